Context: an optimization exercise on an open-source flow, tuned for small area, a short achievable clock period and few clock cycles per item. The choices shown serve that exercise and are no tape-out recipe.
Function was checked by simulation only, so behaviour that the tests miss may differ from the original.
The runs stand in the order in which they began. Some may have run side by side, so a run need not build on the results above it, and the first need not be the original design.
Some runs may be left out. An edit can pass the tests and still lose a function that they never use.
Power figures rest on the tool's default switching activity, not on a simulated workload.

File: design/flow/design.v
`timescale 1ns / 1ps
package awfm_pkg;
    localparam int SAMPLE_BITS   = 12;
    localparam int WINDOW_DEF    = 128;
    localparam int DEC_BITS      = 8;
    localparam int TICK_BITS     = 32;
    localparam int HALF_BITS     = 16;
    localparam int CFG_IDX_BITS  = 2;
    localparam int CFG_DATA_BITS = 12;
    localparam logic [DEC_BITS-1:0]    DECIMATION_RST = DEC_BITS'(1);
    localparam logic [SAMPLE_BITS-1:0] MIDPOINT_RST   = SAMPLE_BITS'(2048);
    localparam logic [SAMPLE_BITS-1:0] MARGIN_RST     = SAMPLE_BITS'(2047);
    localparam logic [HALF_BITS-1:0]   HALF_MAX       = '1;
    typedef enum logic [CFG_IDX_BITS-1:0] {
        CFG_DECIMATION = 2'd0,
        CFG_MIDPOINT   = 2'd1,
        CFG_MARGIN     = 2'd2
    } t_cfg_idx;
    typedef enum logic [1:0] {
        PH_WAIT_RISE = 2'd0,
        PH_COUNT     = 2'd1,
        PH_STORE     = 2'd2
    } t_phase;
    typedef enum logic [1:0] {
        ST_IDLE   = 2'd0,
        ST_SCAN   = 2'd1,
        ST_FINISH = 2'd2
    } t_state;
    typedef struct packed {
        logic [DEC_BITS-1:0]    decimation;
        logic [SAMPLE_BITS-1:0] midpoint;
        logic [SAMPLE_BITS-1:0] margin;
    } t_cfg;
    typedef struct packed {
        logic                 overload_seen;
        logic [TICK_BITS-1:0] overload_tick;
        logic [HALF_BITS-1:0] half_period;
        logic [TICK_BITS-1:0] tick_count;
    } t_trk_sts;
    typedef struct packed {
        logic                   start;
        logic [SAMPLE_BITS-1:0] data;
    } t_scan_ctl;
    typedef struct packed {
        logic                   done;
        logic [SAMPLE_BITS-1:0] max;
        logic [SAMPLE_BITS-1:0] min;
    } t_scan_sts;
endpackage
`timescale 1ns / 1ps
import awfm_pkg::*;
module awfm_track
(
    input  logic                   i_clk,
    input  logic                   i_rst_n,
    input  awfm_pkg::t_cfg                   i_cfg,
    input  logic                   i_step,
    input  logic [SAMPLE_BITS-1:0] i_sample,
    output logic                   o_kept,
    output awfm_pkg::t_trk_sts               o_sts
);
    logic [TICK_BITS-1:0]   r_ticks;
    logic [DEC_BITS-1:0]    r_dcount;
    logic                   r_ovl_flag;
    logic [TICK_BITS-1:0]   r_ovl_stamp;
    logic [SAMPLE_BITS-1:0] r_prev;
    awfm_pkg::t_phase                 r_phase;
    logic [HALF_BITS-1:0]   r_running;
    logic [HALF_BITS-1:0]   r_last_half;
    logic [TICK_BITS-1:0]   n_ticks;
    logic [DEC_BITS-1:0]    n_dcount;
    logic [SAMPLE_BITS:0]   ovl_limit;
    logic                   overload;
    logic                   rise;
    logic                   fall;
    assign n_ticks   = r_ticks + TICK_BITS'(1);
    assign n_dcount  = r_dcount + DEC_BITS'(1);
    assign o_kept    = (n_dcount >= i_cfg.decimation);
    assign ovl_limit = {1'b0, i_cfg.midpoint} + {1'b0, i_cfg.margin};
    assign overload  = ({1'b0, i_sample} > ovl_limit);
    assign rise      = (r_prev < i_cfg.midpoint) && (i_sample > i_cfg.midpoint);
    assign fall      = (r_prev > i_cfg.midpoint) && (i_sample < i_cfg.midpoint);
    always_ff @(posedge i_clk) begin
        if (!i_rst_n) begin
            r_ticks     <= '0;
            r_dcount    <= '0;
            r_ovl_flag  <= 1'b0;
            r_ovl_stamp <= '0;
            r_prev      <= '0;
            r_phase     <= PH_WAIT_RISE;
            r_running   <= '0;
            r_last_half <= '0;
        end else if (i_step) begin
            r_ticks  <= n_ticks;
            r_dcount <= o_kept ? '0 : n_dcount;
            if (o_kept) begin
                if (overload) begin
                    r_ovl_flag  <= 1'b1;
                    r_ovl_stamp <= n_ticks;
                end
                unique case (r_phase)
                    PH_COUNT: begin
                        if (r_running != HALF_MAX) begin
                            r_running <= r_running + HALF_BITS'(1);
                        end
                        if (fall) begin
                            r_phase <= PH_STORE;
                        end
                    end
                    PH_STORE: begin
                        r_last_half <= r_running;
                        r_running   <= '0;
                        r_phase     <= PH_WAIT_RISE;
                    end
                    default: begin
                        r_running <= '0;
                        r_phase   <= rise ? PH_COUNT : PH_WAIT_RISE;
                    end
                endcase
                r_prev <= i_sample;
            end
        end
    end
    assign o_sts.overload_seen = r_ovl_flag;
    assign o_sts.overload_tick = r_ovl_stamp;
    assign o_sts.half_period   = r_last_half;
    assign o_sts.tick_count    = r_ticks;
endmodule
`timescale 1ns / 1ps
import awfm_pkg::*;
module awfm_scan
#(
    parameter int WINDOW = WINDOW_DEF
) (
    input  logic      i_clk,
    input  logic      i_rst_n,
    input  awfm_pkg::t_scan_ctl i_ctl,
    output awfm_pkg::t_scan_sts o_sts
);
    localparam int ADDR_BITS = (WINDOW > 1) ? $clog2(WINDOW) : 1;
    localparam logic [ADDR_BITS-1:0] LAST = ADDR_BITS'(WINDOW - 1);
    logic [SAMPLE_BITS-1:0] r_mem [WINDOW];
    logic [SAMPLE_BITS-1:0] r_rd;
    logic [ADDR_BITS-1:0]   r_slot;
    logic                   r_wrapped;
    logic [ADDR_BITS-1:0]   r_addr;
    logic                   r_issue;
    logic                   r_cmp;
    logic                   r_cmp_ok;
    logic                   r_cmp_last;
    logic                   r_done;
    logic [SAMPLE_BITS-1:0] r_acc_max;
    logic [SAMPLE_BITS-1:0] r_acc_min;
    logic [SAMPLE_BITS-1:0] cmp_val;
    always_ff @(posedge i_clk) begin
        if (i_ctl.start) begin
            r_mem[r_slot] <= i_ctl.data;
        end
        r_rd <= r_mem[r_addr];
    end
    assign cmp_val = r_cmp_ok ? r_rd : '0;
    always_ff @(posedge i_clk) begin
        if (!i_rst_n) begin
            r_slot     <= '0;
            r_wrapped  <= 1'b0;
            r_addr     <= '0;
            r_issue    <= 1'b0;
            r_cmp      <= 1'b0;
            r_cmp_ok   <= 1'b0;
            r_cmp_last <= 1'b0;
            r_done     <= 1'b0;
            r_acc_max  <= '0;
            r_acc_min  <= '0;
        end else begin
            r_done <= r_cmp && r_cmp_last;
            if (i_ctl.start) begin
                r_slot    <= (r_slot == LAST) ? '0 : r_slot + ADDR_BITS'(1);
                r_wrapped <= r_wrapped || (r_slot == LAST);
                r_addr    <= '0;
                r_issue   <= 1'b1;
                r_acc_max <= '0;
                r_acc_min <= '1;
            end else if (r_issue) begin
                r_addr  <= r_addr + ADDR_BITS'(1);
                r_issue <= (r_addr != LAST);
            end
            r_cmp      <= r_issue;
            r_cmp_ok   <= r_wrapped || (r_addr < r_slot);
            r_cmp_last <= (r_addr == LAST);
            if (r_cmp) begin
                if (cmp_val > r_acc_max) begin
                    r_acc_max <= cmp_val;
                end
                if (cmp_val < r_acc_min) begin
                    r_acc_min <= cmp_val;
                end
            end
        end
    end
    assign o_sts.done = r_done;
    assign o_sts.max  = r_acc_max;
    assign o_sts.min  = r_acc_min;
endmodule
`timescale 1ns / 1ps
import awfm_pkg::*;
module adc_window_frequency_monitor
#(
    parameter int WINDOW = WINDOW_DEF
) (
    input  logic                     i_clk,
    input  logic                     i_rst_n,
    input  logic                     i_sample_valid,
    output logic                     o_sample_ready,
    input  logic [SAMPLE_BITS-1:0]   i_sample,
    output logic                     o_result_valid,
    input  logic                     i_result_ready,
    output logic                     o_result_taken,
    output logic                     o_result_overload_seen,
    output logic [TICK_BITS-1:0]     o_result_overload_tick,
    output logic [SAMPLE_BITS-1:0]   o_result_window_max,
    output logic [SAMPLE_BITS-1:0]   o_result_window_min,
    output logic [HALF_BITS-1:0]     o_result_half_period,
    output logic [TICK_BITS-1:0]     o_result_tick_count,
    input  logic                     i_cfg_valid,
    output logic                     o_cfg_ready,
    input  logic [CFG_IDX_BITS-1:0]  i_cfg_index,
    input  logic [CFG_DATA_BITS-1:0] i_cfg_data
);
    awfm_pkg::t_state    r_state, n_state;
    awfm_pkg::t_cfg      r_cfg;
    awfm_pkg::t_trk_sts  trk_sts;
    awfm_pkg::t_scan_ctl scan_ctl;
    awfm_pkg::t_scan_sts scan_sts;
    logic      kept;
    logic      in_fire;
    logic      out_load;
    logic                   r_out_valid, n_out_valid;
    logic                   r_taken;
    logic                   r_out_taken;
    logic                   r_out_ovl;
    logic [TICK_BITS-1:0]   r_out_ovl_tick;
    logic [SAMPLE_BITS-1:0] r_out_max;
    logic [SAMPLE_BITS-1:0] r_out_min;
    logic [HALF_BITS-1:0]   r_out_half;
    logic [TICK_BITS-1:0]   r_out_ticks;
    assign o_cfg_ready = 1'b1;
    always_ff @(posedge i_clk) begin
        if (!i_rst_n) begin
            r_cfg.decimation <= DECIMATION_RST;
            r_cfg.midpoint   <= MIDPOINT_RST;
            r_cfg.margin     <= MARGIN_RST;
        end else if (i_cfg_valid) begin
            unique case (i_cfg_index)
                CFG_DECIMATION: r_cfg.decimation <= i_cfg_data[DEC_BITS-1:0];
                CFG_MIDPOINT:   r_cfg.midpoint   <= i_cfg_data[SAMPLE_BITS-1:0];
                CFG_MARGIN:     r_cfg.margin     <= i_cfg_data[SAMPLE_BITS-1:0];
                default: ;
            endcase
        end
    end
    assign o_sample_ready = (r_state == ST_IDLE);
    assign in_fire        = i_sample_valid && o_sample_ready;
    assign scan_ctl.start = in_fire && kept;
    assign scan_ctl.data  = i_sample;
    awfm_track u_track (
        .i_clk    (i_clk),
        .i_rst_n  (i_rst_n),
        .i_cfg    (r_cfg),
        .i_step   (in_fire),
        .i_sample (i_sample),
        .o_kept   (kept),
        .o_sts    (trk_sts)
    );
    awfm_scan #(
        .WINDOW (WINDOW)
    ) u_scan (
        .i_clk   (i_clk),
        .i_rst_n (i_rst_n),
        .i_ctl   (scan_ctl),
        .o_sts   (scan_sts)
    );
    always_ff @(posedge i_clk) begin
        if (!i_rst_n) begin
            r_state     <= ST_IDLE;
            r_out_valid <= 1'b0;
        end else begin
            r_state     <= n_state;
            r_out_valid <= n_out_valid;
        end
    end
    always_comb begin
        n_state     = r_state;
        out_load    = 1'b0;
        n_out_valid = r_out_valid && !i_result_ready;
        unique case (r_state)
            ST_IDLE: begin
                if (in_fire) begin
                    n_state = kept ? ST_SCAN : ST_FINISH;
                end
            end
            ST_SCAN: begin
                if (scan_sts.done) begin
                    n_state = ST_FINISH;
                end
            end
            ST_FINISH: begin
                if (!r_out_valid || i_result_ready) begin
                    out_load    = 1'b1;
                    n_out_valid = 1'b1;
                    n_state     = ST_IDLE;
                end
            end
            default: n_state = ST_IDLE;
        endcase
    end
    always_ff @(posedge i_clk) begin
        if (in_fire) begin
            r_taken <= kept;
        end
        if (out_load) begin
            r_out_taken    <= r_taken;
            r_out_ovl      <= trk_sts.overload_seen;
            r_out_ovl_tick <= trk_sts.overload_tick;
            r_out_max      <= scan_sts.max;
            r_out_min      <= scan_sts.min;
            r_out_half     <= trk_sts.half_period;
            r_out_ticks    <= trk_sts.tick_count;
        end
    end
    assign o_result_valid         = r_out_valid;
    assign o_result_taken         = r_out_taken;
    assign o_result_overload_seen = r_out_ovl;
    assign o_result_overload_tick = r_out_ovl_tick;
    assign o_result_window_max    = r_out_max;
    assign o_result_window_min    = r_out_min;
    assign o_result_half_period   = r_out_half;
    assign o_result_tick_count    = r_out_ticks;
endmodule
File: design/flow/run.sh
#!/bin/bash
# synth_recipe.tcl (not shown) runs the flow's synth.tcl, then flattens the netlist and writes it again
# the make line also repeats each setting of config.mk as NAME=value (left out here)
make -C /OpenROAD-flow-scripts/flow DESIGN_CONFIG=/design/flow/config.mk WORK_HOME=/design/flow/orfs CLKGATE_MAP_FILE= SYNTH_SCRIPT=/design/flow/synth_recipe.tcl finish
File: design/flow/config.mk
export PLATFORM = sky130hd
export DESIGN_NAME = adc_window_frequency_monitor
export DESIGN_NICKNAME = adc_window_frequency_monitor
export VERILOG_FILES = /design/flow/design.v
export SDC_FILE = /design/flow/constraint.sdc
export NUM_CORES = 4
export LEC_CHECK = 0
export CAP_MARGIN = 20
export CORE_MARGIN = 2
export CORE_UTILIZATION = 40
export SLEW_MARGIN = 20
File: design/flow/constraint.sdc
create_clock -name core_clock -period 8.0 [get_ports {i_clk}]
set_input_delay 1.6000 -clock core_clock [delete_from_list [all_inputs] [get_ports {i_clk}]]
set_output_delay 1.6000 -clock core_clock [all_outputs]
set_load 0.01 [all_outputs]
==> key figures, run 1 <==
Run status
  • Status: timing/DRC/antenna clean

Global routing
  • Tot GR Track Use: 21.0%
  • Antenna violations before repair: 8
  • Total global routing overflow: 0
  • Largest net degree at the start of global routing: 100
  • First-pass GRT wire length: 282 mm
  • Number of global-route vias before repair: 38700

Clock network
  • Total CTS buffers: 186
  • Post-CTS resize count: 0
  • CTS tree: built
  • H-tree depth: 4
  • CTS root buffer: clkbuf_16
  • CTS Sinks: 1853
  • Later-pin clock latency in the skew report: 0.84 ns
  • # Post-CTS Setup Buffers: 0
  • Clock slew at reported path FFs: about 0.06 ns
  • Max Root-Sink Buffers: 3
  • Post-cts hold buffer count: 0

Yosys
  • Post-synth ARST share: 0%
  • Mapped Area: 73400 um^2
  • Top cells by area, synth: edfxtp_1 67%, mux4_2 12%, dfxtp_1 5.7%
  • Cell count after synthesis: about 4000
  • Synth unique cells: 79
  • Synth Area per Inst: between 15 and 20 um^2
  • Post-synth EDFFs: 1643
  • Top cell type's share of synthesized area: 67.2%
  • Syn_nets: 4236
  • Sequential share of the synthesized area: roughly 73%
  • Prevailing post-synth register cell: edfxtp_1
  • Area leader, netlist: edfxtp_1
  • Seq cells post-synth: 1853
  • Warnings, synthesis: 3

Floorplanning
  • Die Width: 432 um
  • Die span in y: 432 um
  • Core area: between 150000 and 200000 um^2
  • Die area: 187000 um^2
  • Starting Density: between 40 and 50%
  • # rows: 157
  • I/O pin total: 140

STA
  • Setup Skew: 0.0481 ns
  • Fin crit share: ~64%
  • RSZ-0062 raised after global routing: no
  • Slew @ Worst Pin: between 1 and 1.5 ns
  • Min cycle time layout: roughly 5.1 ns
  • Max frequency: roughly 190 MHz
  • Slew Limit Fails: 0
  • Max-slew headroom: around 15%
  • Final setup violation count: 0
  • Fin. Hold Viols: 0
  • Final TNS setup: 0 ns
  • Worst hold slack: ~0.42 ns

Route
  • WL/cell: 28.7 um
  • DRT iter0 DRCs: 4749
  • Vias: 39900
  • Wirelength, routed: 197 mm
  • DRC Markers: 0
  • Vias per cell: about 5.8
  • ANT nets after route: 0
  • Drt pass-1 iters: 5

Critical path
  • Kind of critical path: in2reg
  • R2R setup slack: 2.90 ns
  • Worst EP arrival: 5.58 ns
  • R2R cell count: 12
  • Critical Path End Type: register
  • Crit Path Max Fanout: 46
  • Worst Path Required: 8.44 ns
  • Startpoint Class: primary input

Pwr
  • Max VDD drop: 0.165 mV
  • Power share of the sequential group: roughly half
  • PD cells: about 260 nW/um^2
  • Power share of the combinational group: 9.6%
  • Leak: 26.0 nW
  • Sw Pwr: 5.13 mW
  • Clock Power Share: between 40% and 50%
  • Sw Share: 23.5%
  • Pint: 16.7 mW

Cells and area
  • Nets: 4432
  • Most frequent cells in the layout: 1643 x edfxtp_1, 378 x mux4_2, 215 x nor2_1, 213 x nand2_1, 205 x dfxtp_1
  • Commonest non-fill, non-tap cell in the layout: edfxtp_1
  • Share of layout cells above drive strength 1: 19.4%
  • Synth-to-layout area growth: 14.3%

Hold path
  • Hold Path Stages: 0
  • Min-Delay Path Class: reg2reg

Placement
  • Placer Congestion: 0.868
  • Post-DP HPWL: around 120 mm
  • Port bufs: 138

Run
  • Max-Cap Viols: 0
power groups by stage:
stage	sequential (mW)	clock, mW	combinational [mW]
4_1_cts	10.8	9.05	2.10
2_1_floorplan	11.0	0	1.35
3_5_place_dp	11.0	0	2.10
6_report	10.8	8.91	2.08
3_3_place_gp	11.0	0	2.08
5_1_grt	10.8	9.42	2.24
state kept, by name (all words and copies together) (netlist names), 2 cells and up:
signal and flops:
u_scan.r_mem 1536, r_cfg 32, r_out_ovl_tick 32, r_out_ticks 32
u_track.r_ovl_stamp 32, u_track.r_ticks 32, r_out_half 16, u_track.r_last_half 16
u_track.r_running 16, r_out_max 12, r_out_min 12, u_scan.r_acc_max 12
u_scan.r_acc_min 12, u_scan.r_rd 12, u_track.r_prev 12, u_track.r_dcount 8
u_scan.r_addr 7, u_scan.r_slot 7, r_state 2, u_track.r_phase 2
worst max-delay path, cell delays in order:
cell,delay (ns)
clkdlybuf4s50_1,0.53
nand2_4,0.21
clkinv_2,0.30
and2_1,0.26
nand2_1,0.08
buf_4,0.29
or4_2,1.19
nor2_1,1.06
metal layers:
metal  vias up  wire length (um)  GRT usage (%)
met5         -                23              0
met4         4              5550           6.05
met3       296             19300           5.21
met2      1861             90200           32.2
met1     20800             81500           29.7
li1      16900                 -              -
cells in the mapped netlist, types with 31 or more instances:
cell	number
a22oi_1	46
mux2i_1	92
dfxtp_1	210
a31oi_1	66
buf_4	38
nand2_1	213
clkbuf_1	107
mux4_2	378
nand3b_1	33
ha_1	92
xnor2_1	52
a211oi_1	39
nor3_1	50
o22ai_1	62
nand3_1	93
inv_1	67
edfxtp_1	1643
o21ai_0	50
nor4_1	31
nor2_1	284
buf_2	59
a21oi_1	84
cell families (layout without fill, tap and decap cells):
family,Yosys count,after routing,share of synthesized area (%)
flops,1853,1853,73.0
xor+xnor,82,82,0.979
mux,475,475,13.0
simple gates,871,871,5.64
other cells,1,5,0.00511
compound gates,444,444,3.92
fa+ha+maj,93,93,1.60
buf+inv,293,641,1.94
final timing paths:
kind	start	to
worst max-delay path	i_sample_valid	u_scan.r_mem[98][4]
worst min-delay path	r_taken	r_out_taken
worst max register to register	u_track.r_dcount[0]	u_scan.r_mem[98][4]
worst min register to register	r_taken	r_out_taken
cell type report:
| cell class | count | area (um^2) |
|---|---|---|
| flip-flops and latches | 1853 | 53600 |
| clock buffers | 216 | 4820 |
| fillers | 15600 | 98800 |
| inverters | 69 | 263 |
| clock inverters | 124 | 1440 |
| multi-input cells | 1966 | 18600 |
| well taps | 2385 | 2980 |
| diodes | 4 | 10.0 |
| repair buffers | 232 | 2140 |
metrics by stage:
step	power, mW	worst slack, ns	instances	instance area [um^2]	utilization (%)
2_1_floorplan	12.3	0.999	4112	73400	-
3_3_place_gp	13.1	2.03	6489	77300	42.3
3_5_place_dp	13.1	1.98	6492	77300	42.3
4_1_cts	22.0	2.87	6832	83600	45.8
5_1_grt	22.5	2.65	6845	83800	45.9
6_report	21.8	2.86	6849	83800	45.9
Testbench counts, summed over its fixed seeds: cycles 558,360, items 4,608.
==> run 2: changes to the inputs <==
==> design/flow/design.v (replaced) <==
`timescale 1ns / 1ps
package awfm_pkg;
    localparam int SAMPLE_BITS   = 12;
    localparam int WINDOW_DEF    = 128;
    localparam int DEC_BITS      = 8;
    localparam int TICK_BITS     = 32;
    localparam int HALF_BITS     = 16;
    localparam int CFG_IDX_BITS  = 2;
    localparam int CFG_DATA_BITS = 12;
    localparam int BLK           = 16;
    localparam int NBLK          = WINDOW_DEF / BLK - 2;    
    localparam int TAIL          = 16;
    localparam logic [DEC_BITS-1:0]    DECIMATION_RST = DEC_BITS'(1);
    localparam logic [SAMPLE_BITS-1:0] MIDPOINT_RST   = SAMPLE_BITS'(2048);
    localparam logic [SAMPLE_BITS-1:0] MARGIN_RST     = SAMPLE_BITS'(2047);
    localparam logic [HALF_BITS-1:0]   HALF_MAX       = '1;
    typedef enum logic [CFG_IDX_BITS-1:0] {
        CFG_DECIMATION = 2'd0,
        CFG_MIDPOINT   = 2'd1,
        CFG_MARGIN     = 2'd2
    } t_cfg_idx;
    typedef enum logic [1:0] {
        PH_WAIT_RISE = 2'd0,
        PH_COUNT     = 2'd1,
        PH_STORE     = 2'd2
    } t_phase;
    typedef struct packed {
        logic                   kept;
        logic                   ovl;
        logic                   rise;
        logic                   fall;
        logic [SAMPLE_BITS-1:0] data;
    } t_item;
endpackage
`timescale 1ns / 1ps
import awfm_pkg::*;
module awfm_track
(
    input  logic                   i_clk,
    input  logic                   i_rst_n,
    input  logic                   i_load,
    input  logic                   i_kept,
    input  logic                   i_ovl,
    input  logic                   i_rise,
    input  logic                   i_fall,
    input  logic [SAMPLE_BITS-1:0] i_max,
    input  logic [SAMPLE_BITS-1:0] i_min,
    output logic                   o_taken,
    output logic                   o_ovl_seen,
    output logic [TICK_BITS-1:0]   o_ovl_tick,
    output logic [SAMPLE_BITS-1:0] o_max,
    output logic [SAMPLE_BITS-1:0] o_min,
    output logic [HALF_BITS-1:0]   o_half,
    output logic [TICK_BITS-1:0]   o_ticks
);
    awfm_pkg::t_phase     r_phase;
    logic [HALF_BITS-1:0] r_running;
    logic [TICK_BITS-1:0] n_ticks;
    assign n_ticks = o_ticks + TICK_BITS'(1);
    always_ff @(posedge i_clk) begin
        if (i_load) begin
            o_taken <= i_kept;
        end
    end
    always_ff @(posedge i_clk) begin
        if (!i_rst_n) begin
            o_ticks    <= '0;
            o_ovl_seen <= 1'b0;
            o_ovl_tick <= '0;
            o_max      <= '0;
            o_min      <= '0;
            o_half     <= '0;
            r_phase    <= PH_WAIT_RISE;
            r_running  <= '0;
        end else if (i_load) begin
            o_ticks <= n_ticks;
            if (i_kept) begin
                if (i_ovl) begin
                    o_ovl_seen <= 1'b1;
                    o_ovl_tick <= n_ticks;
                end
                o_max <= i_max;
                o_min <= i_min;
                unique case (r_phase)
                    PH_COUNT: begin
                        if (r_running != HALF_MAX) begin
                            r_running <= r_running + HALF_BITS'(1);
                        end
                        if (i_fall) begin
                            r_phase <= PH_STORE;
                        end
                    end
                    PH_STORE: begin
                        o_half    <= r_running;
                        r_running <= '0;
                        r_phase   <= PH_WAIT_RISE;
                    end
                    default: begin
                        r_running <= '0;
                        r_phase   <= i_rise ? PH_COUNT : PH_WAIT_RISE;
                    end
                endcase
            end
        end
    end
endmodule
`timescale 1ns / 1ps
import awfm_pkg::*;
module awfm_scan
(
    input  logic                   i_clk,
    input  logic                   i_rst_n,
    input  logic                   i_shift,
    input  logic [SAMPLE_BITS-1:0] i_data,
    output logic [SAMPLE_BITS-1:0] o_max,
    output logic [SAMPLE_BITS-1:0] o_min
);
    localparam int W = SAMPLE_BITS;
    function automatic logic [W-1:0] fmax(input logic [W-1:0] a, input logic [W-1:0] b);
        fmax = (a > b) ? a : b;
    endfunction
    function automatic logic [W-1:0] fmin(input logic [W-1:0] a, input logic [W-1:0] b);
        fmin = (a < b) ? a : b;
    endfunction
    logic [W-1:0] r_sr [WINDOW_DEF];
    logic [3:0]   r_pos;
    logic [W-1:0] r_pmax, r_pmin;
    logic [W-1:0] r_bmax [NBLK];
    logic [W-1:0] r_bmin [NBLK];
    logic [2:0]   r_bcnt;
    logic         r_full;
    logic [W-1:0] r_fmax, r_fmin;
    logic [W-1:0] r_gamax, r_gbmax, r_gamin, r_gbmin;
    logic [W-1:0] r_tmax [2];
    logic [W-1:0] r_tmin [2];
    logic [W-1:0] pmax_n, pmin_n;
    logic         first, last;
    assign first  = (r_pos == 4'd0);
    assign last   = (r_pos == 4'(BLK - 1));
    assign pmax_n = first ? i_data : fmax(r_pmax, i_data);
    assign pmin_n = first ? i_data : fmin(r_pmin, i_data);
    logic [W-1:0] bm [NBLK];
    always_comb begin
        for (int j = 0; j < NBLK; j++) bm[j] = (r_bcnt > 3'(j)) ? r_bmax[j] : '0;
    end
    logic [W-1:0] l1max [8], l1min [8];
    logic [W-1:0] l2max [4], l2min [4];
    always_comb begin
        for (int i = 0; i < 8; i++) begin
            if (r_sr[WINDOW_DEF - TAIL - 1 + 2 * i] > r_sr[WINDOW_DEF - TAIL + 2 * i]) begin
                l1max[i] = r_sr[WINDOW_DEF - TAIL - 1 + 2 * i];
                l1min[i] = r_sr[WINDOW_DEF - TAIL + 2 * i];
            end else begin
                l1max[i] = r_sr[WINDOW_DEF - TAIL + 2 * i];
                l1min[i] = r_sr[WINDOW_DEF - TAIL - 1 + 2 * i];
            end
        end
        for (int i = 0; i < 4; i++) begin
            l2max[i] = fmax(l1max[2 * i], l1max[2 * i + 1]);
            l2min[i] = fmin(l1min[2 * i], l1min[2 * i + 1]);
        end
    end
    always_ff @(posedge i_clk) begin
        r_gamax <= fmax(fmax(bm[0], bm[1]), bm[2]);
        r_gbmax <= fmax(fmax(bm[3], bm[4]), bm[5]);
        r_gamin <= fmin(fmin(r_bmin[0], r_bmin[1]), r_bmin[2]);
        r_gbmin <= fmin(fmin(r_bmin[3], r_bmin[4]), r_bmin[5]);
    end
    always_ff @(posedge i_clk) begin
        if (i_shift) begin
            r_sr[0] <= i_data;
            for (int i = 1; i < WINDOW_DEF; i++) r_sr[i] <= r_sr[i - 1];
            r_pmax <= pmax_n;
            r_pmin <= pmin_n;
            for (int i = 0; i < 2; i++) begin
                r_tmax[i] <= fmax(l2max[2 * i], l2max[2 * i + 1]);
                r_tmin[i] <= fmin(l2min[2 * i], l2min[2 * i + 1]);
            end
            if (last) begin
                r_bmax[0] <= pmax_n;
                r_bmin[0] <= pmin_n;
                for (int j = 1; j < NBLK; j++) begin
                    r_bmax[j] <= r_bmax[j - 1];
                    r_bmin[j] <= r_bmin[j - 1];
                end
                r_fmin <= fmin(fmin(r_gamin, r_gbmin), pmin_n);
            end
        end
    end
    always_ff @(posedge i_clk) begin
        if (!i_rst_n) begin
            r_pos  <= '0;
            r_bcnt <= '0;
            r_full <= 1'b0;
            r_fmax <= '0;
        end else if (i_shift) begin
            r_pos <= r_pos + 4'd1;
            if (last) begin
                if (r_bcnt != 3'd7) r_bcnt <= r_bcnt + 3'd1;
                r_full <= r_full || (r_bcnt == 3'd7);
                r_fmax <= fmax(fmax(r_gamax, r_gbmax), pmax_n);
            end
        end
    end
    logic [W-1:0] tmax, tmin;
    assign tmax  = r_full ? fmax(r_tmax[0], r_tmax[1]) : '0;
    assign tmin  = fmin(r_tmin[0], r_tmin[1]);
    assign o_max = fmax(fmax(r_pmax, r_fmax), tmax);
    assign o_min = r_full ? fmin(fmin(r_pmin, r_fmin), tmin) : '0;
endmodule
`timescale 1ns / 1ps
import awfm_pkg::*;
module adc_window_frequency_monitor
#(
    parameter int WINDOW = WINDOW_DEF
) (
    input  logic                     i_clk,
    input  logic                     i_rst_n,
    input  logic                     i_sample_valid,
    output logic                     o_sample_ready,
    input  logic [SAMPLE_BITS-1:0]   i_sample,
    output logic                     o_result_valid,
    input  logic                     i_result_ready,
    output logic                     o_result_taken,
    output logic                     o_result_overload_seen,
    output logic [TICK_BITS-1:0]     o_result_overload_tick,
    output logic [SAMPLE_BITS-1:0]   o_result_window_max,
    output logic [SAMPLE_BITS-1:0]   o_result_window_min,
    output logic [HALF_BITS-1:0]     o_result_half_period,
    output logic [TICK_BITS-1:0]     o_result_tick_count,
    input  logic                     i_cfg_valid,
    output logic                     o_cfg_ready,
    input  logic [CFG_IDX_BITS-1:0]  i_cfg_index,
    input  logic [CFG_DATA_BITS-1:0] i_cfg_data
);
    logic [DEC_BITS-1:0]    r_dec;
    logic [SAMPLE_BITS-1:0] r_mid;
    logic [SAMPLE_BITS-1:0] r_margin;
    assign o_cfg_ready = 1'b1;
    always_ff @(posedge i_clk) begin
        if (!i_rst_n) begin
            r_dec    <= DECIMATION_RST;
            r_mid    <= MIDPOINT_RST;
            r_margin <= MARGIN_RST;
        end else if (i_cfg_valid) begin
            unique case (i_cfg_index)
                CFG_DECIMATION: r_dec    <= i_cfg_data[DEC_BITS-1:0];
                CFG_MIDPOINT:   r_mid    <= i_cfg_data[SAMPLE_BITS-1:0];
                CFG_MARGIN:     r_margin <= i_cfg_data[SAMPLE_BITS-1:0];
                default: ;
            endcase
        end
    end
    logic                   r_ready;
    logic [DEC_BITS-1:0]    r_dcount;
    logic [SAMPLE_BITS-1:0] r_prev;
    logic [DEC_BITS-1:0]    n_dcount;
    logic [SAMPLE_BITS:0]   ovl_limit;
    logic                   in_fire;
    awfm_pkg::t_item        in_item;
    assign o_sample_ready = r_ready;
    assign in_fire        = i_sample_valid && r_ready;
    assign n_dcount       = r_dcount + DEC_BITS'(1);
    assign in_item.kept   = (n_dcount >= r_dec);
    assign ovl_limit      = {1'b0, r_mid} + {1'b0, r_margin};
    assign in_item.ovl    = ({1'b0, i_sample} > ovl_limit);
    assign in_item.rise   = (r_prev < r_mid) && (i_sample > r_mid);
    assign in_item.fall   = (r_prev > r_mid) && (i_sample < r_mid);
    assign in_item.data   = i_sample;
    always_ff @(posedge i_clk) begin
        if (!i_rst_n) begin
            r_dcount <= '0;
            r_prev   <= '0;
        end else if (in_fire) begin
            r_dcount <= in_item.kept ? '0 : n_dcount;
            if (in_item.kept) begin
                r_prev <= i_sample;
            end
        end
    end
    logic            r_hv, r_sv;
    awfm_pkg::t_item r_head, r_skid;
    logic            adv;
    logic            pop;
    assign pop = r_hv && adv;
    always_ff @(posedge i_clk) begin
        if (!i_rst_n) begin
            r_hv    <= 1'b0;
            r_sv    <= 1'b0;
            r_ready <= 1'b1;
        end else begin
            if (pop) begin
                r_hv <= r_sv || in_fire;
                r_sv <= r_sv && in_fire;
            end else begin
                r_hv <= r_hv || in_fire;
                r_sv <= r_sv || (r_hv && in_fire);
            end
            r_ready <= !(pop ? (r_sv && in_fire) : (r_sv || (r_hv && in_fire)));
        end
    end
    always_ff @(posedge i_clk) begin
        if (pop ? !r_sv : !r_hv) begin
            r_head <= in_item;
        end else if (pop) begin
            r_head <= r_skid;
        end
        if (in_fire) begin
            r_skid <= in_item;
        end
    end
    logic                   r_v1;
    logic                   r_k1, r_o1, r_r1, r_f1;
    logic [SAMPLE_BITS-1:0] win_max, win_min;
    assign adv = !o_result_valid || i_result_ready;
    awfm_scan u_scan (
        .i_clk   (i_clk),
        .i_rst_n (i_rst_n),
        .i_shift (pop && r_head.kept),
        .i_data  (r_head.data),
        .o_max   (win_max),
        .o_min   (win_min)
    );
    always_ff @(posedge i_clk) begin
        if (!i_rst_n) begin
            r_v1 <= 1'b0;
        end else if (adv) begin
            r_v1 <= r_hv;
        end
    end
    always_ff @(posedge i_clk) begin
        if (pop) begin
            r_k1 <= r_head.kept;
            r_o1 <= r_head.ovl;
            r_r1 <= r_head.rise;
            r_f1 <= r_head.fall;
        end
    end
    logic r_out_valid;
    always_ff @(posedge i_clk) begin
        if (!i_rst_n) begin
            r_out_valid <= 1'b0;
        end else if (adv) begin
            r_out_valid <= r_v1;
        end
    end
    assign o_result_valid = r_out_valid;
    awfm_track u_track (
        .i_clk      (i_clk),
        .i_rst_n    (i_rst_n),
        .i_load     (adv && r_v1),
        .i_kept     (r_k1),
        .i_ovl      (r_o1),
        .i_rise     (r_r1),
        .i_fall     (r_f1),
        .i_max      (win_max),
        .i_min      (win_min),
        .o_taken    (o_result_taken),
        .o_ovl_seen (o_result_overload_seen),
        .o_ovl_tick (o_result_overload_tick),
        .o_max      (o_result_window_max),
        .o_min      (o_result_window_min),
        .o_half     (o_result_half_period),
        .o_ticks    (o_result_tick_count)
    );
endmodule
==> run 2 against run 1 <==
Compared with the run above:
- non-clock buffer count down 31
- highest routed layer unchanged
- clock power up 8.8%
- critical endpoint is now u_scan.r_tmin[0][8]
- utilization down 0.055 points
- wire length down 20%
- still clean
- cell area up 13%
- total power up 3.4%
==> key figures, run 2 <==
Run status
  • Status: timing/DRC/antenna clean (unchanged)

Global routing
  • Largest net degree at the start of global routing: 212 (was 100)
  • Tot GR Track Use: 14.6% (was 21.0%)
  • Number of global-route vias before repair: 42900 (was 38700)
  • Total global routing overflow: 0 (unchanged)
  • Antenna violations before repair: 2 (was 8)
  • First-pass GRT wire length: 244 mm (was 282 mm)

Cells and area
  • Nets: 6353 (was 4432)
  • Commonest non-fill, non-tap cell in the layout: edfxtp_1 (unchanged)
  • Most frequent cells in the layout: 1789 x edfxtp_1, 527 x ha_1, 452 x inv_1, 381 x nand2_1, 268 x mux2i_1 (was 1643 x edfxtp_1, 378 x mux4_2, 215 x nor2_1, 213 x nand2_1, 205 x dfxtp_1)
  • Top reg by flops: u_scan.r_sr (was u_scan.r_mem)
  • Ant diodes: 0 (was 4)
  • Largest regs: u_scan.r_sr (1524), u_scan.r_bmax (72), u_scan.r_bmin (72)
  • Share of layout cells above drive strength 1: 8.28% (was 19.4%)
  • Largest register FFs: 1524 (was 1536)
  • Synth-to-layout area growth: 14.2% (was 14.3%)

STA
  • Final TNS setup: 0 ns (unchanged)
  • Final setup violation count: 0 (unchanged)
  • Min cycle time layout: 7.37 ns (was 5.14 ns)
  • Max frequency: 136 MHz (was 194 MHz)
  • Setup ws final: 0.631 ns (was 2.86 ns)
  • Fin. Hold Viols: 0 (unchanged)
  • Fin crit share: 92.1% (was 64.3%)
  • Slew @ Worst Pin: 1.13 ns (was 1.26 ns)
  • Slew Limit Fails: 0 (unchanged)
  • Setup Skew: 0.0596 ns (was 0.0481 ns)
  • Max-slew headroom: 24.8% (was 15.4%)
  • RSZ-0062 raised after global routing: no (unchanged)

Clock network
  • Post-cts hold buffer count: 0 (unchanged)
  • # Post-CTS Setup Buffers: 0 (unchanged)
  • CTS Sinks: 2037 (was 1853)
  • H-tree depth: 4 (unchanged)
  • Post-CTS resize count: 0 (unchanged)
  • Later-pin clock latency in the skew report: 0.83 ns (was 0.84 ns)
  • Max Root-Sink Buffers: 3 (unchanged)
  • CTS tree: built (unchanged)
  • Total CTS buffers: 207 (was 186)
  • CTS root buffer: clkbuf_16 (unchanged)
  • Clock slew at reported path FFs: 0.06 ns (about the same)

Yosys
  • Prevailing post-synth register cell: edfxtp_1 (unchanged)
  • Post-synth EDFFs: 1789 (was 1643)
  • Cell count after synthesis: 5518 (was 4112)
  • Area leader, netlist: edfxtp_1 (unchanged)
  • Post-synth top cells: 1789 x edfxtp_1, 527 x ha_1, 453 x inv_1 (was 1643 x edfxtp_1, 378 x mux4_2, 284 x nor2_1)
  • Warnings, synthesis: 13 (was 3)
  • Post-synth ARST share: 0% (unchanged)
  • Seq cells post-synth: 2037 (was 1853)
  • Mapped Area: 82900 um^2 (was 73400 um^2)
  • Synth Area per Inst: 15.0 um^2 (was 17.8 um^2)
  • Sequential share of the synthesized area: 70.8% (was 73.0%)
  • Synth unique cells: 79 (unchanged)
  • Top cells by area, synth: edfxtp_1 65%, ha_1 8.0%, dfxtp_1 6.0% (was edfxtp_1 67%, mux4_2 12%, dfxtp_1 5.7%)
  • Cell with the most instances after synthesis: edfxtp_1 (unchanged)
  • Syn_nets: 6077 (was 4236)
  • Top cell type's share of synthesized area: 64.8% (was 67.2%)

Hold path
  • Hold Path Stages: 0 (unchanged)
  • Hold Startpoint: u_scan.r_sr[97][5] (was r_taken)
  • Min-Delay Path Class: reg2reg (unchanged)
  • Hold Path Sink: u_scan.r_sr[98][5] (was r_out_taken)

Route
  • Drt pass-1 iters: 7 (was 5)
  • Vias per cell: 5.01 (was 5.82)
  • Wirelength, routed: 157 mm (was 197 mm)
  • WL/cell: 18.1 um (was 28.7 um)
  • Vias: 43500 (was 39900)
  • DRT iter0 DRCs: 3035 (was 4749)
  • DRC Markers: 0 (unchanged)
  • ANT nets after route: 0 (unchanged)

Pwr
  • PD cells: 238 nW/um^2 (was 260 nW/um^2)
  • Leak: 32.9 nW (was 26.0 nW)
  • Max VDD drop: 0.225 mV (was 0.165 mV)

Floorplanning
  • I/O pin total: 140 (unchanged)
  • Die area: 211000 um^2 (was 187000 um^2)
  • # rows: 167 (was 157)
  • Die Width: 459 um (was 432 um)
  • Die span in y: 459 um (was 432 um)
  • Core area: 207000 um^2 (was 183000 um^2)
  • Starting Density: 40.1% (was 40.2%)

Critical path
  • Critical Path End Type: register (unchanged)
  • Slowest stage delay, CP: 0.75 ns (was 1.19 ns)
  • Startpoint Class: register (was primary input)
  • R2R cell count: 29 (was 12)
  • R2R setup slack: 0.63 ns (was 2.90 ns)
  • R2R Path End: u_scan.r_tmin[0][8] (was u_scan.r_mem[98][4])
  • Kind of critical path: reg2reg (was in2reg)
  • Worst r2r src: u_scan.r_sr[118][9] (was u_track.r_dcount[0])
  • Crit Path Max Fanout: 18 (was 46)
  • Slowest stage cell on the critical path: a2111oi_0 (was or4_2)
  • Worst EP arrival: 7.90 ns (was 5.58 ns)
  • Worst Path Required: 8.54 ns (was 8.44 ns)

Placement
  • Placer Congestion: 0.850 (was 0.868)
  • Post-DP HPWL: 104 mm (was 123 mm)
  • Pre-CTS setup slack: 0.601 ns (was 1.98 ns)
  • Port bufs: 138 (unchanged)

Run
  • Max-Cap Viols: 0 (unchanged)
## run 2: where the power goes
part           internal, mW  total (mW)  switching [mW]
clock                  5.56        9.69            4.13
sequential             11.9        12.0           0.101
combinational         0.223       0.815           0.592
total                  17.7        22.5            4.83
## run 2: kinds of logic (layout without fill, tap and decap cells)
kind of cell,after synthesis,after routing,share of synthesized area [%]
flops,2037,2037,70.8
simple gates,1055,1055,6.13
compound gates,813,814,6.37
buf+inv,589,1046,2.72
fa+ha+maj,530,530,8.00
mux,404,404,5.08
xor+xnor,89,89,0.940
other cells,1,1,0.00452
## run 2: how the worst max path moves through the flow
stage | from | to | slack [ns]
after global routing | u_scan.r_sr[115][11] | u_scan.r_tmin[0][8] | 0.16
final | u_scan.r_sr[118][9] | u_scan.r_tmin[0][8] | 0.63
after detailed placement | u_scan.r_sr[124][1] | u_scan.r_tmax[1][8] | 0.60
after global placement | u_scan.r_sr[124][1] | u_scan.r_tmax[1][8] | 0.61
after CTS | u_scan.r_sr[124][1] | u_scan.r_tmax[1][8] | 0.59
after floorplan | i_result_ready | u_scan.r_fmax[2] | 0.02
## run 2: cell type report
| cell class | instances | area, um^2 |
|---|---|---|
| timing repair buffer | 201 | 1940 |
| clock buffer | 256 | 5550 |
| tap | 2704 | 3380 |
| multi-input combinational | 2893 | 22100 |
| fill | 17900 | 112000 |
| sequential | 2037 | 58700 |
| inverter | 454 | 1710 |
| clock inverter | 135 | 1400 |
## run 2: critical path, delay by kind of cell, from the launching register on
kind / cells / cell delay [ns]
AND/OR/NAND/NOR: 4 / 0.42
multiplexers: 3 / 0.91
adder cells (fa/ha/maj): 3 / 0.90
flip-flops: 1 / 0.49
AO/OA/AOI/OAI: 13 / 3.22
buffers and inverters: 6 / 1.13
## run 2: per-layer routing
metal  GRT usage (%)  up-vias  share of wire (%)
met5               0        -             0.0083
met2            21.7      817                 43
met3            3.16      228                5.3
li1                -    21100                  -
met4            3.74        2                1.9
met1            21.8    21400                 50
## run 2: per-stage QoR
step	power, mW	cells	utilization, %	hold slack (ns)	instance area, um^2
3_5_place_dp	13.1	8288	42.5	0.405	87800
6_report	22.5	8680	45.8	0.401	94700
4_1_cts	22.9	8679	45.8	0.385	94700
2_1_floorplan	12.9	5518	-	0.400	83000
5_1_grt	23.4	8680	45.8	0.390	94700
3_3_place_gp	13.1	8288	42.5	0.402	87800
Testbench counts for the RTL of run 2, summed over its fixed seeds: cycles 4,664, items 4,608.
==> run 3: changes to the inputs <==
==> design/flow/design.v (replaced) <==
`timescale 1ns / 1ps
package awfm_pkg;
    localparam int SAMPLE_BITS   = 12;
    localparam int WINDOW_DEF    = 128;
    localparam int DEC_BITS      = 8;
    localparam int TICK_BITS     = 32;
    localparam int HALF_BITS     = 16;
    localparam int CFG_IDX_BITS  = 2;
    localparam int CFG_DATA_BITS = 12;
    localparam int BLK           = 16;
    localparam int NHIST         = WINDOW_DEF / BLK - 1;    
    localparam int TAIL          = 16;
    localparam logic [DEC_BITS-1:0]    DECIMATION_RST = DEC_BITS'(1);
    localparam logic [SAMPLE_BITS-1:0] MIDPOINT_RST   = SAMPLE_BITS'(2048);
    localparam logic [SAMPLE_BITS-1:0] MARGIN_RST     = SAMPLE_BITS'(2047);
    localparam logic [HALF_BITS-1:0]   HALF_MAX       = '1;
    typedef enum logic [CFG_IDX_BITS-1:0] {
        CFG_DECIMATION = 2'd0,
        CFG_MIDPOINT   = 2'd1,
        CFG_MARGIN     = 2'd2
    } t_cfg_idx;
    typedef enum logic [1:0] {
        PH_WAIT_RISE = 2'd0,
        PH_COUNT     = 2'd1,
        PH_STORE     = 2'd2
    } t_phase;
    typedef struct packed {
        logic                   kept;
        logic                   ovl;
        logic                   rise;
        logic                   fall;
    } t_item;
endpackage
`timescale 1ns / 1ps
import awfm_pkg::*;
module awfm_track
(
    input  logic                   i_clk,
    input  logic                   i_rst_n,
    input  logic                   i_load,
    input  logic                   i_kept,
    input  logic                   i_ovl,
    input  logic                   i_rise,
    input  logic                   i_fall,
    input  logic [SAMPLE_BITS-1:0] i_max,
    input  logic [SAMPLE_BITS-1:0] i_min,
    output logic                   o_taken,
    output logic                   o_ovl_seen,
    output logic [TICK_BITS-1:0]   o_ovl_tick,
    output logic [SAMPLE_BITS-1:0] o_max,
    output logic [SAMPLE_BITS-1:0] o_min,
    output logic [HALF_BITS-1:0]   o_half,
    output logic [TICK_BITS-1:0]   o_ticks
);
    awfm_pkg::t_phase     r_phase;
    logic [HALF_BITS-1:0] r_running;
    logic [TICK_BITS-1:0] n_ticks;
    assign n_ticks = o_ticks + TICK_BITS'(1);
    always_ff @(posedge i_clk) begin
        if (i_load) begin
            o_taken <= i_kept;
        end
    end
    always_ff @(posedge i_clk) begin
        if (!i_rst_n) begin
            o_ticks    <= '0;
            o_ovl_seen <= 1'b0;
            o_ovl_tick <= '0;
            o_max      <= '0;
            o_min      <= '0;
            o_half     <= '0;
            r_phase    <= PH_WAIT_RISE;
            r_running  <= '0;
        end else if (i_load) begin
            o_ticks <= n_ticks;
            if (i_kept) begin
                if (i_ovl) begin
                    o_ovl_seen <= 1'b1;
                    o_ovl_tick <= n_ticks;
                end
                o_max <= i_max;
                o_min <= i_min;
                unique case (r_phase)
                    PH_COUNT: begin
                        if (r_running != HALF_MAX) begin
                            r_running <= r_running + HALF_BITS'(1);
                        end
                        if (i_fall) begin
                            r_phase <= PH_STORE;
                        end
                    end
                    PH_STORE: begin
                        o_half    <= r_running;
                        r_running <= '0;
                        r_phase   <= PH_WAIT_RISE;
                    end
                    default: begin
                        r_running <= '0;
                        r_phase   <= i_rise ? PH_COUNT : PH_WAIT_RISE;
                    end
                endcase
            end
        end
    end
endmodule
`timescale 1ns / 1ps
import awfm_pkg::*;
module awfm_cmp
#(
    parameter int W = SAMPLE_BITS
) (
    input  logic [W-1:0] i_a,
    input  logic [W-1:0] i_b,
    output logic         o_gt,
    output logic         o_lt
);
    assign o_gt = (i_a > i_b);
    assign o_lt = (i_a < i_b);
endmodule
module awfm_ge
#(
    parameter int W = SAMPLE_BITS
) (
    input  logic [W-1:0] i_a,
    input  logic [W-1:0] i_b,
    output logic         o_ge
);
    logic gt, lt;
    awfm_cmp #(.W(W)) u_cmp (.i_a(i_a), .i_b(i_b), .o_gt(gt), .o_lt(lt));
    assign o_ge = !lt;
endmodule
module awfm_sel4
(
    input  logic [SAMPLE_BITS-1:0] i_a,
    input  logic [SAMPLE_BITS-1:0] i_b,
    input  logic [SAMPLE_BITS-1:0] i_c,
    input  logic [SAMPLE_BITS-1:0] i_d,
    input  logic                   i_ab,
    input  logic                   i_ac,
    input  logic                   i_ad,
    input  logic                   i_bc,
    input  logic                   i_bd,
    input  logic                   i_cd,
    output logic [SAMPLE_BITS-1:0] o_max,
    output logic [SAMPLE_BITS-1:0] o_min
);
    logic xa, xb, xc, xd, na, nb, nc, nd;
    assign xa =  i_ab &  i_ac &  i_ad;
    assign xb = !i_ab &  i_bc &  i_bd;
    assign xc = !i_ac & !i_bc &  i_cd;
    assign xd = !i_ad & !i_bd & !i_cd;
    assign na = !i_ab & !i_ac & !i_ad;
    assign nb =  i_ab & !i_bc & !i_bd;
    assign nc =  i_ac &  i_bc & !i_cd;
    assign nd =  i_ad &  i_bd &  i_cd;
    assign o_max = ({SAMPLE_BITS{xa}} & i_a) | ({SAMPLE_BITS{xb}} & i_b)
                 | ({SAMPLE_BITS{xc}} & i_c) | ({SAMPLE_BITS{xd}} & i_d);
    assign o_min = ({SAMPLE_BITS{na}} & i_a) | ({SAMPLE_BITS{nb}} & i_b)
                 | ({SAMPLE_BITS{nc}} & i_c) | ({SAMPLE_BITS{nd}} & i_d);
endmodule
module awfm_mm3
(
    input  logic [SAMPLE_BITS-1:0] i_a,
    input  logic [SAMPLE_BITS-1:0] i_b,
    input  logic [SAMPLE_BITS-1:0] i_c,
    output logic [SAMPLE_BITS-1:0] o_max,
    output logic [SAMPLE_BITS-1:0] o_min
);
    logic ab, ac, bc;
    logic xa, xb, xc, na, nb, nc;
    awfm_ge u_ab (.i_a(i_a), .i_b(i_b), .o_ge(ab));
    awfm_ge u_ac (.i_a(i_a), .i_b(i_c), .o_ge(ac));
    awfm_ge u_bc (.i_a(i_b), .i_b(i_c), .o_ge(bc));
    assign xa =  ab &  ac;
    assign xb = !ab &  bc;
    assign xc = !ac & !bc;
    assign na = !ab & !ac;
    assign nb =  ab & !bc;
    assign nc =  ac &  bc;
    assign o_max = ({SAMPLE_BITS{xa}} & i_a) | ({SAMPLE_BITS{xb}} & i_b)
                 | ({SAMPLE_BITS{xc}} & i_c);
    assign o_min = ({SAMPLE_BITS{na}} & i_a) | ({SAMPLE_BITS{nb}} & i_b)
                 | ({SAMPLE_BITS{nc}} & i_c);
endmodule
module awfm_scan
(
    input  logic                   i_clk,
    input  logic                   i_rst_n,
    input  logic                   i_shift,
    input  logic [SAMPLE_BITS-1:0] i_data,
    output logic [SAMPLE_BITS-1:0] o_max,
    output logic [SAMPLE_BITS-1:0] o_min
);
    localparam int W  = SAMPLE_BITS;
    localparam int T0 = WINDOW_DEF - TAIL - 2;    
    logic [W-1:0] r_sr [WINDOW_DEF];
    logic [3:0]   r_pos;
    logic [2:0]   r_nblk;                 
    logic         r_full;
    logic [W-1:0] r_pmax, r_pmin;
    logic [W-1:0] r_smax [NHIST];
    logic [W-1:0] r_smin [NHIST];
    logic [W-1:0] r_tamax [2];
    logic [W-1:0] r_tamin [2];
    logic [W-1:0] r_tbmax, r_tbmin;
    logic         first, last, push;
    assign first = (r_pos == 4'd0);
    assign last  = (r_pos == 4'(BLK - 1));
    assign push  = first && (r_nblk != 3'd0);
    logic [NHIST-1:0] sx_gt, sn_lt;
    for (genvar j = 1; j < NHIST; j++) begin : g_hist
        logic unused_lt, unused_gt;
        awfm_cmp u_sx (.i_a(r_pmax), .i_b(r_smax[j - 1]), .o_gt(sx_gt[j]), .o_lt(unused_lt));
        awfm_cmp u_sn (.i_a(r_pmin), .i_b(r_smin[j - 1]), .o_gt(unused_gt), .o_lt(sn_lt[j]));
    end
    assign sx_gt[0] = 1'b0;
    assign sn_lt[0] = 1'b0;
    always_ff @(posedge i_clk) begin
        if (!i_rst_n) begin
            for (int j = 0; j < NHIST; j++) r_smax[j] <= '0;
        end else if (i_shift && push) begin
            r_smax[0] <= r_pmax;
            for (int j = 1; j < NHIST; j++) r_smax[j] <= sx_gt[j] ? r_pmax : r_smax[j - 1];
        end
    end
    always_ff @(posedge i_clk) begin
        if (i_shift && push) begin
            r_smin[0] <= r_pmin;
            for (int j = 1; j < NHIST; j++) r_smin[j] <= sn_lt[j] ? r_pmin : r_smin[j - 1];
        end
    end
    logic [T0+14:T0] r_d1;
    logic [T0+13:T0] r_d2;
    logic [T0+12:T0] r_d3;
    logic            d1_new, d2_new, d3_new;
    awfm_ge u_d1 (.i_a(r_sr[T0 - 1]), .i_b(r_sr[T0]),     .o_ge(d1_new));
    awfm_ge u_d2 (.i_a(r_sr[T0 - 1]), .i_b(r_sr[T0 + 1]), .o_ge(d2_new));
    awfm_ge u_d3 (.i_a(r_sr[T0 - 1]), .i_b(r_sr[T0 + 2]), .o_ge(d3_new));
    always_ff @(posedge i_clk) begin
        if (i_shift) begin
            r_d1 <= {r_d1[T0+13:T0], d1_new};
            r_d2 <= {r_d2[T0+12:T0], d2_new};
            r_d3 <= {r_d3[T0+11:T0], d3_new};
        end
    end
    logic [W-1:0] gmax [4];
    logic [W-1:0] gmin [4];
    for (genvar g = 0; g < 4; g++) begin : g_grp
        localparam int A = T0 + 4 * g;
        awfm_sel4 u_sel (
            .i_a   (r_sr[A]),
            .i_b   (r_sr[A + 1]),
            .i_c   (r_sr[A + 2]),
            .i_d   (r_sr[A + 3]),
            .i_ab  (r_d1[A]),
            .i_ac  (r_d2[A]),
            .i_ad  (r_d3[A]),
            .i_bc  (r_d1[A + 1]),
            .i_bd  (r_d2[A + 1]),
            .i_cd  (r_d1[A + 2]),
            .o_max (gmax[g]),
            .o_min (gmin[g])
        );
    end
    logic [1:0] ta_xgt, ta_nlt, ta_xlt, ta_ngt;
    logic       tb_xgt, tb_nlt, tb_xlt, tb_ngt;
    for (genvar h = 0; h < 2; h++) begin : g_ta
        awfm_cmp u_tx (.i_a(gmax[2 * h]), .i_b(gmax[2 * h + 1]), .o_gt(ta_xgt[h]), .o_lt(ta_xlt[h]));
        awfm_cmp u_tn (.i_a(gmin[2 * h]), .i_b(gmin[2 * h + 1]), .o_gt(ta_ngt[h]), .o_lt(ta_nlt[h]));
    end
    awfm_cmp u_tbx (.i_a(r_tamax[0]), .i_b(r_tamax[1]), .o_gt(tb_xgt), .o_lt(tb_xlt));
    awfm_cmp u_tbn (.i_a(r_tamin[0]), .i_b(r_tamin[1]), .o_gt(tb_ngt), .o_lt(tb_nlt));
    logic px_gt, pn_lt, unused8, unused9;
    awfm_cmp u_px (.i_a(i_data), .i_b(r_pmax), .o_gt(px_gt), .o_lt(unused8));
    awfm_cmp u_pn (.i_a(i_data), .i_b(r_pmin), .o_gt(unused9), .o_lt(pn_lt));
    always_ff @(posedge i_clk) begin
        if (i_shift) begin
            r_sr[0] <= i_data;
            for (int i = 1; i < WINDOW_DEF; i++) r_sr[i] <= r_sr[i - 1];
            if (first || px_gt) r_pmax <= i_data;
            if (first || pn_lt) r_pmin <= i_data;
            for (int h = 0; h < 2; h++) begin
                r_tamax[h] <= ta_xgt[h] ? gmax[2 * h] : gmax[2 * h + 1];
                r_tamin[h] <= ta_nlt[h] ? gmin[2 * h] : gmin[2 * h + 1];
            end
            r_tbmax <= tb_xgt ? r_tamax[0] : r_tamax[1];
            r_tbmin <= tb_nlt ? r_tamin[0] : r_tamin[1];
        end
    end
    always_ff @(posedge i_clk) begin
        if (!i_rst_n) begin
            r_pos  <= '0;
            r_nblk <= '0;
            r_full <= 1'b0;
        end else if (i_shift) begin
            r_pos <= r_pos + 4'd1;
            if (last) begin
                if (r_nblk != 3'd7) r_nblk <= r_nblk + 3'd1;
                r_full <= r_full || (r_nblk == 3'd7);
            end
        end
    end
    logic [W-1:0] tmax, cmax, cmin, unused6, unused7;
    assign tmax = r_full ? r_tbmax : '0;
    awfm_mm3 u_cx (.i_a(r_pmax), .i_b(r_smax[NHIST-1]), .i_c(tmax), .o_max(cmax), .o_min(unused6));
    awfm_mm3 u_cn (.i_a(r_pmin), .i_b(r_smin[NHIST-1]), .i_c(r_tbmin), .o_max(unused7), .o_min(cmin));
    assign o_max = cmax;
    assign o_min = r_full ? cmin : '0;
endmodule
`timescale 1ns / 1ps
import awfm_pkg::*;
module adc_window_frequency_monitor
#(
    parameter int WINDOW = WINDOW_DEF
) (
    input  logic                     i_clk,
    input  logic                     i_rst_n,
    input  logic                     i_sample_valid,
    output logic                     o_sample_ready,
    input  logic [SAMPLE_BITS-1:0]   i_sample,
    output logic                     o_result_valid,
    input  logic                     i_result_ready,
    output logic                     o_result_taken,
    output logic                     o_result_overload_seen,
    output logic [TICK_BITS-1:0]     o_result_overload_tick,
    output logic [SAMPLE_BITS-1:0]   o_result_window_max,
    output logic [SAMPLE_BITS-1:0]   o_result_window_min,
    output logic [HALF_BITS-1:0]     o_result_half_period,
    output logic [TICK_BITS-1:0]     o_result_tick_count,
    input  logic                     i_cfg_valid,
    output logic                     o_cfg_ready,
    input  logic [CFG_IDX_BITS-1:0]  i_cfg_index,
    input  logic [CFG_DATA_BITS-1:0] i_cfg_data
);
    logic [DEC_BITS-1:0]    r_dec;
    logic [SAMPLE_BITS-1:0] r_mid;
    logic [SAMPLE_BITS-1:0] r_margin;
    assign o_cfg_ready = 1'b1;
    logic [DEC_BITS-1:0]    dec_nx;
    logic [SAMPLE_BITS-1:0] mid_nx, margin_nx;
    logic [SAMPLE_BITS:0]   r_limit;
    always_comb begin
        dec_nx    = r_dec;
        mid_nx    = r_mid;
        margin_nx = r_margin;
        if (i_cfg_valid) begin
            unique case (i_cfg_index)
                CFG_DECIMATION: dec_nx    = i_cfg_data[DEC_BITS-1:0];
                CFG_MIDPOINT:   mid_nx    = i_cfg_data[SAMPLE_BITS-1:0];
                CFG_MARGIN:     margin_nx = i_cfg_data[SAMPLE_BITS-1:0];
                default: ;
            endcase
        end
    end
    always_ff @(posedge i_clk) begin
        if (!i_rst_n) begin
            r_dec    <= DECIMATION_RST;
            r_mid    <= MIDPOINT_RST;
            r_margin <= MARGIN_RST;
            r_limit  <= {1'b0, MIDPOINT_RST} + {1'b0, MARGIN_RST};
        end else begin
            r_dec    <= dec_nx;
            r_mid    <= mid_nx;
            r_margin <= margin_nx;
            r_limit  <= {1'b0, mid_nx} + {1'b0, margin_nx};
        end
    end
    logic [DEC_BITS-1:0]    r_dcnt;
    logic                   r_keep;
    logic [SAMPLE_BITS-1:0] r_prev;
    logic [DEC_BITS-1:0]    dcnt_nx;
    logic                   keep_nx, keep_lt;
    logic                   in_fire;
    logic                   x_gt, x_lt, p_gt, p_lt, ovl_lt;
    awfm_pkg::t_item        in_item;
    assign o_sample_ready = r_adv;
    assign in_fire        = i_sample_valid && r_adv;
    assign dcnt_nx        = !in_fire ? r_dcnt : (r_keep ? DEC_BITS'(1) : r_dcnt + DEC_BITS'(1));
    awfm_cmp #(.W(DEC_BITS)) u_keep (.i_a(dcnt_nx), .i_b(dec_nx), .o_gt(keep_nx), .o_lt(keep_lt));
    assign in_item.kept   = r_keep;
    awfm_cmp #(.W(SAMPLE_BITS + 1)) u_ovl (.i_a({1'b0, i_sample}), .i_b(r_limit),
                                          .o_gt(in_item.ovl), .o_lt(ovl_lt));
    awfm_cmp u_xmid (.i_a(i_sample), .i_b(r_mid), .o_gt(x_gt), .o_lt(x_lt));
    awfm_cmp u_pmid (.i_a(r_prev), .i_b(r_mid), .o_gt(p_gt), .o_lt(p_lt));
    assign in_item.rise   = p_lt && x_gt;
    assign in_item.fall   = p_gt && x_lt;
    always_ff @(posedge i_clk) begin
        if (!i_rst_n) begin
            r_dcnt <= DEC_BITS'(1);
            r_keep <= 1'b1;
            r_prev <= '0;
        end else begin
            r_dcnt <= dcnt_nx;
            r_keep <= !keep_lt;
            if (in_fire && r_keep) begin
                r_prev <= i_sample;
            end
        end
    end
    logic                   r_adv;
    logic                   adv;
    logic                   r_v1;
    logic                   r_k1, r_o1, r_r1, r_f1;
    logic [SAMPLE_BITS-1:0] win_max, win_min;
    assign adv = r_adv;
    awfm_scan u_scan (
        .i_clk   (i_clk),
        .i_rst_n (i_rst_n),
        .i_shift (in_fire && in_item.kept),
        .i_data  (i_sample),
        .o_max   (win_max),
        .o_min   (win_min)
    );
    always_ff @(posedge i_clk) begin
        if (!i_rst_n) begin
            r_v1 <= 1'b0;
        end else if (adv) begin
            r_v1 <= in_fire;
        end
    end
    always_ff @(posedge i_clk) begin
        if (in_fire) begin
            r_k1 <= in_item.kept;
            r_o1 <= in_item.ovl;
            r_r1 <= in_item.rise;
            r_f1 <= in_item.fall;
        end
    end
    logic                   r_out_valid;
    logic                   r_kv;
    logic                   r_kk, r_ko, r_kr, r_kf;
    logic [SAMPLE_BITS-1:0] r_kmax, r_kmin;
    logic                   push, out_free, load;
    assign push     = adv && r_v1;
    assign out_free = !r_out_valid || i_result_ready;
    assign load     = out_free && (r_kv || push);
    always_ff @(posedge i_clk) begin
        if (!i_rst_n) begin
            r_out_valid <= 1'b0;
            r_kv        <= 1'b0;
            r_adv       <= 1'b1;
        end else begin
            if (out_free) begin
                r_out_valid <= r_kv || push;
            end
            r_kv  <= out_free ? (r_kv && push) : (r_kv || push);
            r_adv <= !(out_free ? (r_kv && push) : (r_kv || push));
        end
    end
    always_ff @(posedge i_clk) begin
        if (push && (r_kv || !out_free)) begin
            r_kk   <= r_k1;
            r_ko   <= r_o1;
            r_kr   <= r_r1;
            r_kf   <= r_f1;
            r_kmax <= win_max;
            r_kmin <= win_min;
        end
    end
    assign o_result_valid = r_out_valid;
    awfm_track u_track (
        .i_clk      (i_clk),
        .i_rst_n    (i_rst_n),
        .i_load     (load),
        .i_kept     (r_kv ? r_kk   : r_k1),
        .i_ovl      (r_kv ? r_ko   : r_o1),
        .i_rise     (r_kv ? r_kr   : r_r1),
        .i_fall     (r_kv ? r_kf   : r_f1),
        .i_max      (r_kv ? r_kmax : win_max),
        .i_min      (r_kv ? r_kmin : win_min),
        .o_taken    (o_result_taken),
        .o_ovl_seen (o_result_overload_seen),
        .o_ovl_tick (o_result_overload_tick),
        .o_max      (o_result_window_max),
        .o_min      (o_result_window_min),
        .o_half     (o_result_half_period),
        .o_ticks    (o_result_tick_count)
    );
endmodule
--- a/design/flow/config.mk
+++ b/design/flow/config.mk
@@ -8,4 +8,8 @@
 export CAP_MARGIN = 20
 export CORE_MARGIN = 2
-export CORE_UTILIZATION = 40
+export CORE_UTILIZATION = 65
+export CTS_CLUSTER_DIAMETER = 70
+export CTS_CLUSTER_SIZE = 25
+export PLACE_DENSITY = 0.75
+export SETUP_SLACK_MARGIN = 5
 export SLEW_MARGIN = 20
==> run 3 against run 2 <==
Compared with the run above:
- die area decreased by 41%
- critical endpoint is now u_scan.r_tamax[1][8]
- critical path depth shrank 17
- sequential power up 4%
- first-iteration DRC count up 68%
- area after synthesis fell by 4.3%
- cell count down 19%
- setup slack better by 4.1 ns
- clock skew fell by 0.0064 ns
- register-to-register slack better by 4.1 ns
==> key figures, run 3 <==
Placement
  • Post-DP HPWL: 90.2 mm (was 104 mm)
  • Pre-CTS setup slack: 2.67 ns (was 0.601 ns)
  • Port bufs: 138 (unchanged)
  • Placer Congestion: 0.873 (was 0.850)

Yosys
  • Top cell type's share of synthesized area: 66.8% (was 64.8%)
  • Cell with the most instances after synthesis: edfxtp_1 (unchanged)
  • Mux cell area share after synthesis: 2.67% (was 5.08%)
  • Mapped Area: 79400 um^2 (was 82900 um^2)
  • Simple-gate share of the synthesized area: 5.28% (was 6.13%)
  • Xor and xnor area share after synthesis: 0.838% (was 0.940%)
  • Synth unique cells: 84 (was 79)
  • Seq cells post-synth: 2052 (was 2037)
  • Post-synth top cells: 1767 x edfxtp_1, 394 x ha_1, 339 x inv_1 (was 1789 x edfxtp_1, 527 x ha_1, 453 x inv_1)
  • Area leader, netlist: edfxtp_1 (unchanged)
  • Post-synth ARST share: 0% (unchanged)
  • Largest family of logic cells by synthesized area: compound AO/OA/AOI/OAI gates (was adder cells)
  • Warnings, synthesis: 15 (was 13)
  • Synth Area per Inst: 15.9 um^2 (was 15.0 um^2)
  • Sequential share of the synthesized area: 74.0% (was 70.8%)
  • Compound-cell area share of the yosys netlist: 8.30% (was 6.37%)
  • Top cells by area, synth: edfxtp_1 67%, dfxtp_1 7.2%, ha_1 6.2% (was edfxtp_1 65%, ha_1 8.0%, dfxtp_1 6.0%)
  • Prevailing post-synth register cell: edfxtp_1 (unchanged)
  • Cell count after synthesis: 4998 (was 5518)
  • Syn_nets: 5424 (was 6077)
  • Post-synth EDFFs: 1767 (was 1789)
  • Adder-cell share of the synthesized area: 6.23% (was 8.00%)

Global routing
  • Number of global-route vias before repair: 42100 (was 42900)
  • First-pass GRT wire length: 242 mm (was 244 mm)
  • Total global routing overflow: 0 (unchanged)
  • Antenna violations before repair: 6 (was 2)
  • Tot GR Track Use: 25.0% (was 14.6%)
  • Largest net degree at the start of global routing: 127 (was 212)

Floorplanning
  • Die area: 125000 um^2 (was 211000 um^2)
  • # rows: 128 (was 167)
  • Die Width: 353 um (was 459 um)
  • I/O pin total: 140 (unchanged)
  • Die span in y: 353 um (was 459 um)
  • Starting Density: 65.3% (was 40.1%)
  • Core area: 122000 um^2 (was 207000 um^2)

Critical path
  • Kind of critical path: reg2reg (unchanged)
  • Startpoint Class: register (unchanged)
  • Worst Path Required: 8.55 ns (was 8.54 ns)
  • R2R setup slack: 4.68 ns (was 0.63 ns)
  • Worst EP arrival: 3.87 ns (was 7.90 ns)
  • Critical Path End Type: register (unchanged)
  • Crit Path Max Fanout: 6 (was 18)

Cells and area
  • Largest register FFs: 1512 (was 1524)
  • Share of layout cells above drive strength 1: 18.3% (was 8.28%)
  • Synth-to-layout area growth: 14.1% (was 14.2%)
  • Largest regs: u_scan.r_sr (1512), u_scan.r_smax (84), u_scan.r_smin (84) (was u_scan.r_sr (1524), u_scan.r_bmax (72), u_scan.r_bmin (72))
  • Ant diodes: 0 (unchanged)
  • Nets: 5801 (was 6353)
  • # fillers: 7033 (was 17900)
  • Most frequent cells in the layout: 1767 x edfxtp_1, 372 x ha_1, 333 x inv_1, 230 x buf_4, 217 x dfxtp_1 (was 1789 x edfxtp_1, 527 x ha_1, 452 x inv_1, 381 x nand2_1, 268 x mux2i_1)
  • Top reg by flops: u_scan.r_sr (unchanged)
  • Commonest non-fill, non-tap cell in the layout: edfxtp_1 (unchanged)

STA
  • Min cycle time layout: 3.32 ns (was 7.37 ns)
  • Slew @ Worst Pin: 1.02 ns (was 1.13 ns)
  • Max frequency: 301 MHz (was 136 MHz)
  • Fin crit share: 41.5% (was 92.1%)
  • Slew Limit Fails: 0 (unchanged)
  • RSZ-0062 raised after global routing: yes (was no)
  • Fin. Hold Viols: 0 (unchanged)
  • Final TNS setup: 0 ns (unchanged)
  • Max-slew headroom: 32.0% (was 24.8%)
  • Setup ws final: 4.68 ns (was 0.631 ns)
  • Final setup violation count: 0 (unchanged)
  • Worst hold slack: 0.391 ns (was 0.401 ns)
  • Setup Skew: 0.0532 ns (was 0.0596 ns)

Route
  • Top Metal Used: met5 (unchanged)
  • DRT iter0 DRCs: 5101 (was 3035)
  • Wirelength, routed: 163 mm (was 157 mm)
  • Vias per cell: 6.22 (was 5.01)
  • Drt pass-1 iters: 8 (was 7)
  • Met2 routed WL: 75.8 mm (was 67.7 mm)
  • Met1 wire length: 70.0 mm (was 78.3 mm)
  • WL/cell: 23.1 um (was 18.1 um)
  • ANT nets after route: 0 (unchanged)
  • Vias: 43900 (was 43500)
  • Metal3 WL: 12.9 mm (was 8.28 mm)
  • DRC Markers: 0 (unchanged)

Pwr
  • PD cells: 225 nW/um^2 (was 238 nW/um^2)
  • Power share of the sequential group: 61.1% (was 53.4%)
  • Final Total Pwr: 20.4 mW (was 22.5 mW)
  • Sw Share: 23.6% (was 21.4%)
  • Sw Pwr: 4.81 mW (was 4.83 mW)
  • Max VDD drop: 0.253 mV (was 0.225 mV)
  • Clock Power Share: 30.5% (was 43.0%)
  • Leak: 29.7 nW (was 32.9 nW)
  • Power share of the combinational group: 8.4% (was 3.6%)
  • Pint: 15.6 mW (was 17.7 mW)

Clock network
  • Total CTS buffers: 109 (was 207)
  • CTS root buffer: clkbuf_16 (unchanged)
  • Post-cts hold buffer count: 0 (unchanged)
  • Clock slew at reported path FFs: 0.09 ns (was 0.06 ns)
  • H-tree depth: 3 (was 4)
  • CTS tree: built (unchanged)
  • Later-pin clock latency in the skew report: 0.78 ns (was 0.83 ns)
  • CTS Sinks: 2052 (was 2037)
  • Max Root-Sink Buffers: 3 (unchanged)

Hold path
  • Min-Delay Path Class: reg2reg (unchanged)

Run status
  • Status: timing/DRC/antenna clean (unchanged)

Run
  • Max-Cap Viols: 0 (unchanged)
[run 3: worst paths after layout]
| path | from | end | depth (start not counted) |
|---|---|---|---|
| worst max-delay path | u_scan.r_d3[118] | u_scan.r_tamax[1][8] | 12 |
| worst min-delay path | u_scan.r_sr[2][9] | u_scan.r_sr[3][9] | 0 |
| worst max register to register | u_scan.r_d3[118] | u_scan.r_tamax[1][8] | 12 |
| worst min register to register | u_scan.r_sr[2][9] | u_scan.r_sr[3][9] | 0 |
[run 3: cell families after synthesis]
logic type	after synthesis
DFF	2052
xor gates and xnor gates	76
AOI/OAI and AO/OA	894
and+or+nand+nor	849
muxes	204
buffers and inverters	527
adders and majority gates	395
other	1
[run 3: repair_timing]
action                                  4_1_cts  5_1_grt
endpoints found under the setup margin     2015      755
gates cloned                                 24        7
setup buffers                               164       66
pin swaps                                    50       44
resized for setup                           799      144
[run 3: power groups by stage]
| stage | registers [mW] | clock network [mW] | logic (mW) |
|---|---|---|---|
| 2_1_floorplan | 12.8 | 0 | 1.03 |
| 3_3_place_gp | 12.7 | 0 | 1.41 |
| 3_5_place_dp | 12.7 | 0 | 1.46 |
| 4_1_cts | 12.5 | 6.33 | 1.63 |
| 5_1_grt | 12.5 | 6.69 | 1.89 |
| 6_report | 12.5 | 6.21 | 1.71 |
[run 3: layout make-up]
class	instances	area [um^2]	area share [%]
inverters	342	1360	1.50
flip-flops and latches	2052	59000	65.1
clock inverters	50	681	0.751
repair inverters	6	81.3	0.0898
clock buffers	125	2810	3.10
multi-input cells	2431	20500	22.7
well taps	1625	2030	2.24
repair buffers	433	4100	4.53
[run 3: routing by layer]
layer	vias to the layer above	track usage, %
met5	-	0
met1	21800	36.6
met3	337	4.36
li1	20000	-
met2	1813	39.1
met4	8	7.43
[run 3: critical path, cell delays in order, from the launching register on]
cell	delay (ns)
edfxtp_1	0.47
buf_4	0.20
and3_2	0.26
buf_4	0.17
a221oi_4	0.44
ha_1	0.22
nor2b_1	0.05
o21a_1	0.18
o21a_1	0.16
o21a_1	0.17
o21ai_2	0.19
buf_8	0.22
mux2i_4	0.37
[run 3: per-stage QoR]
| stage | instance area [um^2] | util (%) | std cells |
|---|---|---|---|
| after global placement | 82600 | 67.9 | 6628 |
| final | 90600 | 74.5 | 7064 |
| after detailed placement | 82600 | 67.9 | 6628 |
| after floorplan | 79500 | - | 4998 |
| after CTS | 89200 | 73.4 | 6991 |
| after global routing | 90600 | 74.5 | 7064 |
Testbench counts for the RTL of run 3, summed over its fixed seeds: cycles 4,656, items 4,608.
==> run 4: changes to the inputs <==
--- a/design/flow/design.v
+++ b/design/flow/design.v
@@ -27,5 +27,4 @@
     typedef struct packed {
         logic                   kept;
-        logic                   ovl;
         logic                   rise;
         logic                   fall;
@@ -189,4 +188,5 @@
     input  logic                   i_shift,
     input  logic [SAMPLE_BITS-1:0] i_data,
+    output logic [SAMPLE_BITS-1:0] o_newest,
     output logic [SAMPLE_BITS-1:0] o_max,
     output logic [SAMPLE_BITS-1:0] o_min
@@ -305,5 +305,6 @@
     awfm_mm3 u_cx (.i_a(r_pmax), .i_b(r_smax[NHIST-1]), .i_c(tmax), .o_max(cmax), .o_min(unused6));
     awfm_mm3 u_cn (.i_a(r_pmin), .i_b(r_smin[NHIST-1]), .i_c(r_tbmin), .o_max(unused7), .o_min(cmin));
-    assign o_max = cmax;
+    assign o_newest = r_sr[0];
+    assign o_max    = cmax;
     assign o_min = r_full ? cmin : '0;
 endmodule
@@ -358,10 +359,8 @@
             r_mid    <= MIDPOINT_RST;
             r_margin <= MARGIN_RST;
-            r_limit  <= {1'b0, MIDPOINT_RST} + {1'b0, MARGIN_RST};
         end else begin
             r_dec    <= dec_nx;
             r_mid    <= mid_nx;
             r_margin <= margin_nx;
-            r_limit  <= {1'b0, mid_nx} + {1'b0, margin_nx};
         end
     end
@@ -372,5 +371,5 @@
     logic                   keep_nx, keep_lt;
     logic                   in_fire;
-    logic                   x_gt, x_lt, p_gt, p_lt, ovl_lt;
+    logic                   x_gt, x_lt, p_gt, p_lt;
     awfm_pkg::t_item        in_item;
     assign o_sample_ready = r_adv;
@@ -379,6 +378,4 @@
     awfm_cmp #(.W(DEC_BITS)) u_keep (.i_a(dcnt_nx), .i_b(dec_nx), .o_gt(keep_nx), .o_lt(keep_lt));
     assign in_item.kept   = r_keep;
-    awfm_cmp #(.W(SAMPLE_BITS + 1)) u_ovl (.i_a({1'b0, i_sample}), .i_b(r_limit),
-                                          .o_gt(in_item.ovl), .o_lt(ovl_lt));
     awfm_cmp u_xmid (.i_a(i_sample), .i_b(r_mid), .o_gt(x_gt), .o_lt(x_lt));
     awfm_cmp u_pmid (.i_a(r_prev), .i_b(r_mid), .o_gt(p_gt), .o_lt(p_lt));
@@ -401,5 +398,7 @@
     logic                   adv;
     logic                   r_v1;
-    logic                   r_k1, r_o1, r_r1, r_f1;
+    logic                   r_k1, r_r1, r_f1;
+    logic [SAMPLE_BITS-1:0] newest;
+    logic                   ovl1, ovl_lt;
     logic [SAMPLE_BITS-1:0] win_max, win_min;
     assign adv = r_adv;
@@ -409,4 +408,5 @@
         .i_shift (in_fire && in_item.kept),
         .i_data  (i_sample),
+        .o_newest(newest),
         .o_max   (win_max),
         .o_min   (win_min)
@@ -422,9 +422,15 @@
         if (in_fire) begin
             r_k1 <= in_item.kept;
-            r_o1 <= in_item.ovl;
             r_r1 <= in_item.rise;
             r_f1 <= in_item.fall;
         end
     end
+    always_ff @(posedge i_clk) begin
+        if (adv) begin
+            r_limit <= {1'b0, r_mid} + {1'b0, r_margin};
+        end
+    end
+    awfm_cmp #(.W(SAMPLE_BITS + 1)) u_ovl (.i_a({1'b0, newest}), .i_b(r_limit),
+                                          .o_gt(ovl1), .o_lt(ovl_lt));
     logic                   r_out_valid;
     logic                   r_kv;
@@ -451,5 +457,5 @@
         if (push && (r_kv || !out_free)) begin
             r_kk   <= r_k1;
-            r_ko   <= r_o1;
+            r_ko   <= ovl1;
             r_kr   <= r_r1;
             r_kf   <= r_f1;
@@ -464,5 +470,5 @@
         .i_load     (load),
         .i_kept     (r_kv ? r_kk   : r_k1),
-        .i_ovl      (r_kv ? r_ko   : r_o1),
+        .i_ovl      (r_kv ? r_ko   : ovl1),
         .i_rise     (r_kv ? r_kr   : r_r1),
         .i_fall     (r_kv ? r_kf   : r_f1),
==> run 4 against run 3 <==
Compared with the run above:
- critical endpoint is now u_scan.r_tamin[1][1]
- largest power group unchanged
- total power rose by 0.42%
- register-to-register slack got worse by 0.40 ns
- combinational power barely moved
- clock power barely moved
==> key figures, run 4 <==
Hold path
  • Hold Startpoint: u_scan.r_sr[94][11] (was u_scan.r_sr[2][9])
  • Hold Path Stages: 0 (unchanged)
  • Min-Delay Path Class: reg2reg (unchanged)
  • Hold Path Sink: u_scan.r_sr[95][11] (was u_scan.r_sr[3][9])

Global routing
  • Tot GR Track Use: 25.1% (was 25.0%)
  • Number of global-route vias before repair: 41400 (was 42100)
  • Largest net degree at the start of global routing: 103 (was 127)
  • Total global routing overflow: 0 (unchanged)
  • First-pass GRT wire length: 242 mm (about the same)
  • Antenna violations before repair: 6 (unchanged)

Critical path
  • Slowest stage delay, CP: 0.47 ns (about the same)
  • R2R cell count: 16 (was 12)
  • R2R Path End: u_scan.r_tamin[1][1] (was u_scan.r_tamax[1][8])
  • Crit. Startpoint: u_scan.r_d2[118] (was u_scan.r_d3[118])
  • Worst path top cell family by delay: compound AO/OA/AOI/OAI gates (unchanged)
  • Crit Path Max Fanout: 6 (unchanged)
  • Worst Path Required: 8.56 ns (was 8.55 ns)
  • Startpoint Class: register (unchanged)
  • Kind of critical path: reg2reg (unchanged)
  • Slowest stage cell on the critical path: edfxtp_1 (unchanged)
  • Worst path bufs/invs: 5 (was 3)
  • R2R setup slack: 4.29 ns (was 4.68 ns)
  • Worst EP arrival: 4.27 ns (was 3.87 ns)
  • Worst r2r src: u_scan.r_d2[118] (was u_scan.r_d3[118])
  • Critical Path, Cell by Cell: buf_4 > nand2_4 > nor2_4 > buf_4 > a221oi_2 > inv_1 > ha_1 > a41oi_2 > nor2b_1 > o21ai_1 > a21oi_1 > a211o_1 > a31oi_4 > buf_6 > buf_6 > mux2i_4 (was buf_4 > and3_2 > buf_4 > a221oi_4 > ha_1 > nor2b_1 > o21a_1 > o21a_1 > o21a_1 > o21ai_2 > buf_8 > mux2i_4)
  • Critical Path End Type: register (unchanged)

Floorplanning
  • I/O pin total: 140 (unchanged)
  • # rows: 127 (was 128)
  • Core area: 120000 um^2 (was 122000 um^2)
  • Die Width: 353 um (about the same)
  • Starting Density: 65.7% (was 65.3%)
  • Die span in y: 353 um (about the same)
  • Die area: 124000 um^2 (was 125000 um^2)

Route
  • ANT nets after route: 0 (unchanged)
  • Vias: 43800 (was 43900)
  • Wirelength, routed: 169 mm (was 163 mm)
  • DRT iter0 DRCs: 4957 (was 5101)
  • WL/cell: 24.1 um (was 23.1 um)
  • DRC Markers: 0 (unchanged)
  • Vias per cell: 6.24 (was 6.22)
  • Drt pass-1 iters: 6 (was 8)

Cells and area
  • Top reg by flops: u_scan.r_sr (unchanged)
  • # fillers: 6760 (was 7033)
  • Most frequent cells in the layout: 1779 x edfxtp_1, 376 x ha_1, 331 x inv_1, 254 x nand2_1, 220 x buf_4 (was 1767 x edfxtp_1, 372 x ha_1, 333 x inv_1, 230 x buf_4, 217 x dfxtp_1)
  • Nets: 5769 (was 5801)
  • Fin util: 75.4% (was 74.5%)
  • Synth-to-layout area growth: 14.7% (was 14.1%)
  • Final non-filler cell total: 7019 (was 7064)
  • Largest regs: u_scan.r_sr (1512), u_scan.r_smax (84), u_scan.r_smin (84) (unchanged)
  • Largest register FFs: 1512 (unchanged)
  • Commonest non-fill, non-tap cell in the layout: edfxtp_1 (unchanged)
  • Share of layout cells above drive strength 1: 17.3% (was 18.3%)
  • Final Cell Area: 90700 um^2 (was 90600 um^2)

Placement
  • Placer Congestion: 0.875 (was 0.873)
  • Post-DP Area: 82300 um^2 (was 82600 um^2)
  • Port bufs: 138 (unchanged)
  • Post-DP HPWL: 88.5 mm (was 90.2 mm)
  • Cells after DPL: 6590 (was 6628)
  • Pre-CTS setup slack: 2.64 ns (was 2.67 ns)

Pwr
  • Sw Pwr: 4.84 mW (was 4.81 mW)
  • PD cells: 226 nW/um^2 (was 225 nW/um^2)
  • Leak: 30.0 nW (was 29.7 nW)
  • Sw Share: 23.7% (was 23.6%)
  • Pint: 15.6 mW (about the same)
  • Power share of the sequential group: 61.1% (about the same)
  • Clock Power Share: 30.4% (was 30.5%)
  • Power share of the combinational group: 8.5% (was 8.4%)
  • Max VDD drop: 0.198 mV (was 0.253 mV)

STA
  • Min cycle time layout: 3.71 ns (was 3.32 ns)
  • Slew Limit Fails: 0 (unchanged)
  • Setup ws final: 4.29 ns (was 4.68 ns)
  • Max frequency: 269 MHz (was 301 MHz)
  • RSZ-0062 raised after global routing: yes (unchanged)
  • Fin. Hold Viols: 0 (unchanged)
  • Final setup violation count: 0 (unchanged)
  • Max-slew headroom: 14.9% (was 32.0%)
  • Slew @ Worst Pin: 1.26 ns (was 1.02 ns)
  • Setup Skew: 0.0375 ns (was 0.0532 ns)
  • Fin crit share: 46.4% (was 41.5%)
  • Final TNS setup: 0 ns (unchanged)

Yosys
  • Top cells by area, synth: edfxtp_1 68%, dfxtp_1 6.9%, ha_1 6.2% (was edfxtp_1 67%, dfxtp_1 7.2%, ha_1 6.2%)
  • Mapped Area: 79100 um^2 (was 79400 um^2)
  • Seq cells post-synth: 2051 (was 2052)
  • Area leader, netlist: edfxtp_1 (unchanged)
  • Cell with the most instances after synthesis: edfxtp_1 (unchanged)
  • Post-synth top cells: 1779 x edfxtp_1, 394 x ha_1, 338 x inv_1 (was 1767 x edfxtp_1, 394 x ha_1, 339 x inv_1)
  • Synth unique cells: 83 (was 84)
  • Post-synth ARST share: 0% (unchanged)
  • Cell count after synthesis: 4951 (was 4998)
  • Post-synth EDFFs: 1779 (was 1767)
  • Prevailing post-synth register cell: edfxtp_1 (unchanged)
  • Sequential share of the synthesized area: 74.4% (was 74.0%)
  • Synth Area per Inst: 16.0 um^2 (was 15.9 um^2)
  • Top cell type's share of synthesized area: 67.6% (was 66.8%)
  • Warnings, synthesis: 15 (unchanged)
  • Syn_nets: 5377 (was 5424)

Clock network
  • Max Root-Sink Buffers: 3 (unchanged)
  • Total CTS buffers: 107 (was 109)
  • Clock slew at reported path FFs: 0.11 ns (was 0.09 ns)
  • Later-pin clock latency in the skew report: 0.75 ns (was 0.78 ns)
  • CTS tree: built (unchanged)
  • CTS root buffer: clkbuf_16 (unchanged)
  • CTS Sinks: 2051 (was 2052)
  • H-tree depth: 3 (unchanged)
  • Post-cts hold buffer count: 0 (unchanged)

Run status
  • Status: timing/DRC/antenna clean (unchanged)

Run
  • Max-Cap Viols: 0 (unchanged)
-- run 4: cell types whose count changed in the layout (fill, tap and decap cells not counted), sizes merged, moves of 15 or more --
cell,before,now
mux2i,148,172
mux2,56,32
clkdlybuf4s15,66,50
nor3,117,69
o221a,56,0
nand3,98,73
o21ai,120,190
and3,36,21
xnor2,33,48
a211oi,82,35
nand2,210,259
o311a,0,31
a21o,72,111
-- run 4: worst max path at each step --
stage | slack, ns | cells past startpoint | endpoint
global placement | 2.69 | 11 | u_scan.r_smax[2][6]
global route | 4.25 | 16 | u_scan.r_tamin[1][1]
CTS | 4.75 | 13 | u_scan.r_tamax[0][2]
detailed placement | 2.64 | 11 | u_scan.r_smax[4][7]
finish | 4.29 | 16 | u_scan.r_tamin[1][1]
floorplan | 1.10 | 11 | r_keep
-- run 4: area by class of cell --
class / count / area (um^2) / area share (%)
Timing Repair Buffer: 431 / 4170 / 4.59
Antenna cell: 4 / 10.0 / 0.0110
Clock buffer: 124 / 2830 / 3.12
Timing Repair inverter: 5 / 98.8 / 0.109
Multi-Input combinational cell: 2394 / 20500 / 22.7
Clock inverter: 45 / 608 / 0.671
Sequential cell: 2051 / 59000 / 65.1
Inverter: 353 / 1400 / 1.54
Tap cell: 1612 / 2020 / 2.22
-- run 4: per-stage QoR --
step           total power, mW  hold slack (ns)
2_1_floorplan             13.9            0.400
3_3_place_gp              14.2            0.401
3_5_place_dp              14.3            0.405
4_1_cts                   20.5            0.413
5_1_grt                   21.1            0.417
6_report                  20.5            0.411
-- run 4: power groups by stage --
| stage | logic (mW) | clock network, mW | registers, mW |
|---|---|---|---|
| 2_1_floorplan | 1.09 | 0 | 12.8 |
| 3_3_place_gp | 1.47 | 0 | 12.8 |
| 3_5_place_dp | 1.53 | 0 | 12.8 |
| 4_1_cts | 1.69 | 6.31 | 12.5 |
| 5_1_grt | 1.91 | 6.67 | 12.5 |
| 6_report | 1.73 | 6.22 | 12.5 |
-- run 4: routing by layer --
layer / track usage [%] / up-vias / share of wire [%]
li1: - / 19700 / -
met1: 36.7 / 21700 / 42
met2: 39.7 / 1976 / 46
met3: 3.96 / 466 / 7.8
met4: 7.37 / 0 / 3.9
met5: 0 / - / 0
-- run 4: cell families after synthesis --
group	after synthesis	share of synthesized area, %
muxes	204	2.64
DFF	2051	74.4
AOI/OAI and AO/OA	911	8.09
buffers and inverters	516	2.63
xor gates and xnor gates	80	0.886
adders and majority gates	395	6.26
other	1	0.00474
and+or+nand+nor	793	5.04
-- run 4: what timing repair did --
| action | CTS | global route |
|---|---|---|
| gates resized for setup | 804 | 178 |
| pin swaps | 36 | 54 |
| setup buffers | 125 | 99 |
| setup endpoints to repair | 1979 | 924 |
| cloned | 27 | 5 |
| endpoints found under the hold margin | 0 | 0 |
Testbench counts for the RTL of run 4, summed over its fixed seeds: cycles 4,656, items 4,608.
==> run 5: changes to the inputs <==
--- a/design/flow/design.v
+++ b/design/flow/design.v
@@ -129,32 +129,34 @@
     assign o_ge = !lt;
 endmodule
-module awfm_sel4
+module awfm_sel8
 (
-    input  logic [SAMPLE_BITS-1:0] i_a,
-    input  logic [SAMPLE_BITS-1:0] i_b,
-    input  logic [SAMPLE_BITS-1:0] i_c,
-    input  logic [SAMPLE_BITS-1:0] i_d,
-    input  logic                   i_ab,
-    input  logic                   i_ac,
-    input  logic                   i_ad,
-    input  logic                   i_bc,
-    input  logic                   i_bd,
-    input  logic                   i_cd,
-    output logic [SAMPLE_BITS-1:0] o_max,
-    output logic [SAMPLE_BITS-1:0] o_min
+    input  logic [8*SAMPLE_BITS-1:0] i_v,
+    input  logic [63:0]              i_ge,
+    output logic [SAMPLE_BITS-1:0]   o_max,
+    output logic [SAMPLE_BITS-1:0]   o_min
 );
-    logic xa, xb, xc, xd, na, nb, nc, nd;
-    assign xa =  i_ab &  i_ac &  i_ad;
-    assign xb = !i_ab &  i_bc &  i_bd;
-    assign xc = !i_ac & !i_bc &  i_cd;
-    assign xd = !i_ad & !i_bd & !i_cd;
-    assign na = !i_ab & !i_ac & !i_ad;
-    assign nb =  i_ab & !i_bc & !i_bd;
-    assign nc =  i_ac &  i_bc & !i_cd;
-    assign nd =  i_ad &  i_bd &  i_cd;
-    assign o_max = ({SAMPLE_BITS{xa}} & i_a) | ({SAMPLE_BITS{xb}} & i_b)
-                 | ({SAMPLE_BITS{xc}} & i_c) | ({SAMPLE_BITS{xd}} & i_d);
-    assign o_min = ({SAMPLE_BITS{na}} & i_a) | ({SAMPLE_BITS{nb}} & i_b)
-                 | ({SAMPLE_BITS{nc}} & i_c) | ({SAMPLE_BITS{nd}} & i_d);
+    localparam int W = SAMPLE_BITS;
+    logic [7:0] x, n;
+    always_comb begin
+        for (int i = 0; i < 8; i++) begin
+            x[i] = 1'b1;
+            n[i] = 1'b1;
+            for (int j = 0; j < 8; j++) begin
+                if (j > i) begin
+                    x[i] = x[i] &  i_ge[8 * i + j];
+                    n[i] = n[i] & !i_ge[8 * i + j];
+                end else if (j < i) begin
+                    x[i] = x[i] & !i_ge[8 * j + i];
+                    n[i] = n[i] &  i_ge[8 * j + i];
+                end
+            end
+        end
+        o_max = '0;
+        o_min = '0;
+        for (int i = 0; i < 8; i++) begin
+            o_max = o_max | ({W{x[i]}} & i_v[W * i +: W]);
+            o_min = o_min | ({W{n[i]}} & i_v[W * i +: W]);
+        end
+    end
 endmodule
 module awfm_mm3
@@ -230,43 +232,30 @@
         end
     end
-    logic [T0+14:T0] r_d1;
-    logic [T0+13:T0] r_d2;
-    logic [T0+12:T0] r_d3;
-    logic            d1_new, d2_new, d3_new;
-    awfm_ge u_d1 (.i_a(r_sr[T0 - 1]), .i_b(r_sr[T0]),     .o_ge(d1_new));
-    awfm_ge u_d2 (.i_a(r_sr[T0 - 1]), .i_b(r_sr[T0 + 1]), .o_ge(d2_new));
-    awfm_ge u_d3 (.i_a(r_sr[T0 - 1]), .i_b(r_sr[T0 + 2]), .o_ge(d3_new));
+    logic [T0+14:T0] r_dj [1:7];
+    logic [7:1]      dj_new;
+    for (genvar j = 1; j < 8; j++) begin : g_dj
+        awfm_ge u_dj (.i_a(r_sr[T0 - 1]), .i_b(r_sr[T0 - 1 + j]), .o_ge(dj_new[j]));
+    end
     always_ff @(posedge i_clk) begin
         if (i_shift) begin
-            r_d1 <= {r_d1[T0+13:T0], d1_new};
-            r_d2 <= {r_d2[T0+12:T0], d2_new};
-            r_d3 <= {r_d3[T0+11:T0], d3_new};
-        end
-    end
-    logic [W-1:0] gmax [4];
-    logic [W-1:0] gmin [4];
-    for (genvar g = 0; g < 4; g++) begin : g_grp
-        localparam int A = T0 + 4 * g;
-        awfm_sel4 u_sel (
-            .i_a   (r_sr[A]),
-            .i_b   (r_sr[A + 1]),
-            .i_c   (r_sr[A + 2]),
-            .i_d   (r_sr[A + 3]),
-            .i_ab  (r_d1[A]),
-            .i_ac  (r_d2[A]),
-            .i_ad  (r_d3[A]),
-            .i_bc  (r_d1[A + 1]),
-            .i_bd  (r_d2[A + 1]),
-            .i_cd  (r_d1[A + 2]),
-            .o_max (gmax[g]),
-            .o_min (gmin[g])
-        );
-    end
-    logic [1:0] ta_xgt, ta_nlt, ta_xlt, ta_ngt;
-    logic       tb_xgt, tb_nlt, tb_xlt, tb_ngt;
-    for (genvar h = 0; h < 2; h++) begin : g_ta
-        awfm_cmp u_tx (.i_a(gmax[2 * h]), .i_b(gmax[2 * h + 1]), .o_gt(ta_xgt[h]), .o_lt(ta_xlt[h]));
-        awfm_cmp u_tn (.i_a(gmin[2 * h]), .i_b(gmin[2 * h + 1]), .o_gt(ta_ngt[h]), .o_lt(ta_nlt[h]));
+            for (int j = 1; j < 8; j++) r_dj[j] <= {r_dj[j][T0+13:T0], dj_new[j]};
+        end
+    end
+    logic [W-1:0] gmax [2];
+    logic [W-1:0] gmin [2];
+    for (genvar g = 0; g < 2; g++) begin : g_grp
+        localparam int A = T0 + 8 * g;
+        logic [8*W-1:0] v;
+        logic [63:0]    ge;
+        always_comb begin
+            ge = '0;
+            for (int i = 0; i < 8; i++) begin
+                v[W * i +: W] = r_sr[A + i];
+                for (int k = i + 1; k < 8; k++) ge[8 * i + k] = r_dj[k - i][A + i];
+            end
+        end
+        awfm_sel8 u_sel (.i_v(v), .i_ge(ge), .o_max(gmax[g]), .o_min(gmin[g]));
     end
+    logic tb_xgt, tb_nlt, tb_xlt, tb_ngt;
     awfm_cmp u_tbx (.i_a(r_tamax[0]), .i_b(r_tamax[1]), .o_gt(tb_xgt), .o_lt(tb_xlt));
     awfm_cmp u_tbn (.i_a(r_tamin[0]), .i_b(r_tamin[1]), .o_gt(tb_ngt), .o_lt(tb_nlt));
@@ -281,6 +270,6 @@
             if (first || pn_lt) r_pmin <= i_data;
             for (int h = 0; h < 2; h++) begin
-                r_tamax[h] <= ta_xgt[h] ? gmax[2 * h] : gmax[2 * h + 1];
-                r_tamin[h] <= ta_nlt[h] ? gmin[2 * h] : gmin[2 * h + 1];
+                r_tamax[h] <= gmax[h];
+                r_tamin[h] <= gmin[h];
             end
             r_tbmax <= tb_xgt ? r_tamax[0] : r_tamax[1];
==> run 5 against run 4 <==
Compared with the run above:
- combinational power fell by 12%
- global-route usage is 0.16 points higher
- clock skew down 0.0066 ns
- highest routed layer is now met5
- synthesized cell count increased by 2.8%
- non-clock buffer count down 160
- setup slack improved by 0.75 ns
- hold slack worse by 0.0027 ns
- area after synthesis rose by 1.4%
- via count decreased by 1.5%
==> key figures, run 5 <==
Clock network
  • CTS Sinks: 2093 (was 2051)
  • H-tree depth: 3 (unchanged)
  • Max Root-Sink Buffers: 3 (unchanged)
  • CTS tree: built (unchanged)
  • Total CTS buffers: 110 (was 107)
  • CTS root buffer: clkbuf_16 (unchanged)
  • Clock slew at reported path FFs: 0.09 ns (was 0.11 ns)
  • Later-pin clock latency in the skew report: 0.76 ns (was 0.75 ns)
  • Post-cts hold buffer count: 0 (unchanged)

Yosys
  • Warnings, synthesis: 18 (was 15)
  • Post-synth top cells: 1821 x edfxtp_1, 392 x ha_1, 339 x inv_1 (was 1779 x edfxtp_1, 394 x ha_1, 338 x inv_1)
  • Post-synth ARST share: 0% (unchanged)
  • Top cells by area, synth: edfxtp_1 68%, dfxtp_1 6.8%, ha_1 6.1% (was edfxtp_1 68%, dfxtp_1 6.9%, ha_1 6.2%)
  • Cell with the most instances after synthesis: edfxtp_1 (unchanged)
  • Synth Area per Inst: 15.8 um^2 (was 16.0 um^2)
  • Cell count after synthesis: 5088 (was 4951)
  • Post-synth EDFFs: 1821 (was 1779)
  • Syn_nets: 5512 (was 5377)
  • Seq cells post-synth: 2093 (was 2051)
  • Synth unique cells: 74 (was 83)
  • Top cell type's share of synthesized area: 68.2% (was 67.6%)
  • Sequential share of the synthesized area: 75.0% (was 74.4%)
  • Area leader, netlist: edfxtp_1 (unchanged)
  • Mapped Area: 80200 um^2 (was 79100 um^2)
  • Prevailing post-synth register cell: edfxtp_1 (unchanged)

Critical path
  • Worst Path Required: 6.40 ns (was 8.56 ns)
  • R2R cell count: 9 (was 16)
  • Critical Path, Cell by Cell: buf_6 (was buf_4 > nand2_4 > nor2_4 > buf_4 > a221oi_2 > inv_1 > ha_1 > a41oi_2 > nor2b_1 > o21ai_1 > a21oi_1 > a211o_1 > a31oi_4 > buf_6 > buf_6 > mux2i_4)
  • Worst EP arrival: 1.36 ns (was 4.27 ns)
  • Worst path top cell family by delay: flip-flops (was compound AO/OA/AOI/OAI gates)
  • Slowest stage delay, CP: 0.45 ns (was 0.47 ns)
  • Slowest stage cell on the critical path: edfxtp_1 (unchanged)
  • Critical Path End Type: output pin (was register)
  • Startpoint Class: register (unchanged)
  • Crit Path Max Fanout: 1 (was 6)
  • CP Depth: 1 (was 16)
  • Worst path bufs/invs: 1 (was 5)
  • Kind of critical path: reg2out (was reg2reg)

Hold path
  • Min-Delay Path Class: reg2reg (unchanged)
  • Hold Path Stages: 0 (unchanged)

Pwr
  • Leak: 28.8 nW (was 30.0 nW)
  • PD cells: 232 nW/um^2 (was 226 nW/um^2)
  • Final Total Pwr: 20.5 mW (unchanged)
  • Max VDD drop: 0.394 mV (was 0.198 mV)

STA
  • Min cycle time layout: 2.96 ns (was 3.71 ns)
  • Final TNS setup: 0 ns (unchanged)
  • Fin. Hold Viols: 0 (unchanged)
  • Setup Skew: 0.0309 ns (was 0.0375 ns)
  • RSZ-0062 raised after global routing: yes (unchanged)
  • Slew @ Worst Pin: 1.16 ns (was 1.26 ns)
  • Final setup violation count: 0 (unchanged)
  • Fin crit share: 37.0% (was 46.4%)
  • Slew Limit Fails: 0 (unchanged)
  • Max frequency: 338 MHz (was 269 MHz)
  • Max-slew headroom: 22.6% (was 14.9%)

Cells and area
  • Nets: 5734 (was 5769)
  • Final Cell Area: 88300 um^2 (was 90700 um^2)
  • Share of layout cells above drive strength 1: 11.2% (was 17.3%)
  • # fillers: 7577 (was 6760)
  • Synth-to-layout area growth: 10.2% (was 14.7%)
  • Most frequent cells in the layout: 1821 x edfxtp_1, 391 x ha_1, 336 x inv_1, 289 x nand2_1, 212 x dfxtp_1 (was 1779 x edfxtp_1, 376 x ha_1, 331 x inv_1, 254 x nand2_1, 220 x buf_4)
  • Register Area: 60300 um^2 (was 59000 um^2)
  • Top reg by flops: u_scan.r_sr (unchanged)
  • Final non-filler cell total: 6994 (was 7019)
  • Area of the multi-input gates: 18400 um^2 (was 20500 um^2)
  • Ant diodes: 0 (was 4)
  • Commonest non-fill, non-tap cell in the layout: edfxtp_1 (unchanged)
  • Largest register FFs: 1512 (unchanged)

Floorplanning
  • I/O pin total: 140 (unchanged)
  • Die span in y: 355 um (was 353 um)
  • Die Width: 355 um (was 353 um)
  • Core area: 122000 um^2 (was 120000 um^2)
  • Starting Density: 65.7% (about the same)
  • # rows: 128 (was 127)
  • Die area: 126000 um^2 (was 124000 um^2)

Placement
  • Port bufs: 138 (unchanged)
  • Placer Congestion: 0.873 (was 0.875)
  • Post-DP HPWL: 92.5 mm (was 88.5 mm)
  • Post-DP Area: 83700 um^2 (was 82300 um^2)
  • Cells after DPL: 6762 (was 6590)

Global routing
  • Largest net degree at the start of global routing: 103 (unchanged)
  • Number of global-route vias before repair: 42100 (was 41400)
  • Total global routing overflow: 0 (unchanged)
  • Tot GR Track Use: 25.3% (was 25.1%)
  • Antenna violations before repair: 3 (was 6)
  • First-pass GRT wire length: 245 mm (was 242 mm)

Route
  • Drt pass-1 iters: 6 (unchanged)
  • DRC Markers: 0 (unchanged)
  • Wirelength, routed: 161 mm (was 169 mm)
  • Vias: 43100 (was 43800)
  • Vias per cell: 6.17 (was 6.24)
  • ANT nets after route: 0 (unchanged)
  • WL/cell: 23.0 um (was 24.1 um)
  • DRT iter0 DRCs: 4784 (was 4957)

Run
  • Max-Cap Viols: 0 (unchanged)

Run status
  • Status: timing/DRC/antenna clean (unchanged)
-- run 5: cell types whose count changed after synthesis, sizes merged, moves of 36 or more --
cell / previous run / this run
nand2: 259 / 297
a221oi: 94 / 2
a22oi: 0 / 192
a21o: 111 / 60
o21ai: 190 / 154
nand4: 59 / 103
a22o: 97 / 1
nand3: 73 / 110
edfxtp: 1779 / 1821
-- run 5: layer usage --
layer / vias to the layer above / GRT usage (%) / share of wire, %
met3: 364 / 4.80 / 6.9
met2: 1612 / 40.5 / 47
met4: 4 / 7.61 / 3.0
met1: 21400 / 35.7 / 43
met5: - / 0 / 0.016
li1: 19700 / - / -
-- run 5: path summary, 6_finish.rpt --
kind / slack [ns] / to / startpoint
setup reg to reg: 5.10 / u_track.o_ovl_tick[11] / u_scan.r_sr[0][11]
hold reg to reg: 0.41 / u_scan.r_sr[81][2] / u_scan.r_sr[80][2]
hold / removal: 0.41 / u_scan.r_sr[81][2] / u_scan.r_sr[80][2]
setup / recovery: 5.04 / o_result_taken / u_track.o_taken
-- run 5: what timing repair did --
action	CTS	global route
pin swaps	6	3
setup buffers	31	11
gates cloned	15	4
endpoints found under the setup margin	1971	159
resized for setup	567	83
-- run 5: logic make-up (layout without fill, tap and decap cells) --
kind of cell / after synthesis / count (layout) / share of synthesized area [%]
flip-flops: 2093 / 2093 / 75.0
AND/OR/NAND/NOR: 996 / 997 / 6.21
AO/OA/AOI/OAI: 840 / 841 / 7.04
buffers and inverters: 511 / 790 / 2.49
adder cells (fa/ha/maj): 393 / 393 / 6.14
multiplexers: 175 / 175 / 2.24
XOR/XNOR: 79 / 79 / 0.863
other: 1 / 1 / 0.00468
-- run 5: worst reg2reg max path, cell delays in order, from the launching register on --
cell	delay [ns]
edfxtp_1	0.42
ha_1	0.32
nand2_1	0.09
nor4_2	0.36
o21ai_0	0.15
a21o_1	0.30
a2111o_2	0.53
buf_12	0.17
nand2_4	0.27
a211oi_2	0.12
-- run 5: through the flow --
step	hold WS, ns	worst slack (ns)	utilization [%]
finish	0.408	5.04	72.4
detailed placement	0.405	2.49	68.6
global placement	0.400	2.62	68.5
floorplan	0.400	1.10	-
global route	0.409	4.92	72.4
CTS	0.406	4.99	72.3
-- run 5: power breakdown --
part           internal [mW]  leakage [nW]  switching (mW)
sequential              12.4          16.1           0.165
combinational          0.513          10.9            1.01
clock                   2.82          1.74            3.53
total                   15.8          28.8            4.71
-- run 5: cell type report --
type / count / area share (%)
clock inverter: 55 / 0.867
timing repair buffer: 271 / 3.03
inverter: 343 / 1.51
multi-input combinational: 2486 / 20.8
timing repair inverter: 5 / 0.0496
clock buffer: 116 / 3.18
sequential: 2093 / 68.2
tap: 1625 / 2.30
Testbench counts for the RTL of run 5, summed over its fixed seeds: cycles 4,656, items 4,608.
==> run 6: changes to the inputs <==
--- a/design/flow/config.mk
+++ b/design/flow/config.mk
@@ -9,6 +9,7 @@
 export CORE_MARGIN = 2
 export CORE_UTILIZATION = 65
-export CTS_CLUSTER_DIAMETER = 70
-export CTS_CLUSTER_SIZE = 25
+export CTS_BUF_LIST = sky130_fd_sc_hd__clkbuf_8 sky130_fd_sc_hd__clkbuf_16
+export CTS_CLUSTER_DIAMETER = 60
+export CTS_CLUSTER_SIZE = 20
 export PLACE_DENSITY = 0.75
 export SETUP_SLACK_MARGIN = 5
==> run 6 against run 5 <==
Compared with the run above:
- critical path depth increased by 9
- via count is 0.72% higher
- cell area increased by 0.94%
- utilization increased by 0.68 points
- cell count rose by 0.70%
- wire length up 2.0%
- flip-flop and latch count is the same
- non-clock buffer count down 3
- hold slack lost 0.0018 ns
- sequential share of layout area decreased by 0.63 points
==> key figures, run 6 <==
Route
  • Vias: 43500 (was 43100)
  • Top Metal Used: met5 (unchanged)
  • Met2 routed WL: 76.9 mm (was 76.2 mm)
  • DRT iter0 DRCs: 5111 (was 4784)
  • Wirelength, routed: 164 mm (was 161 mm)
  • Metal3 WL: 12.1 mm (was 11.0 mm)
  • Vias per cell: 6.17 (about the same)
  • WL/cell: 23.3 um (was 23.0 um)
  • Drt pass-1 iters: 9 (was 6)
  • ANT nets after route: 0 (unchanged)
  • DRC Markers: 0 (unchanged)
  • Met1 wire length: 69.7 mm (was 68.5 mm)

Yosys
  • Warnings, synthesis: 18 (unchanged)
  • Post-synth top cells: 1821 x edfxtp_1, 392 x ha_1, 339 x inv_1 (unchanged)
  • Synth Area per Inst: 15.8 um^2 (unchanged)
  • Mapped Area: 80200 um^2 (unchanged)
  • Cell with the most instances after synthesis: edfxtp_1 (unchanged)
  • Synth unique cells: 74 (unchanged)
  • Sequential share of the synthesized area: 75.0% (unchanged)
  • Seq cells post-synth: 2093 (unchanged)
  • Syn_nets: 5512 (unchanged)
  • Prevailing post-synth register cell: edfxtp_1 (unchanged)
  • Post-synth EDFFs: 1821 (unchanged)
  • Top cells by area, synth: edfxtp_1 68%, dfxtp_1 6.8%, ha_1 6.1% (unchanged)
  • Cell count after synthesis: 5088 (unchanged)
  • Top cell type's share of synthesized area: 68.2% (unchanged)
  • Area leader, netlist: edfxtp_1 (unchanged)
  • Post-synth ARST share: 0% (unchanged)

Floorplanning
  • I/O pin total: 140 (unchanged)
  • Die Width: 355 um (unchanged)
  • # rows: 128 (unchanged)
  • Die area: 126000 um^2 (unchanged)
  • Starting Density: 65.7% (unchanged)
  • Core area: 122000 um^2 (unchanged)
  • Die span in y: 355 um (unchanged)

Clock network
  • H-tree depth: 4 (was 3)
  • CTS root buffer: clkbuf_16 (unchanged)
  • CTS tree: built (unchanged)
  • Later-pin clock latency in the skew report: 0.81 ns (was 0.76 ns)
  • Total CTS buffers: 143 (was 110)
  • Post-cts hold buffer count: 0 (unchanged)
  • CTS Sinks: 2093 (unchanged)
  • Clock slew at reported path FFs: 0.09 ns (about the same)
  • Max Root-Sink Buffers: 3 (unchanged)

Placement
  • Pre-CTS setup slack: 2.49 ns (unchanged)
  • Placer Congestion: 0.873 (unchanged)
  • Port bufs: 138 (unchanged)
  • Cells after DPL: 6762 (unchanged)
  • Post-DP HPWL: 92.5 mm (unchanged)

STA
  • Fin. Hold Viols: 0 (unchanged)
  • Final setup violation count: 0 (unchanged)
  • RSZ-0062 raised after global routing: yes (unchanged)
  • Slew @ Worst Pin: 1.25 ns (was 1.16 ns)
  • Slew Limit Fails: 0 (unchanged)
  • Setup ws final: 5.00 ns (was 5.04 ns)
  • Worst hold slack: 0.406 ns (was 0.408 ns)
  • Max-slew headroom: 16.4% (was 22.6%)
  • Final TNS setup: 0 ns (unchanged)
  • Min cycle time layout: 3.00 ns (was 2.96 ns)
  • Setup Skew: 0.0375 ns (was 0.0309 ns)
  • Max frequency: 334 MHz (was 338 MHz)
  • Fin crit share: 37.5% (was 37.0%)

Pwr
  • Clock Power Share: 34.1% (was 31.1%)
  • Final Total Pwr: 21.4 mW (was 20.5 mW)
  • Sw Pwr: 4.88 mW (was 4.71 mW)
  • Pint: 16.5 mW (was 15.8 mW)
  • Sw Share: 22.8% (was 23.0%)
  • Max VDD drop: 0.334 mV (was 0.394 mV)
  • PD cells: 240 nW/um^2 (was 232 nW/um^2)
  • Power share of the sequential group: 58.7% (was 61.5%)
  • Leak: 29.4 nW (was 28.8 nW)
  • Power share of the combinational group: 7.1% (was 7.4%)

Critical path
  • Critical path endpoint: u_scan.r_pmax[9] (was o_result_taken)
  • Crit. Startpoint: i_sample[4] (was u_track.o_taken)
  • Startpoint Class: primary input (was register)
  • Worst r2r src: u_scan.r_pmax[9] (was u_scan.r_sr[0][11])
  • R2R Path End: u_scan.r_smax[4][3] (was u_track.o_ovl_tick[11])
  • Worst Path Required: 8.55 ns (was 6.40 ns)
  • Crit Path Max Fanout: 7 (was 1)
  • R2R setup slack: 5.09 ns (was 5.10 ns)
  • R2R cell count: 10 (was 9)
  • Kind of critical path: in2reg (was reg2out)
  • Critical Path End Type: register (was output pin)
  • Worst EP arrival: 3.55 ns (was 1.36 ns)

Cells and area
  • Final non-filler cell total: 7043 (was 6994)
  • Ant diodes: 0 (unchanged)
  • Commonest non-fill, non-tap cell in the layout: edfxtp_1 (unchanged)
  • Most frequent cells in the layout: 1821 x edfxtp_1, 391 x ha_1, 348 x inv_1, 290 x nand2_1, 210 x a21oi_1 (was 1821 x edfxtp_1, 391 x ha_1, 336 x inv_1, 289 x nand2_1, 212 x dfxtp_1)
  • Top reg by flops: u_scan.r_sr (unchanged)
  • Largest register FFs: 1512 (unchanged)
  • Synth-to-layout area growth: 11.3% (was 10.2%)
  • Nets: 5766 (was 5734)
  • Share of layout cells above drive strength 1: 11.9% (was 11.2%)

Hold path
  • Min-Delay Path Class: reg2reg (unchanged)

Run status
  • Status: timing/DRC/antenna clean (unchanged)

Global routing
  • First-pass GRT wire length: 249 mm (was 245 mm)
  • Tot GR Track Use: 25.8% (was 25.3%)
  • Number of global-route vias before repair: 42700 (was 42100)
  • Total global routing overflow: 0 (unchanged)
  • Antenna violations before repair: 4 (was 3)
  • Largest net degree at the start of global routing: 103 (unchanged)

Run
  • Max-Cap Viols: 0 (unchanged)
[run 6: cell counts after synthesis]
Identical to the previous run, type by type.
[run 6: logic make-up after synthesis]
logic type	synth area share, %
flip-flops	75.0
AND/OR/NAND/NOR	6.21
AO/OA/AOI/OAI	7.04
buffers and inverters	2.49
adder cells (fa/ha/maj)	6.14
multiplexers	2.24
XOR/XNOR	0.863
other	0.00468
[run 6: power groups by stage]
stage,Combinational [mW],Clock [mW],Sequential [mW]
CTS,1.49,7.46,12.6
global route,1.69,7.83,12.6
floorplan,0.934,0,12.9
detailed placement,1.37,0,12.8
global placement,1.32,0,12.8
finish,1.53,7.32,12.6
[run 6: critical path, stage by stage]
cell           delay (ns)
dlygate4sd2_1        0.39
ha_1                 0.27
a21o_1               0.15
a21o_1               0.18
a21o_1               0.18
a21oi_1              0.12
o21ai_0              0.12
a211oi_2             0.27
o21ai_2              0.10
buf_4                0.17
[run 6: worst min-delay path by stage]
stage                               from                    to  slack, ns  depth (start not counted)
floorplan            u_scan.r_dj[1][117]   u_scan.r_dj[1][118]       0.40                          0
global placement     u_scan.r_sr[46][10]   u_scan.r_sr[47][10]       0.40                          0
detailed placement  u_scan.r_sr[102][11]  u_scan.r_sr[103][11]       0.40                          0
CTS                  u_scan.r_sr[102][9]   u_scan.r_sr[103][9]       0.41                          0
global route           u_scan.r_sr[8][0]     u_scan.r_sr[9][0]       0.41                          0
finish               u_scan.r_sr[102][9]   u_scan.r_sr[103][9]       0.41                          0
[run 6: final cells by class]
cell class                      instances  area (um^2)
Clock inverter                         70          709
Inverter                              343         1330
Tap cell                             1625         2030
Sequential cell                      2093        60300
Timing Repair inverter                  6         52.6
Clock buffer                          151         3740
Fill cell                            7498        32900
Multi-Input combinational cell       2487        18400
Timing Repair Buffer                  268         2610
[run 6: what timing repair did]
action                                  4_1_cts  5_1_grt
pin swaps                                     6        4
gates resized for setup                     618       60
setup buffers                                29        9
endpoints found under the setup margin     1968      149
gates cloned                                 18        3
[run 6: per-layer routing]
| metal | vias up | GRT usage (%) |
|---|---|---|
| met4 | 8 | 8.65 |
| met3 | 374 | 5.23 |
| li1 | 19800 | - |
| met2 | 1761 | 40.9 |
| met1 | 21500 | 36.4 |
| met5 | - | 0 |
[run 6: through the flow]
step                util (%)  area [um^2]
global route            73.1        89200
CTS                     72.9        88900
detailed placement      68.6        83700
finish                  73.1        89200
floorplan                  -        80200
global placement        68.5        83600
==> run 7: changes to the inputs <==
--- a/design/flow/design.v
+++ b/design/flow/design.v
@@ -117,4 +117,18 @@
     assign o_lt = (i_a < i_b);
 endmodule
+module awfm_cmp2
+#(
+    parameter int W = SAMPLE_BITS
+) (
+    input  logic [W-1:0] i_a,
+    input  logic [W-1:0] i_b,
+    output logic         o_gt,
+    output logic         o_lt
+);
+    logic [W:0] diff;
+    assign diff = {1'b0, i_a} - {1'b0, i_b};
+    assign o_lt = diff[W];
+    assign o_gt = !diff[W] && (i_a != i_b);
+endmodule
 module awfm_ge
 #(
@@ -356,5 +370,7 @@
     logic [DEC_BITS-1:0]    r_dcnt;
     logic                   r_keep;
-    logic [SAMPLE_BITS-1:0] r_prev;
+    logic                   r_any;       
+    logic [SAMPLE_BITS-1:0] newest;      
+    logic [SAMPLE_BITS-1:0] prev;
     logic [DEC_BITS-1:0]    dcnt_nx;
     logic                   keep_nx, keep_lt;
@@ -367,6 +383,7 @@
     awfm_cmp #(.W(DEC_BITS)) u_keep (.i_a(dcnt_nx), .i_b(dec_nx), .o_gt(keep_nx), .o_lt(keep_lt));
     assign in_item.kept   = r_keep;
-    awfm_cmp u_xmid (.i_a(i_sample), .i_b(r_mid), .o_gt(x_gt), .o_lt(x_lt));
-    awfm_cmp u_pmid (.i_a(r_prev), .i_b(r_mid), .o_gt(p_gt), .o_lt(p_lt));
+    assign prev = r_any ? newest : '0;
+    awfm_cmp2 u_xmid (.i_a(i_sample), .i_b(r_mid), .o_gt(x_gt), .o_lt(x_lt));
+    awfm_cmp2 u_pmid (.i_a(prev), .i_b(r_mid), .o_gt(p_gt), .o_lt(p_lt));
     assign in_item.rise   = p_lt && x_gt;
     assign in_item.fall   = p_gt && x_lt;
@@ -375,10 +392,10 @@
             r_dcnt <= DEC_BITS'(1);
             r_keep <= 1'b1;
-            r_prev <= '0;
+            r_any  <= 1'b0;
         end else begin
             r_dcnt <= dcnt_nx;
             r_keep <= !keep_lt;
             if (in_fire && r_keep) begin
-                r_prev <= i_sample;
+                r_any <= 1'b1;
             end
         end
@@ -388,5 +405,4 @@
     logic                   r_v1;
     logic                   r_k1, r_r1, r_f1;
-    logic [SAMPLE_BITS-1:0] newest;
     logic                   ovl1, ovl_lt;
     logic [SAMPLE_BITS-1:0] win_max, win_min;
--- a/design/flow/config.mk
+++ b/design/flow/config.mk
@@ -9,7 +9,6 @@
 export CORE_MARGIN = 2
 export CORE_UTILIZATION = 65
-export CTS_BUF_LIST = sky130_fd_sc_hd__clkbuf_8 sky130_fd_sc_hd__clkbuf_16
-export CTS_CLUSTER_DIAMETER = 60
-export CTS_CLUSTER_SIZE = 20
+export CTS_CLUSTER_DIAMETER = 70
+export CTS_CLUSTER_SIZE = 25
 export PLACE_DENSITY = 0.75
 export SETUP_SLACK_MARGIN = 5
==> run 7 against run 6 <==
Compared with the run above:
- largest cell class unchanged
- combinational power is 5% lower
- via count up 0.91%
- first-iteration DRC count grew 10%
- critical path type unchanged
- largest power group unchanged
- still clean
==> key figures, run 7 <==
Run status
  • Status: timing/DRC/antenna clean (unchanged)

Hold path
  • Hold Path Sink: u_scan.r_sr[56][11] (was u_scan.r_sr[103][9])
  • Min-Delay Path Class: reg2reg (unchanged)
  • Hold Startpoint: u_scan.r_sr[55][11] (was u_scan.r_sr[102][9])
  • Hold Path Stages: 0 (unchanged)

Placement
  • Port bufs: 138 (unchanged)
  • Post-DP HPWL: 94.1 mm (was 92.5 mm)
  • Placer Congestion: 0.860 (was 0.873)
  • Pre-CTS setup slack: 3.29 ns (was 2.49 ns)
  • Post-DP Area: 83100 um^2 (was 83700 um^2)

STA
  • Slew @ Worst Pin: 1.13 ns (was 1.25 ns)
  • Setup ws final: 4.97 ns (was 5.00 ns)
  • Max frequency: 330 MHz (was 334 MHz)
  • Min cycle time layout: 3.03 ns (was 3.00 ns)
  • Fin crit share: 37.8% (was 37.5%)
  • Setup Skew: 0.0515 ns (was 0.0375 ns)
  • Max-slew headroom: 24.7% (was 16.4%)
  • Fin. Hold Viols: 0 (unchanged)
  • Slew Limit Fails: 0 (unchanged)
  • Final TNS setup: 0 ns (unchanged)
  • RSZ-0062 raised after global routing: yes (unchanged)
  • Final setup violation count: 0 (unchanged)

Critical path
  • Crit Path Max Fanout: 12 (was 7)
  • Critical Path End Type: register (unchanged)
  • Worst r2r src: u_scan.r_pmax[9] (unchanged)
  • Kind of critical path: in2reg (unchanged)
  • R2R cell count: 9 (was 10)
  • Startpoint Class: primary input (unchanged)
  • Worst Path Required: 8.53 ns (was 8.55 ns)
  • Worst EP arrival: 3.56 ns (was 3.55 ns)
  • R2R Path End: r_kmax[3] (was u_scan.r_smax[4][3])
  • Crit. Startpoint: i_sample[9] (was i_sample[4])
  • R2R setup slack: 5.04 ns (was 5.09 ns)

Floorplanning
  • I/O pin total: 140 (unchanged)
  • Core area: 122000 um^2 (about the same)
  • Die Width: 354 um (was 355 um)
  • Die area: 125000 um^2 (was 126000 um^2)
  • # rows: 128 (unchanged)
  • Die span in y: 354 um (was 355 um)
  • Starting Density: 65.4% (was 65.7%)

Pwr
  • Max VDD drop: 0.218 mV (was 0.334 mV)
  • Sw Pwr: 4.70 mW (was 4.88 mW)
  • Clock Power Share: 31.2% (was 34.1%)
  • Final Total Pwr: 20.3 mW (was 21.4 mW)
  • Power share of the sequential group: 61.6% (was 58.7%)
  • Power share of the combinational group: 7.2% (was 7.1%)
  • PD cells: 229 nW/um^2 (was 240 nW/um^2)
  • Sw Share: 23.2% (was 22.8%)
  • Pint: 15.6 mW (was 16.5 mW)
  • Leak: 29.2 nW (was 29.4 nW)

Clock network
  • Total CTS buffers: 107 (was 143)
  • CTS Sinks: 2082 (was 2093)
  • Clock slew at reported path FFs: 0.12 ns (was 0.09 ns)
  • Later-pin clock latency in the skew report: 0.76 ns (was 0.81 ns)
  • Max Root-Sink Buffers: 3 (unchanged)
  • CTS root buffer: clkbuf_16 (unchanged)
  • H-tree depth: 3 (was 4)
  • CTS tree: built (unchanged)
  • Post-cts hold buffer count: 0 (unchanged)

Yosys
  • Synth Area per Inst: 16.2 um^2 (was 15.8 um^2)
  • Post-synth ARST share: 0% (unchanged)
  • Top cells by area, synth: edfxtp_1 69%, dfxtp_1 6.6%, ha_1 6.2% (was edfxtp_1 68%, dfxtp_1 6.8%, ha_1 6.1%)
  • Mapped Area: 79600 um^2 (was 80200 um^2)
  • Cell count after synthesis: 4924 (was 5088)
  • Post-synth top cells: 1821 x edfxtp_1, 392 x ha_1, 354 x inv_1 (was 1821 x edfxtp_1, 392 x ha_1, 339 x inv_1)
  • Post-synth EDFFs: 1821 (unchanged)
  • Top cell type's share of synthesized area: 68.7% (was 68.2%)
  • Warnings, synthesis: 18 (unchanged)
  • Seq cells post-synth: 2082 (was 2093)
  • Area leader, netlist: edfxtp_1 (unchanged)
  • Synth unique cells: 78 (was 74)
  • Sequential share of the synthesized area: 75.3% (was 75.0%)
  • Cell with the most instances after synthesis: edfxtp_1 (unchanged)
  • Prevailing post-synth register cell: edfxtp_1 (unchanged)
  • Syn_nets: 5348 (was 5512)

Cells and area
  • Most frequent cells in the layout: 1821 x edfxtp_1, 392 x ha_1, 354 x inv_1, 215 x a21oi_1, 194 x nand2_1 (was 1821 x edfxtp_1, 391 x ha_1, 348 x inv_1, 290 x nand2_1, 210 x a21oi_1)
  • Top reg by flops: u_scan.r_sr (unchanged)
  • Largest register FFs: 1512 (unchanged)
  • Share of layout cells above drive strength 1: 13.1% (was 11.9%)
  • Nets: 5623 (was 5766)
  • Synth-to-layout area growth: 11.4% (was 11.3%)
  • Fin util: 72.9% (was 73.1%)
  • Commonest non-fill, non-tap cell in the layout: edfxtp_1 (unchanged)
  • Final Cell Area: 88700 um^2 (was 89200 um^2)

Route
  • DRC Markers: 0 (unchanged)
  • Wirelength, routed: 172 mm (was 164 mm)
  • Vias per cell: 6.36 (was 6.17)
  • ANT nets after route: 0 (unchanged)
  • DRT iter0 DRCs: 5622 (was 5111)
  • Vias: 43800 (was 43500)
  • WL/cell: 24.9 um (was 23.3 um)
  • Drt pass-1 iters: 9 (unchanged)

Global routing
  • Tot GR Track Use: 27.0% (was 25.8%)
  • First-pass GRT wire length: 258 mm (was 249 mm)
  • Met3 GRT Util: 4.79% (was 5.23%)
  • Number of global-route vias before repair: 42800 (was 42700)
  • Largest net degree at the start of global routing: 98 (was 103)
  • Total global routing overflow: 0 (unchanged)
  • Antenna violations before repair: 15 (was 4)
  • M1 GR Usage: 39.1% (was 36.4%)
  • Met2 Usage GRT: 42.2% (was 40.9%)
  • Busiest grt layer: met2 (unchanged)

Run
  • Max-Cap Viols: 0 (unchanged)
## run 7: changes by cell type in the layout (fill, tap and decap cells not counted), sizes merged, moves of 22 or more
cell	before	now
clkbuf	159	136
nand4	103	131
clkdlybuf4s15	25	61
nor3	66	91
o21a	49	27
and3b	28	3
mux2i	143	94
nand2	299	195
nor2	198	168
o21ai	154	64
o221a	0	72
nand3	110	60
## run 7: metrics by stage
stage                     hold WS (ns)  std cells
after floorplan                  0.400       4924
after global placement           0.400       6592
after detailed placement         0.405       6593
after CTS                        0.390       6872
after global routing             0.416       6894
final                            0.403       6898
## run 7: cell type report
type / count / area (um^2)
inverter: 357 / 1370
clock buffer: 129 / 2760
tap: 1625 / 2030
timing repair buffer: 326 / 3660
clock inverter: 50 / 731
timing repair inverter: 1 / 8.76
multi-input combinational: 2324 / 18000
fill: 7353 / 33000
sequential: 2082 / 60100
antenna: 4 / 10.0
## run 7: what timing repair did
item / in CTS / in global routing
pin swaps: 4 / 3
cloned: 28 / 3
resized for setup: 554 / 41
hold endpoints to repair: 0 / 0
endpoints found under the setup margin: 1804 / 138
setup buffers: 72 / 18
## run 7: worst max-delay path by stage
stage / slack [ns] / end
2_1_floorplan: 0.52 / u_scan.r_pmin[0]
3_3_place_gp: 3.35 / u_scan.r_sr[48][10]
3_5_place_dp: 3.29 / u_scan.r_sr[46][10]
4_1_cts: 4.98 / o_result_taken
5_1_grt: 4.90 / u_scan.r_pmax[0]
6_report: 4.97 / u_scan.r_pmax[6]
## run 7: kinds of logic after synthesis
| kind of cell | synth area share [%] |
|---|---|
| AND/OR/NAND/NOR | 5.51 |
| XOR/XNOR | 0.990 |
| multiplexers | 1.65 |
| buffers and inverters | 2.54 |
| AO/OA/AOI/OAI | 7.86 |
| other | 0.00471 |
| flip-flops | 75.3 |
| adder cells (fa/ha/maj) | 6.19 |
## run 7: worst max-delay path, stage by stage
cell,delay (ns)
dlygate4sd2_1,0.52
ha_1,0.33
a21o_1,0.18
a21o_1,0.20
a2111oi_2,0.44
o21ai_2,0.12
buf_12,0.16
## run 7: power groups by stage
stage | sequential [mW] | combinational [mW] | clock (mW)
floorplan | 12.8 | 0.799 | 0
global placement | 12.8 | 1.11 | 0
detailed placement | 12.8 | 1.15 | 0
CTS | 12.5 | 1.40 | 6.44
global route | 12.5 | 1.59 | 6.78
finish | 12.5 | 1.45 | 6.33
## run 7: layer usage
layer	part of all wire (%)	routed length (um)	vias up
met3	8.5	14600	466
met1	42	71900	21600
li1	-	-	19500
met5	0.20	345	-
met2	46	79300	2248
met4	3.5	6060	14
Testbench counts for the RTL of run 7, summed over its fixed seeds: cycles 4,656, items 4,608.
==> run 8: changes to the inputs <==
--- a/design/flow/config.mk
+++ b/design/flow/config.mk
@@ -8,8 +8,8 @@
 export CAP_MARGIN = 20
 export CORE_MARGIN = 2
-export CORE_UTILIZATION = 65
+export CORE_UTILIZATION = 70
 export CTS_CLUSTER_DIAMETER = 70
 export CTS_CLUSTER_SIZE = 25
-export PLACE_DENSITY = 0.75
+export PLACE_DENSITY = 0.78
 export SETUP_SLACK_MARGIN = 5
 export SLEW_MARGIN = 20
==> run 8 against run 7 <==
Compared with the run above:
- still clean on timing, DRC and antenna
- maximum frequency decreased by 13%
- clock power is 0.6% higher
- critical path depth grew 2
- area after synthesis did not move
- cell count decreased by 1.9%
- cell area is 0.84% lower
- die area fell by 7.1%
- utilization grew 5.2 points
- non-clock buffer count is 10 lower
- flip-flop and latch count unchanged
- critical endpoint is now r_kmax[2]
- largest cell class unchanged
==> key figures, run 8 <==
STA
  • Slew Limit Fails: 0 (unchanged)
  • Fin crit share: 43.3% (was 37.8%)
  • Setup Skew: 0.0379 ns (was 0.0515 ns)
  • Setup ws final: 4.54 ns (was 4.97 ns)
  • Max-slew headroom: 17.4% (was 24.7%)
  • Final setup violation count: 0 (unchanged)
  • Min cycle time layout: 3.46 ns (was 3.03 ns)
  • Max frequency: 289 MHz (was 330 MHz)
  • Slew @ Worst Pin: 1.23 ns (was 1.13 ns)
  • RSZ-0062 raised after global routing: yes (unchanged)
  • Fin. Hold Viols: 0 (unchanged)
  • Final TNS setup: 0 ns (unchanged)

Yosys
  • Area leader, netlist: edfxtp_1 (unchanged)
  • Syn_nets: 5348 (unchanged)
  • Largest family of logic cells by synthesized area: compound AO/OA/AOI/OAI gates (unchanged)
  • Cell count after synthesis: 4924 (unchanged)
  • Top cell type's share of synthesized area: 68.7% (unchanged)
  • Top cells by area, synth: edfxtp_1 69%, dfxtp_1 6.6%, ha_1 6.2% (unchanged)
  • Synth unique cells: 78 (unchanged)
  • Xor and xnor area share after synthesis: 0.990% (unchanged)
  • Sequential share of the synthesized area: 75.3% (unchanged)
  • Simple-gate share of the synthesized area: 5.51% (unchanged)
  • Prevailing post-synth register cell: edfxtp_1 (unchanged)
  • Mapped Area: 79600 um^2 (unchanged)
  • Seq cells post-synth: 2082 (unchanged)
  • Compound-cell area share of the yosys netlist: 7.86% (unchanged)
  • Synth Area per Inst: 16.2 um^2 (unchanged)
  • Post-synth EDFFs: 1821 (unchanged)
  • Mux cell area share after synthesis: 1.65% (unchanged)
  • Post-synth ARST share: 0% (unchanged)
  • Adder-cell share of the synthesized area: 6.19% (unchanged)
  • Warnings, synthesis: 18 (unchanged)
  • Post-synth top cells: 1821 x edfxtp_1, 392 x ha_1, 354 x inv_1 (unchanged)
  • Cell with the most instances after synthesis: edfxtp_1 (unchanged)

Clock network
  • Clock slew at reported path FFs: 0.12 ns (about the same)
  • Total CTS buffers: 107 (unchanged)
  • Max Root-Sink Buffers: 3 (unchanged)
  • CTS tree: built (unchanged)
  • Post-cts hold buffer count: 0 (unchanged)
  • H-tree depth: 3 (unchanged)
  • Later-pin clock latency in the skew report: 0.76 ns (about the same)
  • CTS root buffer: clkbuf_16 (unchanged)
  • CTS Sinks: 2082 (unchanged)

Global routing
  • Antenna violations before repair: 5 (was 15)
  • Tot GR Track Use: 29.6% (was 27.0%)
  • Number of global-route vias before repair: 43300 (was 42800)
  • Met3 GRT Util: 5.77% (was 4.79%)
  • Busiest grt layer: met2 (unchanged)
  • Met2 Usage GRT: 47.5% (was 42.2%)
  • First-pass GRT wire length: 261 mm (was 258 mm)
  • Largest net degree at the start of global routing: 109 (was 98)
  • Total global routing overflow: 0 (unchanged)
  • M1 GR Usage: 41.1% (was 39.1%)

Route
  • ANT nets after route: 0 (unchanged)
  • Vias per cell: 6.59 (was 6.36)
  • DRT iter0 DRCs: 5863 (was 5622)
  • Drt pass-1 iters: 11 (was 9)
  • Vias: 44600 (was 43800)
  • DRC Markers: 0 (unchanged)
  • Wirelength, routed: 175 mm (was 172 mm)
  • WL/cell: 25.8 um (was 24.9 um)

Cells and area
  • Most frequent cells in the layout: 1821 x edfxtp_1, 392 x ha_1, 353 x inv_1, 216 x a21oi_1, 212 x dfxtp_1 (was 1821 x edfxtp_1, 392 x ha_1, 354 x inv_1, 215 x a21oi_1, 194 x nand2_1)
  • Share of layout cells above drive strength 1: 12.6% (was 13.1%)
  • Nets: 5612 (was 5623)
  • Commonest non-fill, non-tap cell in the layout: edfxtp_1 (unchanged)
  • Top reg by flops: u_scan.r_sr (unchanged)
  • Synth-to-layout area growth: 10.5% (was 11.4%)
  • Largest register FFs: 1512 (unchanged)

Floorplanning
  • Starting Density: 70.7% (was 65.4%)
  • Core area: 113000 um^2 (was 122000 um^2)
  • I/O pin total: 140 (unchanged)
  • Die span in y: 341 um (was 354 um)
  • # rows: 123 (was 128)
  • Die area: 116000 um^2 (was 125000 um^2)
  • Die Width: 341 um (was 354 um)

Critical path
  • Worst Path Required: 8.47 ns (was 8.53 ns)
  • Crit Path Max Fanout: 16 (was 12)
  • Worst path bufs/invs: 1 (was 2)
  • Kind of critical path: reg2reg (was in2reg)
  • Critical Path, Cell by Cell: buf_12 > nand2_1 > ha_1 > o211ai_1 > a21oi_1 > o22ai_2 > o21ai_4 > nor3_1 > a221o_1 (was dlygate4sd2_1 > ha_1 > a21o_1 > a21o_1 > a2111oi_2 > o21ai_2 > buf_12)
  • Worst path top cell family by delay: compound AO/OA/AOI/OAI gates (unchanged)
  • Worst EP arrival: 3.93 ns (was 3.56 ns)
  • Slowest stage delay, CP: 0.54 ns (was 0.52 ns)
  • Startpoint Class: register (was primary input)
  • Slowest stage cell on the critical path: o21ai_4 (was dlygate4sd2_1)
  • Critical Path End Type: register (unchanged)

Placement
  • Port bufs: 138 (unchanged)
  • Post-DP HPWL: 95.8 mm (was 94.1 mm)
  • Placer Congestion: 0.884 (was 0.860)
  • Pre-CTS setup slack: 2.96 ns (was 3.29 ns)

Run status
  • Status: timing/DRC/antenna clean (unchanged)

Hold path
  • Min-Delay Path Class: reg2reg (unchanged)

Run
  • Max-Cap Viols: 0 (unchanged)

Pwr
  • Max VDD drop: 0.188 mV (was 0.218 mV)
  • Leak: 29.0 nW (was 29.2 nW)
  • PD cells: 230 nW/um^2 (was 229 nW/um^2)
[run 8: cell types whose count changed in the layout (fill, tap and decap cells not counted), moves of 10 or more]
cell,before,now
bufbuf_16,16,6
dfxtp_2,28,16
clkdlybuf4s15_2,52,31
dfxtp_1,186,212
dfxtp_4,47,33
[run 8: final timing paths]
check / endpoint / depth (start not counted) / from / slack, ns
worst min-delay path: u_scan.r_sr[8][3] / 0 / u_scan.r_sr[7][3] / 0.41
worst min register to register: u_scan.r_sr[8][3] / 0 / u_scan.r_sr[7][3] / 0.41
worst max-delay path: r_kmax[2] / 9 / u_scan.r_full / 4.54
worst max register to register: r_kmax[2] / 9 / u_scan.r_full / 4.54
[run 8: final cells by class]
class / instances / area, um^2
Timing Repair Buffer: 316 / 3090
Sequential cell: 2082 / 60100
Tap cell: 1500 / 1880
Multi-Input combinational cell: 2323 / 18100
Clock buffer: 129 / 2780
Timing Repair inverter: 1 / 8.76
Antenna cell: 3 / 7.51
Clock inverter: 53 / 687
Inverter: 357 / 1370
Fill cell: 6133 / 24700
[run 8: repair_timing]
action / in CTS / in global routing
endpoints found under the hold margin: 0 / 0
endpoints found under the setup margin: 2108 / 164
cloned: 14 / 2
pin swaps: 4 / 3
gates resized for setup: 515 / 87
setup buffers: 48 / 45
[run 8: layer usage]
metal	routed length (um)	share of wire, %	up-vias
met4	7610	4.4	2
li1	-	-	19500
met3	15700	9.0	611
met5	14	0.0080	-
met2	82800	47	2548
met1	68500	39	22000
[run 8: kinds of logic (layout without fill, tap and decap cells)]
logic type      after synthesis  in the layout
flops                      2082           2082
compound gates              858            859
simple gates                851            853
buf+inv                     522            856
fa+ha+maj                   393            393
mux                         127            127
xor+xnor                     90             90
other cells                   1              4
[run 8: worst register-to-register path, cell delays in order (launching register included)]
cell and delay, ns:
dfxtp_4 0.40, buf_12 0.15, nand2_1 0.31, ha_1 0.45, o211ai_1 0.10, a21oi_1 0.43
o22ai_2 0.28, o21ai_4 0.54, nor3_1 0.20, a221o_1 0.33
[run 8: power breakdown]
part | internal, mW | switching [mW]
Sequential | 12.3 | 0.185
Combinational | 0.441 | 0.930
Clock | 2.81 | 3.56
[run 8: metrics by stage]
step	power (mW)	hold slack (ns)	instances	instance area [um^2]	util [%]
3_5_place_dp	13.9	0.405	6468	82900	73.6
3_3_place_gp	13.9	0.400	6468	82900	73.5
5_1_grt	20.8	0.422	6761	87900	78.1
4_1_cts	20.3	0.417	6712	87500	77.7
2_1_floorplan	13.6	0.400	4924	79600	-
6_report	20.3	0.411	6764	87900	78.1
==> run 9: changes to the inputs <==
--- a/design/flow/design.v
+++ b/design/flow/design.v
@@ -215,6 +215,4 @@
     logic         r_full;
     logic [W-1:0] r_pmax, r_pmin;
-    logic [W-1:0] r_smax [NHIST];
-    logic [W-1:0] r_smin [NHIST];
     logic [W-1:0] r_tamax [2];
     logic [W-1:0] r_tamin [2];
@@ -224,24 +222,66 @@
     assign last  = (r_pos == 4'(BLK - 1));
     assign push  = first && (r_nblk != 3'd0);
-    logic [NHIST-1:0] sx_gt, sn_lt;
-    for (genvar j = 1; j < NHIST; j++) begin : g_hist
-        logic unused_lt, unused_gt;
-        awfm_cmp u_sx (.i_a(r_pmax), .i_b(r_smax[j - 1]), .o_gt(sx_gt[j]), .o_lt(unused_lt));
-        awfm_cmp u_sn (.i_a(r_pmin), .i_b(r_smin[j - 1]), .o_gt(unused_gt), .o_lt(sn_lt[j]));
+    localparam int NR = NHIST - 1;
+    logic [W-1:0] r_rmax [NR];
+    logic [W-1:0] r_rmin [NR];
+    logic [W-1:0] r_gmax, r_gmin;          
+    logic [W-1:0] r_vmax, r_vmin;          
+    logic [W-1:0] r_fmax, r_fmin;
+    logic [2:0]   r_ph;                    
+    logic [2:0]   r_pend;                  
+    logic [W-1:0] hmax, hmin;
+    logic         hx_gt, hx_lt, hn_gt, hn_lt, fx_gt, fx_lt, fn_gt, fn_lt;
+    awfm_cmp u_hx (.i_a(r_vmax), .i_b(r_rmax[NR-1]), .o_gt(hx_gt), .o_lt(hx_lt));
+    awfm_cmp u_hn (.i_a(r_vmin), .i_b(r_rmin[NR-1]), .o_gt(hn_gt), .o_lt(hn_lt));
+    awfm_cmp u_fx (.i_a(r_pmax), .i_b(r_gmax), .o_gt(fx_gt), .o_lt(fx_lt));
+    awfm_cmp u_fn (.i_a(r_pmin), .i_b(r_gmin), .o_gt(fn_gt), .o_lt(fn_lt));
+    always_comb begin
+        hmax = r_rmax[NR-1];
+        hmin = r_rmin[NR-1];
+        if (r_pend != 3'd0) begin
+            if (r_ph == 3'd0) begin
+                hmax = r_vmax;
+                hmin = r_vmin;
+            end else begin
+                if (hx_gt) hmax = r_vmax;
+                if (hn_lt) hmin = r_vmin;
+            end
+        end
     end
-    assign sx_gt[0] = 1'b0;
-    assign sn_lt[0] = 1'b0;
     always_ff @(posedge i_clk) begin
+        for (int i = 1; i < NR; i++) begin
+            r_rmax[i] <= r_rmax[i - 1];
+            r_rmin[i] <= r_rmin[i - 1];
+        end
+        r_rmax[0] <= hmax;
+        r_rmin[0] <= hmin;
+        if (r_ph == 3'(NR - 1)) begin
+            r_gmax <= hmax;
+            r_gmin <= hmin;
+        end
         if (!i_rst_n) begin
-            for (int j = 0; j < NHIST; j++) r_smax[j] <= '0;
-        end else if (i_shift && push) begin
-            r_smax[0] <= r_pmax;
-            for (int j = 1; j < NHIST; j++) r_smax[j] <= sx_gt[j] ? r_pmax : r_smax[j - 1];
+            for (int i = 0; i < NR; i++) r_rmax[i] <= '0;
         end
     end
     always_ff @(posedge i_clk) begin
         if (i_shift && push) begin
-            r_smin[0] <= r_pmin;
-            for (int j = 1; j < NHIST; j++) r_smin[j] <= sn_lt[j] ? r_pmin : r_smin[j - 1];
+            r_vmax <= r_pmax;
+            r_vmin <= r_pmin;
+            r_fmin <= fn_lt ? r_pmin : r_gmin;
+        end
+    end
+    always_ff @(posedge i_clk) begin
+        if (!i_rst_n) begin
+            r_ph   <= '0;
+            r_pend <= '0;
+            r_fmax <= '0;
+        end else begin
+            if (i_shift && push) begin
+                r_pend <= 3'(NR);
+                r_fmax <= fx_gt ? r_pmax : r_gmax;
+            end else begin
+                r_ph <= (r_ph == 3'd0) ? 3'(NR - 1) : r_ph - 3'd1;
+                if (r_pend != 3'd0) r_pend <= r_pend - 3'd1;
+            end
         end
     end
@@ -306,6 +346,6 @@
     logic [W-1:0] tmax, cmax, cmin, unused6, unused7;
     assign tmax = r_full ? r_tbmax : '0;
-    awfm_mm3 u_cx (.i_a(r_pmax), .i_b(r_smax[NHIST-1]), .i_c(tmax), .o_max(cmax), .o_min(unused6));
-    awfm_mm3 u_cn (.i_a(r_pmin), .i_b(r_smin[NHIST-1]), .i_c(r_tbmin), .o_max(unused7), .o_min(cmin));
+    awfm_mm3 u_cx (.i_a(r_pmax), .i_b(r_fmax), .i_c(tmax), .o_max(cmax), .o_min(unused6));
+    awfm_mm3 u_cn (.i_a(r_pmin), .i_b(r_fmin), .i_c(r_tbmin), .o_max(unused7), .o_min(cmin));
     assign o_newest = r_sr[0];
     assign o_max    = cmax;
--- a/design/flow/config.mk
+++ b/design/flow/config.mk
@@ -8,8 +8,8 @@
 export CAP_MARGIN = 20
 export CORE_MARGIN = 2
-export CORE_UTILIZATION = 70
+export CORE_UTILIZATION = 65
 export CTS_CLUSTER_DIAMETER = 70
 export CTS_CLUSTER_SIZE = 25
-export PLACE_DENSITY = 0.78
+export PLACE_DENSITY = 0.75
 export SETUP_SLACK_MARGIN = 5
 export SLEW_MARGIN = 20
==> run 9 against run 8 <==
Compared with the run above:
- via count decreased by 14%
- flip-flop and latch count grew 54
- sequential share of layout area up 3.0 points
- cell count decreased by 5.2%
==> key figures, run 9 <==
Placement
  • Port bufs: 138 (unchanged)
  • Post-DP Area: 80100 um^2 (was 82900 um^2)
  • Placer Congestion: 0.907 (was 0.884)
  • Post-DP HPWL: 84.6 mm (was 95.8 mm)

Clock network
  • Total CTS buffers: 109 (was 107)
  • CTS Sinks: 2136 (was 2082)
  • Later-pin clock latency in the skew report: 0.75 ns (was 0.76 ns)
  • Clock slew at reported path FFs: 0.10 ns (was 0.12 ns)
  • CTS tree: built (unchanged)
  • CTS root buffer: clkbuf_16 (unchanged)
  • H-tree depth: 3 (unchanged)
  • Max Root-Sink Buffers: 3 (unchanged)

Hold path
  • Hold Startpoint: u_scan.r_rmin[3][10] (was u_scan.r_sr[7][3])
  • Hold Path Sink: u_scan.r_rmin[4][10] (was u_scan.r_sr[8][3])
  • Hold Path Stages: 0 (unchanged)
  • Min-Delay Path Class: reg2reg (unchanged)

Route
  • Vias per cell: 6.01 (was 6.59)
  • WL/cell: 22.7 um (was 25.8 um)
  • DRC Markers: 0 (unchanged)
  • ANT nets after route: 0 (unchanged)
  • DRT iter0 DRCs: 4366 (was 5863)
  • Vias: 38500 (was 44600)
  • Drt pass-1 iters: 6 (was 11)
  • Wirelength, routed: 145 mm (was 175 mm)

Critical path
  • Crit Path Max Fanout: 6 (was 16)
  • R2R cell count: 8 (was 9)
  • Kind of critical path: in2reg (was reg2reg)
  • R2R Path End: r_kmin[11] (was r_kmax[2])
  • Worst r2r src: u_scan.r_pmin[8] (was u_scan.r_full)
  • Worst path most repeated cell: a21o_1
  • Worst EP arrival: 3.44 ns (was 3.93 ns)
  • Critical Path, Cell by Cell: buf_2 > ha_4 > a21o_1 > a21o_1 > a21oi_2 > a21boi_0 > a2111oi_4 > or3_4 (was buf_12 > nand2_1 > ha_1 > o211ai_1 > a21oi_1 > o22ai_2 > o21ai_4 > nor3_1 > a221o_1)
  • Slowest stage cell on the critical path: a2111oi_4 (was o21ai_4)
  • Startpoint Class: primary input (was register)
  • R2R setup slack: 5.06 ns (was 4.54 ns)
  • Critical Path End Type: register (unchanged)
  • Slowest stage delay, CP: 0.42 ns (was 0.54 ns)
  • Worst path bufs/invs: 1 (unchanged)
  • Worst path top cell family by delay: compound AO/OA/AOI/OAI gates (unchanged)
  • Worst Path Required: 8.45 ns (was 8.47 ns)
  • CP Depth: 8 (was 9)

Pwr
  • Final Total Pwr: 20.7 mW (was 20.3 mW)
  • Max VDD drop: 0.251 mV (was 0.188 mV)
  • PD cells: 243 nW/um^2 (was 230 nW/um^2)
  • Leak: 28.0 nW (was 29.0 nW)

Run status
  • Status: timing/DRC/antenna clean (unchanged)

Yosys
  • Synth unique cells: 78 (unchanged)
  • Top cell type's share of synthesized area: 70.3% (was 68.7%)
  • Post-synth ARST share: 0% (unchanged)
  • Synth Area per Inst: 17.0 um^2 (was 16.2 um^2)
  • Top cells by area, synth: edfxtp_1 70%, dfxtp_1 8.8%, ha_1 4.9% (was edfxtp_1 69%, dfxtp_1 6.6%, ha_1 6.2%)
  • Post-synth EDFFs: 1797 (was 1821)
  • Cell with the most instances after synthesis: edfxtp_1 (unchanged)
  • Mapped Area: 76800 um^2 (was 79600 um^2)
  • Cell count after synthesis: 4522 (was 4924)
  • Sequential share of the synthesized area: 79.1% (was 75.3%)
  • Syn_nets: 4857 (was 5348)
  • Prevailing post-synth register cell: edfxtp_1 (unchanged)
  • Warnings, synthesis: 18 (unchanged)
  • Seq cells post-synth: 2136 (was 2082)
  • Post-synth top cells: 1797 x edfxtp_1, 339 x dfxtp_1, 303 x ha_1 (was 1821 x edfxtp_1, 392 x ha_1, 354 x inv_1)
  • Area leader, netlist: edfxtp_1 (unchanged)

Cells and area
  • Register Area: 60900 um^2 (was 60100 um^2)
  • Synth-to-layout area growth: 11.2% (was 10.5%)
  • Largest regs: u_scan.r_sr (1512), u_scan.r_dj (84)
  • Final Cell Area: 85400 um^2 (was 87900 um^2)
  • # fillers: 7138 (was 6133)
  • Most frequent cells in the layout: 1797 x edfxtp_1, 300 x ha_1, 290 x dfxtp_1, 256 x inv_1, 203 x a22oi_1 (was 1821 x edfxtp_1, 392 x ha_1, 353 x inv_1, 216 x a21oi_1, 212 x dfxtp_1)
  • Share of layout cells above drive strength 1: 11.3% (was 12.6%)
  • Area of the multi-input gates: 15000 um^2 (was 18100 um^2)
  • Commonest non-fill, non-tap cell in the layout: edfxtp_1 (unchanged)
  • Largest register FFs: 1512 (unchanged)
  • Fin util: 72.6% (was 78.1%)
  • Ant diodes: 0 (was 3)
  • Top reg by flops: u_scan.r_sr (unchanged)
  • Nets: 5127 (was 5612)

STA
  • Slew @ Worst Pin: 1.03 ns (was 1.23 ns)
  • RSZ-0062 raised after global routing: yes (unchanged)
  • Final TNS setup: 0 ns (unchanged)
  • Min cycle time layout: 2.98 ns (was 3.46 ns)
  • Fin crit share: 37.3% (was 43.3%)
  • Setup Skew: 0.0265 ns (was 0.0379 ns)
  • Max-slew headroom: 31.1% (was 17.4%)
  • Fin. Hold Viols: 0 (unchanged)
  • Max frequency: 335 MHz (was 289 MHz)
  • Final setup violation count: 0 (unchanged)
  • Slew Limit Fails: 0 (unchanged)

Floorplanning
  • Die Width: 348 um (was 341 um)
  • Die span in y: 348 um (was 341 um)
  • Core area: 118000 um^2 (was 113000 um^2)
  • I/O pin total: 140 (unchanged)
  • # rows: 126 (was 123)
  • Starting Density: 65.3% (was 70.7%)
  • Die area: 121000 um^2 (was 116000 um^2)

Run
  • Max-Cap Viols: 0 (unchanged)

Global routing
  • Tot GR Track Use: 23.6% (was 29.6%)
  • Largest net degree at the start of global routing: 100 (was 109)
  • Total global routing overflow: 0 (unchanged)
  • Antenna violations before repair: 2 (was 5)
  • Number of global-route vias before repair: 36600 (was 43300)
  • First-pass GRT wire length: 217 mm (was 261 mm)
run 9: cell types whose count changed after synthesis, moves of 29 or more:
cell	previous run	this run
and2_1	22	98
mux2i_1	94	54
o221a_2	72	0
a21oi_1	223	121
nand4_1	131	102
nand3_1	59	96
dfxtp_1	261	339
ha_1	392	303
a211oi_1	46	11
a221o_1	37	2
inv_1	354	256
nor3_1	91	48
run 9: area by class of cell:
cell class / instances / area share (%)
Timing Repair inverter: 8 / 0.0821
Inverter: 261 / 1.22
Clock inverter: 45 / 0.777
Clock buffer: 147 / 3.44
Timing Repair Buffer: 264 / 3.30
Sequential cell: 2136 / 71.3
Tap cell: 1536 / 2.25
Multi-Input combinational cell: 2012 / 17.6
run 9: power breakdown:
part	total [mW]	switching, mW	internal, mW
combinational	1.37	0.900	0.468
sequential	13.0	0.240	12.8
clock	6.34	3.49	2.85
total	20.7	4.63	16.1
run 9: how the worst max path moves through the flow:
| stage | from | endpoint | slack [ns] |
|---|---|---|---|
| finish | i_sample[7] | u_scan.r_pmin[6] | 5.02 |
| global route | i_cfg_valid | r_keep | 4.91 |
| CTS | i_sample[0] | u_scan.r_pmin[4] | 5.00 |
| detailed placement | i_sample_valid | u_scan.r_fmax[7] | 2.37 |
| global placement | i_sample_valid | u_scan.r_fmax[11] | 2.46 |
| floorplan | i_sample_valid | u_scan.r_pmax[0] | 0.69 |
run 9: logic make-up (layout without fill, tap and decap cells):
group | Yosys count | count (layout) | share of synthesized area, %
other | 1 | 1 | 0.00488
adders and majority gates | 304 | 304 | 4.96
xor gates and xnor gates | 86 | 86 | 0.981
buffers and inverters | 381 | 725 | 1.93
and+or+nand+nor | 884 | 889 | 5.91
muxes | 105 | 105 | 1.45
DFF | 2136 | 2136 | 79.1
AOI/OAI and AO/OA | 625 | 627 | 5.66
run 9: what timing repair did:
item	4_1_cts	5_1_grt
resized for setup	502	47
cloned	25	3
setup endpoints to repair	1841	134
pin swaps	9	10
hold buffers	0	0
setup buffers	43	21
run 9: layer usage:
layer | track usage, % | part of all wire, % | up-vias
li1 | - | - | 17700
met1 | 35.2 | 45 | 19200
met2 | 35.8 | 45 | 1290
met3 | 4.18 | 6.8 | 279
met4 | 8.03 | 3.3 | 2
met5 | 0 | 0.0069 | -
run 9: through the flow:
step / cells / hold WS [ns] / worst slack [ns]
CTS: 6384 / 0.317 / 5.00
global placement: 6123 / 0.310 / 2.46
global route: 6409 / 0.329 / 4.91
floorplan: 4522 / 0.310 / 0.695
finish: 6409 / 0.318 / 5.02
detailed placement: 6124 / 0.312 / 2.37
Testbench counts for the RTL of run 9, summed over its fixed seeds: cycles 4,656, items 4,608.
==> run 10: changes to the inputs <==
--- a/design/flow/design.v
+++ b/design/flow/design.v
@@ -25,9 +25,4 @@
         PH_STORE     = 2'd2
     } t_phase;
-    typedef struct packed {
-        logic                   kept;
-        logic                   rise;
-        logic                   fall;
-    } t_item;
 endpackage
 `timescale 1ns / 1ps
@@ -408,4 +403,6 @@
         end
     end
+    logic                   r_adv;
+    logic                   adv;
     logic [DEC_BITS-1:0]    r_dcnt;
     logic                   r_keep;
@@ -413,19 +410,14 @@
     logic [SAMPLE_BITS-1:0] newest;      
     logic [SAMPLE_BITS-1:0] prev;
-    logic [DEC_BITS-1:0]    dcnt_nx;
-    logic                   keep_nx, keep_lt;
+    logic [DEC_BITS-1:0]    dcnt_fire;
+    logic                   keep_fire, keep_hold, gt_fire, gt_hold;
     logic                   in_fire;
     logic                   x_gt, x_lt, p_gt, p_lt;
-    awfm_pkg::t_item        in_item;
+    assign adv            = r_adv;
     assign o_sample_ready = r_adv;
     assign in_fire        = i_sample_valid && r_adv;
-    assign dcnt_nx        = !in_fire ? r_dcnt : (r_keep ? DEC_BITS'(1) : r_dcnt + DEC_BITS'(1));
-    awfm_cmp #(.W(DEC_BITS)) u_keep (.i_a(dcnt_nx), .i_b(dec_nx), .o_gt(keep_nx), .o_lt(keep_lt));
-    assign in_item.kept   = r_keep;
-    assign prev = r_any ? newest : '0;
-    awfm_cmp2 u_xmid (.i_a(i_sample), .i_b(r_mid), .o_gt(x_gt), .o_lt(x_lt));
-    awfm_cmp2 u_pmid (.i_a(prev), .i_b(r_mid), .o_gt(p_gt), .o_lt(p_lt));
-    assign in_item.rise   = p_lt && x_gt;
-    assign in_item.fall   = p_gt && x_lt;
+    assign dcnt_fire      = r_keep ? DEC_BITS'(1) : r_dcnt + DEC_BITS'(1);
+    awfm_cmp #(.W(DEC_BITS)) u_keepf (.i_a(dcnt_fire), .i_b(dec_nx), .o_gt(gt_fire), .o_lt(keep_fire));
+    awfm_cmp #(.W(DEC_BITS)) u_keeph (.i_a(r_dcnt),    .i_b(dec_nx), .o_gt(gt_hold), .o_lt(keep_hold));
     always_ff @(posedge i_clk) begin
         if (!i_rst_n) begin
@@ -434,6 +426,8 @@
             r_any  <= 1'b0;
         end else begin
-            r_dcnt <= dcnt_nx;
-            r_keep <= !keep_lt;
+            if (in_fire) begin
+                r_dcnt <= dcnt_fire;
+            end
+            r_keep <= in_fire ? !keep_fire : !keep_hold;
             if (in_fire && r_keep) begin
                 r_any <= 1'b1;
@@ -441,16 +435,40 @@
         end
     end
-    logic                   r_adv;
-    logic                   adv;
+    logic                   r_v0, r_k0, r_r0, r_f0;
+    logic [SAMPLE_BITS-1:0] r_x0;
+    logic                   ovl0, ovl_lt;
+    assign prev = (r_v0 && r_k0) ? r_x0 : (r_any ? newest : '0);
+    awfm_cmp2 u_xmid (.i_a(i_sample), .i_b(r_mid), .o_gt(x_gt), .o_lt(x_lt));
+    awfm_cmp2 u_pmid (.i_a(prev), .i_b(r_mid), .o_gt(p_gt), .o_lt(p_lt));
+    always_ff @(posedge i_clk) begin
+        if (!i_rst_n) begin
+            r_v0 <= 1'b0;
+        end else if (adv) begin
+            r_v0 <= in_fire;
+        end
+    end
+    always_ff @(posedge i_clk) begin
+        if (in_fire) begin
+            r_x0 <= i_sample;
+            r_k0 <= r_keep;
+            r_r0 <= p_lt && x_gt;
+            r_f0 <= p_gt && x_lt;
+        end
+    end
+    always_ff @(posedge i_clk) begin
+        if (adv) begin
+            r_limit <= {1'b0, r_mid} + {1'b0, r_margin};
+        end
+    end
+    awfm_cmp #(.W(SAMPLE_BITS + 1)) u_ovl (.i_a({1'b0, r_x0}), .i_b(r_limit),
+                                          .o_gt(ovl0), .o_lt(ovl_lt));
     logic                   r_v1;
-    logic                   r_k1, r_r1, r_f1;
-    logic                   ovl1, ovl_lt;
+    logic                   r_k1, r_o1, r_r1, r_f1;
     logic [SAMPLE_BITS-1:0] win_max, win_min;
-    assign adv = r_adv;
     awfm_scan u_scan (
         .i_clk   (i_clk),
         .i_rst_n (i_rst_n),
-        .i_shift (in_fire && in_item.kept),
-        .i_data  (i_sample),
+        .i_shift (adv && r_v0 && r_k0),
+        .i_data  (r_x0),
         .o_newest(newest),
         .o_max   (win_max),
@@ -461,21 +479,15 @@
             r_v1 <= 1'b0;
         end else if (adv) begin
-            r_v1 <= in_fire;
+            r_v1 <= r_v0;
         end
     end
     always_ff @(posedge i_clk) begin
-        if (in_fire) begin
-            r_k1 <= in_item.kept;
-            r_r1 <= in_item.rise;
-            r_f1 <= in_item.fall;
-        end
-    end
-    always_ff @(posedge i_clk) begin
-        if (adv) begin
-            r_limit <= {1'b0, r_mid} + {1'b0, r_margin};
+        if (adv && r_v0) begin
+            r_k1 <= r_k0;
+            r_o1 <= ovl0;
+            r_r1 <= r_r0;
+            r_f1 <= r_f0;
         end
     end
-    awfm_cmp #(.W(SAMPLE_BITS + 1)) u_ovl (.i_a({1'b0, newest}), .i_b(r_limit),
-                                          .o_gt(ovl1), .o_lt(ovl_lt));
     logic                   r_out_valid;
     logic                   r_kv;
@@ -502,5 +514,5 @@
         if (push && (r_kv || !out_free)) begin
             r_kk   <= r_k1;
-            r_ko   <= ovl1;
+            r_ko   <= r_o1;
             r_kr   <= r_r1;
             r_kf   <= r_f1;
@@ -515,5 +527,5 @@
         .i_load     (load),
         .i_kept     (r_kv ? r_kk   : r_k1),
-        .i_ovl      (r_kv ? r_ko   : ovl1),
+        .i_ovl      (r_kv ? r_ko   : r_o1),
         .i_rise     (r_kv ? r_kr   : r_r1),
         .i_fall     (r_kv ? r_kf   : r_f1),
==> run 10 against run 9 <==
Compared with the run above:
- still clean on timing, DRC and antenna
- maximum frequency rose by 0.95%
- clock-buffer cell count fell by 2
- wire length fell by 5.5%
- critical path depth down 7
- cell count up 0.22%
- sequential power hardly changed
- via count fell by 0.14%
- critical path type is now reg2out
- critical endpoint is now o_result_overload_tick[4]
- largest power group unchanged
==> key figures, run 10 <==
Route
  • Vias: 38400 (was 38500)
  • Vias per cell: 5.98 (was 6.01)
  • DRT iter0 DRCs: 4142 (was 4366)
  • WL/cell: 21.4 um (was 22.7 um)
  • Drt pass-1 iters: 8 (was 6)
  • DRC Markers: 0 (unchanged)
  • Wirelength, routed: 137 mm (was 145 mm)
  • ANT nets after route: 0 (unchanged)

Pwr
  • Sw Share: 21.5% (was 22.3%)
  • Power share of the combinational group: 5.1% (was 6.6%)
  • Final Total Pwr: 20.4 mW (was 20.7 mW)
  • Power share of the sequential group: 63.7% (was 62.8%)
  • Sw Pwr: 4.39 mW (was 4.63 mW)
  • PD cells: 239 nW/um^2 (was 243 nW/um^2)
  • Max VDD drop: 0.247 mV (was 0.251 mV)
  • Pint: 16.0 mW (was 16.1 mW)
  • Leak: 30.3 nW (was 28.0 nW)
  • Clock Power Share: 31.2% (was 30.6%)

Yosys
  • Post-synth ARST share: 0% (unchanged)
  • Warnings, synthesis: 18 (unchanged)
  • Top cell type's share of synthesized area: 70.2% (was 70.3%)
  • Prevailing post-synth register cell: edfxtp_1 (unchanged)
  • Cell with the most instances after synthesis: edfxtp_1 (unchanged)
  • Largest family of logic cells by synthesized area: compound AO/OA/AOI/OAI gates (was simple AND/OR/NAND/NOR gates)
  • Syn_nets: 4897 (was 4857)
  • Synth unique cells: 72 (was 78)
  • Compound-cell area share of the yosys netlist: 6.38% (was 5.66%)
  • Seq cells post-synth: 2153 (was 2136)
  • Mapped Area: 77500 um^2 (was 76800 um^2)
  • Cell count after synthesis: 4555 (was 4522)
  • Xor and xnor area share after synthesis: 0.904% (was 0.981%)
  • Post-synth top cells: 1813 x edfxtp_1, 340 x dfxtp_1, 310 x ha_1 (was 1797 x edfxtp_1, 339 x dfxtp_1, 303 x ha_1)
  • Area leader, netlist: edfxtp_1 (unchanged)
  • Synth Area per Inst: 17.0 um^2 (about the same)
  • Post-synth EDFFs: 1813 (was 1797)
  • Simple-gate share of the synthesized area: 5.61% (was 5.91%)
  • Mux cell area share after synthesis: 1.12% (was 1.45%)
  • Sequential share of the synthesized area: 79.0% (was 79.1%)
  • Top cells by area, synth: edfxtp_1 70%, dfxtp_1 8.8%, ha_1 5.0% (was edfxtp_1 70%, dfxtp_1 8.8%, ha_1 4.9%)
  • Adder-cell share of the synthesized area: 5.03% (was 4.96%)

Global routing
  • Antenna violations before repair: 1 (was 2)
  • Number of global-route vias before repair: 36600 (about the same)
  • Largest net degree at the start of global routing: 154 (was 100)
  • First-pass GRT wire length: 209 mm (was 217 mm)
  • Tot GR Track Use: 22.2% (was 23.6%)
  • Total global routing overflow: 0 (unchanged)

Clock network
  • Post-cts hold buffer count: 0 (unchanged)
  • Later-pin clock latency in the skew report: 0.74 ns (was 0.75 ns)
  • Max Root-Sink Buffers: 3 (unchanged)
  • CTS tree: built (unchanged)
  • CTS Sinks: 2153 (was 2136)
  • CTS root buffer: clkbuf_16 (unchanged)
  • Clock slew at reported path FFs: 0.10 ns (about the same)
  • Total CTS buffers: 111 (was 109)
  • H-tree depth: 3 (unchanged)

STA
  • Max-slew headroom: 16.8% (was 31.1%)
  • Max frequency: 338 MHz (was 335 MHz)
  • Final TNS setup: 0 ns (unchanged)
  • Slew Limit Fails: 0 (unchanged)
  • Worst hold slack: 0.324 ns (was 0.318 ns)
  • Fin. Hold Viols: 0 (unchanged)
  • Setup Skew: 0.0259 ns (was 0.0265 ns)
  • Min cycle time layout: 2.96 ns (was 2.98 ns)
  • Setup ws final: 5.04 ns (was 5.02 ns)
  • Fin crit share: 37.0% (was 37.3%)
  • Final setup violation count: 0 (unchanged)
  • Slew @ Worst Pin: 1.24 ns (was 1.03 ns)
  • RSZ-0062 raised after global routing: yes (unchanged)

Critical path
  • Worst Path Required: 6.40 ns (was 8.45 ns)
  • Worst path bufs/invs: 1 (unchanged)
  • Slowest stage cell on the critical path: dfxtp_1 (was a2111oi_4)
  • Worst path top cell family by delay: flip-flops (was compound AO/OA/AOI/OAI gates)
  • Worst EP arrival: 1.36 ns (was 3.44 ns)
  • Startpoint Class: register (was primary input)
  • Slowest stage delay, CP: 0.36 ns (was 0.42 ns)
  • Critical Path, Cell by Cell: clkdlybuf4s15_1 (was buf_2 > ha_4 > a21o_1 > a21o_1 > a21oi_2 > a21boi_0 > a2111oi_4 > or3_4)
  • Kind of critical path: reg2out (was in2reg)
  • Critical Path End Type: output pin (was register)
  • Crit Path Max Fanout: 2 (was 6)

Floorplanning
  • I/O pin total: 140 (unchanged)
  • Die span in y: 349 um (was 348 um)
  • Starting Density: 65.6% (was 65.3%)
  • Die Width: 349 um (was 348 um)
  • Die area: 122000 um^2 (was 121000 um^2)
  • # rows: 126 (unchanged)
  • Core area: 118000 um^2 (about the same)

Cells and area
  • Ant diodes: 0 (unchanged)
  • Largest regs: u_scan.r_sr (1512), u_scan.r_dj (84) (unchanged)
  • Largest register FFs: 1512 (unchanged)
  • Area of the multi-input gates: 15100 um^2 (was 15000 um^2)
  • Most frequent cells in the layout: 1813 x edfxtp_1, 309 x ha_1, 297 x dfxtp_1, 262 x inv_1, 226 x nand2_1 (was 1797 x edfxtp_1, 300 x ha_1, 290 x dfxtp_1, 256 x inv_1, 203 x a22oi_1)
  • # fillers: 7222 (was 7138)
  • Synth-to-layout area growth: 10.2% (was 11.2%)
  • Register Area: 61400 um^2 (was 60900 um^2)
  • Nets: 5151 (was 5127)
  • Commonest non-fill, non-tap cell in the layout: edfxtp_1 (unchanged)
  • Top reg by flops: u_scan.r_sr (unchanged)
  • Share of layout cells above drive strength 1: 10.8% (was 11.3%)
  • Final Cell Area: 85500 um^2 (was 85400 um^2)

Placement
  • Pre-CTS setup slack: 2.35 ns (was 2.37 ns)
  • Port bufs: 138 (unchanged)
  • Placer Congestion: 0.882 (was 0.907)
  • Post-DP HPWL: 80.9 mm (was 84.6 mm)
  • Post-DP Area: 80800 um^2 (was 80100 um^2)

Hold path
  • Min-Delay Path Class: reg2reg (unchanged)

Run
  • Max-Cap Viols: 0 (unchanged)

Run status
  • Status: timing/DRC/antenna clean (unchanged)
run 10: what timing repair did:
| action | in CTS | in global routing |
|---|---|---|
| setup buffers | 49 | 21 |
| pin swaps | 17 | 11 |
| resized for setup | 405 | 64 |
| cloned | 9 | 1 |
| setup endpoints to repair | 1304 | 599 |
run 10: cell type report:
type                       instances  share of cell area, %
timing repair inverter             1                 0.0102
tap                             1536                   2.25
clock buffer                     145                   3.50
timing repair buffer             264                   2.81
clock inverter                    46                  0.741
multi-input combinational       2013                   17.6
sequential                      2153                   71.8
inverter                         265                   1.22
run 10: layer usage:
metal | up-vias | track usage, % | share of wire (%)
met5 | - | 0 | 0.033
met2 | 1322 | 34.3 | 46
met4 | 2 | 6.21 | 2.9
met1 | 19100 | 33.0 | 45
met3 | 290 | 3.92 | 6.4
li1 | 17800 | - | -
run 10: power groups by stage:
stage | Combinational [mW] | Sequential [mW] | Clock, mW
floorplan | 0.694 | 13.2 | 0
finish | 1.04 | 13.0 | 6.37
detailed placement | 0.976 | 13.3 | 0
CTS | 1.03 | 13.0 | 6.57
global placement | 0.944 | 13.2 | 0
global route | 1.17 | 13.1 | 6.92
run 10: path summary, 6_finish.rpt:
kind	startpoint	to	slack, ns	depth (start not counted)
hold / removal	u_scan.r_rmin[1][10]	u_scan.r_rmin[2][10]	0.32	0
setup / recovery	u_track.o_ovl_tick[4]	o_result_overload_tick[4]	5.04	1
hold reg to reg	u_scan.r_rmin[1][10]	u_scan.r_rmin[2][10]	0.32	0
setup reg to reg	u_scan.r_vmax[5]	u_scan.r_gmax[2]	5.07	9
run 10: cells by family after synthesis:
kind of cell / after synthesis
buffers and inverters: 395
multiplexers: 80
other: 1
flip-flops: 2153
XOR/XNOR: 80
AND/OR/NAND/NOR: 828
AO/OA/AOI/OAI: 707
adder cells (fa/ha/maj): 311
run 10: stage by stage:
stage	cells	utilization [%]
6_report	6423	72.3
5_1_grt	6423	72.3
4_1_cts	6399	72.1
3_5_place_dp	6150	68.4
3_3_place_gp	6149	68.4
2_1_floorplan	4555	-
Testbench counts for the RTL of run 10, summed over its fixed seeds: cycles 4,664, items 4,608.
==> run 11: changes to the inputs <==
--- a/design/flow/config.mk
+++ b/design/flow/config.mk
@@ -6,5 +6,5 @@
 export NUM_CORES = 4
 export LEC_CHECK = 0
-export CAP_MARGIN = 20
+export CAP_MARGIN = 10
 export CORE_MARGIN = 2
 export CORE_UTILIZATION = 65
@@ -13,3 +13,3 @@
 export PLACE_DENSITY = 0.75
 export SETUP_SLACK_MARGIN = 5
-export SLEW_MARGIN = 20
+export SLEW_MARGIN = 10
==> run 11 against run 10 <==
Compared with the run above:
- synthesized cell count stayed put
- via count shrank 0.35%
- largest cell class unchanged
- total power grew 0.24%
- first-iteration DRC count decreased by 4.5%
- still clean on timing, DRC and antenna
==> key figures, run 11 <==
Run status
  • Status: timing/DRC/antenna clean (unchanged)

Critical path
  • R2R cell count: 9 (unchanged)
  • Kind of critical path: in2reg (was reg2out)
  • Worst EP arrival: 3.48 ns (was 1.36 ns)
  • Worst Path Required: 8.47 ns (was 6.40 ns)
  • Startpoint Class: primary input (was register)
  • Crit Path Max Fanout: 2 (unchanged)
  • Critical Path End Type: register (was output pin)

Cells and area
  • # fillers: 7236 (was 7222)
  • Commonest non-fill, non-tap cell in the layout: edfxtp_1 (unchanged)
  • Share of layout cells above drive strength 1: 11.0% (was 10.8%)
  • Synth-to-layout area growth: 10.2% (about the same)
  • Top reg by flops: u_scan.r_sr (unchanged)
  • Most frequent cells in the layout: 1813 x edfxtp_1, 310 x ha_1, 298 x dfxtp_1, 265 x inv_1, 226 x nand2_1 (was 1813 x edfxtp_1, 309 x ha_1, 297 x dfxtp_1, 262 x inv_1, 226 x nand2_1)
  • Largest regs: u_scan.r_sr (1512), u_scan.r_dj (84) (unchanged)
  • Register Area: 61400 um^2 (about the same)
  • Area of the multi-input gates: 15100 um^2 (about the same)
  • Largest register FFs: 1512 (unchanged)
  • Nets: 5143 (was 5151)
  • Fin util: 72.2% (was 72.3%)
  • Ant diodes: 0 (unchanged)

Hold path
  • Hold Path Stages: 0 (unchanged)
  • Min-Delay Path Class: reg2reg (unchanged)

Placement
  • Post-DP HPWL: 81.1 mm (was 80.9 mm)
  • Port bufs: 138 (unchanged)
  • Placer Congestion: 0.882 (unchanged)

Floorplanning
  • Core area: 118000 um^2 (unchanged)
  • Die span in y: 349 um (unchanged)
  • Starting Density: 65.6% (unchanged)
  • # rows: 126 (unchanged)
  • I/O pin total: 140 (unchanged)
  • Die Width: 349 um (unchanged)
  • Die area: 122000 um^2 (unchanged)

Pwr
  • PD cells: 240 nW/um^2 (was 239 nW/um^2)
  • Final Total Pwr: 20.5 mW (was 20.4 mW)
  • Leak: 30.3 nW (about the same)
  • Max VDD drop: 0.242 mV (was 0.247 mV)

STA
  • Slew Limit Fails: 0 (unchanged)
  • RSZ-0062 raised after global routing: yes (unchanged)
  • Worst hold slack: 0.311 ns (was 0.324 ns)
  • Fin. Hold Viols: 0 (unchanged)
  • Final TNS setup: 0 ns (unchanged)
  • Min cycle time layout: 3.01 ns (was 2.96 ns)
  • Fin crit share: 37.7% (was 37.0%)
  • Final setup violation count: 0 (unchanged)
  • Setup Skew: 0.0303 ns (was 0.0259 ns)
  • Slew @ Worst Pin: 1.37 ns (was 1.24 ns)
  • Max frequency: 332 MHz (was 338 MHz)
  • Max-slew headroom: 8.04% (was 16.8%)

Global routing
  • Largest net degree at the start of global routing: 154 (unchanged)
  • Antenna violations before repair: 1 (unchanged)
  • First-pass GRT wire length: 210 mm (was 209 mm)
  • Tot GR Track Use: 22.3% (was 22.2%)
  • Total global routing overflow: 0 (unchanged)
  • Number of global-route vias before repair: 36700 (was 36600)

Run
  • Max-Cap Viols: 0 (unchanged)

Route
  • DRT iter0 DRCs: 3954 (was 4142)
  • WL/cell: 21.6 um (was 21.4 um)
  • Vias: 38300 (was 38400)
  • Vias per cell: 5.97 (was 5.98)
  • DRC Markers: 0 (unchanged)
  • Wirelength, routed: 139 mm (was 137 mm)
  • ANT nets after route: 0 (unchanged)
  • Drt pass-1 iters: 8 (unchanged)

Yosys
  • Synth Area per Inst: 17.0 um^2 (unchanged)
  • Cell with the most instances after synthesis: edfxtp_1 (unchanged)
  • Cell count after synthesis: 4555 (unchanged)
  • Warnings, synthesis: 18 (unchanged)
  • Synth unique cells: 72 (unchanged)
  • Mapped Area: 77500 um^2 (unchanged)
  • Prevailing post-synth register cell: edfxtp_1 (unchanged)
  • Post-synth EDFFs: 1813 (unchanged)
  • Top cell type's share of synthesized area: 70.2% (unchanged)
  • Syn_nets: 4897 (unchanged)
  • Area leader, netlist: edfxtp_1 (unchanged)
  • Top cells by area, synth: edfxtp_1 70%, dfxtp_1 8.8%, ha_1 5.0% (unchanged)
  • Post-synth ARST share: 0% (unchanged)
  • Post-synth top cells: 1813 x edfxtp_1, 340 x dfxtp_1, 310 x ha_1 (unchanged)
  • Seq cells post-synth: 2153 (unchanged)
  • Sequential share of the synthesized area: 79.0% (unchanged)

Clock network
  • Clock slew at reported path FFs: 0.09 ns (was 0.10 ns)
  • Total CTS buffers: 113 (was 111)
  • Post-cts hold buffer count: 0 (unchanged)
  • CTS root buffer: clkbuf_16 (unchanged)
  • CTS tree: built (unchanged)
  • Max Root-Sink Buffers: 3 (unchanged)
  • H-tree depth: 3 (unchanged)
  • CTS Sinks: 2153 (unchanged)
  • Later-pin clock latency in the skew report: 0.74 ns (about the same)
[run 11: cell counts after synthesis]
Identical to the previous run, type by type.
[run 11: worst max-delay path, stage by stage]
cell             delay [ns]
clkdlybuf4s50_1        0.50
ha_1                   0.25
and3_1                 0.20
a221o_1                0.35
a221o_1                0.30
a31oi_2                0.20
a311oi_1               0.09
[run 11: cell type report]
cell class                      count  share of cell area, %
Multi-Input combinational cell   2013                   17.6
Clock buffer                      140                   3.56
Timing Repair Buffer              253                   2.70
Sequential cell                  2153                   71.9
Tap cell                         1536                   2.25
Clock inverter                     52                  0.737
Inverter                          265                   1.22
Timing Repair inverter              2                 0.0205
[run 11: layer usage]
layer,share of wire (%),global-route usage (%),up-vias,wire (um)
met5,0.0087,0,-,12
met4,2.5,5.80,2,3510
met3,6.2,3.76,248,8660
met2,46,34.7,1241,63900
met1,45,33.2,19100,62500
li1,-,-,17700,-
[run 11: what timing repair did]
action                                  4_1_cts  5_1_grt
setup buffers                                52        9
gates resized for setup                     427       69
gates cloned                                  9        3
endpoints found under the hold margin         0        0
pin swaps                                    19        9
endpoints found under the setup margin     1302      587
[run 11: report_power, final]
part / switching [mW] / internal (mW)
Sequential: 0.265 / 12.7
Clock: 3.57 / 2.84
Combinational: 0.645 / 0.409
[run 11: final timing paths]
path	start	end	slack, ns
worst max-delay path	i_sample[3]	r_r0	4.99
worst min-delay path	u_scan.r_rmin[1][10]	u_scan.r_rmin[2][10]	0.31
worst max register to register	u_scan.r_vmax[5]	u_scan.r_gmax[2]	5.12
worst min register to register	u_scan.r_rmin[1][10]	u_scan.r_rmin[2][10]	0.31
[run 11: stage by stage]
stage	cells	setup slack, ns	area [um^2]
floorplan	4555	3.21	77600
finish	6414	4.99	85400
CTS	6402	5.00	85300
global route	6414	4.98	85400
global placement	6149	2.42	80800
detailed placement	6149	2.35	80800
[run 11: kinds of logic after synthesis]
logic type	count (synthesis)	synth area share [%]
compound gates	707	6.38
other cells	1	0.00484
xor+xnor	80	0.904
simple gates	828	5.61
buf+inv	395	1.94
mux	80	1.12
flops	2153	79.0
fa+ha+maj	311	5.03

==> afterwards: timing with drivers on the ports <==
Ports are ideal in the flow. The routed layouts listed here were re-timed in OpenROAD. Step 1 (the two cells are an assumption about what drives the block):
set clk [get_ports {i_clk}]
set_driving_cell -lib_cell sky130_fd_sc_hd__clkbuf_16 $clk
set_driving_cell -lib_cell sky130_fd_sc_hd__buf_2 [delete_from_list [all_inputs] $clk]
Step 2 adds t to the input delays and takes it off the output delays; t is the mean of the earliest and latest rising clock arrival at the registers after step 1. Input paths then give back, and output paths get back, about the clock's delay inside the block. Slacks: no drivers / after step 1 / after step 2; pairs: no drivers / after step 1.
| run | t (ns) | setup slack, ns | clock arrival spread, ns | cell pins on the clock port's net |
|---|---|---|---|---|
| run 1 | 0.907 | 2.858 / 2.898 / 2.009 | 0.051 / 0.051 | 1 |
| run 2 | 0.891 | 0.631 / 0.631 / 0.631 | 0.062 / 0.063 | 1 |
| run 3 | 0.829 | 4.681 / 4.681 / 4.028 | 0.057 / 0.056 | 1 |
| run 4 | 0.810 | 4.286 / 4.286 / 4.249 | 0.042 / 0.043 | 1 |
| run 5 | 0.819 | 5.039 / 4.964 / 4.291 | 0.033 / 0.033 | 1 |
| run 6 | 0.861 | 5.002 / 4.951 / 4.193 | 0.045 / 0.045 | 1 |
| run 7 | 0.819 | 4.973 / 4.933 / 4.218 | 0.063 / 0.063 | 1 |
| run 8 | 0.809 | 4.538 / 4.538 / 4.262 | 0.053 / 0.052 | 1 |
| run 9 | 0.815 | 5.016 / 4.964 / 4.212 | 0.029 / 0.029 | 1 |
| run 10 | 0.810 | 5.044 / 4.960 / 4.325 | 0.029 / 0.029 | 1 |
| run 11 | 0.805 | 4.988 / 4.978 / 4.229 | 0.038 / 0.038 | 1 |
After both steps setup and hold are still met in every run listed. The setup slack of run 1, which loses most, moves by +0.040 ns with the drivers and by -0.849 ns with both steps.
